This is an optimization exercise on Yosys and OpenROAD, whose aim is small area, not a production implementation.
Only simulation tests tie the RTL to the original design; equivalence was not proved.
The runs stand in the order in which they began. Some may have run side by side, so a run need not build on the results above it, and the first need not be the original design.
Not every run is shown, and edits may drop behaviour that the tests do not exercise.
Power figures rest on the tool's default switching activity, not on a simulated workload.

==> design/flow/run.sh <==
#!/bin/bash
# synth_recipe.tcl (not shown) runs the flow's synth.tcl, then flattens the netlist and writes it again
# the make line also repeats each setting of config.mk as NAME=value (left out here)
make -C /OpenROAD-flow-scripts/flow DESIGN_CONFIG=/design/flow/config.mk WORK_HOME=/design/flow/orfs CLKGATE_MAP_FILE= SYNTH_SCRIPT=/design/flow/synth_recipe.tcl finish
==> design/flow/config.mk <==
export PLATFORM = sky130hd
export DESIGN_NAME = instruction_memory_sync
export DESIGN_NICKNAME = instruction_memory_sync
export VERILOG_FILES = /design/flow/design.v
export SDC_FILE = /design/flow/constraint.sdc
export NUM_CORES = 4
export LEC_CHECK = 0
export CAP_MARGIN = 20
export CORE_MARGIN = 2
export CORE_UTILIZATION = 40
export SLEW_MARGIN = 20
==> design/flow/constraint.sdc <==
create_clock -name core_clock -period 5.0 [get_ports {clk}]
set_input_delay 1.0000 -clock core_clock [delete_from_list [all_inputs] [get_ports {clk}]]
set_output_delay 1.0000 -clock core_clock [all_outputs]
set_load 0.01 [all_outputs]
==> design/flow/design.v <==
module imem_array
#(
    parameter int DATA_W = 32,
    parameter int DEPTH  = 64,
    parameter int AW     = $clog2(DEPTH)
) (
    input  logic              clk,
    input  logic              we,
    input  logic [AW-1:0]     waddr,
    input  logic [DATA_W-1:0] wdata,
    input  logic              re,
    input  logic [AW-1:0]     raddr,
    output logic [DATA_W-1:0] rdata
);
    logic [DATA_W-1:0] mem [DEPTH];
    always_ff @(posedge clk) begin
        if (we) begin
            mem[waddr] <= wdata;
        end
    end
    always_ff @(posedge clk) begin
        if (re) begin
            rdata <= mem[raddr];
        end
    end
endmodule
module instruction_memory_sync
#(
    parameter int                DATA_W    = 32,
    parameter int                ADDR_W    = 32,
    parameter int                DEPTH     = 64,
    parameter logic [DATA_W-1:0] NOP_INSTR = DATA_W'(32'h0000_0000)
) (
    input  logic                     clk,
    input  logic                     reset,
    input  logic [ADDR_W-1:0]        pc_i,
    input  logic                     rd_en,
    input  logic                     stall,
    input  logic                     flush,
    input  logic                     ld_en,
    input  logic                     ld_we,
    input  logic [$clog2(DEPTH)-1:0] ld_addr,
    input  logic [DATA_W-1:0]        ld_data,
    output logic [DATA_W-1:0]        instr_o,
    output logic                     instr_valid,
    output logic                     fault_misaligned,
    output logic                     fault_range,
    output logic                     ld_busy,
    output logic [$clog2(DEPTH):0]   ld_count
);
    localparam int AW = $clog2(DEPTH);
    localparam int CW = AW + 1;
    localparam int         PC_MAX_W = 64;
    localparam logic [1:0] RUN      = 2'd0;
    localparam logic [1:0] LOAD     = 2'd1;
    localparam logic [1:0] DRAIN    = 2'd2;
    logic [1:0]          state;
    logic [1:0]          state_next;
    logic [PC_MAX_W-1:0] pc_ext;
    logic [PC_MAX_W-1:0] word_idx;
    logic                misaligned;
    logic                out_of_range;
    logic                valid_next;
    logic                fm_next;
    logic                fr_next;
    logic                rd_fire;
    logic                mem_we;
    logic                mem_re;
    logic [DATA_W-1:0]   mem_rdata;
    assign pc_ext       = PC_MAX_W'(pc_i);
    assign word_idx     = {2'b00, pc_ext[PC_MAX_W-1:2]};   
    assign misaligned   = (pc_i[1:0] != 2'b00);
    assign out_of_range = (word_idx >= PC_MAX_W'(DEPTH));
    always_comb begin
        state_next = state;
        valid_next = 1'b0;
        fm_next    = 1'b0;
        fr_next    = 1'b0;
        rd_fire    = 1'b0;
        case (state)
            RUN: begin
                if (ld_en) begin
                    state_next = LOAD;
                end else if (flush) begin
                    valid_next = 1'b0;
                end else if (stall) begin
                    valid_next = instr_valid;
                    fm_next    = fault_misaligned;
                    fr_next    = fault_range;
                end else if (rd_en) begin
                    if (misaligned) begin
                        fm_next = 1'b1;
                    end else if (out_of_range) begin
                        fr_next = 1'b1;
                    end else begin
                        rd_fire    = 1'b1;
                        valid_next = 1'b1;
                    end
                end
            end
            LOAD: begin
                if (!ld_en) begin
                    state_next = DRAIN;
                end
            end
            DRAIN: begin
                state_next = RUN;
            end
            default: begin
                state_next = RUN;
            end
        endcase
    end
    always_ff @(posedge clk) begin
        if (reset) begin
            state            <= RUN;
            instr_valid      <= 1'b0;
            fault_misaligned <= 1'b0;
            fault_range      <= 1'b0;
        end else begin
            state            <= state_next;
            instr_valid      <= valid_next;
            fault_misaligned <= fm_next;
            fault_range      <= fr_next;
        end
    end
    always_ff @(posedge clk) begin
        if (reset) begin
            ld_count <= '0;
        end else if (state == RUN && ld_en) begin
            ld_count <= '0;
        end else if (mem_we && ld_count != CW'(DEPTH)) begin
            ld_count <= ld_count + CW'(1);
        end
    end
    assign mem_we = (state == LOAD) && ld_en && ld_we && !reset;
    assign mem_re = rd_fire && !reset;
    imem_array #(
        .DATA_W (DATA_W),
        .DEPTH  (DEPTH),
        .AW     (AW)
    ) u_array (
        .clk   (clk),
        .we    (mem_we),
        .waddr (ld_addr),
        .wdata (ld_data),
        .re    (mem_re),
        .raddr (word_idx[AW-1:0]),
        .rdata (mem_rdata)
    );
    assign instr_o = instr_valid ? mem_rdata : NOP_INSTR;
    assign ld_busy = (state != RUN);
endmodule
==> results of run 1 <==
-- final cells by class --
| cell class | count | area [um2] | area share |
|---|---|---|---|
| antenna | 13 | 32.5 | 0.000352 |
| sequential | 2092 | 62700 | 0.679 |
| clock buffer | 259 | 5480 | 0.0594 |
| clock inverter | 105 | 957 | 0.0104 |
| timing repair buffer | 330 | 3150 | 0.0341 |
| inverter | 3 | 11.3 | 0.000122 |
| tap | 2656 | 3320 | 0.0360 |
| multi-input combinational | 1248 | 16600 | 0.180 |
-- synth_stat cells, types with 2 or more instances --
cell                        instances
sky130_fd_sc_hd__a2111oi_0          4
sky130_fd_sc_hd__a211o_1            5
sky130_fd_sc_hd__a211oi_1          73
sky130_fd_sc_hd__a21oi_1           22
sky130_fd_sc_hd__a221oi_1           2
sky130_fd_sc_hd__a22oi_1           79
sky130_fd_sc_hd__a311o_1           25
sky130_fd_sc_hd__and2_1            34
sky130_fd_sc_hd__and3_1             2
sky130_fd_sc_hd__buf_1             18
sky130_fd_sc_hd__buf_2             73
sky130_fd_sc_hd__buf_4             28
sky130_fd_sc_hd__buf_6             16
sky130_fd_sc_hd__clkbuf_1          64
sky130_fd_sc_hd__dfxtp_1           12
sky130_fd_sc_hd__edfxtp_1        2080
sky130_fd_sc_hd__ha_1               2
sky130_fd_sc_hd__inv_1              3
sky130_fd_sc_hd__mux2_2            15
sky130_fd_sc_hd__mux2i_1          143
sky130_fd_sc_hd__mux4_2           477
sky130_fd_sc_hd__nand2_1           55
sky130_fd_sc_hd__nand2b_1           5
sky130_fd_sc_hd__nand3_1           40
sky130_fd_sc_hd__nand3b_1           8
sky130_fd_sc_hd__nand4_1            6
sky130_fd_sc_hd__nor2_1            85
sky130_fd_sc_hd__nor2b_1           41
sky130_fd_sc_hd__nor3_1             7
sky130_fd_sc_hd__nor4_1             7
sky130_fd_sc_hd__nor4b_1            2
sky130_fd_sc_hd__o21ai_0           12
sky130_fd_sc_hd__o221ai_1           8
sky130_fd_sc_hd__o22ai_1           59
sky130_fd_sc_hd__o31ai_1           11
sky130_fd_sc_hd__or3_1              4
sky130_fd_sc_hd__or3b_2             3
sky130_fd_sc_hd__xor2_1             4
-- worst min path at each step --
stage	start	end	slack, ns	cells past startpoint
floorplan	state[1]	state[1]	0.42	1
global placement	state[1]	state[1]	0.45	1
detailed placement	state[1]	state[1]	0.44	1
CTS	state[1]	state[1]	0.45	1
global route	state[1]	state[1]	0.46	1
finish	state[1]	state[1]	0.45	1
-- cell usage in the layout, fill, tap and decap left out, types with 5 or more instances in the layout --
master,Yosys,routed
sky130_fd_sc_hd__nor2b_1,41,39
sky130_fd_sc_hd__o221ai_1,8,8
sky130_fd_sc_hd__nand2b_1,5,5
sky130_fd_sc_hd__nand4_1,6,6
sky130_fd_sc_hd__nand3b_1,8,8
sky130_fd_sc_hd__nor2_4,0,65
sky130_fd_sc_hd__clkinv_1,0,47
sky130_fd_sc_hd__a21oi_1,22,22
sky130_fd_sc_hd__clkinvlp_4,0,7
sky130_fd_sc_hd__a311o_1,25,25
sky130_fd_sc_hd__nor2_1,85,20
sky130_fd_sc_hd__buf_12,0,42
sky130_fd_sc_hd__nand3_1,40,40
sky130_fd_sc_hd__diode_2,0,13
sky130_fd_sc_hd__o31ai_1,11,11
sky130_fd_sc_hd__edfxtp_1,2080,2080
sky130_fd_sc_hd__clkdlybuf4s50_1,0,81
sky130_fd_sc_hd__bufinv_16,0,16
sky130_fd_sc_hd__clkinv_2,0,25
sky130_fd_sc_hd__nand2_1,55,55
sky130_fd_sc_hd__nor4_1,7,7
sky130_fd_sc_hd__mux2i_1,143,143
sky130_fd_sc_hd__mux4_2,477,477
sky130_fd_sc_hd__dfxtp_1,12,11
sky130_fd_sc_hd__and2_1,34,33
sky130_fd_sc_hd__o22ai_1,59,59
sky130_fd_sc_hd__buf_2,73,31
sky130_fd_sc_hd__o21ai_0,12,12
sky130_fd_sc_hd__buf_4,28,173
sky130_fd_sc_hd__mux2_2,15,15
sky130_fd_sc_hd__a22oi_1,79,79
sky130_fd_sc_hd__a211o_1,5,5
sky130_fd_sc_hd__clkbuf_1,64,45
sky130_fd_sc_hd__nor3_1,7,6
sky130_fd_sc_hd__clkbuf_16,0,210
sky130_fd_sc_hd__a211oi_1,73,73
-- worst reg2reg max path: cells and delay by family (launching register included) --
family,cells,cell delay (ns)
and+or+nand+nor,5,1.65
buffers and inverters,2,0.86
DFF,1,0.32
-- logic make-up after synthesis --
kind of cell,Yosys count
AOI/OAI and AO/OA,303
xor gates and xnor gates,5
adders and majority gates,2
buffers and inverters,203
DFF,2092
muxes,635
and+or+nand+nor,303
-- registers in the layout (all words and copies together), names as in the netlist --
signal            cells
instr_valid           1
ld_count              7
u_array.rdata        32
u_array.mem        2048
fault_misaligned      1
state                 2
fault_range           1
-- where the power goes --
group	total (mW)	leakage [nW]	switching (mW)	internal [mW]
combinational	1.70	6.70	1.09	0.612
sequential	19.3	18.8	0.00188	19.3
clock	14.9	3.13	6.41	8.53
total	35.9	28.6	7.50	28.4
-- layer usage --
layer,wire [um],global-route usage,up-vias
met1,82100,0.267,20500
met5,0,0,-
met2,97500,0.314,1416
met4,5820,0.0614,0
li1,-,-,15800
met3,16400,0.0504,268
==> results.txt, run 1 <==
----------------------------------------------------
[Synth]
  Yosys warnings ... 2
  Number of storage elements in the synthesis netlist ... 2,092
  Prevailing post-synth register cell ... sky130_fd_sc_hd__edfxtp_1
  Synthesized-area fraction occupied by ao, oa, aoi and oai cells ... 0.0276
  Combinational family with the most area after synthesis ... multiplexers
  Proportion of synthesized flip-flops having asynchronous set or reset ... 0
  Cell taking the most area after synthesis ... sky130_fd_sc_hd__edfxtp_1
  Post-synthesis share of cell area spent on xor and xnor gates ... 0.000548
  Synth top area cells ... sky130_fd_sc_hd__edfxtp_1 78%, sky130_fd_sc_hd__mux4_2 13%, sky130_fd_sc_hd__mux2i_1 1.8%
  Fraction of synthesized area in multiplexers ... 0.154
  Number of synthesized flops with an enable pin ... between 2,000 and 2,500
  Post-synthesis adder-cell area fraction ... 0.000313
  Sequential area share after synthesis ... 0.785
  Combined area of all synthesized cells ... ~80,000 um2
  Synthesized instance count ... approximately 3,500
  Avg Synthesized Cell Area ... 22.6 um2
  Post-synth cell types ... 47
  Simple-gate share of the synthesized area ... 0.0190
  Portion of synthesized cell area occupied by the leading cell type ... 0.782

[Floorplan]
  Vert. Die Dim ... 451 um
  Die area ... 203,000 um2
  Initial Util ... 0.401
  Chip width ... 451 um
  Number of placement rows ... 164
  Num ports ... 120
  Core Region ... 199,000 um2

[Setup path]
  Critical path, cell by cell ... and2_1 > clkdlybuf4s50_1
  Crit. Startpoint ... instr_valid
  Startpoint-to-endpoint class of the critical path ... register to output pin
  Highest fanout seen on the critical path ... 34
  Reg2reg start ... state[1]
  Worst r2r dst ... u_array.mem[59][3]
  CP Capture Point ... instr_o[0]
  Required time of the critical path ... approximately 4.0 ns
  Kind of cell with the highest combined delay on the critical path ... flip-flops
  Kind of end point of the critical path ... output pin
  Maximum single-stage delay on the critical path ... 0.93 ns
  Critical path depth in cells ... 2
  Critical path buffer and inverter count ... 1
  Cell at the slowest stage of the critical path ... sky130_fd_sc_hd__dfxtp_2
  R2R Setup Slk ... between 1.5 and 2 ns
  Worst r2r path cells ... 7
  Startpoint kind of the worst setup timing path ... register
  Crit path DAT ... 2.70 ns

[CTS]
  Number of buffers inserted to repair setup after CTS ... 0
  Maximum number of buffers from clock root to sink ... 3
  Latest clock arrival within the worst-skew pair ... between 0.8 and 0.9 ns
  TritonCTS buffer count ... 200
  Clock-pin slew on the worst setup and hold paths ... around 0.06 ns
  H-Tree Depth ... 4
  CTS tree ... done
  Clock sinks ... between 2,000 and 2,500
  Clock tree root buffer cell ... sky130_fd_sc_hd__clkbuf_16
  Count of hold buffers inserted by post-cts repair ... 0
  PostCTS Resize Cnt ... 0

[STA]
  Final hold viol count ... 0
  Max_slew headroom ... 0.292
  Final setup fails ... 0
  Unrepaired setup endpoints after global routing ... false
  Smallest hold slack ... approximately 0.45 ns
  Final slew viol count ... 0
  Highest attainable clock frequency ... roughly 270 MHz
  Setup TNS after final layout ... 0 ns
  Post-route clock period utilization ... 0.740
  Final worst path period need ... between 3 and 4 ns
  Final clock skew ... between 0.02 and 0.025 ns
  Final Worst Setup Slack ... approximately 1.3 ns
  Transition time at the pin with the least slew margin ... 1.06 ns

[Routing]
  Number of vias per cell after detailed routing ... 5.66
  Initial detailed-routing violation count ... 4,361
  Number of remaining DRC errors ... 0
  Vias ... between 30,000 and 40,000
  Remaining antenna violation count ... 0
  Routed WL ... about 200,000 um
  Routed wire length per instance ... ~30 um
  Number of search-and-repair iterations in the first detailed-routing pass ... 7

[Power and ir drop]
  Leakage Power ... 28.6 nW
  Maximum resistive drop on vdd ... around 0.35 mV
  Power Total ... between 30 and 40 mW
  Power per cell area ... just under 400 nW/um2

[Place]
  Global placement routability congestion ... approximately 0.86
  DP Cell Count ... between 6,000 and 7,000
  Count of input and output buffers ... ~120
  Post-detail-place hpwl ... 123,000 um
  Area of placed instances ... ~86,000 um2
  Pre-CTS worst setup slack ... around 0.57 ns

[Global route]
  Pin count of the biggest net entering global routing ... 65
  Global-route total usage across every layer ... 0.197
  Global-route wire length before repair ... about 290,000 um
  Overflow left after global routing ... 0
  Vias in the first global route ... around 38,000
  Antenna violations before repair ... 26

[Final layout]
  Layout Cells excl Fill ... 6,706
  Layout filler cell count ... around 16,000
  Net count, final ... 3,954
  Area delta synth->final ... 15.5%
  Final standard cell utilization of the core ... 0.463
  Fraction of final layout cells with drive strength greater than 1 ... 0.270
  Final instance area ... 92,300 um2

[Status]
  Status ... complete, no violations

[Min path]
  Type of the most critical hold path ... register to register

[Flow run]
  Maximum capacitance violations ... 0

----------------------------------------------------
==> run 2, diff against run 1 <==
==> design/flow/design.v (replaced) <==
module imem_array
#(
    parameter int DATA_W = 32,
    parameter int DEPTH  = 64
) (
    input  logic              clk,
    input  logic [DEPTH-1:0]  wset,
    input  logic [DEPTH-1:0]  wkeep,
    input  logic [DATA_W-1:0] wdata,
    input  logic [DEPTH-1:0]  rsel_n,
    output logic [DATA_W-1:0] rdata
);
    logic [DEPTH-1:0] col_q [DATA_W];
    logic [DEPTH-1:0] ref_q;
    for (genvar r = 0; r < DEPTH; r++) begin : g_row
        for (genvar b = 0; b < DATA_W; b++) begin : g_bit
            imem_cell u_cell (
                .clk  (clk),
                .set  (wset[r]),
                .keep (wkeep[r]),
                .d    (wdata[b]),
                .q    (col_q[b][r])
            );
        end
        imem_cell u_ref (
            .clk  (clk),
            .set  (wset[r]),
            .keep (wkeep[r]),
            .d    (1'b0),
            .q    (ref_q[r])
        );
    end
    logic [DATA_W-1:0] rd_col;
    logic              rd_ref;
    for (genvar b = 0; b < DATA_W; b++) begin : g_rd
        imem_col_read #(.DEPTH(DEPTH)) u_rd (.d(col_q[b]), .sel_n(rsel_n), .y(rd_col[b]));
    end
    imem_col_read #(.DEPTH(DEPTH)) u_rd_ref (.d(ref_q), .sel_n(rsel_n), .y(rd_ref));
    assign rdata = rd_col ^ {DATA_W{rd_ref}};
endmodule
module imem_col_read
#(
    parameter int DEPTH = 64
) (
    input  logic [DEPTH-1:0] d,
    input  logic [DEPTH-1:0] sel_n,
    output logic             y
);
    assign y = &(d | sel_n);
endmodule
module imem_cell (
    input  logic clk,
    input  logic set,
    input  logic keep,
    input  logic d,
    output logic q
);
    always_ff @(posedge clk) begin
        q <= ~((set | q) & (keep | d));
    end
endmodule
module instruction_memory_sync
#(
    parameter int                DATA_W    = 32,
    parameter int                ADDR_W    = 32,
    parameter int                DEPTH     = 64,
    parameter logic [DATA_W-1:0] NOP_INSTR = DATA_W'(32'h0000_0000)
) (
    input  logic                     clk,
    input  logic                     reset,
    input  logic [ADDR_W-1:0]        pc_i,
    input  logic                     rd_en,
    input  logic                     stall,
    input  logic                     flush,
    input  logic                     ld_en,
    input  logic                     ld_we,
    input  logic [$clog2(DEPTH)-1:0] ld_addr,
    input  logic [DATA_W-1:0]        ld_data,
    output logic [DATA_W-1:0]        instr_o,
    output logic                     instr_valid,
    output logic                     fault_misaligned,
    output logic                     fault_range,
    output logic                     ld_busy,
    output logic [$clog2(DEPTH):0]   ld_count
);
    localparam int AW = $clog2(DEPTH);
    localparam int CW = AW + 1;
    logic [1:0]        state;
    logic              misaligned;
    logic              out_of_range;
    logic              in_run;
    logic              in_load;
    logic              run_go;
    logic              fetch;
    logic              hold;
    logic              ld_wr;
    logic [DEPTH-1:0]  wset;
    logic [DEPTH-1:0]  wkeep;
    logic [DEPTH-1:0]  rsel_n;
    logic [DATA_W-1:0] mem_rdata;
    logic [DATA_W-1:0] instr_q;
    assign misaligned   = (pc_i[1:0] != 2'b00);
    assign out_of_range = (pc_i[ADDR_W-1:AW+2] != '0);
    assign in_run       = (state == 2'b00);
    assign in_load      = (state == 2'b01);
    assign run_go       = !reset && in_run && !ld_en && !flush;
    assign fetch        = run_go && !stall && rd_en && !misaligned && !out_of_range;
    assign hold         = run_go && stall;
    assign ld_wr        = ld_en && ld_we && !reset;
    always_ff @(posedge clk) begin
        if (reset) begin
            state <= 2'b00;
        end else begin
            case (state)
                2'b00:   state <= ld_en ? 2'b01 : 2'b00;
                2'b01:   state <= ld_en ? 2'b01 : 2'b10;
                default: state <= 2'b00;
            endcase
        end
    end
    always_ff @(posedge clk) begin
        if (!run_go) begin
            instr_valid      <= 1'b0;
            fault_misaligned <= 1'b0;
            fault_range      <= 1'b0;
        end else if (!stall) begin
            instr_valid      <= rd_en && !misaligned && !out_of_range;
            fault_misaligned <= rd_en && misaligned;
            fault_range      <= rd_en && !misaligned && out_of_range;
        end
    end
    always_ff @(posedge clk) begin
        if (reset || (in_run && ld_en)) begin
            ld_count <= '0;
        end else if (in_load && ld_wr && ld_count != CW'(DEPTH)) begin
            ld_count <= ld_count + CW'(1);
        end
    end
    for (genvar r = 0; r < DEPTH; r++) begin : g_dec
        assign wset[r]  = in_load && ld_wr && (ld_addr == AW'(r));
        assign wkeep[r] = !(state[0] && ld_wr && (ld_addr == AW'(r)));
        assign rsel_n[r] = !(fetch && (pc_i[AW+1:2] == AW'(r)));
    end
    imem_array #(
        .DATA_W (DATA_W),
        .DEPTH  (DEPTH)
    ) u_array (
        .clk   (clk),
        .wset  (wset),
        .wkeep (wkeep),
        .wdata (ld_data),
        .rsel_n (rsel_n),
        .rdata (mem_rdata)
    );
    always_ff @(posedge clk) begin
        instr_q <= mem_rdata | (hold ? instr_q : '0);
    end
    assign instr_o = instr_q | (instr_valid ? DATA_W'(0) : NOP_INSTR);
    assign ld_busy = !in_run;
endmodule
--- a/design/flow/config.mk
+++ b/design/flow/config.mk
@@ -9,3 +9,4 @@
 export CORE_MARGIN = 2
-export CORE_UTILIZATION = 40
+export CORE_UTILIZATION = 60
 export SLEW_MARGIN = 20
+export SYNTH_HIERARCHICAL = 1
==> run 2 against run 1 <==
Against the previous run: register-to-register slack worse by 0.88 ns; first-iteration DRC count is 140% higher; die area is 43% lower; critical endpoint is now instr_q[31]; largest cell class unchanged; still clean.
==> results.txt, run 2 <==
----------------------------------------------------
[Power and ir drop]
  Internal power contribution ... 27.4 mW (was 28.4 mW)
  Leakage Power ... 32.0 nW (was 28.6 nW)
  Relative contribution of sequential cells to total power ... 0.506 (was 0.537)
  Maximum resistive drop on vdd ... 0.406 mV (was 0.353 mV)
  Combinational cell fraction of total power ... 0.028 (was 0.047)
  Net switching power ... 7.59 mW (was 7.50 mW)
  Power per cell area ... 429 nW/um2 (was 389 nW/um2)
  Share of total power consumed by net switching ... 0.217 (was 0.209)
  Clock Power Share ... 0.466 (was 0.416)
  Power Total ... 35.0 mW (was 35.9 mW)

[Synth]
  Combined area of all synthesized cells ... 68,500 um2 (was 79,900 um2)
  Sequential area share after synthesis ... 0.630 (was 0.785)
  Portion of synthesized cell area occupied by the leading cell type ... 0.630 (was 0.782)
  Prevailing post-synth register cell ... sky130_fd_sc_hd__dfxtp_1 (was sky130_fd_sc_hd__edfxtp_1)
  Avg Synthesized Cell Area ... 10.7 um2 (was 22.6 um2)
  Post-synthesis adder-cell area fraction ... 0.000366 (was 0.000313)
  Number of synthesized flops with an enable pin ... 0 (was 2,080)
  Synth top area cells ... sky130_fd_sc_hd__dfxtp_1 63%, sky130_fd_sc_hd__o22ai_1 29%, sky130_fd_sc_hd__nor2_1 3.1% (was sky130_fd_sc_hd__edfxtp_1 78%, sky130_fd_sc_hd__mux4_2 13%, sky130_fd_sc_hd__mux2i_1 1.8%)
  Proportion of synthesized flip-flops having asynchronous set or reset ... 0 (unchanged)
  Yosys warnings ... 10 (was 2)
  Combinational family with the most area after synthesis ... compound AO/OA/AOI/OAI gates (was multiplexers)
  Cell taking the most area after synthesis ... sky130_fd_sc_hd__dfxtp_1 (was sky130_fd_sc_hd__edfxtp_1)
  Synthesized instance count ... 6,426 (was 3,543)
  Most frequent cell after synthesis ... sky130_fd_sc_hd__o22ai_1 (was sky130_fd_sc_hd__edfxtp_1)
  Synthesized-area fraction occupied by ao, oa, aoi and oai cells ... 0.294 (was 0.0276)
  Commonest cells in the synthesized netlist ... 3,168 x sky130_fd_sc_hd__o22ai_1, 2,156 x sky130_fd_sc_hd__dfxtp_1, 560 x sky130_fd_sc_hd__nor2_1, 105 x sky130_fd_sc_hd__nand3_1, 104 x sky130_fd_sc_hd__nand4_1 (was 2,080 x sky130_fd_sc_hd__edfxtp_1, 477 x sky130_fd_sc_hd__mux4_2, 143 x sky130_fd_sc_hd__mux2i_1, 85 x sky130_fd_sc_hd__nor2_1, 79 x sky130_fd_sc_hd__a22oi_1)
  Fraction of synthesized area in multiplexers ... 0.000585 (was 0.154)
  Number of storage elements in the synthesis netlist ... 2,156 (was 2,092)
  Post-synth cell types ... 36 (was 47)
  Post-synthesis share of cell area spent on xor and xnor gates ... 0.00435 (was 0.000548)
  Simple-gate share of the synthesized area ... 0.0671 (was 0.0190)

[Final layout]
  Highest-count cells in the layout ignoring fill and taps ... 3,168 x sky130_fd_sc_hd__o22ai_1, 2,156 x sky130_fd_sc_hd__dfxtp_1, 496 x sky130_fd_sc_hd__nor2_1 (was 2,080 x sky130_fd_sc_hd__edfxtp_1, 477 x sky130_fd_sc_hd__mux4_2, 210 x sky130_fd_sc_hd__clkbuf_16)
  Multi-input gate area ... 25,500 um2 (was 16,600 um2)
  Registers with the most flip-flops ... u_array.g_row.g_bit.u_cell.q x2048, u_array.g_row.u_ref.q x64, instr_q x32 (was u_array.mem x2048, u_array.rdata x32, ld_count x7)
  FF/Latch Area ... 43,200 um2 (was 62,700 um2)
  Layout Cells excl Fill ... 8,728 (was 6,706)
  Top reg by flops ... u_array.g_row.g_bit.u_cell.q (was u_array.mem)
  Layout filler cell count ... 8,421 (was 16,400)
  Net count, final ... 7,134 (was 3,954)
  Fraction of final layout cells with drive strength greater than 1 ... 0.106 (was 0.270)
  Most common library cell in the layout ignoring fill and taps ... sky130_fd_sc_hd__o22ai_1 (was sky130_fd_sc_hd__edfxtp_1)
  Flip-flop count of the largest register after layout ... 2,048 (unchanged)
  Area delta synth->final ... 19.0% (was 15.5%)

[STA]
  Post-route clock period utilization ... 0.891 (was 0.740)
  Unrepaired setup endpoints after global routing ... false (unchanged)
  Max_slew headroom ... 0.0643 (was 0.292)
  Highest attainable clock frequency ... 225 MHz (was 270 MHz)
  Final clock skew ... 0.0206 ns (was 0.0205 ns)
  Final setup fails ... 0 (unchanged)
  Final hold viol count ... 0 (unchanged)
  Smallest hold slack ... 0.454 ns (was 0.449 ns)
  Final slew viol count ... 0 (unchanged)
  Transition time at the pin with the least slew margin ... 1.39 ns (was 1.06 ns)
  Final worst path period need ... 4.45 ns (was 3.70 ns)
  Final Worst Setup Slack ... 0.547 ns (was 1.30 ns)

[Floorplan]
  Die area ... 117,000 um2 (was 203,000 um2)
  Number of placement rows ... 123 (was 164)
  Chip width ... 342 um (was 451 um)
  Num ports ... 120 (unchanged)
  Core Region ... 113,000 um2 (was 199,000 um2)
  Vert. Die Dim ... 342 um (was 451 um)
  Initial Util ... 0.607 (was 0.401)

[Flow run]
  Maximum capacitance violations ... 0 (unchanged)

[Routing]
  Routed WL ... 285,000 um (was 202,000 um)
  Remaining antenna violation count ... 0 (unchanged)
  Number of search-and-repair iterations in the first detailed-routing pass ... 7 (unchanged)
  Routed wire length per instance ... 32.6 um (was 30.1 um)
  Number of remaining DRC errors ... 0 (unchanged)
  Initial detailed-routing violation count ... 10,400 (was 4,361)
  Vias ... 66,400 (was 38,000)
  Number of vias per cell after detailed routing ... 7.61 (was 5.66)

[CTS]
  Clock tree root buffer cell ... sky130_fd_sc_hd__clkbuf_16 (unchanged)
  H-Tree Depth ... 4 (unchanged)
  Number of buffers inserted to repair setup after CTS ... 0 (unchanged)
  TritonCTS buffer count ... 202 (was 200)
  Clock sinks ... 2,156 (was 2,092)
  PostCTS Resize Cnt ... 0 (unchanged)
  Maximum number of buffers from clock root to sink ... 3 (unchanged)
  Latest clock arrival within the worst-skew pair ... 0.83 ns (about the same)
  CTS tree ... done (unchanged)
  Count of hold buffers inserted by post-cts repair ... 0 (unchanged)
  Clock-pin slew on the worst setup and hold paths ... 0.06 ns (about the same)

[Place]
  Post-detail-place hpwl ... 169,000 um (was 123,000 um)
  Count of input and output buffers ... 119 (unchanged)
  Global placement routability congestion ... 1.01 (was 0.861)
  Pre-CTS worst setup slack ... 0.0886 ns (was 0.574 ns)
  DP Cell Count ... 8,350 (was 6,329)

[Global route]
  Antenna violations before repair ... 10 (was 26)
  Vias in the first global route ... 59,800 (was 38,400)
  Global-route total usage across every layer ... 0.467 (was 0.197)
  Overflow left after global routing ... 0 (unchanged)
  Pin count of the biggest net entering global routing ... 65 (unchanged)
  Global-route wire length before repair ... 408,000 um (was 286,000 um)

[Status]
  Status ... complete, no violations (unchanged)

[Setup path]
  Required time of the critical path ... 5.71 ns (was 4.00 ns)
  Highest fanout seen on the critical path ... 33 (was 34)
  Crit path DAT ... 5.17 ns (was 2.70 ns)
  Startpoint kind of the worst setup timing path ... input port (was register)
  Kind of end point of the critical path ... register (was output pin)
  Startpoint-to-endpoint class of the critical path ... input port to register (was register to output pin)

[Min path]
  Type of the most critical hold path ... register to register (unchanged)

----------------------------------------------------
run 2: cell types whose count changed in the layout (fill, tap and decap cells not counted), moves of 64 or more:
cell                       change
sky130_fd_sc_hd__o22ai_1    +3109
sky130_fd_sc_hd__nand4_1      +98
sky130_fd_sc_hd__mux2i_1     -139
sky130_fd_sc_hd__dfxtp_1    +2145
sky130_fd_sc_hd__a211oi_1     -73
sky130_fd_sc_hd__buf_4       +101
sky130_fd_sc_hd__a22oi_1      -79
sky130_fd_sc_hd__nor2_1      +476
sky130_fd_sc_hd__nand3_1      +65
sky130_fd_sc_hd__conb_1       +64
sky130_fd_sc_hd__mux4_2      -477
sky130_fd_sc_hd__edfxtp_1   -2080
run 2: path summary, 6_finish.rpt:
kind / endpoint / startpoint / slack (ns) / cells after the start
worst max-delay path: instr_q[31] / pc_i[3] / 0.55 / 12
worst min-delay path: u_array.g_row[26].g_bit[25].u_cell.q / u_array.g_row[26].g_bit[25].u_cell.q / 0.45 / 1
worst max register to register: instr_q[31] / state[1] / 0.90 / 15
worst min register to register: u_array.g_row[26].g_bit[25].u_cell.q / u_array.g_row[26].g_bit[25].u_cell.q / 0.45 / 1
run 2: kinds of logic after synthesis:
family,Yosys count
compound gates,3208
flops,2156
simple gates,978
buf+inv,43
xor+xnor,34
mux,4
fa+ha+maj,2
other cells,1
run 2: cell type report:
class | count | area share
Multi-Input combinational cell | 4290 | 0.314
Inverter | 4 | 0.000184
Clock inverter | 94 | 0.0158
Clock buffer | 279 | 0.0716
Timing Repair Buffer | 401 | 0.0459
Antenna cell | 4 | 0.000123
Tap cell | 1500 | 0.0230
Sequential cell | 2156 | 0.530
run 2: Yosys stat by module (local to each module, per instance), a selection:
module / times used / cell area (um2)
instruction_memory_sync: 1 / 2870
imem_cell: 2112 / 26.3
run 2: critical path: stages:
cell                              delay, ns
sky130_fd_sc_hd__clkdlybuf4s50_1       0.65
sky130_fd_sc_hd__nand2b_1              0.31
sky130_fd_sc_hd__nor3_1                1.08
sky130_fd_sc_hd__nand3_1               0.30
sky130_fd_sc_hd__buf_4                 0.38
sky130_fd_sc_hd__o22ai_1               0.26
sky130_fd_sc_hd__nor2_1                0.17
sky130_fd_sc_hd__nand4_1               0.32
sky130_fd_sc_hd__nor4_4                0.13
sky130_fd_sc_hd__buf_4                 0.21
sky130_fd_sc_hd__xor2_1                0.17
sky130_fd_sc_hd__a21o_1                0.16
run 2: stage by stage:
step / setup TNS (ns) / util / instance area, um2
after global routing: 0 / 0.722 / 81400
final: 0 / 0.722 / 81500
after detailed placement: 0 / 0.659 / 74300
after floorplan: 0 / - / 68700
after CTS: 0 / 0.722 / 81400
after global placement: -1.10 / 0.659 / 74300
run 2: power by group through the flow:
stage / clock network, mW / logic (mW) / registers, mW
floorplan: 0 / 0.348 / 18.0
global placement: 0 / 0.891 / 18.1
detailed placement: 0 / 0.916 / 18.1
CTS: 16.2 / 0.917 / 17.7
global route: 17.0 / 0.977 / 17.7
finish: 16.3 / 0.965 / 17.7
run 2: per-layer routing:
layer | GRT usage | share of wire
met1 | 0.620 | 0.37
met2 | 0.666 | 0.42
met3 | 0.148 | 0.14
met4 | 0.282 | 0.068
met5 | 0 | 0.00025
==> run 3, diff against run 2 <==
--- a/design/flow/design.v
+++ b/design/flow/design.v
@@ -24,3 +24,3 @@
         end
-        imem_cell u_ref (
+        imem_ref_cell u_ref (
             .clk  (clk),
@@ -28,3 +28,2 @@
             .keep (wkeep[r]),
-            .d    (1'b0),
             .q    (ref_q[r])
@@ -59,2 +58,12 @@
         q <= ~((set | q) & (keep | d));
+    end
+endmodule
+module imem_ref_cell (
+    input  logic clk,
+    input  logic set,
+    input  logic keep,
+    output logic q
+);
+    always_ff @(posedge clk) begin
+        q <= ~((set | q) & keep);
     end
--- a/design/flow/config.mk
+++ b/design/flow/config.mk
@@ -9,3 +9,6 @@
 export CORE_MARGIN = 2
-export CORE_UTILIZATION = 60
+export CORE_UTILIZATION = 50
+export CTS_BUF_LIST = sky130_fd_sc_hd__clkbuf_16
+export CTS_CLUSTER_DIAMETER = 50
+export CTS_CLUSTER_SIZE = 28
 export SLEW_MARGIN = 20
==> run 3 against run 2 <==
Against the previous run: still clean on timing, DRC and antenna; critical path depth grew 2; synthesized cell count barely moved; clock skew is 0.024 ns higher; die area up 20%; critical path type unchanged; via count fell by 2.0%.
==> results.txt, run 3 <==
----------------------------------------------------
[Status]
  Status ... complete, no violations (unchanged)

[Min path]
  Worst Hold Launch ... u_array.g_row[13].u_ref.q (was u_array.g_row[26].g_bit[25].u_cell.q)
  Type of the most critical hold path ... register to register (unchanged)

[Floorplan]
  Core Region ... 136,000 um2 (was 113,000 um2)
  Vert. Die Dim ... 374 um (was 342 um)
  Number of placement rows ... 135 (was 123)
  Initial Util ... 0.504 (was 0.607)
  Num ports ... 120 (unchanged)
  Chip width ... 374 um (was 342 um)
  Die area ... 140,000 um2 (was 117,000 um2)

[Power and ir drop]
  Share of total power consumed by net switching ... 0.239 (was 0.217)
  Net switching power ... 7.84 mW (was 7.59 mW)
  Clock Power Share ... 0.432 (was 0.466)
  Combinational cell fraction of total power ... 0.028 (about the same)
  Leakage Power ... 31.3 nW (was 32.0 nW)
  Internal power contribution ... 25.0 mW (was 27.4 mW)
  Power per cell area ... 407 nW/um2 (was 429 nW/um2)
  Relative contribution of sequential cells to total power ... 0.539 (was 0.506)
  Maximum resistive drop on vdd ... 0.279 mV (was 0.406 mV)

[Final layout]
  Final standard cell utilization of the core ... 0.594 (was 0.722)
  Flip-flop count of the largest register after layout ... 2,048 (unchanged)
  Highest-count cells in the layout ignoring fill and taps ... 3,104 x sky130_fd_sc_hd__o22ai_1, 2,156 x sky130_fd_sc_hd__dfxtp_1, 496 x sky130_fd_sc_hd__nor2_1 (was 3,168 x sky130_fd_sc_hd__o22ai_1, 2,156 x sky130_fd_sc_hd__dfxtp_1, 496 x sky130_fd_sc_hd__nor2_1)
  Fraction of final layout cells with drive strength greater than 1 ... 0.104 (was 0.106)
  Top reg by flops ... u_array.g_row.g_bit.u_cell.q (unchanged)
  Most common library cell in the layout ignoring fill and taps ... sky130_fd_sc_hd__o22ai_1 (unchanged)
  Registers with the most flip-flops ... u_array.g_row.g_bit.u_cell.q x2048, u_array.g_row.u_ref.q x64, instr_q x32 (unchanged)
  Net count, final ... 7,054 (was 7,134)
  Area delta synth->final ... 17.8% (was 19.0%)
  Layout Cells excl Fill ... 8,896 (was 8,728)

[Setup path]
  Crit. Startpoint ... ld_en (was pc_i[3])
  Reg2reg start ... state[1] (unchanged)
  Worst r2r dst ... instr_q[2] (was instr_q[31])
  Highest fanout seen on the critical path ... 65 (was 33)
  R2R Setup Slk ... 0.96 ns (was 0.90 ns)
  Critical path depth in cells ... 14 (was 12)
  Crit path DAT ... 4.90 ns (was 5.17 ns)
  Worst r2r path cells ... 13 (was 15)
  CP Capture Point ... instr_q[2] (was instr_q[31])
  Cell at the slowest stage of the critical path ... sky130_fd_sc_hd__nor4_1 (was sky130_fd_sc_hd__nor3_1)
  Maximum single-stage delay on the critical path ... 0.65 ns (was 1.08 ns)
  Kind of cell with the highest combined delay on the critical path ... simple AND/OR/NAND/NOR gates (unchanged)
  Critical path buffer and inverter count ... 4 (was 3)
  Required time of the critical path ... 5.70 ns (was 5.71 ns)
  Kind of end point of the critical path ... register (unchanged)
  Startpoint kind of the worst setup timing path ... input port (unchanged)
  Critical path, cell by cell ... clkdlybuf4s50_1 > nor3_1 > nand3_1 > nor3_2 > buf_12 > nand3_1 > buf_4 > o22ai_1 > nor4_1 > nand3_1 > nor4_4 > buf_12 > xor2_1 > a21o_1 (was clkdlybuf4s50_1 > nand2b_1 > nor3_1 > nand3_1 > buf_4 > o22ai_1 > nor2_1 > nand4_1 > nor4_4 > buf_4 > xor2_1 > a21o_1)
  Startpoint-to-endpoint class of the critical path ... input port to register (unchanged)
  Most common cell type on the critical path ... sky130_fd_sc_hd__nand3_1 (was sky130_fd_sc_hd__buf_4)

[Routing]
  Number of vias per cell after detailed routing ... 7.32 (was 7.61)
  Vias ... 65,100 (was 66,400)
  Initial detailed-routing violation count ... 9,013 (was 10,400)
  Routed WL ... 291,000 um (was 285,000 um)
  Number of search-and-repair iterations in the first detailed-routing pass ... 6 (was 7)
  Remaining antenna violation count ... 0 (unchanged)
  Routed wire length per instance ... 32.7 um (was 32.6 um)
  Number of remaining DRC errors ... 0 (unchanged)

[CTS]
  Latest clock arrival within the worst-skew pair ... 0.82 ns (was 0.83 ns)
  CTS tree ... done (unchanged)
  TritonCTS buffer count ... 166 (was 202)
  Clock sinks ... 2,156 (unchanged)
  PostCTS Resize Cnt ... 0 (unchanged)
  Maximum number of buffers from clock root to sink ... 3 (unchanged)
  Count of hold buffers inserted by post-cts repair ... 0 (unchanged)
  Number of buffers inserted to repair setup after CTS ... 0 (unchanged)
  Clock-pin slew on the worst setup and hold paths ... 0.07 ns (was 0.06 ns)
  Clock tree root buffer cell ... sky130_fd_sc_hd__clkbuf_16 (unchanged)
  H-Tree Depth ... 4 (unchanged)

[Place]
  DP Cell Count ... 8,588 (was 8,350)
  Post-detail-place hpwl ... 175,000 um (was 169,000 um)
  Global placement routability congestion ... 0.982 (was 1.01)
  Count of input and output buffers ... 119 (unchanged)

[STA]
  Max_slew headroom ... 0.205 (was 0.0643)
  Highest attainable clock frequency ... 238 MHz (was 225 MHz)
  Final clock skew ... 0.0441 ns (was 0.0206 ns)
  Setup TNS after final layout ... 0 ns (unchanged)
  Unrepaired setup endpoints after global routing ... false (unchanged)
  Final slew viol count ... 0 (unchanged)
  Smallest hold slack ... 0.444 ns (was 0.454 ns)
  Final setup fails ... 0 (unchanged)
  Post-route clock period utilization ... 0.841 (was 0.891)
  Transition time at the pin with the least slew margin ... 1.19 ns (was 1.39 ns)
  Final worst path period need ... 4.21 ns (was 4.45 ns)
  Final hold viol count ... 0 (unchanged)

[Synth]
  Post-synth cell types ... 36 (unchanged)
  Yosys warnings ... 11 (was 10)
  Combined area of all synthesized cells ... 68,400 um2 (was 68,500 um2)
  Sequential area share after synthesis ... 0.631 (was 0.630)
  Synth top area cells ... sky130_fd_sc_hd__dfxtp_1 63%, sky130_fd_sc_hd__o22ai_1 28%, sky130_fd_sc_hd__nor2_1 3.1% (was sky130_fd_sc_hd__dfxtp_1 63%, sky130_fd_sc_hd__o22ai_1 29%, sky130_fd_sc_hd__nor2_1 3.1%)
  Avg Synthesized Cell Area ... 10.6 um2 (was 10.7 um2)
  Cell taking the most area after synthesis ... sky130_fd_sc_hd__dfxtp_1 (unchanged)
  Portion of synthesized cell area occupied by the leading cell type ... 0.631 (was 0.630)
  Synthesized instance count ... 6,425 (was 6,426)
  Proportion of synthesized flip-flops having asynchronous set or reset ... 0 (unchanged)
  Commonest cells in the synthesized netlist ... 3,104 x sky130_fd_sc_hd__o22ai_1, 2,156 x sky130_fd_sc_hd__dfxtp_1, 560 x sky130_fd_sc_hd__nor2_1, 105 x sky130_fd_sc_hd__nand3_1, 104 x sky130_fd_sc_hd__nand4_1 (was 3,168 x sky130_fd_sc_hd__o22ai_1, 2,156 x sky130_fd_sc_hd__dfxtp_1, 560 x sky130_fd_sc_hd__nor2_1, 105 x sky130_fd_sc_hd__nand3_1, 104 x sky130_fd_sc_hd__nand4_1)
  Most frequent cell after synthesis ... sky130_fd_sc_hd__o22ai_1 (unchanged)
  Number of synthesized flops with an enable pin ... 0 (unchanged)
  Number of storage elements in the synthesis netlist ... 2,156 (unchanged)
  Prevailing post-synth register cell ... sky130_fd_sc_hd__dfxtp_1 (unchanged)

[Flow run]
  Maximum capacitance violations ... 0 (unchanged)

[Global route]
  Global-route wire length before repair ... 417,000 um (was 408,000 um)
  Pin count of the biggest net entering global routing ... 66 (was 65)
  Overflow left after global routing ... 0 (unchanged)
  Vias in the first global route ... 59,200 (was 59,800)
  Antenna violations before repair ... 13 (was 10)
  Global-route total usage across every layer ... 0.397 (was 0.467)

----------------------------------------------------
## run 3: changes by cell type in the layout (fill, tap and decap cells not counted), moves of 8 or more
cell | previous run | this run
sky130_fd_sc_hd__clkinv_2 | 44 | 5
sky130_fd_sc_hd__inv_6 | 3 | 30
sky130_fd_sc_hd__clkbuf_8 | 42 | 0
sky130_fd_sc_hd__clkinv_4 | 2 | 13
sky130_fd_sc_hd__buf_12 | 39 | 55
sky130_fd_sc_hd__o21ai_1 | 0 | 64
sky130_fd_sc_hd__inv_8 | 1 | 14
sky130_fd_sc_hd__bufinv_16 | 26 | 9
sky130_fd_sc_hd__o22ai_1 | 3168 | 3104
sky130_fd_sc_hd__clkinv_8 | 7 | 19
sky130_fd_sc_hd__conb_1 | 64 | 0
sky130_fd_sc_hd__clkbuf_16 | 205 | 173
sky130_fd_sc_hd__clkbuf_1 | 32 | 0
sky130_fd_sc_hd__inv_12 | 0 | 8
## run 3: routing by layer
metal | track usage | wire length [um]
met5 | 0 | 233
met4 | 0.210 | 17200
met3 | 0.108 | 35300
met2 | 0.567 | 122000
met1 | 0.548 | 116000
## run 3: area by class of cell
| class | count | area (um2) |
|---|---|---|
| fill | 11600 | 55100 |
| timing repair buffer | 421 | 4070 |
| tap | 1781 | 2230 |
| antenna | 5 | 12.5 |
| inverter | 4 | 15.0 |
| multi-input combinational | 4226 | 25200 |
| sequential | 2156 | 43200 |
| clock buffer | 173 | 4330 |
| clock inverter | 130 | 1490 |
## run 3: worst min-delay path by stage
| stage | to | slack, ns | depth (start not counted) |
|---|---|---|---|
| after floorplan | u_array.g_row[17].u_ref.q | 0.42 | 1 |
| after global placement | u_array.g_row[56].u_ref.q | 0.43 | 1 |
| after detailed placement | u_array.g_row[42].u_ref.q | 0.43 | 1 |
| after CTS | u_array.g_row[13].u_ref.q | 0.44 | 1 |
| after global routing | u_array.g_row[53].u_ref.q | 0.45 | 1 |
| final | u_array.g_row[13].u_ref.q | 0.44 | 1 |
## run 3: power groups by stage
| stage | clock network [mW] | registers, mW | logic, mW |
|---|---|---|---|
| floorplan | 0 | 18.0 | 0.340 |
| global placement | 0 | 18.1 | 0.879 |
| detailed placement | 0 | 18.1 | 0.903 |
| CTS | 14.2 | 17.7 | 0.902 |
| global route | 14.9 | 17.7 | 0.955 |
| finish | 14.2 | 17.7 | 0.930 |
## run 3: through the flow
step	cell area (um2)	power, mW	setup slack, ns
floorplan	68400	18.4	1.18
CTS	80500	32.8	0.963
detailed placement	74700	19.0	0.128
global placement	74700	18.9	0.131
global route	80500	33.6	0.716
finish	80500	32.8	0.793
## run 3: cells by family after synthesis
kind of cell | after synthesis | synth area share
buf+inv | 43 | 0.00331
simple gates | 978 | 0.0672
compound gates | 3208 | 0.293
flops | 2156 | 0.631
xor+xnor | 34 | 0.00436
mux | 4 | 0.000586
fa+ha+maj | 2 | 0.000366
## run 3: Yosys stat by module (local to each module, per instance), excerpt
module                   flops+latches  cells inside
imem_ref_cell                        1             2
imem_cell                            1             2
instruction_memory_sync             44           449
==> run 4, diff against run 3 <==
==> design/flow/config.mk (replaced) <==
export PLATFORM = sky130hd
export DESIGN_NAME = instruction_memory_sync
export DESIGN_NICKNAME = instruction_memory_sync
export VERILOG_FILES = /design/flow/design.v
export SDC_FILE = /design/flow/constraint.sdc
export NUM_CORES = 4
export LEC_CHECK = 0
export CAP_MARGIN = 10
export CORE_MARGIN = 2
export CORE_UTILIZATION = 50
export CTS_BUF_LIST = sky130_fd_sc_hd__clkbuf_8
export CTS_CLUSTER_DIAMETER = 40
export CTS_CLUSTER_SIZE = 18
export SLEW_MARGIN = 10
export SYNTH_HIERARCHICAL = 1
==> run 4 against run 3 <==
Against the previous run: still clean on timing, DRC and antenna; cell count is 1.8% higher; synthesized cell count stayed put; die area stayed put; cell area hardly changed; clock skew is 0.0013 ns lower; sequential share of layout area hardly changed; fmax is 5.8% higher; count of clock-buffer cells in the layout is 91 higher; critical path type is now register to register; largest cell class unchanged; largest power group unchanged.
==> results.txt, run 4 <==
----------------------------------------------------
[Status]
  Status ... complete, no violations (unchanged)

[Synth]
  Post-synth cell types ... 36 (unchanged)
  Combined area of all synthesized cells ... 68,400 um2 (unchanged)
  Cell taking the most area after synthesis ... sky130_fd_sc_hd__dfxtp_1 (unchanged)
  Most frequent cell after synthesis ... sky130_fd_sc_hd__o22ai_1 (unchanged)
  Synthesized instance count ... 6,425 (unchanged)
  Portion of synthesized cell area occupied by the leading cell type ... 0.631 (unchanged)
  Number of storage elements in the synthesis netlist ... 2,156 (unchanged)
  Synth top area cells ... sky130_fd_sc_hd__dfxtp_1 63%, sky130_fd_sc_hd__o22ai_1 28%, sky130_fd_sc_hd__nor2_1 3.1% (unchanged)
  Commonest cells in the synthesized netlist ... 3,104 x sky130_fd_sc_hd__o22ai_1, 2,156 x sky130_fd_sc_hd__dfxtp_1, 560 x sky130_fd_sc_hd__nor2_1, 105 x sky130_fd_sc_hd__nand3_1, 104 x sky130_fd_sc_hd__nand4_1 (unchanged)
  Yosys warnings ... 11 (unchanged)
  Proportion of synthesized flip-flops having asynchronous set or reset ... 0 (unchanged)
  Avg Synthesized Cell Area ... 10.6 um2 (unchanged)
  Sequential area share after synthesis ... 0.631 (unchanged)
  Number of synthesized flops with an enable pin ... 0 (unchanged)
  Prevailing post-synth register cell ... sky130_fd_sc_hd__dfxtp_1 (unchanged)

[STA]
  Final clock skew ... 0.0429 ns (was 0.0441 ns)
  Max_slew headroom ... 0.135 (was 0.205)
  Final worst path period need ... 3.98 ns (was 4.21 ns)
  Smallest hold slack ... 0.404 ns (was 0.444 ns)
  Post-route clock period utilization ... 0.795 (was 0.841)
  Final slew viol count ... 0 (unchanged)
  Highest attainable clock frequency ... 252 MHz (was 238 MHz)
  Final setup fails ... 0 (unchanged)
  Setup TNS after final layout ... 0 ns (unchanged)
  Unrepaired setup endpoints after global routing ... false (unchanged)
  Transition time at the pin with the least slew margin ... 1.30 ns (was 1.19 ns)
  Final hold viol count ... 0 (unchanged)

[Flow run]
  Maximum capacitance violations ... 0 (unchanged)

[Setup path]
  Startpoint kind of the worst setup timing path ... register (was input port)
  Reg2reg start ... state[1] (unchanged)
  Crit. Startpoint ... state[1] (was ld_en)
  Required time of the critical path ... 5.87 ns (was 5.70 ns)
  Kind of end point of the critical path ... register (unchanged)
  Crit path DAT ... 4.85 ns (was 4.90 ns)
  Highest fanout seen on the critical path ... 65 (unchanged)
  Startpoint-to-endpoint class of the critical path ... register to register (was input port to register)

[Place]
  DP Cell Count ... 8,588 (unchanged)
  Global placement routability congestion ... 0.982 (unchanged)
  Count of input and output buffers ... 119 (unchanged)
  Post-detail-place hpwl ... 175,000 um (about the same)

[Routing]
  Number of search-and-repair iterations in the first detailed-routing pass ... 8 (was 6)
  Remaining antenna violation count ... 0 (unchanged)
  Number of remaining DRC errors ... 0 (unchanged)
  Routed WL ... 291,000 um (about the same)
  Initial detailed-routing violation count ... 9,160 (was 9,013)
  Routed wire length per instance ... 32.2 um (was 32.7 um)
  Vias ... 65,400 (was 65,100)
  Number of vias per cell after detailed routing ... 7.22 (was 7.32)

[Floorplan]
  Die area ... 140,000 um2 (unchanged)
  Initial Util ... 0.504 (unchanged)
  Chip width ... 374 um (unchanged)
  Vert. Die Dim ... 374 um (unchanged)
  Num ports ... 120 (unchanged)
  Core Region ... 136,000 um2 (unchanged)
  Number of placement rows ... 135 (unchanged)

[Final layout]
  Layout filler cell count ... 11,700 (was 11,600)
  Registers with the most flip-flops ... u_array.g_row.g_bit.u_cell.q x2048, u_array.g_row.u_ref.q x64, instr_q x32 (unchanged)
  Highest-count cells in the layout ignoring fill and taps ... 3,104 x sky130_fd_sc_hd__o22ai_1, 2,156 x sky130_fd_sc_hd__dfxtp_1, 496 x sky130_fd_sc_hd__nor2_1 (unchanged)
  Layout Cells excl Fill ... 9,052 (was 8,896)
  Area delta synth->final ... 17.8% (about the same)
  Top reg by flops ... u_array.g_row.g_bit.u_cell.q (unchanged)
  Fraction of final layout cells with drive strength greater than 1 ... 0.122 (was 0.104)
  FF/Latch Area ... 43,200 um2 (unchanged)
  Multi-input gate area ... 25,200 um2 (about the same)
  Net count, final ... 7,128 (was 7,054)
  Most common library cell in the layout ignoring fill and taps ... sky130_fd_sc_hd__o22ai_1 (unchanged)
  Flip-flop count of the largest register after layout ... 2,048 (unchanged)

[CTS]
  Count of hold buffers inserted by post-cts repair ... 0 (unchanged)
  TritonCTS buffer count ... 240 (was 166)
  CTS tree ... done (unchanged)
  Maximum number of buffers from clock root to sink ... 3 (unchanged)
  Clock tree root buffer cell ... sky130_fd_sc_hd__clkbuf_8 (was sky130_fd_sc_hd__clkbuf_16)
  PostCTS Resize Cnt ... 0 (unchanged)
  Number of buffers inserted to repair setup after CTS ... 0 (unchanged)
  Latest clock arrival within the worst-skew pair ... 1.01 ns (was 0.82 ns)
  H-Tree Depth ... 4 (unchanged)
  Clock-pin slew on the worst setup and hold paths ... 0.08 ns (was 0.07 ns)
  Clock sinks ... 2,156 (unchanged)

[Power and ir drop]
  Combinational cell fraction of total power ... 0.029 (was 0.028)
  Maximum resistive drop on vdd ... 0.255 mV (was 0.279 mV)
  Internal power contribution ... 24.4 mW (was 25.0 mW)
  Clock Power Share ... 0.426 (was 0.432)
  Share of total power consumed by net switching ... 0.248 (was 0.239)
  Leakage Power ... 31.4 nW (was 31.3 nW)
  Power per cell area ... 402 nW/um2 (was 407 nW/um2)
  Relative contribution of sequential cells to total power ... 0.546 (was 0.539)
  Net switching power ... 8.04 mW (was 7.84 mW)
  Power Total ... 32.4 mW (was 32.8 mW)

[Global route]
  Global-route total usage across every layer ... 0.398 (was 0.397)
  Overflow left after global routing ... 0 (unchanged)
  Global-route wire length before repair ... 418,000 um (was 417,000 um)
  Pin count of the biggest net entering global routing ... 66 (unchanged)
  Vias in the first global route ... 59,900 (was 59,200)
  Antenna violations before repair ... 12 (was 13)

[Min path]
  Worst Hold Launch ... ld_data[16] (was u_array.g_row[13].u_ref.q)
  Type of the most critical hold path ... input port to register (was register to register)

----------------------------------------------------
-- run 4: cell counts after synthesis --
Identical to the previous run, type by type.
-- run 4: path summary, 6_finish.rpt --
path	to	slack (ns)	cells after the start
worst max-delay path	instr_q[29]	1.02	13
worst min-delay path	u_array.g_row[30].g_bit[16].u_cell.q	0.40	2
worst max register to register	instr_q[29]	1.02	13
worst min register to register	u_array.g_row[33].u_ref.q	0.44	1
-- run 4: routing by layer --
layer	part of all wire	wire, um	vias to the layer above	global-route usage
li1	-	-	27900	-
met1	0.40	117000	32500	0.544
met2	0.42	121000	4166	0.567
met3	0.12	35100	727	0.114
met4	0.061	17800	6	0.217
met5	0.00012	36	-	0
-- run 4: metrics by stage --
step,util,worst slack (ns),instance area (um2)
2_1_floorplan,-,1.18,68400
3_3_place_gp,0.551,0.131,74700
3_5_place_dp,0.551,0.147,74700
4_1_cts,0.594,1.07,80500
5_1_grt,0.594,0.909,80500
6_report,0.594,1.02,80500
-- run 4: area by class of cell --
class                           count  area share
Antenna cell                        6    0.000186
Clock buffer                      264      0.0451
Clock inverter                    194      0.0271
Inverter                            4    0.000186
Multi-Input combinational cell   4226       0.313
Sequential cell                  2156       0.536
Tap cell                         1781      0.0277
Timing Repair Buffer              421      0.0505
-- run 4: logic make-up (layout without fill, tap and decap cells) --
logic type                 after synthesis  count (layout)  share of synthesized area
AOI/OAI and AO/OA                     3208            3208                      0.293
DFF                                   2156            2156                      0.631
and+or+nand+nor                        978             978                     0.0672
buffers and inverters                   43             883                    0.00331
xor gates and xnor gates                34              34                    0.00436
muxes                                    4               4                   0.000586
adders and majority gates                2               2                   0.000366
other                                    0               6                          0
-- run 4: Yosys stat by module, one instance, submodules excluded, a selection --
module / area [um2] / flops+latches / cells
instruction_memory_sync: 2870 / 44 / 449
imem_cell: 26.3 / 1 / 2
imem_ref_cell: 25.0 / 1 / 2
-- run 4: power by group through the flow --
stage          logic [mW]  clock network, mW  registers, mW
5_1_grt             0.955               14.6           17.7
4_1_cts             0.902               13.9           17.7
2_1_floorplan       0.340                  0           18.0
3_3_place_gp        0.879                  0           18.1
3_5_place_dp        0.903                  0           18.1
6_report            0.931               13.8           17.7
-- run 4: critical path, stage by stage (launching register included) --
cell                      delay [ns]
sky130_fd_sc_hd__dfxtp_1        0.55
sky130_fd_sc_hd__nor2_1         0.18
sky130_fd_sc_hd__nand3_1        0.13
sky130_fd_sc_hd__nor3_2         0.07
sky130_fd_sc_hd__buf_12         0.18
sky130_fd_sc_hd__nand3_1        0.14
sky130_fd_sc_hd__buf_4          0.40
sky130_fd_sc_hd__o22ai_1        0.17
sky130_fd_sc_hd__nor4_1         0.61
sky130_fd_sc_hd__nand3_1        0.41
sky130_fd_sc_hd__nor4_4         0.39
sky130_fd_sc_hd__buf_12         0.25
sky130_fd_sc_hd__xor2_1         0.09
sky130_fd_sc_hd__a21o_1         0.16
==> run 5, diff against run 4 <==
--- a/design/flow/design.v
+++ b/design/flow/design.v
@@ -9,3 +9,3 @@
     input  logic [DATA_W-1:0] wdata,
-    input  logic [DEPTH-1:0]  rsel_n,
+    input  logic              wref,
     output logic [DATA_W-1:0] rdata
@@ -24,3 +24,3 @@
         end
-        imem_ref_cell u_ref (
+        imem_cell u_ref (
             .clk  (clk),
@@ -28,2 +28,3 @@
             .keep (wkeep[r]),
+            .d    (wref),
             .q    (ref_q[r])
@@ -34,5 +35,5 @@
     for (genvar b = 0; b < DATA_W; b++) begin : g_rd
-        imem_col_read #(.DEPTH(DEPTH)) u_rd (.d(col_q[b]), .sel_n(rsel_n), .y(rd_col[b]));
+        imem_col_read #(.DEPTH(DEPTH)) u_rd (.d(col_q[b]), .sel_n(wkeep), .y(rd_col[b]));
     end
-    imem_col_read #(.DEPTH(DEPTH)) u_rd_ref (.d(ref_q), .sel_n(rsel_n), .y(rd_ref));
+    imem_col_read #(.DEPTH(DEPTH)) u_rd_ref (.d(ref_q), .sel_n(wkeep), .y(rd_ref));
     assign rdata = rd_col ^ {DATA_W{rd_ref}};
@@ -58,12 +59,2 @@
         q <= ~((set | q) & (keep | d));
-    end
-endmodule
-module imem_ref_cell (
-    input  logic clk,
-    input  logic set,
-    input  logic keep,
-    output logic q
-);
-    always_ff @(posedge clk) begin
-        q <= ~((set | q) & keep);
     end
@@ -107,3 +98,2 @@
     logic [DEPTH-1:0]  wkeep;
-    logic [DEPTH-1:0]  rsel_n;
     logic [DATA_W-1:0] mem_rdata;
@@ -147,6 +137,13 @@
     end
+    logic [AW-1:0]     row_addr;
+    logic [DATA_W-1:0] wdata;
+    logic              row_wr;
+    logic              row_act;
+    assign row_addr = state[0] ? ld_addr : pc_i[AW+1:2];
+    assign row_wr   = in_load && ld_wr;
+    assign row_act  = (state[0] && ld_wr) || fetch;
+    assign wdata    = ld_data | {DATA_W{!state[0]}};
     for (genvar r = 0; r < DEPTH; r++) begin : g_dec
-        assign wset[r]  = in_load && ld_wr && (ld_addr == AW'(r));
-        assign wkeep[r] = !(state[0] && ld_wr && (ld_addr == AW'(r)));
-        assign rsel_n[r] = !(fetch && (pc_i[AW+1:2] == AW'(r)));
+        assign wset[r]  = row_wr && (row_addr == AW'(r));
+        assign wkeep[r] = !(row_act && (row_addr == AW'(r)));
     end
@@ -159,4 +156,4 @@
         .wkeep (wkeep),
-        .wdata (ld_data),
-        .rsel_n (rsel_n),
+        .wdata (wdata),
+        .wref  (!state[0]),
         .rdata (mem_rdata)
@@ -164,3 +161,3 @@
     always_ff @(posedge clk) begin
-        instr_q <= mem_rdata | (hold ? instr_q : '0);
+        instr_q <= (fetch ? mem_rdata : '0) | (hold ? instr_q : '0);
     end
==> design/flow/flow/run.sh (new file) <==
#!/bin/bash
# The standard layout (standard.sh), with two changes passed to ORFS through
# its own variables:
#  - CTS: clock buffers of one type (clkbuf_16) in sink clusters of up to 32
#    flip-flops, and no dummy loads added for balancing;
#  - port buffering: every input and output port still gets its own buffer,
#    a buf_1 instead of the default choice.
# Each tool's full output goes to the ORFS logs under orfs/logs/; the make
# output of the whole run goes to standard.log here.
set -euo pipefail
export CTS_ARGS="-sink_clustering_enable -repair_clock_nets -dont_use_dummy_load -buf_list sky130_fd_sc_hd__clkbuf_16 -sink_clustering_size 32 -sink_clustering_max_diameter 64"
export BUFFER_PORTS_ARGS="-buffer_cell sky130_fd_sc_hd__buf_1"
bash standard.sh > standard.log 2>&1
==> design/flow/standard.sh (new file) <==
#!/bin/bash
# synth_recipe.tcl (not shown) runs the flow's synth.tcl, then flattens the netlist and writes it again
# the make line also repeats each setting of config.mk as NAME=value (left out here)
make -C /OpenROAD-flow-scripts/flow DESIGN_CONFIG=/design/flow/config.mk WORK_HOME=/design/flow/orfs CLKGATE_MAP_FILE= SYNTH_SCRIPT=/design/flow/synth_recipe.tcl "${@:-finish}"
==> design/flow/config.mk (replaced) <==
export PLATFORM = sky130hd
export DESIGN_NAME = instruction_memory_sync
export DESIGN_NICKNAME = instruction_memory_sync
export VERILOG_FILES = /design/flow/design.v
export SDC_FILE = /design/flow/constraint.sdc
export NUM_CORES = 4
export LEC_CHECK = 0
export CAP_MARGIN = 20
export CORE_MARGIN = 2
export CORE_UTILIZATION = 50
export GPL_TIMING_DRIVEN = 0
export SLEW_MARGIN = 20
export SYNTH_HIERARCHICAL = 1
removed: design/flow/run.sh
==> run 5 against run 4 <==
Against the previous run: now fails the layout checks on negative setup slack; count of clock-buffer cells in the layout down 129; global-route usage down 5.4 points; cell area up 3.2%; synthesized area up 0.65%; first-iteration DRC count down 30%; total power down 11%; sequential share of layout area down 1.7 points; setup slack worse by 1.2 ns; synthesized cell count about the same; non-clock buffer count up 16; via count down 4.7%; critical endpoint is now instr_q[31]; largest power group unchanged; highest routed layer unchanged.
==> results.txt, run 5 <==
----------------------------------------------------
[Synth]
  Sequential area share after synthesis ... 0.627 (was 0.631)
  Number of synthesized flops with an enable pin ... 0 (unchanged)
  Prevailing post-synth register cell ... sky130_fd_sc_hd__dfxtp_1 (unchanged)
  Synthesized instance count ... 6,423 (was 6,425)
  Post-synth cell types ... 41 (was 36)
  Number of storage elements in the synthesis netlist ... 2,156 (unchanged)
  Commonest cells in the synthesized netlist ... 3,169 x sky130_fd_sc_hd__o22ai_1, 2,156 x sky130_fd_sc_hd__dfxtp_1, 597 x sky130_fd_sc_hd__nor2_1, 102 x sky130_fd_sc_hd__nand4_1, 43 x sky130_fd_sc_hd__o21ai_0 (was 3,104 x sky130_fd_sc_hd__o22ai_1, 2,156 x sky130_fd_sc_hd__dfxtp_1, 560 x sky130_fd_sc_hd__nor2_1, 105 x sky130_fd_sc_hd__nand3_1, 104 x sky130_fd_sc_hd__nand4_1)
  Avg Synthesized Cell Area ... 10.7 um2 (was 10.6 um2)
  Most frequent cell after synthesis ... sky130_fd_sc_hd__o22ai_1 (unchanged)
  Proportion of synthesized flip-flops having asynchronous set or reset ... 0 (unchanged)
  Combined area of all synthesized cells ... 68,800 um2 (was 68,400 um2)
  Yosys warnings ... 10 (was 11)
  Synth top area cells ... sky130_fd_sc_hd__dfxtp_1 63%, sky130_fd_sc_hd__o22ai_1 29%, sky130_fd_sc_hd__nor2_1 3.3% (was sky130_fd_sc_hd__dfxtp_1 63%, sky130_fd_sc_hd__o22ai_1 28%, sky130_fd_sc_hd__nor2_1 3.1%)
  Portion of synthesized cell area occupied by the leading cell type ... 0.627 (was 0.631)
  Cell taking the most area after synthesis ... sky130_fd_sc_hd__dfxtp_1 (unchanged)

[CTS]
  Maximum number of buffers from clock root to sink ... 3 (unchanged)
  CTS tree ... done (unchanged)
  Clock-pin slew on the worst setup and hold paths ... 0.08 ns (about the same)
  Count of hold buffers inserted by post-cts repair ... 0 (unchanged)
  Clock sinks ... 2,156 (unchanged)
  Clock tree root buffer cell ... sky130_fd_sc_hd__clkbuf_16 (was sky130_fd_sc_hd__clkbuf_8)
  H-Tree Depth ... 4 (unchanged)
  Latest clock arrival within the worst-skew pair ... 0.80 ns (was 1.01 ns)
  TritonCTS buffer count ... 135 (was 240)

[Power and ir drop]
  Leakage Power ... 31.8 nW (was 31.4 nW)
  Power Total ... 28.8 mW (was 32.4 mW)
  Power per cell area ... 346 nW/um2 (was 402 nW/um2)
  Maximum resistive drop on vdd ... 0.269 mV (was 0.255 mV)

[Floorplan]
  Number of placement rows ... 136 (was 135)
  Num ports ... 120 (unchanged)
  Initial Util ... 0.502 (was 0.504)
  Die area ... 141,000 um2 (was 140,000 um2)
  Vert. Die Dim ... 375 um (was 374 um)
  Chip width ... 375 um (was 374 um)
  Core Region ... 137,000 um2 (was 136,000 um2)

[Setup path]
  Highest fanout seen on the critical path ... 17 (was 65)
  Maximum single-stage delay on the critical path ... 0.71 ns (was 0.61 ns)
  Worst r2r path cells ... 15 (was 13)
  Critical path, cell by cell ... buf_4 > buf_4 > and4b_1 > buf_2 > clkbuf_2 > o21ai_4 > buf_16 > buf_8 > o22ai_1 > nor4_2 > nand3_1 > nor4_2 > buf_6 > xor2_1 > a22o_1 (was nor2_1 > nand3_1 > nor3_2 > buf_12 > nand3_1 > buf_4 > o22ai_1 > nor4_1 > nand3_1 > nor4_4 > buf_12 > xor2_1 > a21o_1)
  Reg2reg start ... state[0] (was state[1])
  Critical path depth in cells ... 15 (was 13)
  Kind of cell with the highest combined delay on the critical path ... simple AND/OR/NAND/NOR gates (unchanged)
  Cell at the slowest stage of the critical path ... sky130_fd_sc_hd__nor4_2 (was sky130_fd_sc_hd__nor4_1)
  Crit. Startpoint ... state[0] (was state[1])
  Critical path buffer and inverter count ... 7 (was 3)
  Crit path DAT ... 5.88 ns (was 4.85 ns)
  Required time of the critical path ... 5.74 ns (was 5.87 ns)
  Startpoint kind of the worst setup timing path ... register (unchanged)
  R2R Setup Slk ... -0.14 ns (was 1.02 ns)
  Startpoint-to-endpoint class of the critical path ... register to register (unchanged)
  Kind of end point of the critical path ... register (unchanged)

[STA]
  Smallest hold slack ... 0.455 ns (was 0.404 ns)
  Transition time at the pin with the least slew margin ... 1.14 ns (was 1.30 ns)
  Final clock skew ... 0.0513 ns (was 0.0429 ns)
  Max_slew headroom ... 0.235 (was 0.135)
  Final hold viol count ... 0 (unchanged)
  Post-route clock period utilization ... 1.03 (was 0.795)
  Highest attainable clock frequency ... 195 MHz (was 252 MHz)
  Final setup fails ... 11 (was 0)
  Setup TNS after final layout ... -0.555 ns (was 0 ns)
  Final slew viol count ... 0 (unchanged)
  Final worst path period need ... 5.14 ns (was 3.98 ns)
  Final Worst Setup Slack ... -0.138 ns (was 1.02 ns)

[Place]
  Global placement routability congestion ... 0.977 (was 0.982)
  Post-detail-place hpwl ... 176,000 um (was 175,000 um)
  Pre-CTS worst setup slack ... -1.20 ns (was 0.147 ns)
  Count of input and output buffers ... 119 (unchanged)

[Final layout]
  Top reg by flops ... u_array.g_row.g_bit.u_cell.q (unchanged)
  Area delta synth->final ... 20.7% (was 17.8%)
  Flip-flop count of the largest register after layout ... 2,048 (unchanged)
  Registers with the most flip-flops ... u_array.g_row.g_bit.u_cell.q x2048, u_array.g_row.u_ref.q x64, instr_q x32 (unchanged)
  Ant diodes ... 0 (was 6)
  Net count, final ... 7,033 (was 7,128)
  Highest-count cells in the layout ignoring fill and taps ... 3,168 x sky130_fd_sc_hd__o22ai_1, 2,156 x sky130_fd_sc_hd__dfxtp_1, 533 x sky130_fd_sc_hd__nor2_1 (was 3,104 x sky130_fd_sc_hd__o22ai_1, 2,156 x sky130_fd_sc_hd__dfxtp_1, 496 x sky130_fd_sc_hd__nor2_1)
  Fraction of final layout cells with drive strength greater than 1 ... 0.0985 (was 0.122)
  Most common library cell in the layout ignoring fill and taps ... sky130_fd_sc_hd__o22ai_1 (unchanged)
  Final standard cell utilization of the core ... 0.607 (was 0.594)

[Min path]
  Type of the most critical hold path ... register to register (was input port to register)
  Worst Hold Launch ... u_array.g_row[49].g_bit[0].u_cell.q (was ld_data[16])
  Hold Path Stages ... 1 (was 2)

[Routing]
  Number of remaining DRC errors ... 0 (unchanged)
  Routed wire length per instance ... 28.8 um (was 32.2 um)
  Initial detailed-routing violation count ... 6,410 (was 9,160)
  Number of search-and-repair iterations in the first detailed-routing pass ... 6 (was 8)
  Number of vias per cell after detailed routing ... 7.12 (was 7.22)
  Vias ... 62,300 (was 65,400)
  Remaining antenna violation count ... 0 (unchanged)
  Routed WL ... 252,000 um (was 291,000 um)

[Global route]
  Antenna violations before repair ... 4 (was 12)
  Vias in the first global route ... 57,000 (was 59,900)
  Global-route total usage across every layer ... 0.344 (was 0.398)
  Overflow left after global routing ... 0 (unchanged)
  Pin count of the biggest net entering global routing ... 49 (was 66)
  Global-route wire length before repair ... 368,000 um (was 418,000 um)

[Status]
  Violated checks ... negative setup slack
  Status ... complete, but fails checks (was complete, no violations)

[Flow run]
  Maximum capacitance violations ... 0 (unchanged)

----------------------------------------------------
-- run 5: cell count changes after synthesis, sizes merged, moves of 32 or more --
cell / delta
o22ai: +80
nand3: -70
nand2: -76
a21o: -32
a22o: +32
nor2: +38
-- run 5: layout make-up --
cell class / count / area, um2
tap: 1794 / 2240
buffer: 44 / 297
clock buffer: 135 / 3380
fill: 11100 / 53900
sequential: 2156 / 43200
multi-input combinational: 4218 / 26900
inverter: 6 / 25.0
timing repair buffer: 393 / 7070
-- run 5: routing by layer --
layer	vias up	GRT usage	wire length (um)
li1	27800	-	-
met1	30900	0.473	107000
met2	3033	0.501	106000
met3	605	0.0940	26600
met4	8	0.161	12400
met5	-	0.00858	180
-- run 5: final timing paths --
| check | endpoint |
|---|---|
| setup / recovery | instr_q[31] |
| hold / removal | u_array.g_row[49].g_bit[0].u_cell.q |
| setup reg to reg | instr_q[31] |
| hold reg to reg | u_array.g_row[49].g_bit[0].u_cell.q |
-- run 5: timing repair --
item,CTS,global route
resized for setup,11,10
setup buffers,7,13
endpoints found under the hold margin,0,0
endpoints found under the setup margin,32,31
pin swaps,4,6
cloned,0,1
-- run 5: cells by family after synthesis --
| logic type | synth area share |
|---|---|
| and+or+nand+nor | 0.0621 |
| DFF | 0.627 |
| buffers and inverters | 0.00444 |
| muxes | 0.000582 |
| AOI/OAI and AO/OA | 0.301 |
| adders and majority gates | 0.000364 |
| xor gates and xnor gates | 0.00445 |
-- run 5: through the flow --
step / instances / area (um2)
3_5_place_dp: 8590 / 79400
4_1_cts: 8732 / 82900
2_1_floorplan: 6423 / 69100
5_1_grt: 8746 / 83100
6_report: 8746 / 83100
3_3_place_gp: 8336 / 71800
-- run 5: report_power, final --
part	switching, mW	internal, mW
Clock	5.50	4.79
Sequential	0.143	17.4
Combinational	0.561	0.334
Total	6.20	22.6
-- run 5: per-module statistics from Yosys (local to each module, per instance), a selection --
module	copies in the design	cell area (um2)
imem_cell	2112	26.3
instruction_memory_sync	1	3230
==> run 6, diff against run 5 <==
--- a/design/flow/config.mk
+++ b/design/flow/config.mk
@@ -10,3 +10,2 @@
 export CORE_UTILIZATION = 50
-export GPL_TIMING_DRIVEN = 0
 export SLEW_MARGIN = 20
==> run 6 against run 5 <==
Against the previous run: sequential cell count stayed put; die area is the same; register-to-register slack better by 0.49 ns; the run now finishes clean; largest power group unchanged; global-route usage is 0.83 points higher; highest routed layer unchanged.
==> results.txt, run 6 <==
----------------------------------------------------
[Status]
  Status ... complete, no violations (was complete, but fails checks)

[Floorplan]
  Die area ... 141,000 um2 (unchanged)
  Core Region ... 137,000 um2 (unchanged)
  Number of placement rows ... 136 (unchanged)
  Num ports ... 120 (unchanged)
  Chip width ... 375 um (unchanged)
  Initial Util ... 0.502 (unchanged)
  Vert. Die Dim ... 375 um (unchanged)

[Global route]
  M2 GR Usage ... 0.528 (was 0.501)
  Met3 Usage GRT ... 0.0699 (was 0.0940)
  Pin count of the biggest net entering global routing ... 66 (was 49)
  Overflow left after global routing ... 0 (unchanged)
  Met1 GRT Util ... 0.501 (was 0.473)
  Vias in the first global route ... 56,500 (was 57,000)
  Global-route total usage across every layer ... 0.353 (was 0.344)
  Global route hottest layer ... met2 (unchanged)
  Global-route wire length before repair ... 376,000 um (was 368,000 um)
  Antenna violations before repair ... 6 (was 4)

[Min path]
  Hold Path Stages ... 1 (unchanged)
  Hold path endpoint ... u_array.g_row[41].g_bit[10].u_cell.q (was u_array.g_row[49].g_bit[0].u_cell.q)
  Type of the most critical hold path ... register to register (unchanged)
  Worst Hold Launch ... u_array.g_row[41].g_bit[10].u_cell.q (was u_array.g_row[49].g_bit[0].u_cell.q)

[Routing]
  Routed WL ... 258,000 um (was 252,000 um)
  Number of search-and-repair iterations in the first detailed-routing pass ... 5 (was 6)
  Number of vias per cell after detailed routing ... 7.12 (about the same)
  Remaining antenna violation count ... 0 (unchanged)
  Initial detailed-routing violation count ... 6,913 (was 6,410)
  Number of remaining DRC errors ... 0 (unchanged)
  Routed wire length per instance ... 29.4 um (was 28.8 um)
  Vias ... 62,300 (about the same)

[STA]
  Transition time at the pin with the least slew margin ... 1.20 ns (was 1.14 ns)
  Final setup fails ... 0 (was 11)
  Highest attainable clock frequency ... 215 MHz (was 195 MHz)
  Post-route clock period utilization ... 0.930 (was 1.03)
  Final hold viol count ... 0 (unchanged)
  Final worst path period need ... 4.65 ns (was 5.14 ns)
  Setup TNS after final layout ... 0 ns (was -0.555 ns)
  Final clock skew ... 0.0692 ns (was 0.0513 ns)
  Final slew viol count ... 0 (unchanged)
  Unrepaired setup endpoints after global routing ... false
  Max_slew headroom ... 0.197 (was 0.235)

[Power and ir drop]
  Leakage Power ... 30.2 nW (was 31.8 nW)
  Relative contribution of sequential cells to total power ... 0.610 (was 0.611)
  Internal power contribution ... 22.6 mW (about the same)
  Clock Power Share ... 0.361 (was 0.358)
  Share of total power consumed by net switching ... 0.218 (was 0.216)
  Power Total ... 28.8 mW (about the same)
  Combinational cell fraction of total power ... 0.030 (was 0.031)
  Maximum resistive drop on vdd ... 0.278 mV (was 0.269 mV)
  Net switching power ... 6.27 mW (was 6.20 mW)
  Power per cell area ... 365 nW/um2 (was 346 nW/um2)

[CTS]
  H-Tree Depth ... 4 (unchanged)
  PostCTS Resize Cnt ... 0 (was 11)
  Clock-pin slew on the worst setup and hold paths ... 0.08 ns (about the same)
  Clock tree root buffer cell ... sky130_fd_sc_hd__clkbuf_16 (unchanged)
  Count of hold buffers inserted by post-cts repair ... 0 (unchanged)
  Clock sinks ... 2,156 (unchanged)
  Maximum number of buffers from clock root to sink ... 3 (unchanged)
  Number of buffers inserted to repair setup after CTS ... 0 (was 7)
  Latest clock arrival within the worst-skew pair ... 0.81 ns (was 0.80 ns)
  CTS tree ... done (unchanged)
  TritonCTS buffer count ... 136 (was 135)

[Final layout]
  Fraction of final layout cells with drive strength greater than 1 ... 0.100 (was 0.0985)
  Highest-count cells in the layout ignoring fill and taps ... 3,169 x sky130_fd_sc_hd__o22ai_1, 2,155 x sky130_fd_sc_hd__dfxtp_1, 533 x sky130_fd_sc_hd__nor2_1 (was 3,168 x sky130_fd_sc_hd__o22ai_1, 2,156 x sky130_fd_sc_hd__dfxtp_1, 533 x sky130_fd_sc_hd__nor2_1)
  Layout Cells excl Fill ... 8,761 (was 8,746)
  Most common library cell in the layout ignoring fill and taps ... sky130_fd_sc_hd__o22ai_1 (unchanged)
  Flip-flop count of the largest register after layout ... 2,048 (unchanged)
  Net count, final ... 7,048 (was 7,033)
  Registers with the most flip-flops ... u_array.g_row.g_bit.u_cell.q x2048, u_array.g_row.u_ref.q x64, instr_q x32 (unchanged)
  Top reg by flops ... u_array.g_row.g_bit.u_cell.q (unchanged)
  Area delta synth->final ... 14.9% (was 20.7%)
  Ant diodes ... 0 (unchanged)
  Layout filler cell count ... 11,900 (was 11,100)

[Setup path]
  Kind of cell with the highest combined delay on the critical path ... simple AND/OR/NAND/NOR gates (unchanged)
  Reg2reg start ... state[0] (unchanged)
  Required time of the critical path ... 5.69 ns (was 5.74 ns)
  Startpoint-to-endpoint class of the critical path ... register to register (unchanged)
  Cell at the slowest stage of the critical path ... sky130_fd_sc_hd__o22ai_2 (was sky130_fd_sc_hd__nor4_2)
  Crit path DAT ... 5.34 ns (was 5.88 ns)
  Startpoint kind of the worst setup timing path ... register (unchanged)
  Critical path, cell by cell ... nor3b_2 > o22ai_2 > nor2_1 > o21ai_4 > buf_4 > o22ai_1 > nor2_1 > nand4_1 > nor4_2 > xor2_1 > a22o_1 (was buf_4 > buf_4 > and4b_1 > buf_2 > clkbuf_2 > o21ai_4 > buf_16 > buf_8 > o22ai_1 > nor4_2 > nand3_1 > nor4_2 > buf_6 > xor2_1 > a22o_1)
  Maximum single-stage delay on the critical path ... 0.75 ns (was 0.71 ns)
  Worst r2r path cells ... 11 (was 15)
  Kind of end point of the critical path ... register (unchanged)
  Highest fanout seen on the critical path ... 37 (was 17)
  Most common cell type on the critical path ... sky130_fd_sc_hd__nor2_1
  Worst r2r dst ... instr_q[7] (was instr_q[31])
  R2R Setup Slk ... 0.35 ns (was -0.14 ns)
  Critical path buffer and inverter count ... 1 (was 7)

[Synth]
  Yosys warnings ... 10 (unchanged)
  Avg Synthesized Cell Area ... 10.7 um2 (unchanged)
  Number of synthesized flops with an enable pin ... 0 (unchanged)
  Combined area of all synthesized cells ... 68,800 um2 (unchanged)
  Cell taking the most area after synthesis ... sky130_fd_sc_hd__dfxtp_1 (unchanged)
  Sequential area share after synthesis ... 0.627 (unchanged)
  Most frequent cell after synthesis ... sky130_fd_sc_hd__o22ai_1 (unchanged)
  Synthesized instance count ... 6,423 (unchanged)
  Portion of synthesized cell area occupied by the leading cell type ... 0.627 (unchanged)
  Synth top area cells ... sky130_fd_sc_hd__dfxtp_1 63%, sky130_fd_sc_hd__o22ai_1 29%, sky130_fd_sc_hd__nor2_1 3.3% (unchanged)
  Proportion of synthesized flip-flops having asynchronous set or reset ... 0 (unchanged)
  Number of storage elements in the synthesis netlist ... 2,156 (unchanged)
  Commonest cells in the synthesized netlist ... 3,169 x sky130_fd_sc_hd__o22ai_1, 2,156 x sky130_fd_sc_hd__dfxtp_1, 597 x sky130_fd_sc_hd__nor2_1, 102 x sky130_fd_sc_hd__nand4_1, 43 x sky130_fd_sc_hd__o21ai_0 (unchanged)
  Prevailing post-synth register cell ... sky130_fd_sc_hd__dfxtp_1 (unchanged)
  Post-synth cell types ... 41 (unchanged)

[Place]
  Count of input and output buffers ... 119 (unchanged)
  Post-detail-place hpwl ... 160,000 um (was 176,000 um)
  DP Cell Count ... 8,623 (was 8,590)
  Global placement routability congestion ... 0.876 (was 0.977)

[Flow run]
  Maximum capacitance violations ... 0 (unchanged)

----------------------------------------------------
run 6: cell types whose count changed in the layout (fill, tap and decap cells not counted), sizes merged:
cell,previous run,this run
clkbuf,156,136
o21ai,68,67
buf,416,452
run 6: worst max-delay path by stage:
stage | startpoint | to | cells after the start
2_1_floorplan | ld_en | instr_q[0] | 12
4_1_cts | pc_i[22] | instr_q[11] | 16
5_1_grt | state[0] | instr_q[11] | 14
3_3_place_gp | pc_i[22] | instr_q[11] | 16
3_5_place_dp | pc_i[22] | instr_q[11] | 16
6_report | state[0] | instr_q[7] | 11
run 6: layout make-up:
type	count	area (um2)	area share
flip-flops and latches	2156	43200	0.546
multi-input cells	4217	26600	0.336
repair buffers	452	3640	0.0461
clock buffers	136	3400	0.0430
well taps	1794	2240	0.0284
inverters	6	22.5	0.000285
run 6: cell families (layout without fill, tap and decap cells):
family          count (synthesis)  in the layout  synth area share
flops                        2156           2156             0.627
simple gates                  885            885            0.0621
xor+xnor                       35             35           0.00445
fa+ha+maj                       2              2          0.000364
buf+inv                        50            594           0.00444
compound gates               3291           3291             0.301
mux                             4              4          0.000582
run 6: power groups by stage:
stage | Clock [mW] | Sequential [mW] | Combinational (mW)
floorplan | 0 | 17.9 | 0.494
global placement | 0 | 18.0 | 0.812
detailed placement | 0 | 18.0 | 0.830
CTS | 10.5 | 17.6 | 0.830
global route | 11.1 | 17.6 | 0.883
finish | 10.4 | 17.6 | 0.855
run 6: Yosys stat by module, one instance, submodules excluded, a selection:
module	flip-flops and latches	cell area, um2	copies in the design
instruction_memory_sync	44	3230	1
imem_cell	1	26.3	2112
run 6: stage by stage:
stage	instance area, um2	util	worst slack (ns)	hold slack (ns)
floorplan	69100	-	0.549	0.435
global placement	75600	0.552	-0.296	0.439
detailed placement	75600	0.552	-0.297	0.447
CTS	79000	0.577	0.541	0.456
global route	79100	0.577	0.299	0.465
finish	79100	0.577	0.348	0.455
run 6: metal layers:
layer  up-vias  wire length [um]
met5         -                26
met4         4             10300
met3       443             23600
met2      2851            111000
met1     31300            113000
li1      27700                 -
==> run 7, diff against run 6 <==
--- a/design/flow/flow/run.sh
+++ b/design/flow/flow/run.sh
@@ -3,3 +3,3 @@
 # its own variables:
-#  - CTS: clock buffers of one type (clkbuf_16) in sink clusters of up to 32
+#  - CTS: clock buffers of one type (clkbuf_16) in sink clusters of up to 34
 #    flip-flops, and no dummy loads added for balancing;
@@ -10,3 +10,3 @@
 set -euo pipefail
-export CTS_ARGS="-sink_clustering_enable -repair_clock_nets -dont_use_dummy_load -buf_list sky130_fd_sc_hd__clkbuf_16 -sink_clustering_size 32 -sink_clustering_max_diameter 64"
+export CTS_ARGS="-sink_clustering_enable -repair_clock_nets -dont_use_dummy_load -buf_list sky130_fd_sc_hd__clkbuf_16 -sink_clustering_size 34 -sink_clustering_max_diameter 72"
 export BUFFER_PORTS_ARGS="-buffer_cell sky130_fd_sc_hd__buf_1"
==> run 7 against run 6 <==
Against the previous run: still clean; combinational power about the same; count of clock-buffer cells in the layout fell by 24; sequential cell count is the same; register-to-register slack better by 0.05 ns; sequential share of layout area rose by 0.42 points; worst hold slack improved by 0.00087 ns; synthesized area stayed put; clock power down about 10%; sequential power about the same; fmax barely moved; synthesized cell count did not move.
==> results.txt, run 7 <==
----------------------------------------------------
[Status]
  Status ... complete, no violations (unchanged)

[Floorplan]
  Number of placement rows ... 136 (unchanged)
  Num ports ... 120 (unchanged)
  Chip width ... 375 um (unchanged)
  Core Region ... 137,000 um2 (unchanged)
  Initial Util ... 0.502 (unchanged)
  Die area ... 141,000 um2 (unchanged)
  Vert. Die Dim ... 375 um (unchanged)

[Power and ir drop]
  Relative contribution of sequential cells to total power ... 0.633 (was 0.610)
  Clock Power Share ... 0.337 (was 0.361)
  Share of total power consumed by net switching ... 0.219 (was 0.218)
  Net switching power ... 6.10 mW (was 6.27 mW)
  Combinational cell fraction of total power ... 0.031 (was 0.030)
  Maximum resistive drop on vdd ... 0.305 mV (was 0.278 mV)
  Power per cell area ... 354 nW/um2 (was 365 nW/um2)
  Internal power contribution ... 21.7 mW (was 22.6 mW)
  Leakage Power ... 29.9 nW (was 30.2 nW)

[Final layout]
  Top reg by flops ... u_array.g_row.g_bit.u_cell.q (unchanged)
  Highest-count cells in the layout ignoring fill and taps ... 3,169 x sky130_fd_sc_hd__o22ai_1, 2,155 x sky130_fd_sc_hd__dfxtp_1, 533 x sky130_fd_sc_hd__nor2_1 (unchanged)
  Flip-flop count of the largest register after layout ... 2,048 (unchanged)
  Registers with the most flip-flops ... u_array.g_row.g_bit.u_cell.q x2048, u_array.g_row.u_ref.q x64, instr_q x32 (unchanged)
  Area delta synth->final ... 14.0% (was 14.9%)
  Net count, final ... 7,024 (was 7,048)
  Most common library cell in the layout ignoring fill and taps ... sky130_fd_sc_hd__o22ai_1 (unchanged)
  Fraction of final layout cells with drive strength greater than 1 ... 0.0971 (was 0.100)

[CTS]
  CTS tree ... done (unchanged)
  Count of hold buffers inserted by post-cts repair ... 0 (unchanged)
  Latest clock arrival within the worst-skew pair ... 0.81 ns (about the same)
  PostCTS Resize Cnt ... 0 (unchanged)
  TritonCTS buffer count ... 112 (was 136)
  Clock tree root buffer cell ... sky130_fd_sc_hd__clkbuf_16 (unchanged)
  Clock sinks ... 2,156 (unchanged)
  Maximum number of buffers from clock root to sink ... 3 (unchanged)
  Clock-pin slew on the worst setup and hold paths ... 0.08 ns (about the same)
  H-Tree Depth ... 3 (was 4)
  Number of buffers inserted to repair setup after CTS ... 0 (unchanged)

[STA]
  Final Worst Setup Slack ... 0.351 ns (was 0.348 ns)
  Transition time at the pin with the least slew margin ... 1.21 ns (was 1.20 ns)
  Highest attainable clock frequency ... 215 MHz (about the same)
  Post-route clock period utilization ... 0.930 (about the same)
  Final clock skew ... 0.108 ns (was 0.0692 ns)
  Final worst path period need ... 4.65 ns (about the same)
  Final setup fails ... 0 (unchanged)
  Final slew viol count ... 0 (unchanged)
  Unrepaired setup endpoints after global routing ... false (unchanged)
  Setup TNS after final layout ... 0 ns (unchanged)
  Final hold viol count ... 0 (unchanged)
  Max_slew headroom ... 0.190 (was 0.197)

[Routing]
  Vias ... 62,300 (about the same)
  Number of vias per cell after detailed routing ... 7.13 (was 7.12)
  Routed WL ... 257,000 um (was 258,000 um)
  Remaining antenna violation count ... 0 (unchanged)
  Routed wire length per instance ... 29.5 um (was 29.4 um)
  Initial detailed-routing violation count ... 7,227 (was 6,913)
  Number of remaining DRC errors ... 0 (unchanged)
  Number of search-and-repair iterations in the first detailed-routing pass ... 9 (was 5)

[Synth]
  Post-synthesis adder-cell area fraction ... 0.000364 (unchanged)
  Post-synth cell types ... 41 (unchanged)
  Simple-gate share of the synthesized area ... 0.0621 (unchanged)
  Number of synthesized flops with an enable pin ... 0 (unchanged)
  Prevailing post-synth register cell ... sky130_fd_sc_hd__dfxtp_1 (unchanged)
  Fraction of synthesized area in multiplexers ... 0.000582 (unchanged)
  Synthesized instance count ... 6,423 (unchanged)
  Synth top area cells ... sky130_fd_sc_hd__dfxtp_1 63%, sky130_fd_sc_hd__o22ai_1 29%, sky130_fd_sc_hd__nor2_1 3.3% (unchanged)
  Commonest cells in the synthesized netlist ... 3,169 x sky130_fd_sc_hd__o22ai_1, 2,156 x sky130_fd_sc_hd__dfxtp_1, 597 x sky130_fd_sc_hd__nor2_1, 102 x sky130_fd_sc_hd__nand4_1, 43 x sky130_fd_sc_hd__o21ai_0 (unchanged)
  Number of storage elements in the synthesis netlist ... 2,156 (unchanged)
  Combinational family with the most area after synthesis ... compound AO/OA/AOI/OAI gates (unchanged)
  Sequential area share after synthesis ... 0.627 (unchanged)
  Combined area of all synthesized cells ... 68,800 um2 (unchanged)
  Post-synthesis share of cell area spent on xor and xnor gates ... 0.00445 (unchanged)
  Avg Synthesized Cell Area ... 10.7 um2 (unchanged)
  Proportion of synthesized flip-flops having asynchronous set or reset ... 0 (unchanged)
  Yosys warnings ... 10 (unchanged)
  Synthesized-area fraction occupied by ao, oa, aoi and oai cells ... 0.301 (unchanged)
  Cell taking the most area after synthesis ... sky130_fd_sc_hd__dfxtp_1 (unchanged)
  Portion of synthesized cell area occupied by the leading cell type ... 0.627 (unchanged)
  Most frequent cell after synthesis ... sky130_fd_sc_hd__o22ai_1 (unchanged)

[Setup path]
  Required time of the critical path ... 5.67 ns (was 5.69 ns)
  R2R Setup Slk ... 0.40 ns (was 0.35 ns)
  Startpoint kind of the worst setup timing path ... input port (was register)
  Startpoint-to-endpoint class of the critical path ... input port to register (was register to register)
  Highest fanout seen on the critical path ... 31 (was 37)
  Kind of end point of the critical path ... register (unchanged)
  Crit path DAT ... 5.32 ns (was 5.34 ns)

[Flow run]
  Maximum capacitance violations ... 0 (unchanged)

[Place]
  Pre-CTS worst setup slack ... -0.297 ns (unchanged)
  Count of input and output buffers ... 119 (unchanged)
  Global placement routability congestion ... 0.876 (unchanged)
  Post-detail-place hpwl ... 160,000 um (unchanged)

[Global route]
  Antenna violations before repair ... 5 (was 6)
  Global-route wire length before repair ... 374,000 um (was 376,000 um)
  Vias in the first global route ... 56,000 (was 56,500)
  Overflow left after global routing ... 0 (unchanged)
  Global-route total usage across every layer ... 0.351 (was 0.353)
  Pin count of the biggest net entering global routing ... 66 (unchanged)

[Min path]
  Type of the most critical hold path ... register to register (unchanged)

----------------------------------------------------
## run 7: cell counts after synthesis
Identical to the previous run, type by type.
## run 7: Yosys stat by module, one instance, submodules excluded, a selection
| module | area, um2 | flip-flops and latches | copies in the design | cells |
|---|---|---|---|---|
| instruction_memory_sync | 3230 | 44 | 1 | 447 |
| imem_cell | 26.3 | 1 | 2112 | 2 |
## run 7: worst max-delay path, cell delays in order
cell and delay (ns):
sky130_fd_sc_hd__buf_1 0.10, sky130_fd_sc_hd__nor4_2 0.04, sky130_fd_sc_hd__nand4_1 0.46, sky130_fd_sc_hd__buf_4 0.24, sky130_fd_sc_hd__nor3_4 0.05, sky130_fd_sc_hd__buf_12 0.16, sky130_fd_sc_hd__buf_4 0.21, sky130_fd_sc_hd__buf_4 0.21
sky130_fd_sc_hd__o21ai_4 0.72, sky130_fd_sc_hd__buf_12 0.28, sky130_fd_sc_hd__o22ai_1 0.12, sky130_fd_sc_hd__nor2_1 0.13, sky130_fd_sc_hd__nand4_1 0.66, sky130_fd_sc_hd__nor4_2 0.53, sky130_fd_sc_hd__xor2_1 0.11, sky130_fd_sc_hd__a22o_1 0.20
## run 7: cell families (layout without fill, tap and decap cells)
group                      count (synthesis)  after routing
AOI/OAI and AO/OA                       3291           3291
xor gates and xnor gates                  35             35
adders and majority gates                  2              2
buffers and inverters                     50            570
DFF                                     2156           2156
muxes                                      4              4
other                                      0              1
and+or+nand+nor                          885            885
## run 7: final timing paths
kind                                          to                           startpoint  cells past startpoint
max                                  instr_q[11]                             pc_i[25]                     16
min          u_array.g_row[54].g_bit[2].u_cell.q  u_array.g_row[54].g_bit[2].u_cell.q                      1
max reg2reg                          instr_q[11]                             state[0]                     14
min reg2reg  u_array.g_row[54].g_bit[2].u_cell.q  u_array.g_row[54].g_bit[2].u_cell.q                      1
## run 7: metal layers
| layer | GRT usage | share of wire | vias to the layer above |
|---|---|---|---|
| met5 | 0 | 0.000051 | - |
| met1 | 0.507 | 0.44 | 31200 |
| met2 | 0.527 | 0.43 | 2987 |
| met4 | 0.128 | 0.040 | 2 |
| li1 | - | - | 27700 |
| met3 | 0.0571 | 0.093 | 424 |
## run 7: metrics by stage
step / power, mW / util / cell area (um2) / hold WS [ns] / std cells
3_3_place_gp: 18.8 / 0.552 / 75600 / 0.439 / 8623
2_1_floorplan: 18.4 / - / 69100 / 0.435 / 6423
5_1_grt: 28.5 / 0.573 / 78500 / 0.466 / 8737
4_1_cts: 27.8 / 0.572 / 78400 / 0.457 / 8735
3_5_place_dp: 18.8 / 0.552 / 75600 / 0.447 / 8623
6_report: 27.8 / 0.573 / 78500 / 0.456 / 8738
## run 7: power by group through the flow
stage          clock (mW)  combinational [mW]  sequential, mW
2_1_floorplan           0               0.494            17.9
3_3_place_gp            0               0.812            18.0
3_5_place_dp            0               0.830            18.0
4_1_cts              9.44               0.830            17.6
5_1_grt              10.0               0.883            17.6
6_report             9.36               0.855            17.6
## run 7: final cells by class
cell class,count,area [um2]
Tap cell,1794,2240
Multi-Input combinational cell,4217,26600
Sequential cell,2156,43200
Inverter,6,22.5
Clock buffer,112,2800
Timing Repair Buffer,452,3640
Antenna cell,1,2.50
Fill cell,11900,58500
==> run 8, diff against run 7 <==
--- a/design/flow/design.v
+++ b/design/flow/design.v
@@ -10,3 +10,4 @@
     input  logic              wref,
-    output logic [DATA_W-1:0] rdata
+    output logic [DATA_W-1:0] rdata,
+    output logic              rref
 );
@@ -32,9 +33,6 @@
     end
-    logic [DATA_W-1:0] rd_col;
-    logic              rd_ref;
     for (genvar b = 0; b < DATA_W; b++) begin : g_rd
-        imem_col_read #(.DEPTH(DEPTH)) u_rd (.d(col_q[b]), .sel_n(wkeep), .y(rd_col[b]));
+        imem_col_read #(.DEPTH(DEPTH)) u_rd (.d(col_q[b]), .sel_n(wkeep), .y(rdata[b]));
     end
-    imem_col_read #(.DEPTH(DEPTH)) u_rd_ref (.d(ref_q), .sel_n(wkeep), .y(rd_ref));
-    assign rdata = rd_col ^ {DATA_W{rd_ref}};
+    imem_col_read #(.DEPTH(DEPTH)) u_rd_ref (.d(ref_q), .sel_n(wkeep), .y(rref));
 endmodule
@@ -98,4 +96,8 @@
     logic [DEPTH-1:0]  wkeep;
+    logic [1:0]        state_next;
+    logic              wfill;
     logic [DATA_W-1:0] mem_rdata;
+    logic              mem_rref;
     logic [DATA_W-1:0] instr_q;
+    logic              iref_q;
     assign misaligned   = (pc_i[1:0] != 2'b00);
@@ -108,12 +110,16 @@
     assign ld_wr        = ld_en && ld_we && !reset;
-    always_ff @(posedge clk) begin
+    always_comb begin
         if (reset) begin
-            state <= 2'b00;
+            state_next = 2'b00;
         end else begin
             case (state)
-                2'b00:   state <= ld_en ? 2'b01 : 2'b00;
-                2'b01:   state <= ld_en ? 2'b01 : 2'b10;
-                default: state <= 2'b00;
+                2'b00:   state_next = ld_en ? 2'b01 : 2'b00;
+                2'b01:   state_next = ld_en ? 2'b01 : 2'b10;
+                default: state_next = 2'b00;
             endcase
         end
+    end
+    always_ff @(posedge clk) begin
+        state <= state_next;
+        wfill <= !state_next[0];
     end
@@ -144,3 +150,3 @@
     assign row_act  = (state[0] && ld_wr) || fetch;
-    assign wdata    = ld_data | {DATA_W{!state[0]}};
+    assign wdata    = ld_data | {DATA_W{wfill}};
     for (genvar r = 0; r < DEPTH; r++) begin : g_dec
@@ -157,4 +163,5 @@
         .wdata (wdata),
-        .wref  (!state[0]),
-        .rdata (mem_rdata)
+        .wref  (wfill),
+        .rdata (mem_rdata),
+        .rref  (mem_rref)
     );
@@ -162,4 +169,5 @@
         instr_q <= (fetch ? mem_rdata : '0) | (hold ? instr_q : '0);
+        iref_q  <= (fetch && mem_rref) || (hold && iref_q);
     end
-    assign instr_o = instr_q | (instr_valid ? DATA_W'(0) : NOP_INSTR);
+    assign instr_o = (instr_q ^ {DATA_W{iref_q}}) | (instr_valid ? DATA_W'(0) : NOP_INSTR);
     assign ld_busy = !in_run;
==> run 8 against run 7 <==
Against the previous run: still clean; cell count up 0.39%; utilization rose by 0.83 points; synthesized area is essentially flat; first-iteration DRC count decreased by 11%; cell area up 1.6%; setup slack improved by 0.12 ns; die area hardly changed; critical path depth is 4 lower; sequential power barely moved; critical endpoint is now instr_q[23]; largest power group unchanged.
==> results.txt, run 8 <==
----------------------------------------------------
[CTS]
  PostCTS Resize Cnt ... 0 (unchanged)
  Clock tree root buffer cell ... sky130_fd_sc_hd__clkbuf_16 (unchanged)
  Count of hold buffers inserted by post-cts repair ... 0 (unchanged)
  Maximum number of buffers from clock root to sink ... 3 (unchanged)
  Latest clock arrival within the worst-skew pair ... 0.78 ns (was 0.81 ns)
  H-Tree Depth ... 3 (unchanged)
  Number of buffers inserted to repair setup after CTS ... 0 (unchanged)
  CTS tree ... done (unchanged)
  Clock-pin slew on the worst setup and hold paths ... 0.08 ns (about the same)
  Clock sinks ... 2,158 (was 2,156)
  TritonCTS buffer count ... 113 (was 112)

[Final layout]
  Flip-flop count of the largest register after layout ... 2,048 (unchanged)
  Registers with the most flip-flops ... u_array.g_row.g_bit.u_cell.q x2048, u_array.g_row.u_ref.q x64, instr_q x32 (unchanged)
  Final instance area ... 79,700 um2 (was 78,500 um2)
  Ant diodes ... 0 (was 1)
  Most common library cell in the layout ignoring fill and taps ... sky130_fd_sc_hd__o22ai_1 (unchanged)
  Area delta synth->final ... 15.7% (was 14.0%)
  Fraction of final layout cells with drive strength greater than 1 ... 0.101 (was 0.0971)
  Top reg by flops ... u_array.g_row.g_bit.u_cell.q (unchanged)
  Highest-count cells in the layout ignoring fill and taps ... 3,169 x sky130_fd_sc_hd__o22ai_1, 2,156 x sky130_fd_sc_hd__dfxtp_1, 533 x sky130_fd_sc_hd__nor2_1 (was 3,169 x sky130_fd_sc_hd__o22ai_1, 2,155 x sky130_fd_sc_hd__dfxtp_1, 533 x sky130_fd_sc_hd__nor2_1)
  Net count, final ... 7,059 (was 7,024)

[Floorplan]
  Core Region ... 137,000 um2 (about the same)
  Chip width ... 375 um (about the same)
  Number of placement rows ... 136 (unchanged)
  Die area ... 141,000 um2 (about the same)
  Num ports ... 120 (unchanged)
  Vert. Die Dim ... 375 um (about the same)
  Initial Util ... 0.502 (about the same)

[Power and ir drop]
  Internal power contribution ... 21.7 mW (about the same)
  Maximum resistive drop on vdd ... 0.290 mV (was 0.305 mV)
  Combinational cell fraction of total power ... 0.030 (was 0.031)
  Leakage Power ... 30.6 nW (was 29.9 nW)
  Clock Power Share ... 0.337 (about the same)
  Share of total power consumed by net switching ... 0.218 (was 0.219)
  Power Total ... 27.8 mW (about the same)
  Net switching power ... 6.05 mW (was 6.10 mW)
  Relative contribution of sequential cells to total power ... 0.633 (about the same)
  Power per cell area ... 349 nW/um2 (was 354 nW/um2)

[Synth]
  Commonest cells in the synthesized netlist ... 3,170 x sky130_fd_sc_hd__o22ai_1, 2,158 x sky130_fd_sc_hd__dfxtp_1, 597 x sky130_fd_sc_hd__nor2_1, 102 x sky130_fd_sc_hd__nand4_1, 59 x sky130_fd_sc_hd__o21ai_0 (was 3,169 x sky130_fd_sc_hd__o22ai_1, 2,156 x sky130_fd_sc_hd__dfxtp_1, 597 x sky130_fd_sc_hd__nor2_1, 102 x sky130_fd_sc_hd__nand4_1, 43 x sky130_fd_sc_hd__o21ai_0)
  Sequential area share after synthesis ... 0.627 (about the same)
  Number of storage elements in the synthesis netlist ... 2,158 (was 2,156)
  Post-synth cell types ... 41 (unchanged)
  Most frequent cell after synthesis ... sky130_fd_sc_hd__o22ai_1 (unchanged)
  Synthesized instance count ... 6,427 (was 6,423)
  Cell taking the most area after synthesis ... sky130_fd_sc_hd__dfxtp_1 (unchanged)
  Avg Synthesized Cell Area ... 10.7 um2 (about the same)
  Number of synthesized flops with an enable pin ... 0 (unchanged)
  Proportion of synthesized flip-flops having asynchronous set or reset ... 0 (unchanged)
  Prevailing post-synth register cell ... sky130_fd_sc_hd__dfxtp_1 (unchanged)
  Synth top area cells ... sky130_fd_sc_hd__dfxtp_1 63%, sky130_fd_sc_hd__o22ai_1 29%, sky130_fd_sc_hd__nor2_1 3.3% (unchanged)
  Combined area of all synthesized cells ... 68,900 um2 (was 68,800 um2)
  Portion of synthesized cell area occupied by the leading cell type ... 0.627 (about the same)
  Yosys warnings ... 10 (unchanged)

[Setup path]
  Critical path, cell by cell ... buf_4 > nor3_4 > o22ai_1 > nor2_1 > o21ai_4 > buf_12 > o22ai_1 > nor4_1 > nand3_1 > buf_12 > nor4_2 > a22o_1 (was buf_1 > nor4_2 > nand4_1 > buf_4 > nor3_4 > buf_12 > buf_4 > buf_4 > o21ai_4 > buf_12 > o22ai_1 > nor2_1 > nand4_1 > nor4_2 > xor2_1 > a22o_1)
  Reg2reg start ... state[0] (unchanged)
  Crit. Startpoint ... state[0] (was pc_i[25])
  Highest fanout seen on the critical path ... 63 (was 31)
  Startpoint-to-endpoint class of the critical path ... register to register (was input port to register)
  Kind of cell with the highest combined delay on the critical path ... simple AND/OR/NAND/NOR gates (unchanged)
  Cell at the slowest stage of the critical path ... sky130_fd_sc_hd__nor4_1 (was sky130_fd_sc_hd__o21ai_4)
  Maximum single-stage delay on the critical path ... 1.16 ns (was 0.72 ns)
  Required time of the critical path ... 5.68 ns (was 5.67 ns)
  Kind of end point of the critical path ... register (unchanged)
  Crit path DAT ... 5.21 ns (was 5.32 ns)
  Startpoint kind of the worst setup timing path ... register (was input port)
  Critical path buffer and inverter count ... 3 (was 6)

[Routing]
  Routed wire length per instance ... 29.1 um (was 29.5 um)
  Number of vias per cell after detailed routing ... 7.11 (was 7.13)
  Initial detailed-routing violation count ... 6,460 (was 7,227)
  Routed WL ... 256,000 um (was 257,000 um)
  Number of remaining DRC errors ... 0 (unchanged)
  Vias ... 62,300 (about the same)
  Remaining antenna violation count ... 0 (unchanged)
  Number of search-and-repair iterations in the first detailed-routing pass ... 5 (was 9)

[STA]
  Final slew viol count ... 0 (unchanged)
  Transition time at the pin with the least slew margin ... 1.39 ns (was 1.21 ns)
  Final hold viol count ... 0 (unchanged)
  Final worst path period need ... 4.53 ns (was 4.65 ns)
  Unrepaired setup endpoints after global routing ... false (unchanged)
  Post-route clock period utilization ... 0.906 (was 0.930)
  Final setup fails ... 0 (unchanged)
  Final clock skew ... 0.0867 ns (was 0.108 ns)
  Highest attainable clock frequency ... 221 MHz (was 215 MHz)
  Max_slew headroom ... 0.0672 (was 0.190)
  Setup TNS after final layout ... 0 ns (unchanged)

[Min path]
  Type of the most critical hold path ... register to register (unchanged)
  Worst Hold Launch ... u_array.g_row[36].g_bit[14].u_cell.q (was u_array.g_row[54].g_bit[2].u_cell.q)

[Global route]
  Antenna violations before repair ... 4 (was 5)
  Global-route total usage across every layer ... 0.349 (was 0.351)
  Vias in the first global route ... 56,400 (was 56,000)
  Pin count of the biggest net entering global routing ... 67 (was 66)
  Global-route wire length before repair ... 373,000 um (was 374,000 um)
  Overflow left after global routing ... 0 (unchanged)

[Place]
  Post-detail-place hpwl ... 160,000 um (about the same)
  Area of placed instances ... 76,800 um2 (was 75,600 um2)
  Count of input and output buffers ... 119 (unchanged)
  Global placement routability congestion ... 0.927 (was 0.876)

[Status]
  Status ... complete, no violations (unchanged)

[Flow run]
  Maximum capacitance violations ... 0 (unchanged)

----------------------------------------------------
run 8: changes by cell type after synthesis, moves of 2 or more:
cell | before | now
sky130_fd_sc_hd__or2_2 | 0 | 32
sky130_fd_sc_hd__buf_6 | 5 | 9
sky130_fd_sc_hd__nand2b_1 | 37 | 5
sky130_fd_sc_hd__o21ai_1 | 24 | 8
sky130_fd_sc_hd__o21ai_0 | 43 | 59
sky130_fd_sc_hd__nor3_4 | 1 | 3
sky130_fd_sc_hd__nor2_4 | 0 | 2
sky130_fd_sc_hd__nor4_1 | 41 | 39
sky130_fd_sc_hd__dfxtp_1 | 2156 | 2158
sky130_fd_sc_hd__buf_12 | 3 | 0
sky130_fd_sc_hd__nor3_2 | 2 | 0
run 8: per-module statistics from Yosys, one instance, submodules excluded, excerpt:
module | copies in the design | flip-flops and latches | cell area, um2
imem_cell | 2112 | 1 | 26.3
instruction_memory_sync | 1 | 46 | 3630
run 8: area by class of cell:
cell class	instances	area, um2
Inverter	6	22.5
Tap cell	1794	2240
Sequential cell	2158	43200
Fill cell	11900	57500
Timing Repair Buffer	482	4920
Multi-Input combinational cell	4219	26500
Clock buffer	113	2830
run 8: cell families after synthesis:
logic type | Yosys count | share of synthesized area
adders and majority gates | 2 | 0.000363
and+or+nand+nor | 886 | 0.0626
DFF | 2158 | 0.627
muxes | 4 | 0.000581
buffers and inverters | 50 | 0.00409
xor gates and xnor gates | 35 | 0.00445
AOI/OAI and AO/OA | 3292 | 0.301
run 8: power by group through the flow:
stage	combinational, mW	clock (mW)	sequential [mW]
after detailed placement	0.805	0	18.0
after CTS	0.805	9.45	17.6
after global routing	0.859	10.1	17.6
after global placement	0.786	0	18.0
final	0.828	9.37	17.6
after floorplan	0.460	0	18.0
run 8: final timing paths:
path | endpoint | slack [ns] | depth (start not counted)
worst min-delay path | u_array.g_row[36].g_bit[14].u_cell.q | 0.46 | 1
worst min register to register | u_array.g_row[36].g_bit[14].u_cell.q | 0.46 | 1
worst max register to register | instr_q[23] | 0.47 | 12
worst max-delay path | instr_q[23] | 0.47 | 12
run 8: metal layers:
| metal | part of all wire | up-vias | global-route usage |
|---|---|---|---|
| met4 | 0.044 | 0 | 0.138 |
| met3 | 0.091 | 415 | 0.0667 |
| li1 | - | 27700 | - |
| met5 | 0 | - | 0 |
| met2 | 0.43 | 2787 | 0.527 |
| met1 | 0.43 | 31400 | 0.493 |
run 8: metrics by stage:
step | std cells | utilization | worst slack (ns) | hold WS [ns]
floorplan | 6427 | - | 0.207 | 0.435
global placement | 8655 | 0.560 | 0.129 | 0.439
detailed placement | 8656 | 0.560 | 0.0850 | 0.446
CTS | 8769 | 0.580 | 0.860 | 0.457
global route | 8772 | 0.581 | 0.627 | 0.466
finish | 8772 | 0.581 | 0.471 | 0.456
==> run 9, diff against run 8 <==
--- a/design/flow/config.mk
+++ b/design/flow/config.mk
@@ -9,3 +9,4 @@
 export CORE_MARGIN = 2
-export CORE_UTILIZATION = 50
+export CORE_UTILIZATION = 55
+export PLACE_DENSITY = 0.75
 export SLEW_MARGIN = 20
==> run 9 against run 8 <==
Against the previous run: still clean; synthesized area did not move; sequential share of layout area rose by 1.5 points; sequential power is essentially flat.
==> results.txt, run 9 <==
----------------------------------------------------
[Setup path]
  Kind of end point of the critical path ... register (unchanged)
  Worst r2r path cells ... 11 (was 12)
  Required time of the critical path ... 5.59 ns (was 5.68 ns)
  Maximum single-stage delay on the critical path ... 0.93 ns (was 1.16 ns)
  Startpoint-to-endpoint class of the critical path ... register to register (unchanged)
  Startpoint kind of the worst setup timing path ... register (unchanged)
  R2R Setup Slk ... 0.37 ns (was 0.47 ns)
  Worst r2r dst ... instr_q[19] (was instr_q[23])
  Highest fanout seen on the critical path ... 38 (was 63)
  Most common cell type on the critical path ... sky130_fd_sc_hd__buf_4
  Crit path DAT ... 5.22 ns (was 5.21 ns)
  Reg2reg start ... state[0] (unchanged)
  Critical path, cell by cell ... nand2_2 > nor3b_4 > buf_12 > buf_4 > o21ai_4 > buf_4 > o22ai_1 > nor2_1 > nand4_1 > nor4_2 > a22o_1 (was buf_4 > nor3_4 > o22ai_1 > nor2_1 > o21ai_4 > buf_12 > o22ai_1 > nor4_1 > nand3_1 > buf_12 > nor4_2 > a22o_1)
  Cell at the slowest stage of the critical path ... sky130_fd_sc_hd__nor3b_4 (was sky130_fd_sc_hd__nor4_1)

[Min path]
  Worst Hold Launch ... u_array.g_row[0].g_bit[9].u_cell.q (was u_array.g_row[36].g_bit[14].u_cell.q)
  Hold Path Stages ... 1 (unchanged)
  Hold path endpoint ... u_array.g_row[0].g_bit[9].u_cell.q (was u_array.g_row[36].g_bit[14].u_cell.q)
  Type of the most critical hold path ... register to register (unchanged)

[Global route]
  Overflow left after global routing ... 0 (unchanged)
  Pin count of the biggest net entering global routing ... 67 (unchanged)
  Global-route wire length before repair ... 361,000 um (was 373,000 um)
  Vias in the first global route ... 57,700 (was 56,400)
  Antenna violations before repair ... 6 (was 4)
  Global-route total usage across every layer ... 0.369 (was 0.349)

[STA]
  Final worst path period need ... 4.63 ns (was 4.53 ns)
  Highest attainable clock frequency ... 216 MHz (was 221 MHz)
  Final clock skew ... 0.0854 ns (was 0.0867 ns)
  Max_slew headroom ... 0.170 (was 0.0672)
  Transition time at the pin with the least slew margin ... 1.25 ns (was 1.39 ns)
  Final setup fails ... 0 (unchanged)
  Setup TNS after final layout ... 0 ns (unchanged)
  Final hold viol count ... 0 (unchanged)
  Unrepaired setup endpoints after global routing ... false (unchanged)
  Smallest hold slack ... 0.458 ns (was 0.456 ns)
  Final slew viol count ... 0 (unchanged)
  Post-route clock period utilization ... 0.926 (was 0.906)

[Power and ir drop]
  Leakage Power ... 29.7 nW (was 30.6 nW)
  Maximum resistive drop on vdd ... 0.277 mV (was 0.290 mV)
  Power per cell area ... 351 nW/um2 (was 349 nW/um2)
  Power Total ... 27.2 mW (was 27.8 mW)

[CTS]
  H-Tree Depth ... 3 (unchanged)
  TritonCTS buffer count ... 100 (was 113)
  PostCTS Resize Cnt ... 0 (unchanged)
  Clock tree root buffer cell ... sky130_fd_sc_hd__clkbuf_16 (unchanged)
  Clock-pin slew on the worst setup and hold paths ... 0.09 ns (was 0.08 ns)
  Count of hold buffers inserted by post-cts repair ... 0 (unchanged)
  Maximum number of buffers from clock root to sink ... 3 (unchanged)
  Clock sinks ... 2,158 (unchanged)
  Number of buffers inserted to repair setup after CTS ... 0 (unchanged)
  Latest clock arrival within the worst-skew pair ... 0.77 ns (was 0.78 ns)
  CTS tree ... done (unchanged)

[Routing]
  Routed wire length per instance ... 28.9 um (was 29.1 um)
  Number of search-and-repair iterations in the first detailed-routing pass ... 6 (was 5)
  Remaining antenna violation count ... 0 (unchanged)
  Number of vias per cell after detailed routing ... 7.41 (was 7.11)
  Initial detailed-routing violation count ... 8,340 (was 6,460)
  Routed WL ... 246,000 um (was 256,000 um)
  Number of remaining DRC errors ... 0 (unchanged)
  Vias ... 63,100 (was 62,300)

[Synth]
  Post-synth cell types ... 41 (unchanged)
  Prevailing post-synth register cell ... sky130_fd_sc_hd__dfxtp_1 (unchanged)
  Sequential area share after synthesis ... 0.627 (unchanged)
  Combined area of all synthesized cells ... 68,900 um2 (unchanged)
  Avg Synthesized Cell Area ... 10.7 um2 (unchanged)
  Proportion of synthesized flip-flops having asynchronous set or reset ... 0 (unchanged)
  Synth top area cells ... sky130_fd_sc_hd__dfxtp_1 63%, sky130_fd_sc_hd__o22ai_1 29%, sky130_fd_sc_hd__nor2_1 3.3% (unchanged)
  Synthesized instance count ... 6,427 (unchanged)
  Number of synthesized flops with an enable pin ... 0 (unchanged)
  Cell taking the most area after synthesis ... sky130_fd_sc_hd__dfxtp_1 (unchanged)
  Portion of synthesized cell area occupied by the leading cell type ... 0.627 (unchanged)
  Commonest cells in the synthesized netlist ... 3,170 x sky130_fd_sc_hd__o22ai_1, 2,158 x sky130_fd_sc_hd__dfxtp_1, 597 x sky130_fd_sc_hd__nor2_1, 102 x sky130_fd_sc_hd__nand4_1, 59 x sky130_fd_sc_hd__o21ai_0 (unchanged)
  Yosys warnings ... 10 (unchanged)
  Most frequent cell after synthesis ... sky130_fd_sc_hd__o22ai_1 (unchanged)
  Number of storage elements in the synthesis netlist ... 2,158 (unchanged)

[Floorplan]
  Core Region ... 124,000 um2 (was 137,000 um2)
  Chip width ... 358 um (was 375 um)
  Number of placement rows ... 129 (was 136)
  Vert. Die Dim ... 358 um (was 375 um)
  Num ports ... 120 (unchanged)
  Die area ... 128,000 um2 (was 141,000 um2)
  Initial Util ... 0.556 (was 0.502)

[Final layout]
  Net count, final ... 6,959 (was 7,059)
  Final instance area ... 77,500 um2 (was 79,700 um2)
  Registers with the most flip-flops ... u_array.g_row.g_bit.u_cell.q x2048, u_array.g_row.u_ref.q x64, instr_q x32 (unchanged)
  Final standard cell utilization of the core ... 0.625 (was 0.581)
  Fraction of final layout cells with drive strength greater than 1 ... 0.0880 (was 0.101)
  Highest-count cells in the layout ignoring fill and taps ... 3,170 x sky130_fd_sc_hd__o22ai_1, 2,156 x sky130_fd_sc_hd__dfxtp_1, 533 x sky130_fd_sc_hd__nor2_1 (was 3,169 x sky130_fd_sc_hd__o22ai_1, 2,156 x sky130_fd_sc_hd__dfxtp_1, 533 x sky130_fd_sc_hd__nor2_1)
  Flip-flop count of the largest register after layout ... 2,048 (unchanged)
  Layout filler cell count ... 10,000 (was 11,900)
  Most common library cell in the layout ignoring fill and taps ... sky130_fd_sc_hd__o22ai_1 (unchanged)
  Top reg by flops ... u_array.g_row.g_bit.u_cell.q (unchanged)
  Area delta synth->final ... 12.5% (was 15.7%)

[Flow run]
  Maximum capacitance violations ... 0 (unchanged)

[Status]
  Status ... complete, no violations (unchanged)

[Place]
  Count of input and output buffers ... 119 (unchanged)
  Global placement routability congestion ... 0.970 (was 0.927)
  Area of placed instances ... 75,000 um2 (was 76,800 um2)
  Post-detail-place hpwl ... 157,000 um (was 160,000 um)

----------------------------------------------------
[run 9: cell counts after synthesis]
No cell type changed its count.
[run 9: through the flow]
step | setup WS (ns) | std cells
after global routing | 0.335 | 8515
after global placement | 0.0571 | 8415
final | 0.369 | 8517
after detailed placement | 0.0260 | 8415
after CTS | 0.481 | 8515
after floorplan | 0.207 | 6427
[run 9: modules after synthesis (local to each module, per instance), a selection]
module | cell area, um2 | cells
imem_cell | 26.3 | 2
instruction_memory_sync | 3630 | 487
[run 9: area by class of cell]
class / count / area, um2 / area share
diodes: 2 / 5.00 / 0.0000646
clock buffers: 100 / 2500 / 0.0323
inverters: 6 / 22.5 / 0.000291
multi-input cells: 4219 / 26300 / 0.339
flip-flops and latches: 2158 / 43200 / 0.558
well taps: 1637 / 2050 / 0.0264
repair buffers: 395 / 3390 / 0.0438
[run 9: power by group]
part           leakage [nW]  internal, mW  switching [mW]
logic                  8.72         0.286           0.515
registers              19.7          17.4           0.158
clock network          1.23          3.57            5.21
[run 9: logic make-up (layout without fill, tap and decap cells)]
kind of cell	after synthesis	count (layout)	share of synthesized area
compound gates	3292	3292	0.301
flops	2158	2158	0.627
simple gates	886	886	0.0626
buf+inv	50	501	0.00409
xor+xnor	35	35	0.00445
mux	4	4	0.000581
fa+ha+maj	2	2	0.000363
other cells	0	2	0
[run 9: how the worst max path moves through the flow]
stage | from | slack (ns) | cells past startpoint | endpoint
floorplan | rd_en | 0.21 | 11 | iref_q
global placement | reset | 0.06 | 13 | instr_q[16]
detailed placement | reset | 0.03 | 13 | instr_q[16]
CTS | state[0] | 0.48 | 12 | instr_q[16]
global route | state[0] | 0.34 | 11 | instr_q[19]
finish | state[0] | 0.37 | 11 | instr_q[19]
[run 9: layer usage]
metal | vias to the layer above | share of wire | global-route usage
met5 | - | 0.00021 | 0
met4 | 8 | 0.064 | 0.215
met3 | 648 | 0.12 | 0.0902
met2 | 3727 | 0.43 | 0.545
met1 | 31100 | 0.39 | 0.493
li1 | 27600 | - | -
[run 9: worst max-delay path: cells and delay by family, from the launching register on]
kind / cells / cell delay [ns]
AO/OA/AOI/OAI: 3 / 0.69
flip-flops: 1 / 0.92
AND/OR/NAND/NOR: 5 / 1.84
buffers and inverters: 3 / 0.97
==> run 10, diff against run 9 <==
--- a/design/flow/flow/run.sh
+++ b/design/flow/flow/run.sh
@@ -3,3 +3,3 @@
 # its own variables:
-#  - CTS: clock buffers of one type (clkbuf_16) in sink clusters of up to 34
+#  - CTS: clock buffers of one type (clkbuf_16) in sink clusters of up to 30
 #    flip-flops, and no dummy loads added for balancing;
@@ -10,3 +10,3 @@
 set -euo pipefail
-export CTS_ARGS="-sink_clustering_enable -repair_clock_nets -dont_use_dummy_load -buf_list sky130_fd_sc_hd__clkbuf_16 -sink_clustering_size 34 -sink_clustering_max_diameter 72"
+export CTS_ARGS="-sink_clustering_enable -repair_clock_nets -dont_use_dummy_load -buf_list sky130_fd_sc_hd__clkbuf_16 -sink_clustering_size 30 -sink_clustering_max_diameter 60"
 export BUFFER_PORTS_ARGS="-buffer_cell sky130_fd_sc_hd__buf_1"
--- a/design/flow/config.mk
+++ b/design/flow/config.mk
@@ -9,4 +9,4 @@
 export CORE_MARGIN = 2
-export CORE_UTILIZATION = 55
-export PLACE_DENSITY = 0.75
+export CORE_UTILIZATION = 60
+export PLACE_DENSITY = 0.85
 export SLEW_MARGIN = 20
==> run 10 against run 9 <==
Against the previous run: critical endpoint is now instr_q[4]; global-route usage increased by 4.2 points; combinational power is 2% higher; total power rose by 2.2%; first-iteration DRC count up 21%; cell count fell by 0.76%; still clean on timing, DRC and antenna; register-to-register slack better by 0.07 ns; fmax up 1.5%.
==> results.txt, run 10 <==
----------------------------------------------------
[Status]
  Status ... complete, no violations (unchanged)

[Power and ir drop]
  Clock Power Share ... 0.337 (was 0.323)
  Combinational cell fraction of total power ... 0.029 (about the same)
  Share of total power consumed by net switching ... 0.217 (was 0.216)
  Power per cell area ... 357 nW/um2 (was 351 nW/um2)
  Net switching power ... 6.02 mW (was 5.88 mW)
  Internal power contribution ... 21.8 mW (was 21.3 mW)
  Leakage Power ... 29.9 nW (was 29.7 nW)
  Relative contribution of sequential cells to total power ... 0.634 (was 0.648)
  Maximum resistive drop on vdd ... 0.351 mV (was 0.277 mV)

[Final layout]
  Final instance area ... 77,800 um2 (was 77,500 um2)
  Registers with the most flip-flops ... u_array.g_row.g_bit.u_cell.q x2048, u_array.g_row.u_ref.q x64, instr_q x32 (unchanged)
  Top reg by flops ... u_array.g_row.g_bit.u_cell.q (unchanged)
  Highest-count cells in the layout ignoring fill and taps ... 3,170 x sky130_fd_sc_hd__o22ai_1, 2,155 x sky130_fd_sc_hd__dfxtp_1, 533 x sky130_fd_sc_hd__nor2_1 (was 3,170 x sky130_fd_sc_hd__o22ai_1, 2,156 x sky130_fd_sc_hd__dfxtp_1, 533 x sky130_fd_sc_hd__nor2_1)
  Final standard cell utilization of the core ... 0.682 (was 0.625)
  Flip-flop count of the largest register after layout ... 2,048 (unchanged)
  Fraction of final layout cells with drive strength greater than 1 ... 0.0954 (was 0.0880)
  Net count, final ... 7,017 (was 6,959)
  Most common library cell in the layout ignoring fill and taps ... sky130_fd_sc_hd__o22ai_1 (unchanged)
  Area delta synth->final ... 13.0% (was 12.5%)
  Layout filler cell count ... 8,022 (was 10,000)

[Synth]
  Commonest cells in the synthesized netlist ... 3,170 x sky130_fd_sc_hd__o22ai_1, 2,158 x sky130_fd_sc_hd__dfxtp_1, 597 x sky130_fd_sc_hd__nor2_1, 102 x sky130_fd_sc_hd__nand4_1, 59 x sky130_fd_sc_hd__o21ai_0 (unchanged)
  Synthesized instance count ... 6,427 (unchanged)
  Synth top area cells ... sky130_fd_sc_hd__dfxtp_1 63%, sky130_fd_sc_hd__o22ai_1 29%, sky130_fd_sc_hd__nor2_1 3.3% (unchanged)
  Cell taking the most area after synthesis ... sky130_fd_sc_hd__dfxtp_1 (unchanged)
  Number of synthesized flops with an enable pin ... 0 (unchanged)
  Sequential area share after synthesis ... 0.627 (unchanged)
  Post-synth cell types ... 41 (unchanged)
  Number of storage elements in the synthesis netlist ... 2,158 (unchanged)
  Yosys warnings ... 10 (unchanged)
  Portion of synthesized cell area occupied by the leading cell type ... 0.627 (unchanged)
  Proportion of synthesized flip-flops having asynchronous set or reset ... 0 (unchanged)
  Avg Synthesized Cell Area ... 10.7 um2 (unchanged)
  Combined area of all synthesized cells ... 68,900 um2 (unchanged)
  Most frequent cell after synthesis ... sky130_fd_sc_hd__o22ai_1 (unchanged)
  Prevailing post-synth register cell ... sky130_fd_sc_hd__dfxtp_1 (unchanged)

[Routing]
  Vias ... 65,600 (was 63,100)
  Number of vias per cell after detailed routing ... 7.76 (was 7.41)
  Number of remaining DRC errors ... 0 (unchanged)
  Routed WL ... 253,000 um (was 246,000 um)
  Remaining antenna violation count ... 0 (unchanged)
  Number of search-and-repair iterations in the first detailed-routing pass ... 8 (was 6)
  Routed wire length per instance ... 30.0 um (was 28.9 um)
  Initial detailed-routing violation count ... 10,100 (was 8,340)

[CTS]
  H-Tree Depth ... 3 (unchanged)
  Clock sinks ... 2,158 (unchanged)
  Clock tree root buffer cell ... sky130_fd_sc_hd__clkbuf_16 (unchanged)
  Number of buffers inserted to repair setup after CTS ... 0 (unchanged)
  CTS tree ... done (unchanged)
  PostCTS Resize Cnt ... 0 (unchanged)
  Maximum number of buffers from clock root to sink ... 3 (unchanged)
  Latest clock arrival within the worst-skew pair ... 0.80 ns (was 0.77 ns)
  Clock-pin slew on the worst setup and hold paths ... 0.08 ns (was 0.09 ns)
  Count of hold buffers inserted by post-cts repair ... 0 (unchanged)
  TritonCTS buffer count ... 114 (was 100)

[Setup path]
  Worst r2r path cells ... 12 (was 11)
  Startpoint-to-endpoint class of the critical path ... register to register (unchanged)
  Crit path DAT ... 5.28 ns (was 5.22 ns)
  R2R Setup Slk ... 0.44 ns (was 0.37 ns)
  Worst r2r dst ... instr_q[4] (was instr_q[19])
  Crit. Startpoint ... state[0] (unchanged)
  Highest fanout seen on the critical path ... 36 (was 38)
  Reg2reg start ... state[0] (unchanged)
  CP Capture Point ... instr_q[4] (was instr_q[19])
  Required time of the critical path ... 5.72 ns (was 5.59 ns)
  Kind of end point of the critical path ... register (unchanged)
  Startpoint kind of the worst setup timing path ... register (unchanged)

[Floorplan]
  Number of placement rows ... 124 (was 129)
  Num ports ... 120 (unchanged)
  Chip width ... 343 um (was 358 um)
  Die area ... 118,000 um2 (was 128,000 um2)
  Vert. Die Dim ... 343 um (was 358 um)
  Core Region ... 114,000 um2 (was 124,000 um2)
  Initial Util ... 0.604 (was 0.556)

[Global route]
  Antenna violations before repair ... 11 (was 6)
  Vias in the first global route ... 60,800 (was 57,700)
  Pin count of the biggest net entering global routing ... 67 (unchanged)
  M2 GR Usage ... 0.589 (was 0.545)
  Met3 Usage GRT ... 0.162 (was 0.0902)
  Global route hottest layer ... met2 (unchanged)
  Met1 GRT Util ... 0.508 (was 0.493)
  Global-route total usage across every layer ... 0.410 (was 0.369)
  Global-route wire length before repair ... 369,000 um (was 361,000 um)
  Overflow left after global routing ... 0 (unchanged)

[Min path]
  Type of the most critical hold path ... register to register (unchanged)

[STA]
  Unrepaired setup endpoints after global routing ... false (unchanged)
  Final worst path period need ... 4.56 ns (was 4.63 ns)
  Final clock skew ... 0.101 ns (was 0.0854 ns)
  Smallest hold slack ... 0.458 ns (about the same)
  Transition time at the pin with the least slew margin ... 1.29 ns (was 1.25 ns)
  Highest attainable clock frequency ... 219 MHz (was 216 MHz)
  Setup TNS after final layout ... 0 ns (unchanged)
  Final setup fails ... 0 (unchanged)
  Max_slew headroom ... 0.139 (was 0.170)
  Final slew viol count ... 0 (unchanged)
  Final hold viol count ... 0 (unchanged)
  Post-route clock period utilization ... 0.912 (was 0.926)

[Place]
  Post-detail-place hpwl ... 158,000 um (was 157,000 um)
  Global placement routability congestion ... 0.983 (was 0.970)
  Count of input and output buffers ... 119 (unchanged)
  Area of placed instances ... 74,800 um2 (was 75,000 um2)

[Flow run]
  Maximum capacitance violations ... 0 (unchanged)

----------------------------------------------------
==> run 10: worst min path at each step <==
stage / start / end / slack (ns) / cells after the start
final: u_array.g_row[12].g_bit[18].u_cell.q / u_array.g_row[12].g_bit[18].u_cell.q / 0.46 / 1
after global routing: u_array.g_row[53].g_bit[21].u_cell.q / u_array.g_row[53].g_bit[21].u_cell.q / 0.47 / 1
after CTS: u_array.g_row[24].g_bit[29].u_cell.q / u_array.g_row[24].g_bit[29].u_cell.q / 0.46 / 1
after detailed placement: instr_valid / instr_valid / 0.45 / 1
after global placement: instr_valid / instr_valid / 0.44 / 1
after floorplan: u_array.g_row[17].g_bit[0].u_cell.q / u_array.g_row[17].g_bit[0].u_cell.q / 0.44 / 1
==> run 10: cells by family after synthesis <==
family	share of synthesized area
AOI/OAI and AO/OA	0.301
xor gates and xnor gates	0.00445
adders and majority gates	0.000363
buffers and inverters	0.00409
DFF	0.627
muxes	0.000581
and+or+nand+nor	0.0626
==> run 10: critical path, stage by stage (launching register included) <==
cell and delay (ns):
sky130_fd_sc_hd__dfxtp_2 0.77, sky130_fd_sc_hd__buf_4 0.31, sky130_fd_sc_hd__nor2_4 0.06, sky130_fd_sc_hd__nand3_1 0.14, sky130_fd_sc_hd__nor3_4 0.08, sky130_fd_sc_hd__buf_12 0.18, sky130_fd_sc_hd__o21ai_4 0.95, sky130_fd_sc_hd__buf_4 0.43
sky130_fd_sc_hd__o22ai_1 0.16, sky130_fd_sc_hd__nor4_1 0.36, sky130_fd_sc_hd__nand3_1 0.49, sky130_fd_sc_hd__nor4_2 0.35, sky130_fd_sc_hd__a22o_1 0.18
==> run 10: per-stage QoR <==
stage / power [mW] / instances / setup slack (ns)
after global routing: 28.3 / 8448 / 0.411
after floorplan: 18.4 / 6427 / 0.207
after detailed placement: 18.8 / 8328 / 0.271
after global placement: 18.7 / 8328 / 0.339
final: 27.8 / 8452 / 0.439
after CTS: 27.6 / 8442 / 0.292
==> run 10: layout make-up <==
cell class	instances	area [um2]	share of cell area
Antenna cell	4	10.0	0.000129
Clock buffer	114	2850	0.0367
Inverter	6	22.5	0.000289
Multi-Input combinational cell	4219	26300	0.338
Sequential cell	2158	43200	0.555
Tap cell	1512	1890	0.0243
Timing Repair Buffer	439	3520	0.0453
==> run 10: power by group through the flow <==
stage | combinational [mW] | sequential [mW] | clock (mW)
after global routing | 0.826 | 17.6 | 9.86
after global placement | 0.739 | 18.0 | 0
after CTS | 0.769 | 17.6 | 9.23
after detailed placement | 0.767 | 18.0 | 0
after floorplan | 0.460 | 18.0 | 0
final | 0.817 | 17.6 | 9.35
==> run 10: layer usage <==
metal	vias up	routed length (um)
met2	5149	105000
met4	10	19400
met5	-	98
li1	27700	-
met3	1149	39200
met1	31700	89500
==> run 10: modules after synthesis, one instance, submodules excluded, a selection <==
module | cells | area, um2 | copies in the design | flops+latches
instruction_memory_sync | 487 | 3630 | 1 | 46
imem_cell | 2 | 26.3 | 2112 | 1
==> run 11, diff against run 10 <==
--- a/design/flow/config.mk
+++ b/design/flow/config.mk
@@ -9,4 +9,4 @@
 export CORE_MARGIN = 2
-export CORE_UTILIZATION = 60
-export PLACE_DENSITY = 0.85
+export CORE_UTILIZATION = 55
+export PLACE_DENSITY = 0.75
 export SLEW_MARGIN = 20
==> run 11 against run 10 <==
Against the previous run: worst hold slack got worse by 0.00079 ns; via count shrank 3.5%; synthesized area stayed put; clock power grew 8%; sequential share of layout area is 0.30 points lower; global-route usage shrank 3.8 points; sequential cell count unchanged; critical path type unchanged; highest routed layer unchanged.
==> results.txt, run 11 <==
----------------------------------------------------
[Synth]
  Post-synth cell types ... 41 (unchanged)
  Number of synthesized flops with an enable pin ... 0 (unchanged)
  Yosys warnings ... 10 (unchanged)
  Proportion of synthesized flip-flops having asynchronous set or reset ... 0 (unchanged)
  Fraction of synthesized area in multiplexers ... 0.000581 (unchanged)
  Simple-gate share of the synthesized area ... 0.0626 (unchanged)
  Number of storage elements in the synthesis netlist ... 2,158 (unchanged)
  Sequential area share after synthesis ... 0.627 (unchanged)
  Post-synthesis share of cell area spent on xor and xnor gates ... 0.00445 (unchanged)
  Cell taking the most area after synthesis ... sky130_fd_sc_hd__dfxtp_1 (unchanged)
  Synthesized-area fraction occupied by ao, oa, aoi and oai cells ... 0.301 (unchanged)
  Avg Synthesized Cell Area ... 10.7 um2 (unchanged)
  Commonest cells in the synthesized netlist ... 3,170 x sky130_fd_sc_hd__o22ai_1, 2,158 x sky130_fd_sc_hd__dfxtp_1, 597 x sky130_fd_sc_hd__nor2_1, 102 x sky130_fd_sc_hd__nand4_1, 59 x sky130_fd_sc_hd__o21ai_0 (unchanged)
  Synthesized instance count ... 6,427 (unchanged)
  Combinational family with the most area after synthesis ... compound AO/OA/AOI/OAI gates (unchanged)
  Combined area of all synthesized cells ... 68,900 um2 (unchanged)
  Synth top area cells ... sky130_fd_sc_hd__dfxtp_1 63%, sky130_fd_sc_hd__o22ai_1 29%, sky130_fd_sc_hd__nor2_1 3.3% (unchanged)
  Prevailing post-synth register cell ... sky130_fd_sc_hd__dfxtp_1 (unchanged)
  Post-synthesis adder-cell area fraction ... 0.000363 (unchanged)
  Portion of synthesized cell area occupied by the leading cell type ... 0.627 (unchanged)
  Most frequent cell after synthesis ... sky130_fd_sc_hd__o22ai_1 (unchanged)

[Global route]
  Global-route total usage across every layer ... 0.372 (was 0.410)
  Antenna violations before repair ... 3 (was 11)
  Pin count of the biggest net entering global routing ... 67 (unchanged)
  Overflow left after global routing ... 0 (unchanged)
  Vias in the first global route ... 58,100 (was 60,800)
  Global-route wire length before repair ... 363,000 um (was 369,000 um)

[Final layout]
  Top reg by flops ... u_array.g_row.g_bit.u_cell.q (unchanged)
  Fraction of final layout cells with drive strength greater than 1 ... 0.0919 (was 0.0954)
  Ant diodes ... 0 (was 4)
  Final instance area ... 78,200 um2 (was 77,800 um2)
  Area delta synth->final ... 13.6% (was 13.0%)
  Highest-count cells in the layout ignoring fill and taps ... 3,170 x sky130_fd_sc_hd__o22ai_1, 2,156 x sky130_fd_sc_hd__dfxtp_1, 533 x sky130_fd_sc_hd__nor2_1 (was 3,170 x sky130_fd_sc_hd__o22ai_1, 2,155 x sky130_fd_sc_hd__dfxtp_1, 533 x sky130_fd_sc_hd__nor2_1)
  Registers with the most flip-flops ... u_array.g_row.g_bit.u_cell.q x2048, u_array.g_row.u_ref.q x64, instr_q x32 (unchanged)
  Net count, final ... 6,989 (was 7,017)
  Final standard cell utilization of the core ... 0.631 (was 0.682)
  Most common library cell in the layout ignoring fill and taps ... sky130_fd_sc_hd__o22ai_1 (unchanged)
  Flip-flop count of the largest register after layout ... 2,048 (unchanged)

[Floorplan]
  Core Region ... 124,000 um2 (was 114,000 um2)
  Number of placement rows ... 129 (was 124)
  Num ports ... 120 (unchanged)
  Vert. Die Dim ... 358 um (was 343 um)
  Die area ... 128,000 um2 (was 118,000 um2)
  Initial Util ... 0.556 (was 0.604)
  Chip width ... 358 um (was 343 um)

[CTS]
  Clock tree root buffer cell ... sky130_fd_sc_hd__clkbuf_16 (unchanged)
  H-Tree Depth ... 4 (was 3)
  Maximum number of buffers from clock root to sink ... 3 (unchanged)
  Clock sinks ... 2,158 (unchanged)
  PostCTS Resize Cnt ... 0 (unchanged)
  CTS tree ... done (unchanged)
  Clock-pin slew on the worst setup and hold paths ... 0.07 ns (was 0.08 ns)
  Latest clock arrival within the worst-skew pair ... 0.81 ns (was 0.80 ns)
  TritonCTS buffer count ... 130 (was 114)
  Number of buffers inserted to repair setup after CTS ... 0 (unchanged)
  Count of hold buffers inserted by post-cts repair ... 0 (unchanged)

[Setup path]
  Highest fanout seen on the critical path ... 38 (was 36)
  Kind of end point of the critical path ... register (unchanged)
  Startpoint kind of the worst setup timing path ... register (unchanged)
  Crit path DAT ... 5.23 ns (was 5.28 ns)
  Startpoint-to-endpoint class of the critical path ... register to register (unchanged)
  Worst r2r dst ... instr_q[19] (was instr_q[4])
  Reg2reg start ... state[0] (unchanged)
  Required time of the critical path ... 5.66 ns (was 5.72 ns)
  Worst r2r path cells ... 11 (was 12)
  R2R Setup Slk ... 0.43 ns (was 0.44 ns)

[Routing]
  Routed WL ... 247,000 um (was 253,000 um)
  Vias ... 63,300 (was 65,600)
  Number of search-and-repair iterations in the first detailed-routing pass ... 6 (was 8)
  Remaining antenna violation count ... 0 (unchanged)
  Initial detailed-routing violation count ... 8,386 (was 10,100)
  Number of remaining DRC errors ... 0 (unchanged)
  Number of vias per cell after detailed routing ... 7.41 (was 7.76)
  Routed wire length per instance ... 29.0 um (was 30.0 um)

[Power and ir drop]
  Maximum resistive drop on vdd ... 0.362 mV (was 0.351 mV)
  Leakage Power ... 30.0 nW (was 29.9 nW)
  Relative contribution of sequential cells to total power ... 0.618 (was 0.634)
  Net switching power ... 6.11 mW (was 6.02 mW)
  Power per cell area ... 364 nW/um2 (was 357 nW/um2)
  Share of total power consumed by net switching ... 0.215 (was 0.217)
  Internal power contribution ... 22.4 mW (was 21.8 mW)
  Clock Power Share ... 0.353 (was 0.337)
  Combinational cell fraction of total power ... 0.028 (was 0.029)

[Place]
  Global placement routability congestion ... 0.970 (was 0.983)
  Post-detail-place hpwl ... 157,000 um (was 158,000 um)
  Count of input and output buffers ... 119 (unchanged)
  Area of placed instances ... 75,000 um2 (was 74,800 um2)

[Min path]
  Hold path endpoint ... u_array.g_row[57].g_bit[0].u_cell.q (was u_array.g_row[12].g_bit[18].u_cell.q)
  Hold Path Stages ... 1 (unchanged)
  Worst Hold Launch ... u_array.g_row[57].g_bit[0].u_cell.q (was u_array.g_row[12].g_bit[18].u_cell.q)
  Type of the most critical hold path ... register to register (unchanged)

[STA]
  Final clock skew ... 0.0565 ns (was 0.101 ns)
  Post-route clock period utilization ... 0.914 (was 0.912)
  Setup TNS after final layout ... 0 ns (unchanged)
  Smallest hold slack ... 0.457 ns (was 0.458 ns)
  Final hold viol count ... 0 (unchanged)
  Max_slew headroom ... 0.183 (was 0.139)
  Unrepaired setup endpoints after global routing ... false (unchanged)
  Highest attainable clock frequency ... 219 MHz (about the same)
  Final setup fails ... 0 (unchanged)
  Transition time at the pin with the least slew margin ... 1.22 ns (was 1.29 ns)
  Final worst path period need ... 4.57 ns (was 4.56 ns)
  Final slew viol count ... 0 (unchanged)

[Flow run]
  Maximum capacitance violations ... 0 (unchanged)

[Status]
  Status ... complete, no violations (unchanged)

----------------------------------------------------
run 11: changes by cell type in the layout (fill, tap and decap cells not counted), sizes merged:
cell,change
buf,-44
clkbuf,+16
diode,-4
run 11: area by class of cell:
type	instances	area (um2)
Clock buffer	130	3250
Fill cell	9897	45700
Inverter	6	22.5
Multi-Input combinational cell	4219	26300
Sequential cell	2158	43200
Tap cell	1637	2050
Timing Repair Buffer	395	3390
run 11: how the worst max path moves through the flow:
stage,slack [ns],end,start,cells after the start
finish,0.43,instr_q[19],state[0],11
global route,0.32,instr_q[19],state[0],11
CTS,0.49,instr_q[16],state[0],12
detailed placement,0.03,instr_q[16],reset,13
global placement,0.06,instr_q[16],reset,13
floorplan,0.21,iref_q,rd_en,11
run 11: worst max-delay path, cell delays in order, from the launching register on:
cell and delay [ns]:
sky130_fd_sc_hd__dfxtp_1 0.92, sky130_fd_sc_hd__nand2_2 0.31, sky130_fd_sc_hd__nor3b_4 0.90, sky130_fd_sc_hd__buf_12 0.35, sky130_fd_sc_hd__buf_4 0.25, sky130_fd_sc_hd__o21ai_4 0.26
sky130_fd_sc_hd__buf_4 0.38, sky130_fd_sc_hd__o22ai_1 0.21, sky130_fd_sc_hd__nor2_1 0.11, sky130_fd_sc_hd__nand4_1 0.40, sky130_fd_sc_hd__nor4_2 0.11, sky130_fd_sc_hd__a22o_1 0.21
run 11: through the flow:
step | worst slack [ns] | std cells | power, mW
2_1_floorplan | 0.207 | 6427 | 18.4
3_3_place_gp | 0.0571 | 8415 | 18.7
3_5_place_dp | 0.0260 | 8415 | 18.8
5_1_grt | 0.315 | 8545 | 29.1
4_1_cts | 0.490 | 8545 | 28.4
6_report | 0.430 | 8545 | 28.5
run 11: power groups by stage:
stage	combinational (mW)	clock, mW	sequential [mW]
floorplan	0.460	0	18.0
global placement	0.744	0	18.0
detailed placement	0.770	0	18.0
CTS	0.770	10.0	17.6
global route	0.822	10.7	17.6
finish	0.799	10.1	17.6
run 11: cell families (layout without fill, tap and decap cells):
| group | count (synthesis) | in the layout |
|---|---|---|
| and+or+nand+nor | 886 | 886 |
| xor gates and xnor gates | 35 | 35 |
| buffers and inverters | 50 | 531 |
| adders and majority gates | 2 | 2 |
| DFF | 2158 | 2158 |
| muxes | 4 | 4 |
| AOI/OAI and AO/OA | 3292 | 3292 |
run 11: metal layers:
metal / up-vias / GRT usage / wire length, um
met2: 3865 / 0.547 / 106000
met4: 6 / 0.225 / 16300
li1: 27600 / - / -
met1: 31100 / 0.490 / 95400
met5: - / 0.00259 / 69
met3: 716 / 0.0985 / 29500
run 11: per-module statistics from Yosys, one instance, submodules excluded, a selection:
| module | flops+latches | cells inside | copies in the design | cell area [um2] |
|---|---|---|---|---|
| instruction_memory_sync | 46 | 487 | 1 | 3630 |
| imem_cell | 1 | 2 | 2112 | 26.3 |
==> run 12, diff against run 11 <==
--- a/design/flow/flow/run.sh
+++ b/design/flow/flow/run.sh
@@ -3,3 +3,3 @@
 # its own variables:
-#  - CTS: clock buffers of one type (clkbuf_16) in sink clusters of up to 30
+#  - CTS: clock buffers of one type (clkbuf_16) in sink clusters of up to 32
 #    flip-flops, and no dummy loads added for balancing;
@@ -10,3 +10,3 @@
 set -euo pipefail
-export CTS_ARGS="-sink_clustering_enable -repair_clock_nets -dont_use_dummy_load -buf_list sky130_fd_sc_hd__clkbuf_16 -sink_clustering_size 30 -sink_clustering_max_diameter 60"
+export CTS_ARGS="-sink_clustering_enable -repair_clock_nets -dont_use_dummy_load -buf_list sky130_fd_sc_hd__clkbuf_16 -sink_clustering_size 32 -sink_clustering_max_diameter 66"
 export BUFFER_PORTS_ARGS="-buffer_cell sky130_fd_sc_hd__buf_1"
==> run 12 against run 11 <==
Against the previous run: clock power is 7% lower; setup slack got worse by 0.013 ns; sequential cell count did not move; critical path type unchanged; worst hold slack lost 0.00062 ns; utilization down 0.30 points; sequential share of layout area grew 0.27 points; sequential power is essentially flat.
==> results.txt, run 12 <==
----------------------------------------------------
[Synth]
  Yosys warnings ... 10 (unchanged)
  Combined area of all synthesized cells ... 68,900 um2 (unchanged)
  Synth top area cells ... sky130_fd_sc_hd__dfxtp_1 63%, sky130_fd_sc_hd__o22ai_1 29%, sky130_fd_sc_hd__nor2_1 3.3% (unchanged)
  Proportion of synthesized flip-flops having asynchronous set or reset ... 0 (unchanged)
  Sequential area share after synthesis ... 0.627 (unchanged)
  Post-synth cell types ... 41 (unchanged)
  Number of synthesized flops with an enable pin ... 0 (unchanged)
  Most frequent cell after synthesis ... sky130_fd_sc_hd__o22ai_1 (unchanged)
  Number of storage elements in the synthesis netlist ... 2,158 (unchanged)
  Commonest cells in the synthesized netlist ... 3,170 x sky130_fd_sc_hd__o22ai_1, 2,158 x sky130_fd_sc_hd__dfxtp_1, 597 x sky130_fd_sc_hd__nor2_1, 102 x sky130_fd_sc_hd__nand4_1, 59 x sky130_fd_sc_hd__o21ai_0 (unchanged)
  Portion of synthesized cell area occupied by the leading cell type ... 0.627 (unchanged)
  Avg Synthesized Cell Area ... 10.7 um2 (unchanged)
  Prevailing post-synth register cell ... sky130_fd_sc_hd__dfxtp_1 (unchanged)
  Synthesized instance count ... 6,427 (unchanged)
  Cell taking the most area after synthesis ... sky130_fd_sc_hd__dfxtp_1 (unchanged)

[STA]
  Final setup fails ... 0 (unchanged)
  Final clock skew ... 0.0940 ns (was 0.0565 ns)
  Unrepaired setup endpoints after global routing ... false (unchanged)
  Highest attainable clock frequency ... 218 MHz (was 219 MHz)
  Transition time at the pin with the least slew margin ... 1.32 ns (was 1.22 ns)
  Final slew viol count ... 0 (unchanged)
  Post-route clock period utilization ... 0.917 (was 0.914)
  Final hold viol count ... 0 (unchanged)
  Final worst path period need ... 4.58 ns (was 4.57 ns)
  Final Worst Setup Slack ... 0.416 ns (was 0.430 ns)
  Max_slew headroom ... 0.118 (was 0.183)
  Setup TNS after final layout ... 0 ns (unchanged)

[Floorplan]
  Initial Util ... 0.556 (unchanged)
  Number of placement rows ... 129 (unchanged)
  Core Region ... 124,000 um2 (unchanged)
  Vert. Die Dim ... 358 um (unchanged)
  Die area ... 128,000 um2 (unchanged)
  Chip width ... 358 um (unchanged)
  Num ports ... 120 (unchanged)

[CTS]
  Clock-pin slew on the worst setup and hold paths ... 0.07 ns (about the same)
  Maximum number of buffers from clock root to sink ... 3 (unchanged)
  Clock tree root buffer cell ... sky130_fd_sc_hd__clkbuf_16 (unchanged)
  Latest clock arrival within the worst-skew pair ... 0.77 ns (was 0.81 ns)
  H-Tree Depth ... 3 (was 4)
  Number of buffers inserted to repair setup after CTS ... 0 (unchanged)
  TritonCTS buffer count ... 115 (was 130)
  Count of hold buffers inserted by post-cts repair ... 0 (unchanged)
  Clock sinks ... 2,158 (unchanged)
  PostCTS Resize Cnt ... 0 (unchanged)
  CTS tree ... done (unchanged)

[Setup path]
  Startpoint kind of the worst setup timing path ... register (unchanged)
  Most common cell type on the critical path ... sky130_fd_sc_hd__buf_4 (unchanged)
  Maximum single-stage delay on the critical path ... 0.91 ns (was 0.92 ns)
  Critical path, cell by cell ... nand2_2 > nor3b_4 > buf_12 > buf_4 > o21ai_4 > buf_4 > o22ai_1 > nor2_1 > nand4_1 > nor4_2 > a22o_1 (unchanged)
  Startpoint-to-endpoint class of the critical path ... register to register (unchanged)
  Required time of the critical path ... 5.58 ns (was 5.66 ns)
  Highest fanout seen on the critical path ... 38 (unchanged)
  Kind of end point of the critical path ... register (unchanged)
  Cell at the slowest stage of the critical path ... sky130_fd_sc_hd__nor3b_4 (was sky130_fd_sc_hd__dfxtp_1)
  Crit path DAT ... 5.16 ns (was 5.23 ns)

[Final layout]
  Net count, final ... 6,974 (was 6,989)
  Fraction of final layout cells with drive strength greater than 1 ... 0.0899 (was 0.0919)
  Most common library cell in the layout ignoring fill and taps ... sky130_fd_sc_hd__o22ai_1 (unchanged)
  Ant diodes ... 0 (unchanged)
  Registers with the most flip-flops ... u_array.g_row.g_bit.u_cell.q x2048, u_array.g_row.u_ref.q x64, instr_q x32 (unchanged)
  Layout filler cell count ... 9,960 (was 9,897)
  Area delta synth->final ... 13.0% (was 13.6%)
  Flip-flop count of the largest register after layout ... 2,048 (unchanged)
  Top reg by flops ... u_array.g_row.g_bit.u_cell.q (unchanged)
  Highest-count cells in the layout ignoring fill and taps ... 3,170 x sky130_fd_sc_hd__o22ai_1, 2,156 x sky130_fd_sc_hd__dfxtp_1, 533 x sky130_fd_sc_hd__nor2_1 (unchanged)

[Power and ir drop]
  Share of total power consumed by net switching ... 0.215 (about the same)
  Maximum resistive drop on vdd ... 0.318 mV (was 0.362 mV)
  Relative contribution of sequential cells to total power ... 0.634 (was 0.618)
  Leakage Power ... 29.8 nW (was 30.0 nW)
  Clock Power Share ... 0.337 (was 0.353)
  Net switching power ... 5.96 mW (was 6.11 mW)
  Combinational cell fraction of total power ... 0.029 (was 0.028)
  Internal power contribution ... 21.8 mW (was 22.4 mW)
  Power per cell area ... 357 nW/um2 (was 364 nW/um2)

[Place]
  Pre-CTS worst setup slack ... 0.0260 ns (unchanged)
  Count of input and output buffers ... 119 (unchanged)
  Post-detail-place hpwl ... 157,000 um (unchanged)
  Global placement routability congestion ... 0.970 (unchanged)

[Routing]
  Remaining antenna violation count ... 0 (unchanged)
  Number of remaining DRC errors ... 0 (unchanged)
  Number of search-and-repair iterations in the first detailed-routing pass ... 9 (was 6)
  Vias ... 63,200 (was 63,300)
  Number of vias per cell after detailed routing ... 7.41 (about the same)
  Routed WL ... 247,000 um (about the same)
  Initial detailed-routing violation count ... 8,295 (was 8,386)
  Routed wire length per instance ... 28.9 um (was 29.0 um)

[Global route]
  Pin count of the biggest net entering global routing ... 67 (unchanged)
  Overflow left after global routing ... 0 (unchanged)
  Global-route wire length before repair ... 362,000 um (was 363,000 um)
  Vias in the first global route ... 57,900 (was 58,100)
  Antenna violations before repair ... 4 (was 3)
  Global-route total usage across every layer ... 0.370 (was 0.372)

[Min path]
  Type of the most critical hold path ... register to register (unchanged)

[Status]
  Status ... complete, no violations (unchanged)

[Flow run]
  Maximum capacitance violations ... 0 (unchanged)

----------------------------------------------------
## run 12: cell count changes in the layout (fill, tap and decap cells not counted), sizes merged
| cell | previous run | this run |
|---|---|---|
| clkbuf | 130 | 115 |
## run 12: path summary, 6_finish.rpt
path,startpoint,endpoint,slack (ns),depth (start not counted)
max,state[0],instr_q[19],0.42,11
min,u_array.g_row[19].g_bit[27].u_cell.q,u_array.g_row[19].g_bit[27].u_cell.q,0.46,1
max reg2reg,state[0],instr_q[19],0.42,11
min reg2reg,u_array.g_row[19].g_bit[27].u_cell.q,u_array.g_row[19].g_bit[27].u_cell.q,0.46,1
## run 12: kinds of logic (layout without fill, tap and decap cells)
group	after synthesis	after routing	share of synthesized area
flops	2158	2158	0.627
xor+xnor	35	35	0.00445
compound gates	3292	3292	0.301
simple gates	886	886	0.0626
buf+inv	50	516	0.00409
mux	4	4	0.000581
fa+ha+maj	2	2	0.000363
## run 12: power by group through the flow
stage          clock network, mW  registers (mW)  logic, mW
2_1_floorplan                  0            18.0      0.460
3_5_place_dp                   0            18.0      0.770
5_1_grt                     10.0            17.6      0.823
3_3_place_gp                   0            18.0      0.744
4_1_cts                     9.35            17.6      0.770
6_report                    9.36            17.6      0.801
## run 12: per-layer routing
| metal | global-route usage | routed length (um) | vias up |
|---|---|---|---|
| met5 | 0 | 39 | - |
| met4 | 0.208 | 15500 | 6 |
| met3 | 0.0913 | 29500 | 675 |
| met2 | 0.551 | 106000 | 3832 |
| met1 | 0.492 | 95300 | 31100 |
| li1 | - | - | 27600 |
## run 12: cell type report
cell class,instances,area [um2],share of cell area
tap,1637,2050,0.0263
timing repair buffer,395,3390,0.0436
clock buffer,115,2880,0.0370
sequential,2158,43200,0.555
multi-input combinational,4219,26300,0.338
inverter,6,22.5,0.000289
## run 12: critical path: cells and delay by family (launching register included)
family / cells / cell delay (ns)
flip-flops: 1 / 0.90
AND/OR/NAND/NOR: 5 / 1.81
buffers and inverters: 3 / 0.98
AO/OA/AOI/OAI: 3 / 0.68
## run 12: per-module statistics from Yosys (local to each module, per instance), excerpt
module / times used / flops+latches
imem_cell: 2112 / 1
instruction_memory_sync: 1 / 46
## run 12: metrics by stage
step                       util  power (mW)  cell area, um2  hold slack (ns)  cells
final                     0.628        27.8           77800            0.456   8530
after global routing      0.628        28.5           77800            0.467   8530
after CTS                 0.628        27.7           77800            0.458   8530
after detailed placement  0.605        18.8           75000            0.441   8415
after global placement    0.605        18.7           75000            0.440   8415
after floorplan               -        18.4           68900            0.435   6427
==> run 13, diff against run 12 <==
--- a/design/flow/config.mk
+++ b/design/flow/config.mk
@@ -9,4 +9,4 @@
 export CORE_MARGIN = 2
-export CORE_UTILIZATION = 55
-export PLACE_DENSITY = 0.75
+export CORE_UTILIZATION = 60
+export PLACE_DENSITY = 0.85
 export SLEW_MARGIN = 20
==> run 13 against run 12 <==
Against the previous run: still clean; fmax rose by 0.57%; clock skew down 0.012 ns; synthesized area is the same; clock power shrank 4.0%; sequential power hardly changed; via count up 3.6%; utilization is 5.2 points higher; register-to-register slack better by 0.03 ns; sequential cell count is the same; wire length rose by 2.3%; count of clock-buffer cells in the layout is 9 lower; critical endpoint is now instr_q[4].
==> results.txt, run 13 <==
----------------------------------------------------
[CTS]
  TritonCTS buffer count ... 106 (was 115)
  CTS tree ... done (unchanged)
  H-Tree Depth ... 3 (unchanged)
  Clock-pin slew on the worst setup and hold paths ... 0.08 ns (was 0.07 ns)
  PostCTS Resize Cnt ... 0 (unchanged)
  Maximum number of buffers from clock root to sink ... 3 (unchanged)
  Number of buffers inserted to repair setup after CTS ... 0 (unchanged)
  Clock tree root buffer cell ... sky130_fd_sc_hd__clkbuf_16 (unchanged)
  Count of hold buffers inserted by post-cts repair ... 0 (unchanged)
  Clock sinks ... 2,158 (unchanged)
  Latest clock arrival within the worst-skew pair ... 0.74 ns (was 0.77 ns)

[STA]
  Highest attainable clock frequency ... 219 MHz (was 218 MHz)
  Final worst path period need ... 4.56 ns (was 4.58 ns)
  Setup TNS after final layout ... 0 ns (unchanged)
  Final clock skew ... 0.0825 ns (was 0.0940 ns)
  Transition time at the pin with the least slew margin ... 1.30 ns (was 1.32 ns)
  Final setup fails ... 0 (unchanged)
  Max_slew headroom ... 0.134 (was 0.118)
  Final hold viol count ... 0 (unchanged)
  Final slew viol count ... 0 (unchanged)
  Unrepaired setup endpoints after global routing ... false (unchanged)
  Post-route clock period utilization ... 0.912 (was 0.917)

[Final layout]
  Highest-count cells in the layout ignoring fill and taps ... 3,170 x sky130_fd_sc_hd__o22ai_1, 2,155 x sky130_fd_sc_hd__dfxtp_1, 533 x sky130_fd_sc_hd__nor2_1 (was 3,170 x sky130_fd_sc_hd__o22ai_1, 2,156 x sky130_fd_sc_hd__dfxtp_1, 533 x sky130_fd_sc_hd__nor2_1)
  Top reg by flops ... u_array.g_row.g_bit.u_cell.q (unchanged)
  Final instance area ... 77,500 um2 (was 77,800 um2)
  Fraction of final layout cells with drive strength greater than 1 ... 0.0941 (was 0.0899)
  Net count, final ... 7,007 (was 6,974)
  Registers with the most flip-flops ... u_array.g_row.g_bit.u_cell.q x2048, u_array.g_row.u_ref.q x64, instr_q x32 (unchanged)
  Multi-input gate area ... 26,300 um2 (about the same)
  Most common library cell in the layout ignoring fill and taps ... sky130_fd_sc_hd__o22ai_1 (unchanged)
  Final standard cell utilization of the core ... 0.680 (was 0.628)
  Layout filler cell count ... 8,074 (was 9,960)
  Area delta synth->final ... 12.6% (was 13.0%)
  FF/Latch Area ... 43,200 um2 (about the same)
  Flip-flop count of the largest register after layout ... 2,048 (unchanged)

[Routing]
  Number of remaining DRC errors ... 0 (unchanged)
  Number of vias per cell after detailed routing ... 7.76 (was 7.41)
  Number of search-and-repair iterations in the first detailed-routing pass ... 9 (unchanged)
  Remaining antenna violation count ... 0 (unchanged)
  Routed wire length per instance ... 29.9 um (was 28.9 um)
  Initial detailed-routing violation count ... 9,872 (was 8,295)
  Vias ... 65,500 (was 63,200)
  Routed WL ... 252,000 um (was 247,000 um)

[Status]
  Status ... complete, no violations (unchanged)

[Power and ir drop]
  Share of total power consumed by net switching ... 0.216 (was 0.215)
  Leakage Power ... 29.8 nW (about the same)
  Maximum resistive drop on vdd ... 0.325 mV (was 0.318 mV)
  Internal power contribution ... 21.5 mW (was 21.8 mW)
  Clock Power Share ... 0.328 (was 0.337)
  Relative contribution of sequential cells to total power ... 0.642 (was 0.634)
  Combinational cell fraction of total power ... 0.030 (was 0.029)
  Power per cell area ... 354 nW/um2 (was 357 nW/um2)
  Net switching power ... 5.92 mW (was 5.96 mW)

[Synth]
  Commonest cells in the synthesized netlist ... 3,170 x sky130_fd_sc_hd__o22ai_1, 2,158 x sky130_fd_sc_hd__dfxtp_1, 597 x sky130_fd_sc_hd__nor2_1, 102 x sky130_fd_sc_hd__nand4_1, 59 x sky130_fd_sc_hd__o21ai_0 (unchanged)
  Post-synth cell types ... 41 (unchanged)
  Sequential area share after synthesis ... 0.627 (unchanged)
  Combined area of all synthesized cells ... 68,900 um2 (unchanged)
  Number of synthesized flops with an enable pin ... 0 (unchanged)
  Synthesized instance count ... 6,427 (unchanged)
  Synth top area cells ... sky130_fd_sc_hd__dfxtp_1 63%, sky130_fd_sc_hd__o22ai_1 29%, sky130_fd_sc_hd__nor2_1 3.3% (unchanged)
  Yosys warnings ... 10 (unchanged)
  Cell taking the most area after synthesis ... sky130_fd_sc_hd__dfxtp_1 (unchanged)
  Portion of synthesized cell area occupied by the leading cell type ... 0.627 (unchanged)
  Most frequent cell after synthesis ... sky130_fd_sc_hd__o22ai_1 (unchanged)
  Avg Synthesized Cell Area ... 10.7 um2 (unchanged)
  Proportion of synthesized flip-flops having asynchronous set or reset ... 0 (unchanged)
  Number of storage elements in the synthesis netlist ... 2,158 (unchanged)
  Prevailing post-synth register cell ... sky130_fd_sc_hd__dfxtp_1 (unchanged)

[Floorplan]
  Number of placement rows ... 124 (was 129)
  Vert. Die Dim ... 343 um (was 358 um)
  Chip width ... 343 um (was 358 um)
  Die area ... 118,000 um2 (was 128,000 um2)
  Core Region ... 114,000 um2 (was 124,000 um2)
  Initial Util ... 0.604 (was 0.556)
  Num ports ... 120 (unchanged)

[Min path]
  Type of the most critical hold path ... register to register (unchanged)
  Worst Hold Launch ... u_array.g_row[20].g_bit[31].u_cell.q (was u_array.g_row[19].g_bit[27].u_cell.q)

[Global route]
  Antenna violations before repair ... 4 (unchanged)
  Global-route wire length before repair ... 369,000 um (was 362,000 um)
  Overflow left after global routing ... 0 (unchanged)
  Pin count of the biggest net entering global routing ... 67 (unchanged)
  Vias in the first global route ... 60,600 (was 57,900)
  Global-route total usage across every layer ... 0.410 (was 0.370)

[Place]
  Global placement routability congestion ... 0.983 (was 0.970)
  Post-detail-place hpwl ... 158,000 um (was 157,000 um)
  Count of input and output buffers ... 119 (unchanged)
  Area of placed instances ... 74,800 um2 (was 75,000 um2)

[Setup path]
  Startpoint-to-endpoint class of the critical path ... register to register (unchanged)
  Required time of the critical path ... 5.68 ns (was 5.58 ns)
  Startpoint kind of the worst setup timing path ... register (unchanged)
  Reg2reg start ... state[0] (unchanged)
  Crit path DAT ... 5.24 ns (was 5.16 ns)
  Highest fanout seen on the critical path ... 36 (was 38)
  Crit. Startpoint ... state[0] (unchanged)
  Kind of end point of the critical path ... register (unchanged)

[Flow run]
  Maximum capacitance violations ... 0 (unchanged)

----------------------------------------------------
[run 13: cell count changes in the layout (fill, tap and decap cells not counted), moves of 3 or more]
cell	delta
sky130_fd_sc_hd__buf_16	+3
sky130_fd_sc_hd__diode_2	+6
sky130_fd_sc_hd__buf_12	-25
sky130_fd_sc_hd__clkbuf_16	-9
sky130_fd_sc_hd__buf_4	+63
[run 13: metal layers]
metal  track usage  vias to the layer above  share of wire
li1              -                    27600              -
met1         0.516                    31600           0.36
met2         0.587                     5178           0.41
met3         0.147                     1146           0.15
met4         0.279                        4          0.080
met5        0.0216                        -         0.0014
[run 13: power by group through the flow]
stage          sequential (mW)  clock [mW]  combinational, mW
2_1_floorplan             18.0           0              0.460
3_3_place_gp              18.0           0              0.739
3_5_place_dp              18.0           0              0.767
4_1_cts                   17.6        8.89              0.769
5_1_grt                   17.6        9.53              0.825
6_report                  17.6        8.99              0.815
[run 13: cell type report]
type / instances / area share
Antenna cell: 6 / 0.000194
Clock buffer: 106 / 0.0342
Inverter: 6 / 0.000290
Multi-Input combinational cell: 4219 / 0.339
Sequential cell: 2158 / 0.557
Tap cell: 1512 / 0.0244
Timing Repair Buffer: 437 / 0.0447
[run 13: kinds of logic after synthesis]
family                   after synthesis  share of synthesized area
AO/OA/AOI/OAI                       3292                      0.301
XOR/XNOR                              35                    0.00445
adder cells (fa/ha/maj)                2                   0.000363
buffers and inverters                 50                    0.00409
flip-flops                          2158                      0.627
multiplexers                           4                   0.000581
AND/OR/NAND/NOR                      886                     0.0626
[run 13: path summary, 6_finish.rpt]
kind,slack [ns],end,cells past startpoint
hold reg to reg,0.46,u_array.g_row[20].g_bit[31].u_cell.q,1
setup / recovery,0.44,instr_q[4],12
setup reg to reg,0.44,instr_q[4],12
hold / removal,0.46,u_array.g_row[20].g_bit[31].u_cell.q,1
[run 13: modules after synthesis (local to each module, per instance), a selection]
| module | cell area, um2 | flops+latches |
|---|---|---|
| imem_cell | 26.3 | 1 |
| instruction_memory_sync | 3630 | 46 |
[run 13: critical path, stage by stage (launching register included)]
cell and delay [ns]:
sky130_fd_sc_hd__dfxtp_2 0.77, sky130_fd_sc_hd__buf_4 0.31, sky130_fd_sc_hd__nor2_4 0.06, sky130_fd_sc_hd__nand3_1 0.14
sky130_fd_sc_hd__nor3_4 0.08, sky130_fd_sc_hd__buf_12 0.18, sky130_fd_sc_hd__o21ai_4 0.96, sky130_fd_sc_hd__buf_4 0.43
sky130_fd_sc_hd__o22ai_1 0.16, sky130_fd_sc_hd__nor4_1 0.38, sky130_fd_sc_hd__nand3_1 0.48, sky130_fd_sc_hd__nor4_2 0.34
sky130_fd_sc_hd__a22o_1 0.18
[run 13: per-stage QoR]
stage | instances | setup slack (ns) | power (mW) | hold WS (ns)
after floorplan | 6427 | 0.207 | 18.4 | 0.435
final | 8444 | 0.442 | 27.4 | 0.456
after CTS | 8434 | 0.323 | 27.3 | 0.456
after global routing | 8438 | 0.467 | 28.0 | 0.469
after detailed placement | 8328 | 0.271 | 18.8 | 0.445
after global placement | 8328 | 0.339 | 18.7 | 0.438

-- re-timing with driven ports --
No port has a modelled driver above. Below, the same layouts with a new extraction and two added sets of constraints.
Step 1, drivers: a clkbuf_16 drives clk and a buf_2 each remaining input, both assumed.
Step 2 adds t to the input delays and takes it off the output delays; t is the mean of the earliest and latest rising clock arrival at the registers after step 1. Input paths then give back, and output paths get back, about the clock's delay inside the block.
a / b / c = no drivers / after step 1 / after step 2; a / b = the first two.
run | t (ns) | setup WS [ns] | worst hold slack (ns)
run 1 | 0.911 | 1.302 / 1.213 / 0.531 | 0.449 / 0.449 / 0.449
run 2 | 0.897 | 0.547 / 0.606 / -0.291 | 0.454 / 0.454 / 0.454
run 3 | 0.883 | 0.793 / 0.841 / -0.042 | 0.444 / 0.444 / 0.444
run 4 | 1.059 | 1.024 / 1.024 / 0.021 | 0.404 / 0.356 / 0.439
run 5 | 0.859 | -0.138 / -0.138 / -0.728 | 0.455 / 0.455 / 0.455
run 6 | 0.856 | 0.348 / 0.348 / -0.437 | 0.455 / 0.455 / 0.455
run 7 | 0.845 | 0.351 / 0.399 / -0.433 | 0.456 / 0.456 / 0.456
run 8 | 0.820 | 0.471 / 0.471 / -0.087 | 0.456 / 0.456 / 0.456
run 9 | 0.802 | 0.369 / 0.369 / 0.011 | 0.458 / 0.458 / 0.458
run 10 | 0.818 | 0.439 / 0.439 / 0.080 | 0.458 / 0.458 / 0.458
run 11 | 0.851 | 0.430 / 0.430 / 0.043 | 0.457 / 0.457 / 0.457
run 12 | 0.804 | 0.416 / 0.416 / -0.007 | 0.456 / 0.456 / 0.456
run 13 | 0.794 | 0.442 / 0.442 / 0.110 | 0.456 / 0.456 / 0.456
With both steps, setup timing fails in 6 of these runs, where it was met with ideal ports. For run 4, which loses most, drivers alone change the setup slack by 0.000 ns; drivers and shift together by -1.003 ns.
